From an optimization exercise on the open Yosys and OpenROAD flow, aimed at small area, a short achievable clock period and few clock cycles; shortcuts taken in it are not production practice. In this exercise RTL edits were held to simulation tests only and were not proved equivalent to the original. Runs are listed by start time; runs that overlapped did not see each other's results, and the first one shown may already differ from the original design. Not every run is shown, and edits may drop behaviour that the tests do not exercise. Power and IR drop assume default switching activity.

==> design.v <==
package cpu_pkg;
  localparam logic [2:0] OP_ARITH  = 3'b000;
  localparam logic [2:0] OP_CMPMUL = 3'b001;
  localparam logic [2:0] OP_LW     = 3'b010;
  localparam logic [2:0] OP_SW     = 3'b011;
  localparam logic [2:0] OP_BEQ    = 3'b100;
  localparam logic [2:0] OP_J      = 3'b101;
endpackage
`timescale 1ns/1ps
module read_arbiter (
  input  logic                       clk,
  input  logic                       rst_n,
  input  logic                       inst_req,
  input  logic [3:0]                 inst_win,
  input  logic                       data_req,
  input  logic [10:0]                data_addr,
  output logic                       grant_inst,
  output logic                       busy,
  output logic [10:4]        burst_seg,   
  output logic                       beat,
  output logic                       beat_inst,
  output logic [6:0]                 beat_idx,    
  output logic [32-1:0] araddr,
  output logic                       arvalid,
  input  logic                       arready,
  input  logic                       rvalid,
  input  logic                       rlast,
  output logic                       rready
);
  logic       busy_q;
  logic       inst_q;
  logic [6:0] ptr_q;    
  logic [6:0] idx_q;
  assign grant_inst = !busy_q && inst_req;
  assign beat       = busy_q && !arvalid && rvalid;
  always_ff @(posedge clk or negedge rst_n) begin
    if (!rst_n) begin
      busy_q  <= 1'b0;
      arvalid <= 1'b0;
      inst_q  <= 1'b0;
      ptr_q   <= '0;
      idx_q   <= '0;
    end else begin
      if (!busy_q && (inst_req || data_req)) begin
        busy_q  <= 1'b1;
        arvalid <= 1'b1;
        inst_q  <= inst_req;
        idx_q   <= '0;
        if (inst_req)                 ptr_q <= {inst_win, 3'b000};
        else if (&data_addr[10:7])    ptr_q <= 7'b1111000;
        else                          ptr_q <= data_addr[10:4];
      end else begin
        if (arvalid && arready) arvalid <= 1'b0;
        if (beat) begin
          idx_q <= idx_q + 7'd1;
          if (rlast) busy_q <= 1'b0;
        end
      end
    end
  end
  assign araddr    = {19'd0, 1'b1, ptr_q, 5'd0};
  assign rready    = 1'b1;
  assign busy      = busy_q;
  assign burst_seg = ptr_q[6:4-4];
  assign beat_inst = beat && inst_q;
  assign beat_idx  = idx_q;
endmodule
`timescale 1ns/1ps
module inst_cache (
  input  logic                   clk,
  input  logic                   rst_n,
  input  logic [12-1:0]  pc,
  output logic [16-1:0] inst,
  output logic                   hit,
  output logic                   present,
  input  logic                   fill_start,
  input  logic                   beat,
  input  logic [16-1:0] bus_data
);
  logic [16-1:0] mem [128];
  logic [3:0]             tag_q;
  logic                   valid_q;
  logic                   full_q;
  logic [6:0]             cnt_q;
  assign present = valid_q && (tag_q == pc[11:8]);
  assign hit     = present && (full_q || (pc[7:1] < cnt_q));
  assign inst    = mem[pc[7:1]];
  always_ff @(posedge clk or negedge rst_n) begin
    if (!rst_n) begin
      tag_q   <= '0;
      valid_q <= 1'b0;
      full_q  <= 1'b0;
      cnt_q   <= '0;
    end else if (fill_start) begin
      tag_q   <= pc[11:8];
      valid_q <= 1'b1;
      full_q  <= 1'b0;
      cnt_q   <= '0;
    end else if (beat) begin
      cnt_q <= cnt_q + 7'd1;
      if (&cnt_q) full_q <= 1'b1;
    end
  end
  always_ff @(posedge clk) begin
    if (beat) mem[cnt_q] <= bus_data;
  end
endmodule
`timescale 1ns/1ps
module data_cache (
  input  logic                       clk,
  input  logic                       rst_n,
  input  logic [10:0]                addr,      
  output logic [16-1:0]     ld_data,
  output logic                       hit,       
  output logic                       st_ok,     
  input  logic                       ld,        
  input  logic                       st,        
  input  logic                       ld_go,     
  input  logic                       st_go,     
  input  logic [16-1:0]     st_data,
  output logic                       bus_req,   
  input  logic                       busy,
  input  logic [10:4]        burst_seg,
  input  logic                       beat,
  input  logic [6:0]                 beat_idx,
  input  logic [16-1:0]     bus_data,
  output logic [32-1:0] awaddr,
  output logic                       awvalid,
  input  logic                       awready,
  output logic [16-1:0]     wdata,
  output logic                       wvalid,
  output logic                       wlast,
  input  logic                       wready,
  input  logic                       bvalid,
  output logic                       bready
);
  localparam int SW  = 4;
  localparam int NS  = 6;
  localparam int TW  = 11 - SW;
  localparam int PW  = 7 - SW;         
  localparam int LW  = 3;
  logic [16-1:0] mem [NS*(2**SW)];
  logic [TW-1:0]          tag_q   [NS];
  logic [PW-1:0]          pos_q   [NS];
  logic [NS-1:0]          alloc_q;
  logic [NS-1:0]          full_q;
  logic [NS-1:0]          fill_q;
  logic [LW-1:0]          order_q [NS];    
  logic [TW-1:0]          seg;
  logic [SW-1:0]          off;
  logic [NS-1:0]          match;
  logic [NS-1:0]          ready;
  logic [NS-1:0]          capk;
  logic [LW-1:0]          hslot;
  logic [LW-1:0]          cslot;
  logic                   present;
  logic                   cap;
  logic                   miss;
  logic [TW-1:0]          rel;
  logic                   catch_up;
  logic                   alloc;
  logic                   touch;
  logic [LW-1:0]          tslot;
  logic [LW-1:0]          victim;
  logic                   wb_empty;
  assign seg = addr[10:SW];
  assign off = addr[SW-1:0];
  always_comb begin
    hslot = '0;
    cslot = '0;
    for (int k = 0; k < NS; k++) begin
      match[k] = alloc_q[k] && (tag_q[k] == seg);
      ready[k] = full_q[k] || (fill_q[k] && ({pos_q[k], off} < beat_idx));
      capk[k]  = fill_q[k] && (pos_q[k] == beat_idx[6:SW]);
      if (match[k]) hslot = LW'(k);
      if (capk[k])  cslot = LW'(k);
    end
  end
  assign present = |match;
  assign hit     = |(match & ready);
  logic [16-1:0] rd_data;
  logic                   sp_hit;
  always_comb begin
    rd_data = '0;
    for (int k = 0; k < NS; k++) begin
      if (match[k]) rd_data = rd_data | mem[{LW'(k), off}];
    end
  end
  assign sp_hit  = sp_q && match[sp_slot_q] && (off == sp_off_q);
  assign ld_data = sp_hit ? sp_data_q : rd_data;
  assign cap     = beat && |capk;
  assign victim  = order_q[NS-1];
  assign miss     = ld && !present && wb_empty;
  assign rel      = seg - burst_seg;
  assign catch_up = busy && (rel < TW'(2**PW)) &&
                    ((rel[PW-1:0] > beat_idx[6:SW]) ||
                     (rel[PW-1:0] == beat_idx[6:SW] && beat_idx[SW-1:0] == '0 && !beat));
  assign alloc    = miss && catch_up;
  assign bus_req  = miss && !busy;
  assign touch = alloc || ((ld || st) && present);
  assign tslot = alloc ? victim : hslot;
  logic [NS-1:0] at;
  logic [NS-1:0] seen;
  logic [LW-1:0] order_d [NS];
  always_comb begin
    for (int j = 0; j < NS; j++) begin
      at[j] = alloc ? (j == NS-1) : match[order_q[j]];
    end
    for (int k = 0; k < NS; k++) begin
      seen[k] = |(at & NS'((2 << k) - 1));
    end
    order_d[0] = tslot;
    for (int k = 1; k < NS; k++) begin
      order_d[k] = seen[k-1] ? order_q[k] : order_q[k-1];
    end
  end
  always_ff @(posedge clk or negedge rst_n) begin
    if (!rst_n) begin
      for (int k = 0; k < NS; k++) order_q[k] <= LW'(k);
    end else if (touch) begin
      for (int k = 0; k < NS; k++) order_q[k] <= order_d[k];
    end
  end
  always_ff @(posedge clk or negedge rst_n) begin
    if (!rst_n) begin
      alloc_q <= '0;
      full_q  <= '0;
      fill_q  <= '0;
      for (int k = 0; k < NS; k++) begin
        tag_q[k] <= '0;
        pos_q[k] <= '0;
      end
    end else begin
      if (cap && &beat_idx[SW-1:0]) begin
        fill_q[cslot] <= 1'b0;
        full_q[cslot] <= 1'b1;
      end
      if (alloc) begin
        tag_q[victim]   <= seg;
        pos_q[victim]   <= rel[PW-1:0];
        alloc_q[victim] <= 1'b1;
        full_q[victim]  <= 1'b0;
        fill_q[victim]  <= 1'b1;
      end
    end
  end
  logic                   sp_q;
  logic [LW-1:0]          sp_slot_q;
  logic [SW-1:0]          sp_off_q;
  logic [16-1:0] sp_data_q;
  always_ff @(posedge clk or negedge rst_n) begin
    if (!rst_n) sp_q <= 1'b0;
    else        sp_q <= st_go && present;
  end
  always_ff @(posedge clk) begin
    sp_slot_q <= hslot;
    sp_off_q  <= off;
    sp_data_q <= st_data;
  end
  logic [16-1:0] slot_wd [NS];
  always_comb begin
    for (int k = 0; k < NS; k++) begin
      slot_wd[k] = (fill_q[k] && |capk) ? bus_data : sp_data_q;
    end
  end
  always_ff @(posedge clk) begin
    for (int k = 0; k < NS; k++) begin
      for (int j = 0; j < 2**SW; j++) begin
        if ((cap && cslot == LW'(k) && beat_idx[SW-1:0] == SW'(j)) ||
            (sp_q && sp_slot_q == LW'(k) && sp_off_q == SW'(j))) begin
          mem[k*(2**SW)+j] <= slot_wd[k];
        end
      end
    end
  end
  logic        aw_q;
  logic        w_q;
  logic        wb_free;
  logic [10:0] wa_q;
  logic [15:0] wd_q;
  assign wb_free  = (!aw_q || awready) && (!w_q || wready);
  assign wb_empty = !aw_q && !w_q;
  assign st_ok    = wb_free && (!present || |(match & full_q));
  always_ff @(posedge clk or negedge rst_n) begin
    if (!rst_n) begin
      aw_q <= 1'b0;
      w_q  <= 1'b0;
    end else if (st_go) begin
      aw_q <= 1'b1;
      w_q  <= 1'b1;
    end else begin
      if (awready) aw_q <= 1'b0;
      if (wready)  w_q  <= 1'b0;
    end
  end
  always_ff @(posedge clk) begin
    if (st && wb_free) begin
      wa_q <= addr;
      wd_q <= st_data;
    end
  end
  assign awaddr  = {19'd0, 1'b1, wa_q, 1'b0};
  assign awvalid = aw_q;
  assign wdata   = wd_q;
  assign wvalid  = w_q;
  assign wlast   = 1'b1;
  assign bready  = 1'b1;
endmodule
`timescale 1ns/1ps
module cpu_core (
  input  logic                   clk,
  input  logic                   rst_n,
  output logic [12-1:0]  fetch_pc,
  input  logic [16-1:0] fetch_inst,
  input  logic                   fetch_hit,
  output logic                   inst_miss_pc_valid,
  output logic [12-1:0]  inst_miss_pc,
  output logic [10:0]            dmem_addr,
  input  logic [16-1:0] dmem_rdata,
  input  logic                   dmem_hit,
  input  logic                   dmem_st_ok,
  output logic                   dmem_ld,
  output logic                   dmem_st,
  output logic                   dmem_ld_go,
  output logic                   dmem_st_go,
  output logic [16-1:0] dmem_wdata,
  output logic                   io_stall
);
  logic [12-1:0]  fa_q;
  logic [12-1:0]  brt_q;
  logic [16-1:0] ir_q;
  logic                   irv_q;
  logic                   stall_q;
  logic [16-1:0] regs [16];
  logic [16-1:0] a_q;
  logic [16-1:0] b_q;
  logic [2:0]             op;
  logic [3:0]             rs;
  logic [3:0]             rt;
  logic [3:0]             rd;
  logic                   fn;
  logic [16-1:0] a;
  logic [16-1:0] b;
  logic [16-1:0] sum;
  logic [16-1:0] alu;
  logic [16-1:0] diff;
  logic [16-1:0] prod;
  logic                   lt;
  logic                   is_alu;
  logic                   is_ld;
  logic                   is_st;
  logic                   retire;
  logic                   redirect;
  logic                   upd;
  logic [12-1:0]  f_brt;
  logic [12-1:0]  f_next;
  logic [16-1:0] finst;
  logic                   fhit;
  logic [3:0]             f_rs;
  logic [3:0]             f_rt;
  logic                   hazard;
  logic                   fvalid;
  logic                   wen;
  logic [3:0]             widx;
  logic [16-1:0] wval;
  logic                   fwd_a;
  logic                   fwd_b;
  assign op    = ir_q[15:13];
  assign rs    = ir_q[12:9];
  assign rt    = ir_q[8:5];
  assign rd    = ir_q[4:1];
  assign fn    = ir_q[0];
  assign a     = a_q;
  assign b     = b_q;
  logic [5:0] lo_a;
  logic [5:0] a_inc;
  logic [5:0] a_dec;
  assign lo_a  = {1'b0, a[4:0]} + {1'b0, ir_q[4:0]};
  assign a_inc = a[10:5] + 6'd1;
  assign a_dec = a[10:5] - 6'd1;
  assign sum[4:0]   = lo_a[4:0];
  assign sum[10:5]  = (ir_q[4] == lo_a[5]) ? a[10:5] : lo_a[5] ? a_inc : a_dec;
  assign sum[15:11] = '0;
  assign is_alu = (op == cpu_pkg::OP_ARITH) || (op == cpu_pkg::OP_CMPMUL);
  assign is_ld  = irv_q && (op == cpu_pkg::OP_LW);
  assign is_st  = irv_q && (op == cpu_pkg::OP_SW);
  cpu_mul16 u_mul (
    .a (a),
    .b (b),
    .p (prod)
  );
  assign diff = a - b;
  assign lt   = (a[15] != b[15]) ? a[15] : diff[15];
  logic                   is_mul;
  logic [16-1:0] alu_lo;
  logic [16-1:0] wval_lo;
  assign is_mul = op[0] && fn;
  always_comb begin
    case ({op[0], fn})
      2'b00:   alu_lo = a + b;
      2'b01:   alu_lo = diff;
      default: alu_lo = {15'd0, lt};
    endcase
  end
  assign alu = is_mul ? prod : alu_lo;
  assign retire = irv_q && (is_ld ? dmem_hit : is_st ? dmem_st_ok : 1'b1);
  assign redirect = irv_q && (op == cpu_pkg::OP_BEQ) && (rs != rt) && (a == b);
  assign fetch_pc = fa_q;
  assign finst    = fetch_inst;
  assign fhit     = fetch_hit;
  assign f_rs     = finst[12:9];
  assign f_rt     = finst[8:5];
  logic [12-1:0] fa_p2;
  logic [5:0]            up_inc;
  logic [5:0]            up_dec;
  logic [6:0]            lo_sum;
  assign fa_p2  = fa_q + 12'd2;
  assign up_inc = fa_p2[11:6] + 6'd1;
  assign up_dec = fa_p2[11:6] - 6'd1;
  assign lo_sum = {1'b0, fa_p2[5:0]} + {1'b0, finst[4:0], 1'b0};
  assign f_brt[5:0]  = lo_sum[5:0];
  assign f_brt[11:6] = (finst[4] == lo_sum[6]) ? fa_p2[11:6] :
                       lo_sum[6] ? up_inc : up_dec;
  always_comb begin
    if (finst[15:13] == cpu_pkg::OP_J)                        f_next = finst[11:0];
    else if (finst[15:13] == cpu_pkg::OP_BEQ && f_rs == f_rt) f_next = f_brt;
    else                                                      f_next = fa_p2;
  end
  assign wen  = retire && (is_alu || op == cpu_pkg::OP_LW);
  assign widx = is_alu ? rd : rt;
  assign wval_lo = is_alu ? alu_lo : dmem_rdata;
  assign wval    = (is_alu && is_mul) ? prod : wval_lo;
  always_ff @(posedge clk or negedge rst_n) begin
    if (!rst_n) begin
      for (int i = 0; i < 16; i++) regs[i] <= '0;
    end else if (wen) begin
      regs[widx] <= wval;
    end
  end
  assign hazard = (op == cpu_pkg::OP_LW) && (f_rs == rt || f_rt == rt);
  assign upd    = retire || !irv_q;
  assign fvalid = fhit && !(retire && hazard) && !redirect;
  assign fwd_a  = retire && is_alu && (rd == f_rs);
  assign fwd_b  = retire && is_alu && (rd == f_rt);
  always_ff @(posedge clk or negedge rst_n) begin
    if (!rst_n) begin
      fa_q    <= '0;
      irv_q   <= 1'b0;
      stall_q <= 1'b1;
    end else begin
      stall_q <= !retire;
      if (upd) begin
        irv_q <= fvalid;
        if (redirect)    fa_q <= brt_q;
        else if (fvalid) fa_q <= f_next;
      end
    end
  end
  always_ff @(posedge clk) begin
    if (upd) begin
      ir_q  <= finst;
      brt_q <= f_brt;
      a_q   <= fwd_a ? alu : regs[f_rs];
      b_q   <= fwd_b ? alu : regs[f_rt];
    end
  end
  assign inst_miss_pc_valid = !irv_q;
  assign inst_miss_pc       = fa_q;
  assign dmem_addr          = sum[10:0];
  assign dmem_ld            = is_ld;
  assign dmem_st            = is_st;
  assign dmem_ld_go         = retire && (op == cpu_pkg::OP_LW);
  assign dmem_st_go         = retire && (op == cpu_pkg::OP_SW);
  assign dmem_wdata         = b;
  assign io_stall = stall_q;
endmodule
module cpu_mul16 (
  input  logic [15:0] a,
  input  logic [15:0] b,
  output logic [15:0] p
);
  logic one_0, two_0, neg_0, pp_0_0, pp_0_1, pp_0_2, pp_0_3, pp_0_4, pp_0_5, pp_0_6, pp_0_7, pp_0_8, pp_0_9, pp_0_10, pp_0_11, pp_0_12, pp_0_13, pp_0_14, pp_0_15, one_1, two_1, neg_1, pp_1_0, pp_1_1, pp_1_2, pp_1_3, pp_1_4, pp_1_5, pp_1_6, pp_1_7, pp_1_8, pp_1_9, pp_1_10, pp_1_11, pp_1_12, pp_1_13, one_2, two_2, neg_2, pp_2_0, pp_2_1, pp_2_2, pp_2_3, pp_2_4, pp_2_5, pp_2_6, pp_2_7, pp_2_8, pp_2_9, pp_2_10, pp_2_11, one_3, two_3, neg_3, pp_3_0, pp_3_1, pp_3_2, pp_3_3, pp_3_4, pp_3_5, pp_3_6, pp_3_7, pp_3_8, pp_3_9, one_4, two_4, neg_4, pp_4_0, pp_4_1, pp_4_2, pp_4_3, pp_4_4, pp_4_5, pp_4_6, pp_4_7, one_5, two_5, neg_5, pp_5_0, pp_5_1, pp_5_2, pp_5_3, pp_5_4, pp_5_5, one_6, two_6, neg_6, pp_6_0, pp_6_1, pp_6_2, pp_6_3, one_7, two_7, neg_7, pp_7_0, pp_7_1, s0, c0, s1, c1, s2, c2, s3, c3, s4, c4, s5, c5, s6, c6, s7, c7, s8, c8, s9, c9, s10, c10, s11, c11, s12, c12, s13, c13, s14, c14, s15, c15, s16, c16, s17, c17, s18, c18, s19, c19, s20, c20, s21, c21, s22, c22, s23, c23, s24, c24, s25, c25, s26, c26, s27, c27, s28, c28, s29, c29, s30, c30, s31, c31, s32, c32, s33, c33, s34, c34, s35, c35, s36, c36, s37, c37, s38, c38, s39, c39, s40, c40, s41, c41, s42, c42, s43, c43, s44, c44, s45, c45, s46, c46, s47, c47, s48, c48, s49, c49, s50, c50, s51, c51, s52, c52, s53, c53, s54, c54, s55, c55;
  assign one_0 = b[0] ^ 1'b0;
  assign two_0 = (b[1] & ~b[0] & ~1'b0) | (~b[1] & b[0] & 1'b0);
  assign neg_0 = b[1];
  assign pp_0_0 = ((one_0 & a[0]) | (two_0 & 1'b0)) ^ neg_0;
  assign pp_0_1 = ((one_0 & a[1]) | (two_0 & a[0])) ^ neg_0;
  assign pp_0_2 = ((one_0 & a[2]) | (two_0 & a[1])) ^ neg_0;
  assign pp_0_3 = ((one_0 & a[3]) | (two_0 & a[2])) ^ neg_0;
  assign pp_0_4 = ((one_0 & a[4]) | (two_0 & a[3])) ^ neg_0;
  assign pp_0_5 = ((one_0 & a[5]) | (two_0 & a[4])) ^ neg_0;
  assign pp_0_6 = ((one_0 & a[6]) | (two_0 & a[5])) ^ neg_0;
  assign pp_0_7 = ((one_0 & a[7]) | (two_0 & a[6])) ^ neg_0;
  assign pp_0_8 = ((one_0 & a[8]) | (two_0 & a[7])) ^ neg_0;
  assign pp_0_9 = ((one_0 & a[9]) | (two_0 & a[8])) ^ neg_0;
  assign pp_0_10 = ((one_0 & a[10]) | (two_0 & a[9])) ^ neg_0;
  assign pp_0_11 = ((one_0 & a[11]) | (two_0 & a[10])) ^ neg_0;
  assign pp_0_12 = ((one_0 & a[12]) | (two_0 & a[11])) ^ neg_0;
  assign pp_0_13 = ((one_0 & a[13]) | (two_0 & a[12])) ^ neg_0;
  assign pp_0_14 = ((one_0 & a[14]) | (two_0 & a[13])) ^ neg_0;
  assign pp_0_15 = ((one_0 & a[15]) | (two_0 & a[14])) ^ neg_0;
  assign one_1 = b[2] ^ b[1];
  assign two_1 = (b[3] & ~b[2] & ~b[1]) | (~b[3] & b[2] & b[1]);
  assign neg_1 = b[3];
  assign pp_1_0 = ((one_1 & a[0]) | (two_1 & 1'b0)) ^ neg_1;
  assign pp_1_1 = ((one_1 & a[1]) | (two_1 & a[0])) ^ neg_1;
  assign pp_1_2 = ((one_1 & a[2]) | (two_1 & a[1])) ^ neg_1;
  assign pp_1_3 = ((one_1 & a[3]) | (two_1 & a[2])) ^ neg_1;
  assign pp_1_4 = ((one_1 & a[4]) | (two_1 & a[3])) ^ neg_1;
  assign pp_1_5 = ((one_1 & a[5]) | (two_1 & a[4])) ^ neg_1;
  assign pp_1_6 = ((one_1 & a[6]) | (two_1 & a[5])) ^ neg_1;
  assign pp_1_7 = ((one_1 & a[7]) | (two_1 & a[6])) ^ neg_1;
  assign pp_1_8 = ((one_1 & a[8]) | (two_1 & a[7])) ^ neg_1;
  assign pp_1_9 = ((one_1 & a[9]) | (two_1 & a[8])) ^ neg_1;
  assign pp_1_10 = ((one_1 & a[10]) | (two_1 & a[9])) ^ neg_1;
  assign pp_1_11 = ((one_1 & a[11]) | (two_1 & a[10])) ^ neg_1;
  assign pp_1_12 = ((one_1 & a[12]) | (two_1 & a[11])) ^ neg_1;
  assign pp_1_13 = ((one_1 & a[13]) | (two_1 & a[12])) ^ neg_1;
  assign one_2 = b[4] ^ b[3];
  assign two_2 = (b[5] & ~b[4] & ~b[3]) | (~b[5] & b[4] & b[3]);
  assign neg_2 = b[5];
  assign pp_2_0 = ((one_2 & a[0]) | (two_2 & 1'b0)) ^ neg_2;
  assign pp_2_1 = ((one_2 & a[1]) | (two_2 & a[0])) ^ neg_2;
  assign pp_2_2 = ((one_2 & a[2]) | (two_2 & a[1])) ^ neg_2;
  assign pp_2_3 = ((one_2 & a[3]) | (two_2 & a[2])) ^ neg_2;
  assign pp_2_4 = ((one_2 & a[4]) | (two_2 & a[3])) ^ neg_2;
  assign pp_2_5 = ((one_2 & a[5]) | (two_2 & a[4])) ^ neg_2;
  assign pp_2_6 = ((one_2 & a[6]) | (two_2 & a[5])) ^ neg_2;
  assign pp_2_7 = ((one_2 & a[7]) | (two_2 & a[6])) ^ neg_2;
  assign pp_2_8 = ((one_2 & a[8]) | (two_2 & a[7])) ^ neg_2;
  assign pp_2_9 = ((one_2 & a[9]) | (two_2 & a[8])) ^ neg_2;
  assign pp_2_10 = ((one_2 & a[10]) | (two_2 & a[9])) ^ neg_2;
  assign pp_2_11 = ((one_2 & a[11]) | (two_2 & a[10])) ^ neg_2;
  assign one_3 = b[6] ^ b[5];
  assign two_3 = (b[7] & ~b[6] & ~b[5]) | (~b[7] & b[6] & b[5]);
  assign neg_3 = b[7];
  assign pp_3_0 = ((one_3 & a[0]) | (two_3 & 1'b0)) ^ neg_3;
  assign pp_3_1 = ((one_3 & a[1]) | (two_3 & a[0])) ^ neg_3;
  assign pp_3_2 = ((one_3 & a[2]) | (two_3 & a[1])) ^ neg_3;
  assign pp_3_3 = ((one_3 & a[3]) | (two_3 & a[2])) ^ neg_3;
  assign pp_3_4 = ((one_3 & a[4]) | (two_3 & a[3])) ^ neg_3;
  assign pp_3_5 = ((one_3 & a[5]) | (two_3 & a[4])) ^ neg_3;
  assign pp_3_6 = ((one_3 & a[6]) | (two_3 & a[5])) ^ neg_3;
  assign pp_3_7 = ((one_3 & a[7]) | (two_3 & a[6])) ^ neg_3;
  assign pp_3_8 = ((one_3 & a[8]) | (two_3 & a[7])) ^ neg_3;
  assign pp_3_9 = ((one_3 & a[9]) | (two_3 & a[8])) ^ neg_3;
  assign one_4 = b[8] ^ b[7];
  assign two_4 = (b[9] & ~b[8] & ~b[7]) | (~b[9] & b[8] & b[7]);
  assign neg_4 = b[9];
  assign pp_4_0 = ((one_4 & a[0]) | (two_4 & 1'b0)) ^ neg_4;
  assign pp_4_1 = ((one_4 & a[1]) | (two_4 & a[0])) ^ neg_4;
  assign pp_4_2 = ((one_4 & a[2]) | (two_4 & a[1])) ^ neg_4;
  assign pp_4_3 = ((one_4 & a[3]) | (two_4 & a[2])) ^ neg_4;
  assign pp_4_4 = ((one_4 & a[4]) | (two_4 & a[3])) ^ neg_4;
  assign pp_4_5 = ((one_4 & a[5]) | (two_4 & a[4])) ^ neg_4;
  assign pp_4_6 = ((one_4 & a[6]) | (two_4 & a[5])) ^ neg_4;
  assign pp_4_7 = ((one_4 & a[7]) | (two_4 & a[6])) ^ neg_4;
  assign one_5 = b[10] ^ b[9];
  assign two_5 = (b[11] & ~b[10] & ~b[9]) | (~b[11] & b[10] & b[9]);
  assign neg_5 = b[11];
  assign pp_5_0 = ((one_5 & a[0]) | (two_5 & 1'b0)) ^ neg_5;
  assign pp_5_1 = ((one_5 & a[1]) | (two_5 & a[0])) ^ neg_5;
  assign pp_5_2 = ((one_5 & a[2]) | (two_5 & a[1])) ^ neg_5;
  assign pp_5_3 = ((one_5 & a[3]) | (two_5 & a[2])) ^ neg_5;
  assign pp_5_4 = ((one_5 & a[4]) | (two_5 & a[3])) ^ neg_5;
  assign pp_5_5 = ((one_5 & a[5]) | (two_5 & a[4])) ^ neg_5;
  assign one_6 = b[12] ^ b[11];
  assign two_6 = (b[13] & ~b[12] & ~b[11]) | (~b[13] & b[12] & b[11]);
  assign neg_6 = b[13];
  assign pp_6_0 = ((one_6 & a[0]) | (two_6 & 1'b0)) ^ neg_6;
  assign pp_6_1 = ((one_6 & a[1]) | (two_6 & a[0])) ^ neg_6;
  assign pp_6_2 = ((one_6 & a[2]) | (two_6 & a[1])) ^ neg_6;
  assign pp_6_3 = ((one_6 & a[3]) | (two_6 & a[2])) ^ neg_6;
  assign one_7 = b[14] ^ b[13];
  assign two_7 = (b[15] & ~b[14] & ~b[13]) | (~b[15] & b[14] & b[13]);
  assign neg_7 = b[15];
  assign pp_7_0 = ((one_7 & a[0]) | (two_7 & 1'b0)) ^ neg_7;
  assign pp_7_1 = ((one_7 & a[1]) | (two_7 & a[0])) ^ neg_7;
  assign s0 = pp_0_10 ^ pp_1_8;
  assign c0 = pp_0_10 & pp_1_8;
  assign s1 = pp_0_11 ^ pp_1_9;
  assign c1 = pp_0_11 & pp_1_9;
  assign s2 = pp_0_12 ^ pp_1_10 ^ pp_2_8;
  assign c2 = (pp_0_12 & pp_1_10) | (pp_0_12 & pp_2_8) | (pp_1_10 & pp_2_8);
  assign s3 = pp_3_6 ^ pp_4_4;
  assign c3 = pp_3_6 & pp_4_4;
  assign s4 = pp_0_13 ^ pp_1_11 ^ pp_2_9;
  assign c4 = (pp_0_13 & pp_1_11) | (pp_0_13 & pp_2_9) | (pp_1_11 & pp_2_9);
  assign s5 = pp_3_7 ^ pp_4_5;
  assign c5 = pp_3_7 & pp_4_5;
  assign s6 = pp_0_14 ^ pp_1_12 ^ pp_2_10;
  assign c6 = (pp_0_14 & pp_1_12) | (pp_0_14 & pp_2_10) | (pp_1_12 & pp_2_10);
  assign s7 = pp_3_8 ^ pp_4_6 ^ pp_5_4;
  assign c7 = (pp_3_8 & pp_4_6) | (pp_3_8 & pp_5_4) | (pp_4_6 & pp_5_4);
  assign s8 = pp_6_2 ^ pp_7_0;
  assign c8 = pp_6_2 & pp_7_0;
  assign s9 = pp_0_15 ^ pp_1_13 ^ pp_2_11;
  assign c9 = (pp_0_15 & pp_1_13) | (pp_0_15 & pp_2_11) | (pp_1_13 & pp_2_11);
  assign s10 = pp_3_9 ^ pp_4_7 ^ pp_5_5;
  assign c10 = (pp_3_9 & pp_4_7) | (pp_3_9 & pp_5_5) | (pp_4_7 & pp_5_5);
  assign s11 = pp_6_3 ^ pp_7_1;
  assign c11 = pp_6_3 & pp_7_1;
  assign s12 = pp_0_6 ^ pp_1_4;
  assign c12 = pp_0_6 & pp_1_4;
  assign s13 = pp_0_7 ^ pp_1_5;
  assign c13 = pp_0_7 & pp_1_5;
  assign s14 = pp_0_8 ^ pp_1_6 ^ pp_2_4;
  assign c14 = (pp_0_8 & pp_1_6) | (pp_0_8 & pp_2_4) | (pp_1_6 & pp_2_4);
  assign s15 = pp_3_2 ^ pp_4_0;
  assign c15 = pp_3_2 & pp_4_0;
  assign s16 = pp_0_9 ^ pp_1_7 ^ pp_2_5;
  assign c16 = (pp_0_9 & pp_1_7) | (pp_0_9 & pp_2_5) | (pp_1_7 & pp_2_5);
  assign s17 = pp_3_3 ^ pp_4_1;
  assign c17 = pp_3_3 & pp_4_1;
  assign s18 = pp_2_6 ^ pp_3_4 ^ pp_4_2;
  assign c18 = (pp_2_6 & pp_3_4) | (pp_2_6 & pp_4_2) | (pp_3_4 & pp_4_2);
  assign s19 = pp_5_0 ^ neg_5 ^ s0;
  assign c19 = (pp_5_0 & neg_5) | (pp_5_0 & s0) | (neg_5 & s0);
  assign s20 = pp_2_7 ^ pp_3_5 ^ pp_4_3;
  assign c20 = (pp_2_7 & pp_3_5) | (pp_2_7 & pp_4_3) | (pp_3_5 & pp_4_3);
  assign s21 = pp_5_1 ^ s1 ^ c0;
  assign c21 = (pp_5_1 & s1) | (pp_5_1 & c0) | (s1 & c0);
  assign s22 = pp_5_2 ^ pp_6_0 ^ neg_6;
  assign c22 = (pp_5_2 & pp_6_0) | (pp_5_2 & neg_6) | (pp_6_0 & neg_6);
  assign s23 = s2 ^ s3 ^ c1;
  assign c23 = (s2 & s3) | (s2 & c1) | (s3 & c1);
  assign s24 = pp_5_3 ^ pp_6_1 ^ s4;
  assign c24 = (pp_5_3 & pp_6_1) | (pp_5_3 & s4) | (pp_6_1 & s4);
  assign s25 = s5 ^ c2 ^ c3;
  assign c25 = (s5 & c2) | (s5 & c3) | (c2 & c3);
  assign s26 = neg_7 ^ s6 ^ s7;
  assign c26 = (neg_7 & s6) | (neg_7 & s7) | (s6 & s7);
  assign s27 = s8 ^ c4 ^ c5;
  assign c27 = (s8 & c4) | (s8 & c5) | (c4 & c5);
  assign s28 = s9 ^ s10 ^ s11;
  assign c28 = (s9 & s10) | (s9 & s11) | (s10 & s11);
  assign s29 = c6 ^ c7 ^ c8;
  assign c29 = (c6 & c7) | (c6 & c8) | (c7 & c8);
  assign s30 = pp_0_4 ^ pp_1_2;
  assign c30 = pp_0_4 & pp_1_2;
  assign s31 = pp_0_5 ^ pp_1_3;
  assign c31 = pp_0_5 & pp_1_3;
  assign s32 = pp_2_2 ^ pp_3_0 ^ neg_3;
  assign c32 = (pp_2_2 & pp_3_0) | (pp_2_2 & neg_3) | (pp_3_0 & neg_3);
  assign s33 = pp_2_3 ^ pp_3_1 ^ s13;
  assign c33 = (pp_2_3 & pp_3_1) | (pp_2_3 & s13) | (pp_3_1 & s13);
  assign s34 = neg_4 ^ s14 ^ s15;
  assign c34 = (neg_4 & s14) | (neg_4 & s15) | (s14 & s15);
  assign s35 = s16 ^ s17 ^ c14;
  assign c35 = (s16 & s17) | (s16 & c14) | (s17 & c14);
  assign s36 = s18 ^ s19 ^ c16;
  assign c36 = (s18 & s19) | (s18 & c16) | (s19 & c16);
  assign s37 = s20 ^ s21 ^ c18;
  assign c37 = (s20 & s21) | (s20 & c18) | (s21 & c18);
  assign s38 = s22 ^ s23 ^ c20;
  assign c38 = (s22 & s23) | (s22 & c20) | (s23 & c20);
  assign s39 = s24 ^ s25 ^ c22;
  assign c39 = (s24 & s25) | (s24 & c22) | (s25 & c22);
  assign s40 = s26 ^ s27 ^ c24;
  assign c40 = (s26 & s27) | (s26 & c24) | (s27 & c24);
  assign s41 = s28 ^ s29 ^ c26;
  assign c41 = (s28 & s29) | (s28 & c26) | (s29 & c26);
  assign s42 = pp_0_2 ^ pp_1_0;
  assign c42 = pp_0_2 & pp_1_0;
  assign s43 = pp_0_3 ^ pp_1_1;
  assign c43 = pp_0_3 & pp_1_1;
  assign s44 = pp_2_0 ^ neg_2 ^ s30;
  assign c44 = (pp_2_0 & neg_2) | (pp_2_0 & s30) | (neg_2 & s30);
  assign s45 = pp_2_1 ^ s31 ^ c30;
  assign c45 = (pp_2_1 & s31) | (pp_2_1 & c30) | (s31 & c30);
  assign s46 = s12 ^ s32 ^ c31;
  assign c46 = (s12 & s32) | (s12 & c31) | (s32 & c31);
  assign s47 = c12 ^ s33 ^ c32;
  assign c47 = (c12 & s33) | (c12 & c32) | (s33 & c32);
  assign s48 = c13 ^ s34 ^ c33;
  assign c48 = (c13 & s34) | (c13 & c33) | (s34 & c33);
  assign s49 = c15 ^ s35 ^ c34;
  assign c49 = (c15 & s35) | (c15 & c34) | (s35 & c34);
  assign s50 = c17 ^ s36 ^ c35;
  assign c50 = (c17 & s36) | (c17 & c35) | (s36 & c35);
  assign s51 = c19 ^ s37 ^ c36;
  assign c51 = (c19 & s37) | (c19 & c36) | (s37 & c36);
  assign s52 = c21 ^ s38 ^ c37;
  assign c52 = (c21 & s38) | (c21 & c37) | (s38 & c37);
  assign s53 = c23 ^ s39 ^ c38;
  assign c53 = (c23 & s39) | (c23 & c38) | (s39 & c38);
  assign s54 = c25 ^ s40 ^ c39;
  assign c54 = (c25 & s40) | (c25 & c39) | (s40 & c39);
  assign s55 = c27 ^ s41 ^ c40;
  assign c55 = (c27 & s41) | (c27 & c40) | (s41 & c40);
  logic [15:0] mx, my, g0, p0;
  assign mx = {s55, s54, s53, s52, s51, s50, s49, s48, s47, s46, s45, s44, s43, neg_1, pp_0_1, pp_0_0};
  assign my = {c54, c53, c52, c51, c50, c49, c48, c47, c46, c45, c44, c43, c42, s42, 1'b0, neg_0};
  assign g0 = mx & my;
  assign p0 = mx ^ my;
  logic [15:0] g1, p1;
  assign g1[0] = g0[0];
  assign p1[0] = p0[0];
  assign g1[1] = g0[1] | (p0[1] & g0[0]);
  assign p1[1] = p0[1] & p0[0];
  assign g1[2] = g0[2] | (p0[2] & g0[1]);
  assign p1[2] = p0[2] & p0[1];
  assign g1[3] = g0[3] | (p0[3] & g0[2]);
  assign p1[3] = p0[3] & p0[2];
  assign g1[4] = g0[4] | (p0[4] & g0[3]);
  assign p1[4] = p0[4] & p0[3];
  assign g1[5] = g0[5] | (p0[5] & g0[4]);
  assign p1[5] = p0[5] & p0[4];
  assign g1[6] = g0[6] | (p0[6] & g0[5]);
  assign p1[6] = p0[6] & p0[5];
  assign g1[7] = g0[7] | (p0[7] & g0[6]);
  assign p1[7] = p0[7] & p0[6];
  assign g1[8] = g0[8] | (p0[8] & g0[7]);
  assign p1[8] = p0[8] & p0[7];
  assign g1[9] = g0[9] | (p0[9] & g0[8]);
  assign p1[9] = p0[9] & p0[8];
  assign g1[10] = g0[10] | (p0[10] & g0[9]);
  assign p1[10] = p0[10] & p0[9];
  assign g1[11] = g0[11] | (p0[11] & g0[10]);
  assign p1[11] = p0[11] & p0[10];
  assign g1[12] = g0[12] | (p0[12] & g0[11]);
  assign p1[12] = p0[12] & p0[11];
  assign g1[13] = g0[13] | (p0[13] & g0[12]);
  assign p1[13] = p0[13] & p0[12];
  assign g1[14] = g0[14] | (p0[14] & g0[13]);
  assign p1[14] = p0[14] & p0[13];
  assign g1[15] = g0[15] | (p0[15] & g0[14]);
  assign p1[15] = p0[15] & p0[14];
  logic [15:0] g2, p2;
  assign g2[0] = g1[0];
  assign p2[0] = p1[0];
  assign g2[1] = g1[1];
  assign p2[1] = p1[1];
  assign g2[2] = g1[2] | (p1[2] & g1[0]);
  assign p2[2] = p1[2] & p1[0];
  assign g2[3] = g1[3] | (p1[3] & g1[1]);
  assign p2[3] = p1[3] & p1[1];
  assign g2[4] = g1[4] | (p1[4] & g1[2]);
  assign p2[4] = p1[4] & p1[2];
  assign g2[5] = g1[5] | (p1[5] & g1[3]);
  assign p2[5] = p1[5] & p1[3];
  assign g2[6] = g1[6] | (p1[6] & g1[4]);
  assign p2[6] = p1[6] & p1[4];
  assign g2[7] = g1[7] | (p1[7] & g1[5]);
  assign p2[7] = p1[7] & p1[5];
  assign g2[8] = g1[8] | (p1[8] & g1[6]);
  assign p2[8] = p1[8] & p1[6];
  assign g2[9] = g1[9] | (p1[9] & g1[7]);
  assign p2[9] = p1[9] & p1[7];
  assign g2[10] = g1[10] | (p1[10] & g1[8]);
  assign p2[10] = p1[10] & p1[8];
  assign g2[11] = g1[11] | (p1[11] & g1[9]);
  assign p2[11] = p1[11] & p1[9];
  assign g2[12] = g1[12] | (p1[12] & g1[10]);
  assign p2[12] = p1[12] & p1[10];
  assign g2[13] = g1[13] | (p1[13] & g1[11]);
  assign p2[13] = p1[13] & p1[11];
  assign g2[14] = g1[14] | (p1[14] & g1[12]);
  assign p2[14] = p1[14] & p1[12];
  assign g2[15] = g1[15] | (p1[15] & g1[13]);
  assign p2[15] = p1[15] & p1[13];
  logic [15:0] g3, p3;
  assign g3[0] = g2[0];
  assign p3[0] = p2[0];
  assign g3[1] = g2[1];
  assign p3[1] = p2[1];
  assign g3[2] = g2[2];
  assign p3[2] = p2[2];
  assign g3[3] = g2[3];
  assign p3[3] = p2[3];
  assign g3[4] = g2[4] | (p2[4] & g2[0]);
  assign p3[4] = p2[4] & p2[0];
  assign g3[5] = g2[5] | (p2[5] & g2[1]);
  assign p3[5] = p2[5] & p2[1];
  assign g3[6] = g2[6] | (p2[6] & g2[2]);
  assign p3[6] = p2[6] & p2[2];
  assign g3[7] = g2[7] | (p2[7] & g2[3]);
  assign p3[7] = p2[7] & p2[3];
  assign g3[8] = g2[8] | (p2[8] & g2[4]);
  assign p3[8] = p2[8] & p2[4];
  assign g3[9] = g2[9] | (p2[9] & g2[5]);
  assign p3[9] = p2[9] & p2[5];
  assign g3[10] = g2[10] | (p2[10] & g2[6]);
  assign p3[10] = p2[10] & p2[6];
  assign g3[11] = g2[11] | (p2[11] & g2[7]);
  assign p3[11] = p2[11] & p2[7];
  assign g3[12] = g2[12] | (p2[12] & g2[8]);
  assign p3[12] = p2[12] & p2[8];
  assign g3[13] = g2[13] | (p2[13] & g2[9]);
  assign p3[13] = p2[13] & p2[9];
  assign g3[14] = g2[14] | (p2[14] & g2[10]);
  assign p3[14] = p2[14] & p2[10];
  assign g3[15] = g2[15] | (p2[15] & g2[11]);
  assign p3[15] = p2[15] & p2[11];
  logic [15:0] g4, p4;
  assign g4[0] = g3[0];
  assign p4[0] = p3[0];
  assign g4[1] = g3[1];
  assign p4[1] = p3[1];
  assign g4[2] = g3[2];
  assign p4[2] = p3[2];
  assign g4[3] = g3[3];
  assign p4[3] = p3[3];
  assign g4[4] = g3[4];
  assign p4[4] = p3[4];
  assign g4[5] = g3[5];
  assign p4[5] = p3[5];
  assign g4[6] = g3[6];
  assign p4[6] = p3[6];
  assign g4[7] = g3[7];
  assign p4[7] = p3[7];
  assign g4[8] = g3[8] | (p3[8] & g3[0]);
  assign p4[8] = p3[8] & p3[0];
  assign g4[9] = g3[9] | (p3[9] & g3[1]);
  assign p4[9] = p3[9] & p3[1];
  assign g4[10] = g3[10] | (p3[10] & g3[2]);
  assign p4[10] = p3[10] & p3[2];
  assign g4[11] = g3[11] | (p3[11] & g3[3]);
  assign p4[11] = p3[11] & p3[3];
  assign g4[12] = g3[12] | (p3[12] & g3[4]);
  assign p4[12] = p3[12] & p3[4];
  assign g4[13] = g3[13] | (p3[13] & g3[5]);
  assign p4[13] = p3[13] & p3[5];
  assign g4[14] = g3[14] | (p3[14] & g3[6]);
  assign p4[14] = p3[14] & p3[6];
  assign g4[15] = g3[15] | (p3[15] & g3[7]);
  assign p4[15] = p3[15] & p3[7];
  assign p = p0 ^ {g4[14:0], 1'b0};
endmodule
`timescale 1ns/1ps
module cpu_top (
  input  logic                       clk,
  input  logic                       rst_n,
  output logic [32-1:0] araddr,
  output logic                       arvalid,
  input  logic                       arready,
  input  logic [16-1:0]     rdata,
  input  logic                       rvalid,
  input  logic                       rlast,
  output logic                       rready,
  output logic [32-1:0] awaddr,
  output logic                       awvalid,
  input  logic                       awready,
  output logic [16-1:0]     wdata,
  output logic                       wvalid,
  output logic                       wlast,
  input  logic                       wready,
  input  logic                       bvalid,
  output logic                       bready,
  output logic                       io_stall
);
  logic [12-1:0]  fetch_pc;
  logic [16-1:0] fetch_inst;
  logic                   fetch_hit;
  logic                   imiss_valid;
  logic [12-1:0]  imiss_pc;
  logic                   ipresent;
  logic [10:0]            dmem_addr;
  logic [16-1:0] dmem_rdata;
  logic                   dmem_hit;
  logic                   dmem_st_ok;
  logic                   dmem_ld;
  logic                   dmem_st;
  logic                   dmem_ld_go;
  logic                   dmem_st_go;
  logic [16-1:0] dmem_wdata;
  logic                   inst_req;
  logic                   data_req;
  logic                   grant_inst;
  logic                   busy;
  logic [10:4]    burst_seg;
  logic                   beat;
  logic                   beat_inst;
  logic [6:0]             beat_idx;
  cpu_core u_core (
    .clk                (clk),
    .rst_n              (rst_n),
    .fetch_pc           (fetch_pc),
    .fetch_inst         (fetch_inst),
    .fetch_hit          (fetch_hit),
    .inst_miss_pc_valid (imiss_valid),
    .inst_miss_pc       (imiss_pc),
    .dmem_addr          (dmem_addr),
    .dmem_rdata         (dmem_rdata),
    .dmem_hit           (dmem_hit),
    .dmem_st_ok         (dmem_st_ok),
    .dmem_ld            (dmem_ld),
    .dmem_st            (dmem_st),
    .dmem_ld_go         (dmem_ld_go),
    .dmem_st_go         (dmem_st_go),
    .dmem_wdata         (dmem_wdata),
    .io_stall           (io_stall)
  );
  inst_cache u_icache (
    .clk        (clk),
    .rst_n      (rst_n),
    .pc         (fetch_pc),
    .inst       (fetch_inst),
    .hit        (fetch_hit),
    .present    (ipresent),
    .fill_start (grant_inst),
    .beat       (beat_inst),
    .bus_data   (rdata)
  );
  data_cache u_dcache (
    .clk        (clk),
    .rst_n      (rst_n),
    .addr       (dmem_addr),
    .ld_data    (dmem_rdata),
    .hit        (dmem_hit),
    .st_ok      (dmem_st_ok),
    .ld         (dmem_ld),
    .st         (dmem_st),
    .ld_go      (dmem_ld_go),
    .st_go      (dmem_st_go),
    .st_data    (dmem_wdata),
    .bus_req    (data_req),
    .busy       (busy),
    .burst_seg  (burst_seg),
    .beat       (beat),
    .beat_idx   (beat_idx),
    .bus_data   (rdata),
    .awaddr     (awaddr),
    .awvalid    (awvalid),
    .awready    (awready),
    .wdata      (wdata),
    .wvalid     (wvalid),
    .wlast      (wlast),
    .wready     (wready),
    .bvalid     (bvalid),
    .bready     (bready)
  );
  assign inst_req = imiss_valid && !ipresent;
  read_arbiter u_rd_arb (
    .clk        (clk),
    .rst_n      (rst_n),
    .inst_req   (inst_req),
    .inst_win   (imiss_pc[11:8]),
    .data_req   (data_req),
    .data_addr  (dmem_addr),
    .grant_inst (grant_inst),
    .busy       (busy),
    .burst_seg  (burst_seg),
    .beat       (beat),
    .beat_inst  (beat_inst),
    .beat_idx   (beat_idx),
    .araddr     (araddr),
    .arvalid    (arvalid),
    .arready    (arready),
    .rvalid     (rvalid),
    .rlast      (rlast),
    .rready     (rready)
  );
endmodule
==> run.sh <==
#!/bin/bash
# synth_recipe.tcl (not shown) runs the flow's synth.tcl, then flattens the netlist and writes it again
# the make line also repeats each setting of config.mk as NAME=value (left out here)
make -C /OpenROAD-flow-scripts/flow DESIGN_CONFIG=/design/flow/config.mk WORK_HOME=/design/flow/orfs CLKGATE_MAP_FILE= SYNTH_SCRIPT=/design/flow/synth_recipe.tcl finish
==> config.mk <==
export PLATFORM = sky130hd
export DESIGN_NAME = cpu_top
export DESIGN_NICKNAME = cpu_top
export VERILOG_FILES = /design/flow/design.v
export SDC_FILE = /design/flow/constraint.sdc
export NUM_CORES = 4
export LEC_CHECK = 0
export ABC_CLOCK_PERIOD_IN_PS = 5000
export CAP_MARGIN = 20
export CORE_MARGIN = 2
export CORE_UTILIZATION = 55
export PLACE_DENSITY = 0.65
export SETUP_SLACK_MARGIN = 1.5
export SLEW_MARGIN = 20
export TNS_END_PERCENT = 10
==> constraint.sdc <==
create_clock -name core_clock -period 7.5 [get_ports {clk}]
set_input_delay 1.5000 -clock core_clock [delete_from_list [all_inputs] [get_ports {clk}]]
set_output_delay 1.5000 -clock core_clock [all_outputs]
set_load 0.01 [all_outputs]
==> results of run 1 <==
-- per-stage QoR --
step	setup slack (ns)	hold WS [ns]	util (%)	total power (W)
after floorplan	1.51	0.392	-	0.0433
after global placement	0.495	0.446	58.4	0.0558
after detailed placement	0.369	0.447	58.4	0.0562
after CTS	1.38	0.460	63.2	0.0774
after global routing	1.31	0.493	63.5	0.0808
final	1.28	0.462	63.6	0.0790
-- routing by layer --
layer	vias up	track usage, %
li1	43788	-
met1	56204	48.7
met2	8398	55.5
met3	1790	8.85
met4	30	20.5
met5	-	0
-- kinds of logic (layout without fill, tap and decap cells) --
group	count (synthesis)	count (layout)	share of synthesized area [%]
simple gates	1950	1955	5.17
buf+inv	893	1778	2.28
xor+xnor	190	190	1.08
fa+ha+maj	184	184	1.50
flops	4091	4091	70.7
compound gates	2389	2389	9.56
mux	957	957	9.69
other cells	2	106	0.00440
-- tightest hold or removal path, stage by stage, from the launching register on --
cell and delay, ns:
dfrtp_1 0.32, inv_1 0.06, nand2_1 0.05
-- timing repair --
item,4_1_cts,5_1_grt
resized for setup,105,84
endpoints found under the setup margin,466,444
endpoints found under the hold margin,0,0
cloned,4,10
setup buffers,59,30
pin swaps,18,31
-- worst max-delay path by stage --
stage / startpoint / endpoint / slack, ns / depth (start not counted)
2_1_floorplan: u_core.fa_q[1]$_DFFE_PN0P_ / u_core.fa_q[11]$_DFFE_PN0P_ / 1.51 / 30
3_3_place_gp: u_core.ir_q[3]$_DFFE_PP_ / u_core.regs[6][1]$_DFFE_PN0P_ / 0.49 / 21
3_5_place_dp: u_core.ir_q[3]$_DFFE_PP_ / u_core.regs[3][1]$_DFFE_PN0P_ / 0.37 / 21
4_1_cts: u_core.fa_q[1]$_DFFE_PN0P_ / u_core.fa_q[11]$_DFFE_PN0P_ / 1.38 / 26
5_1_grt: u_core.fa_q[1]$_DFFE_PN0P_ / u_core.fa_q[11]$_DFFE_PN0P_ / 1.31 / 25
6_report: u_core.fa_q[1]$_DFFE_PN0P_ / u_core.a_q[4]$_DFFE_PP_ / 1.28 / 17
-- area by class of cell --
class / count / area, um2 / area share, %
Sequential cell: 4091 / 121000 / 61.4
Multi-Input combinational cell: 5724 / 48300 / 24.6
Clock buffer: 502 / 10800 / 5.49
Timing Repair Buffer: 859 / 7900 / 4.02
Tap cell: 4120 / 5150 / 2.63
Clock inverter: 267 / 2890 / 1.47
Inverter: 150 / 588 / 0.299
Antenna cell: 57 / 143 / 0.0726
-- power groups by stage --
stage	sequential [W]	clock [W]	combinational [W]
final	0.0267	0.0208	0.0314
after global routing	0.0267	0.0218	0.0322
after CTS	0.0266	0.0209	0.0299
after detailed placement	0.0273	0	0.0289
after global placement	0.0272	0	0.0286
after floorplan	0.0267	0	0.0166
-- cell usage in the layout, fill, tap and decap left out, drive strengths merged, types with 80 or more instances in the layout --
cell type and n:
a21oi 422, a221oi 168, a22o 81, a22oi 375
a31oi 120, buf 809, clkbuf 507, clkinv 209
dfrtp 390, edfxtp 3670, ha 129, inv 151
mux2 177, mux2i 242, mux4 538, nand2 758
nand3 178, nand4 80, nor2 554, o21ai 484
o22ai 208, xnor2 129
-- sequential cells by signal, indices dropped and copies added (netlist names), 7 cells and up --
register and count:
u_rd_arb.ptr_q 7, u_dcache.tag_q 42, u_dcache.mem 1536, u_dcache.wa_q 11
u_dcache.sp_data_q 16, u_icache.cnt_q 7, u_core.b_q 16, u_dcache.order_q 18
u_core.regs 256, u_icache.mem 2048, u_dcache.pos_q 18, u_core.brt_q 11
u_core.a_q 16, u_dcache.wd_q 16, u_rd_arb.idx_q 7, u_core.fa_q 11
u_core.ir_q 16
==> impl_results.md, run 1 <==
- Status: timing/DRC/antenna clean
- H-tree levels: 5
- CTS sink count: 4091
- Syn_area_per_cell: approximately 16 um2
- Reg2reg setup slack: between 1 and 1.5 ns
- DP HPWL: roughly 360 mm
- Share of layout cells above drive strength 1: 21.8%
- RSZ-0062 raised after global routing: true
- Cells after DPL: 14838
- Final nets: roughly 11000
- Post-synthesis cell count: around 11000
- CP peak stage delay: roughly 0.68 ns
- CTS buffer count: between 400 and 500
- Fillers: approximately 22000
- Setup Viol. Count Final: 0
- Seq/Total Area, Yosys: between 70% and 80%
- Post-synthesis register bit count: a little over 4000
- Switch Pwr: slightly above 0.03 W
- Leak pwr: between 60 and 70 nW
- Post-Layout Inst Area: around 200000 um2
- # IOs: roughly 110
- Iteration-0 DRC Markers: 18727
- Largest net degree at the start of global routing: about 150
- Initial antenna violation count: 46
- Total track usage: between 30% and 40%
- TritonRoute pass-1 iters: 10
- First-pass GRT wire length: slightly above 800 mm
- Initial Util: 55.2%
- Yosys top cell area share: around 65%
- Met1 WL: between 200 and 250 mm
- Hold endpoint: u_dcache.alloc_q[3]$_DFFE_PN0N_
- Rows: approximately 200
- Hold_sp: u_dcache.alloc_q[3]$_DFFE_PN0N_
- Finished Layout Cells: 15770
- HP Class: flip-flop to flip-flop
- Flop pwr share: approximately 34%
- CTS tree: done
- Via density: roughly 7.0
- Root Buffer: clkbuf_16
- DR DRC count: 0
- Critical path class: flip-flop to flip-flop
- GPL Wtd Cong: 1.00
- Placed cell area: 180000 um2
- Startpoint Class: flip-flop
- Worst clock skew: around 0.09 ns
- Worst Reg-to-Reg Cells: 17
- Final setup TNS: 0 ns
- Max Used Layer: met5
- Met2 wire len: 264 mm
- Core Area: roughly 310000 um2
- Post-synth EDFFs: between 3000 and 4000
- Hold path cells: 2
- Crit-path most repeated cell: buf_4
- Critical path fanouts, max: 14
- Yosys cell types: around 120
- Critical Path AT: approximately 6.9 ns
- Met3 WL: approximately 73 mm
- Max Cap Violations: 0
- CP delay by family, top: buffers and inverters
- Layout area overhead: 15.1%
- WL/cell: 37.1 um
- Internal power: approximately 0.049 W
- Cts hold-fix bufs: 0
- Net Sw Frac: roughly two fifths
- Peak Freq: ~160 MHz
- Ys flop type: edfxtp_1
- Area of the mapped netlist: 171000 um2
- Top post-synthesis cells by area: edfxtp_1, mux4_2, dfrtp_1
- R2R Path End: u_core.a_q[4]$_DFFE_PP_
- Bufs on Longest Clock Path: 4
- Die H: around 560 um
- Worst rel slew slack: between 10% and 20%
- CP Capture Type: flip-flop
- Die X: ~560 um
- Yosys top cell by area: edfxtp_1
- Total vias in the final route: between 100k and 150k
- PD cells: between 400 and 500 nW/um2
- Most common library cells after synthesis: edfxtp_1, nand2_1, nor2_1, mux4_2, clkbuf_1
- Worst skew pair latency: between 1 and 1.5 ns
- Die ar.: approximately 310000 um2
- Final Hold Fails: 0
- Count leader, synth: edfxtp_1
- Required @ worst endpoint: between 8 and 9 ns
- FF-to-FF Start: u_core.fa_q[1]$_DFFE_PN0P_
- Worst path slowest cell: and3_1
- Comb pwr share: between 30% and 40%
- Cell Chain, Critical Path: buf_12 -> buf_12 -> buf_16 -> buf_4 -> mux4_2 -> mux2i_1 -> o211ai_1 -> nor2_2 -> a22oi_1 -> buf_4 -> nor2_1 -> and3_1 -> buf_4 -> a221oi_1 -> nand3_1 -> o22ai_2 -> o21ai_0
- CP bufs+invs: 6
- Slew @ Worst Pin: around 1.3 ns
- PortBufs: 60
- GRT overflow: 0
- Slew Limit Fails: 0
- Peak supply drop: ~0.46 mV
- Vias in the first global route: 105358
- Tmin final: ~6.2 ns
- Remaining antenna violation count: 0
- Detailed Route WL: slightly below 600 mm
- Clock Pin Slew Worst Setup and Hold Paths: about 0.06 ns
- Ys async rst share: about a tenth
- Period utilization: between 80 and 90%
- Yosys warning count: 11
- Clk pwr share: around a quarter
Testbench counts, summed over its fixed seeds: cycles 42,182.
==> inputs of run 2 (changes only) <==
--- a/design.v
+++ b/design.v
@@ -327,6 +327,9 @@
   output logic                   io_stall
 );
   logic [12-1:0]  fa_q;
+  logic [16-1:0] irf_q;
+  logic                   irfv_q;
+  logic [12-1:0]  brtf_q;
   logic [12-1:0]  brt_q;
   logic [16-1:0] ir_q;
   logic                   irv_q;
@@ -334,6 +337,7 @@
   logic [16-1:0] regs [16];
   logic [16-1:0] a_q;
   logic [16-1:0] b_q;
+  logic [10:0]            addr_q;
   logic [2:0]             op;
   logic [3:0]             rs;
   logic [3:0]             rt;
@@ -341,7 +345,6 @@
   logic                   fn;
   logic [16-1:0] a;
   logic [16-1:0] b;
-  logic [16-1:0] sum;
   logic [16-1:0] alu;
   logic [16-1:0] diff;
   logic [16-1:0] prod;
@@ -351,15 +354,18 @@
   logic                   is_st;
   logic                   retire;
   logic                   redirect;
-  logic                   upd;
+  logic                   e_free;
+  logic                   d_adv;
+  logic                   f_adv;
   logic [12-1:0]  f_brt;
   logic [12-1:0]  f_next;
   logic [16-1:0] finst;
   logic                   fhit;
-  logic [3:0]             f_rs;
-  logic [3:0]             f_rt;
+  logic [3:0]             d_rs;
+  logic [3:0]             d_rt;
+  logic [10:0]            d_addr;
+  logic [16-1:0] d_a;
   logic                   hazard;
-  logic                   fvalid;
   logic                   wen;
   logic [3:0]             widx;
   logic [16-1:0] wval;
@@ -372,15 +378,6 @@
   assign fn    = ir_q[0];
   assign a     = a_q;
   assign b     = b_q;
-  logic [5:0] lo_a;
-  logic [5:0] a_inc;
-  logic [5:0] a_dec;
-  assign lo_a  = {1'b0, a[4:0]} + {1'b0, ir_q[4:0]};
-  assign a_inc = a[10:5] + 6'd1;
-  assign a_dec = a[10:5] - 6'd1;
-  assign sum[4:0]   = lo_a[4:0];
-  assign sum[10:5]  = (ir_q[4] == lo_a[5]) ? a[10:5] : lo_a[5] ? a_inc : a_dec;
-  assign sum[15:11] = '0;
   assign is_alu = (op == cpu_pkg::OP_ARITH) || (op == cpu_pkg::OP_CMPMUL);
   assign is_ld  = irv_q && (op == cpu_pkg::OP_LW);
   assign is_st  = irv_q && (op == cpu_pkg::OP_SW);
@@ -408,8 +405,6 @@
   assign fetch_pc = fa_q;
   assign finst    = fetch_inst;
   assign fhit     = fetch_hit;
-  assign f_rs     = finst[12:9];
-  assign f_rt     = finst[8:5];
   logic [12-1:0] fa_p2;
   logic [5:0]            up_inc;
   logic [5:0]            up_dec;
@@ -422,51 +417,90 @@
   assign f_brt[11:6] = (finst[4] == lo_sum[6]) ? fa_p2[11:6] :
                        lo_sum[6] ? up_inc : up_dec;
   always_comb begin
-    if (finst[15:13] == cpu_pkg::OP_J)                        f_next = finst[11:0];
-    else if (finst[15:13] == cpu_pkg::OP_BEQ && f_rs == f_rt) f_next = f_brt;
-    else                                                      f_next = fa_p2;
+    if (finst[15:13] == cpu_pkg::OP_J)                                  f_next = finst[11:0];
+    else if (finst[15:13] == cpu_pkg::OP_BEQ && finst[12:9] == finst[8:5]) f_next = f_brt;
+    else                                                                f_next = fa_p2;
   end
+  logic                   wbv_q;
+  logic [3:0]             wbi_q;
+  logic [16-1:0] wbd_q;
   assign wen  = retire && (is_alu || op == cpu_pkg::OP_LW);
   assign widx = is_alu ? rd : rt;
   assign wval_lo = is_alu ? alu_lo : dmem_rdata;
   assign wval    = (is_alu && is_mul) ? prod : wval_lo;
   always_ff @(posedge clk or negedge rst_n) begin
+    if (!rst_n) wbv_q <= 1'b0;
+    else        wbv_q <= wen;
+  end
+  always_ff @(posedge clk) begin
+    wbi_q <= widx;
+    wbd_q <= wval;
+  end
+  always_ff @(posedge clk or negedge rst_n) begin
     if (!rst_n) begin
       for (int i = 0; i < 16; i++) regs[i] <= '0;
-    end else if (wen) begin
-      regs[widx] <= wval;
+    end else if (wbv_q) begin
+      regs[wbi_q] <= wbd_q;
     end
   end
-  assign hazard = (op == cpu_pkg::OP_LW) && (f_rs == rt || f_rt == rt);
-  assign upd    = retire || !irv_q;
-  assign fvalid = fhit && !(retire && hazard) && !redirect;
-  assign fwd_a  = retire && is_alu && (rd == f_rs);
-  assign fwd_b  = retire && is_alu && (rd == f_rt);
+  assign d_rs = irf_q[12:9];
+  assign d_rt = irf_q[8:5];
+  assign hazard = irv_q &&
+                  (((op == cpu_pkg::OP_LW) && (d_rs == rt || d_rt == rt)) ||
+                   (is_alu && is_mul && (d_rs == rd || d_rt == rd)) ||
+                   (is_alu && rd == d_rs && irf_q[15:14] == 2'b01));
+  logic [5:0] lo_a;
+  logic [5:0] a_inc;
+  logic [5:0] a_dec;
+  logic [16-1:0] d_b;
+  assign d_a   = (wbv_q && wbi_q == d_rs) ? wbd_q : regs[d_rs];
+  assign d_b   = (wbv_q && wbi_q == d_rt) ? wbd_q : regs[d_rt];
+  assign lo_a  = {1'b0, d_a[4:0]} + {1'b0, irf_q[4:0]};
+  assign a_inc = d_a[10:5] + 6'd1;
+  assign a_dec = d_a[10:5] - 6'd1;
+  assign d_addr[4:0]  = lo_a[4:0];
+  assign d_addr[10:5] = (irf_q[4] == lo_a[5]) ? d_a[10:5] : lo_a[5] ? a_inc : a_dec;
+  assign fwd_a  = retire && is_alu && (rd == d_rs);
+  assign fwd_b  = retire && is_alu && (rd == d_rt);
+  logic [16-1:0] fwd_v;
+  assign fwd_v = alu_lo;
+  assign e_free = !irv_q || retire;
+  assign d_adv  = irfv_q && e_free && !hazard && !redirect;
+  assign f_adv  = !irfv_q || d_adv;
   always_ff @(posedge clk or negedge rst_n) begin
     if (!rst_n) begin
       fa_q    <= '0;
+      irfv_q  <= 1'b0;
       irv_q   <= 1'b0;
       stall_q <= 1'b1;
     end else begin
       stall_q <= !retire;
-      if (upd) begin
-        irv_q <= fvalid;
-        if (redirect)    fa_q <= brt_q;
-        else if (fvalid) fa_q <= f_next;
+      if (e_free) irv_q <= d_adv;
+      if (redirect) begin
+        irfv_q <= 1'b0;
+        fa_q   <= brt_q;
+      end else if (f_adv) begin
+        irfv_q <= fhit;
+        if (fhit) fa_q <= f_next;
       end
     end
   end
   always_ff @(posedge clk) begin
-    if (upd) begin
-      ir_q  <= finst;
-      brt_q <= f_brt;
-      a_q   <= fwd_a ? alu : regs[f_rs];
-      b_q   <= fwd_b ? alu : regs[f_rt];
+    if (f_adv) begin
+      irf_q  <= finst;
+      brtf_q <= f_brt;
+    end
+    if (e_free) begin
+      ir_q   <= irf_q;
+      brt_q  <= brtf_q;
+      a_q    <= fwd_a ? fwd_v : d_a;
+      b_q    <= fwd_b ? fwd_v : d_b;
+      addr_q <= d_addr;
     end
   end
-  assign inst_miss_pc_valid = !irv_q;
+  assign inst_miss_pc_valid = !irv_q && !irfv_q;
   assign inst_miss_pc       = fa_q;
-  assign dmem_addr          = sum[10:0];
+  assign dmem_addr          = addr_q;
   assign dmem_ld            = is_ld;
   assign dmem_st            = is_st;
   assign dmem_ld_go         = retire && (op == cpu_pkg::OP_LW);
--- a/config.mk
+++ b/config.mk
@@ -5,11 +5,11 @@
 export SDC_FILE = /design/flow/constraint.sdc
 export NUM_CORES = 4
 export LEC_CHECK = 0
-export ABC_CLOCK_PERIOD_IN_PS = 5000
 export CAP_MARGIN = 20
 export CORE_MARGIN = 2
 export CORE_UTILIZATION = 55
 export PLACE_DENSITY = 0.65
 export SETUP_SLACK_MARGIN = 1.5
 export SLEW_MARGIN = 20
+export SYNTH_HIERARCHICAL = 1
 export TNS_END_PERCENT = 10
==> impl_results.md, run 2 <==
- Status: timing/DRC/antenna clean
- CTS buffer count: 416 (+0.73%)
- First-pass GRT wire length: 719 mm (-11%)
- Hold path cells: 0 (-2)
- Cts hold-fix bufs: 0 (unchanged)
- WL/cell: 34.3 um (-7.5%)
- Switch Pwr: 0.0230 W (-25%)
- Comb pwr share: 29.3% (-10 points)
- GPL Wtd Cong: 0.940 (-6.0%)
- RSZ-0062 raised after global routing: true
- Share of layout cells above drive strength 1: 20.1% (-1.7 points)
- DP HPWL: 298 mm (-17%)
- Core Area: 306000 um2 (-0.82%)
- Vias in the first global route: 98274 (-6.7%)
- Finished Layout Cells: 14868 (-5.7%)
- Period utilization: 78.6% (-4.3 points)
- Remaining antenna violation count: 0 (unchanged)
- PortBufs: 60 (unchanged)
- Required @ worst endpoint: 8.35 ns (+0.19 ns)
- TritonRoute pass-1 iters: 7 (-3)
- Critical Path AT: 6.75 ns (-0.13 ns)
- CP Capture Type: flip-flop
- Via density: 6.83 (-2.3%)
- Net Sw Frac: 33.4% (-5.1 points)
- Startpoint Class: flip-flop
- Fillers: 21799 (-0.58%)
- Cells after DPL: 14037 (-5.4%)
- Initial antenna violation count: 32 (-30%)
- Flop pwr share: 40.6% (+6.8 points)
- CP peak stage delay: 0.97 ns (+0.29 ns)
- Final nets: 10586 (-7.4%)
- Crit-path most repeated cell: buf_4
- PD cells: 359 nW/um2 (-11%)
- Worst skew pair latency: 1.00 ns (about the same)
- Reg2reg setup slack: 1.60 ns (+0.32 ns)
- Leak pwr: 63.9 nW (-3.0%)
- Power Total: 0.0687 W (-13%)
- R2R Path End: u_core.fa_q[1]$_DFFE_PN0P_
- Final setup TNS: 0 ns (unchanged)
- Internal power: 0.0457 W (-5.8%)
- Setup Viol. Count Final: 0 (unchanged)
- Clock Pin Slew Worst Setup and Hold Paths: 0.06 ns (about the same)
- Die X: 559 um (-0.26%)
- Commonest cells after routing, fill and taps aside: edfxtp_1, a22oi_1, buf_4
- Peak supply drop: 0.296 mV (-35%)
- Layout area overhead: 12.7%
- Final hold slack: 0.420 ns (-0.0419 ns)
- Peak Freq: 170 MHz (+5.5%)
- Hold endpoint: u_core.brt_q[10]$_DFFE_PN_
- GRT overflow: 0 (unchanged)
- Worst Reg-to-Reg Cells: 18 (+1)
- Die ar.: 313000 um2 (-0.53%)
- Clk pwr share: 30.1% (+3.7 points)
- Final worst slack: 1.60 ns (+0.324 ns)
- Rows: 203 (-0.49%)
- Commonest non-fill, non-tap cell in the layout: edfxtp_1
- Slew Limit Fails: 0 (unchanged)
- CTS sink count: 4151 (+1.5%)
- Total track usage: 31.9% (-4.6 points)
- Root Buffer: clkbuf_16
- FF-to-FF Start: u_core.addr_q[9]$_DFFE_PN_
- Initial Util: 55.4% (+0.16 points)
- Slew @ Worst Pin: 1.23 ns (-0.0680 ns)
- Iteration-0 DRC Markers: 16056 (-14%)
- Largest net degree at the start of global routing: 181 (+22%)
- Critical path fanouts, max: 29 (+15)
- Yosys warning count: 17 (+6)
- Final Hold Fails: 0 (unchanged)
- Post-synthesis cell count: 10092 (-5.3%)
- Hold_sp: u_core.brtf_q[10]$_DFFE_PP_
- Reg with most FFs: u_icache.mem
- Syn_area_per_cell: 16.8 um2 (+5.0%)
- Critical path class: flip-flop to flip-flop
- Total vias in the final route: 101544 (-7.9%)
- Bufs on Longest Clock Path: 4 (unchanged)
- Worst path slowest cell: nand4_1
- Die H: 559 um (-0.26%)
- Tmin final: 5.90 ns (-0.324 ns)
- # IOs: 111 (unchanged)
- Max Cap Violations: 0 (unchanged)
- HP Class: flip-flop to flip-flop
- Detailed Route WL: 510 mm (-13%)
- Area of the mapped netlist: 170000 um2 (-0.53%)
- DP Worst Slack: 1.20 ns (+0.828 ns)
- Largest registers: u_icache.mem (2048), u_dcache.mem (1536), u_core.regs (256)
- H-tree levels: 5 (unchanged)
- CTS tree: done
- Cell Chain, Critical Path: buf_4 -> xnor2_1 -> nand4_1 -> nor2_4 -> a22oi_1 -> nand2_1 -> a221oi_1 -> nand4_1 -> mux2i_1 -> nand2_4 -> and3_1 -> nand3_1 -> nand2_1 -> buf_4 -> a21oi_2 -> buf_4 -> a41oi_1 -> o21ai_0
- Worst rel slew slack: 18.1% (+4.8 points)
- DR DRC count: 0 (unchanged)
- Worst clock skew: 0.0762 ns (-0.0156 ns)
- Largest register FFs: 2048 (unchanged)
[run 2: power groups by stage]
| stage | clock network, W | logic [W] | registers (W) |
|---|---|---|---|
| floorplan | 0 | 0.0129 | 0.0275 |
| finish | 0.0207 | 0.0201 | 0.0279 |
| global route | 0.0217 | 0.0213 | 0.0279 |
| global placement | 0 | 0.0191 | 0.0284 |
| detailed placement | 0 | 0.0194 | 0.0284 |
| CTS | 0.0208 | 0.0195 | 0.0279 |
[run 2: critical path, delay by kind of cell, from the launching register on]
family,cells,cell delay [ns]
buffers and inverters,3,0.85
and+or+nand+nor,8,1.92
AOI/OAI and AO/OA,5,1.34
DFF,1,0.88
muxes,1,0.69
xor gates and xnor gates,1,0.08
[run 2: how the worst max path moves through the flow]
stage / start / to / slack (ns) / depth (start not counted)
global route: u_core.b_q[1]$_DFFE_PN_ / u_core.wbd_q[15]$_DFF_P_ / 1.42 / 17
finish: u_core.addr_q[9]$_DFFE_PN_ / u_core.fa_q[1]$_DFFE_PN0P_ / 1.60 / 18
CTS: u_core.b_q[2]$_DFFE_PN_ / u_core.wbd_q[15]$_DFF_P_ / 1.44 / 16
global placement: u_core.fa_q[2]$_DFFE_PN0P_ / u_core.fa_q[11]$_DFFE_PN0P_ / 1.09 / 19
floorplan: u_core.addr_q[4]$_DFFE_PN_ / u_core.fa_q[11]$_DFFE_PN0P_ / 2.00 / 16
detailed placement: u_core.fa_q[2]$_DFFE_PN0P_ / u_core.fa_q[11]$_DFFE_PN0P_ / 1.20 / 18
[run 2: cell type report]
class | count | area, um2 | area share (%)
clock buffer | 524 | 11100 | 5.82
multi-input combinational | 5160 | 45000 | 23.5
timing repair buffer | 536 | 4730 | 2.47
sequential | 4151 | 122000 | 63.9
inverter | 131 | 492 | 0.257
tap | 4100 | 5130 | 2.68
clock inverter | 235 | 2400 | 1.26
antenna | 31 | 77.6 | 0.0406
[run 2: through the flow]
step / util [%] / area [um2]
2_1_floorplan: - / 170000
3_3_place_gp: 57.8 / 177000
3_5_place_dp: 57.8 / 177000
4_1_cts: 62.2 / 191000
5_1_grt: 62.4 / 191000
6_report: 62.4 / 191000
[run 2: routing by layer]
| metal | global-route usage [%] | part of all wire (%) | vias up |
|---|---|---|---|
| met3 | 6.36 | 11 | 1155 |
| met2 | 49.1 | 46 | 6456 |
| met5 | 0 | 0.020 | - |
| met4 | 14.3 | 4.9 | 14 |
| met1 | 44.5 | 38 | 52385 |
| li1 | - | - | 41534 |
[run 2: repair_timing]
action	CTS	global route
setup buffers	2	34
setup endpoints to repair	14	9
gates cloned	0	3
resized for setup	5	14
pin swaps	0	1
Testbench counts for the RTL of run 2, summed over its fixed seeds: cycles 42,656.
==> inputs of run 3 (changes only) <==
--- a/design.v
+++ b/design.v
@@ -329,7 +329,7 @@
   logic [12-1:0]  fa_q;
   logic [16-1:0] irf_q;
   logic                   irfv_q;
-  logic [12-1:0]  brtf_q;
+  logic [12-1:0]  pcf_q;
   logic [12-1:0]  brt_q;
   logic [16-1:0] ir_q;
   logic                   irv_q;
@@ -357,7 +357,6 @@
   logic                   e_free;
   logic                   d_adv;
   logic                   f_adv;
-  logic [12-1:0]  f_brt;
   logic [12-1:0]  f_next;
   logic [16-1:0] finst;
   logic                   fhit;
@@ -381,10 +380,15 @@
   assign is_alu = (op == cpu_pkg::OP_ARITH) || (op == cpu_pkg::OP_CMPMUL);
   assign is_ld  = irv_q && (op == cpu_pkg::OP_LW);
   assign is_st  = irv_q && (op == cpu_pkg::OP_SW);
+  logic [7:0] bone_q;
+  logic [7:0] btwo_q;
+  logic [7:0] bneg_q;
   cpu_mul16 u_mul (
-    .a (a),
-    .b (b),
-    .p (prod)
+    .a   (a),
+    .one (bone_q),
+    .two (btwo_q),
+    .neg (bneg_q),
+    .p   (prod)
   );
   assign diff = a - b;
   assign lt   = (a[15] != b[15]) ? a[15] : diff[15];
@@ -406,21 +410,8 @@
   assign finst    = fetch_inst;
   assign fhit     = fetch_hit;
   logic [12-1:0] fa_p2;
-  logic [5:0]            up_inc;
-  logic [5:0]            up_dec;
-  logic [6:0]            lo_sum;
-  assign fa_p2  = fa_q + 12'd2;
-  assign up_inc = fa_p2[11:6] + 6'd1;
-  assign up_dec = fa_p2[11:6] - 6'd1;
-  assign lo_sum = {1'b0, fa_p2[5:0]} + {1'b0, finst[4:0], 1'b0};
-  assign f_brt[5:0]  = lo_sum[5:0];
-  assign f_brt[11:6] = (finst[4] == lo_sum[6]) ? fa_p2[11:6] :
-                       lo_sum[6] ? up_inc : up_dec;
-  always_comb begin
-    if (finst[15:13] == cpu_pkg::OP_J)                                  f_next = finst[11:0];
-    else if (finst[15:13] == cpu_pkg::OP_BEQ && finst[12:9] == finst[8:5]) f_next = f_brt;
-    else                                                                f_next = fa_p2;
-  end
+  assign fa_p2 = fa_q + 12'd2;
+  assign f_next = (finst[15:13] == cpu_pkg::OP_J) ? finst[11:0] : fa_p2;
   logic                   wbv_q;
   logic [3:0]             wbi_q;
   logic [16-1:0] wbd_q;
@@ -445,25 +436,36 @@
   end
   assign d_rs = irf_q[12:9];
   assign d_rt = irf_q[8:5];
+  logic [12-1:0] d_brt;
+  logic                  d_turn;
+  assign d_brt  = pcf_q + 12'd2 + {{6{irf_q[4]}}, irf_q[4:0], 1'b0};
+  assign d_turn = d_adv && (irf_q[15:13] == cpu_pkg::OP_BEQ) && (d_rs == d_rt);
   assign hazard = irv_q &&
                   (((op == cpu_pkg::OP_LW) && (d_rs == rt || d_rt == rt)) ||
                    (is_alu && is_mul && (d_rs == rd || d_rt == rd)) ||
-                   (is_alu && rd == d_rs && irf_q[15:14] == 2'b01));
+                   (is_alu && rd == d_rs && irf_q[15:14] == 2'b01)) ||
+                  (wbv_q && wbi_q == d_rs && irf_q[15:14] == 2'b01);
   logic [5:0] lo_a;
   logic [5:0] a_inc;
   logic [5:0] a_dec;
   logic [16-1:0] d_b;
-  assign d_a   = (wbv_q && wbi_q == d_rs) ? wbd_q : regs[d_rs];
-  assign d_b   = (wbv_q && wbi_q == d_rt) ? wbd_q : regs[d_rt];
-  assign lo_a  = {1'b0, d_a[4:0]} + {1'b0, irf_q[4:0]};
-  assign a_inc = d_a[10:5] + 6'd1;
-  assign a_dec = d_a[10:5] - 6'd1;
+  logic [16-1:0] d_base;
+  assign d_a    = (wbv_q && wbi_q == d_rs) ? wbd_q : regs[d_rs];
+  assign d_b    = (wbv_q && wbi_q == d_rt) ? wbd_q : regs[d_rt];
+  assign d_base = regs[d_rs];
+  assign lo_a   = {1'b0, d_base[4:0]} + {1'b0, irf_q[4:0]};
+  assign a_inc  = d_base[10:5] + 6'd1;
+  assign a_dec  = d_base[10:5] - 6'd1;
   assign d_addr[4:0]  = lo_a[4:0];
-  assign d_addr[10:5] = (irf_q[4] == lo_a[5]) ? d_a[10:5] : lo_a[5] ? a_inc : a_dec;
+  assign d_addr[10:5] = (irf_q[4] == lo_a[5]) ? d_base[10:5] : lo_a[5] ? a_inc : a_dec;
   assign fwd_a  = retire && is_alu && (rd == d_rs);
   assign fwd_b  = retire && is_alu && (rd == d_rt);
   logic [16-1:0] fwd_v;
+  logic [16-1:0] d_bv;
+  logic [7:0]             d_bm;
   assign fwd_v = alu_lo;
+  assign d_bv  = fwd_b ? fwd_v : d_b;
+  assign d_bm  = {d_bv[13], d_bv[11], d_bv[9], d_bv[7], d_bv[5], d_bv[3], d_bv[1], 1'b0};
   assign e_free = !irv_q || retire;
   assign d_adv  = irfv_q && e_free && !hazard && !redirect;
   assign f_adv  = !irfv_q || d_adv;
@@ -479,6 +481,9 @@
       if (redirect) begin
         irfv_q <= 1'b0;
         fa_q   <= brt_q;
+      end else if (d_turn) begin
+        irfv_q <= 1'b0;
+        fa_q   <= d_brt;
       end else if (f_adv) begin
         irfv_q <= fhit;
         if (fhit) fa_q <= f_next;
@@ -487,14 +492,20 @@
   end
   always_ff @(posedge clk) begin
     if (f_adv) begin
-      irf_q  <= finst;
-      brtf_q <= f_brt;
+      irf_q <= finst;
+      pcf_q <= fa_q;
     end
     if (e_free) begin
       ir_q   <= irf_q;
-      brt_q  <= brtf_q;
+      brt_q  <= d_brt;
       a_q    <= fwd_a ? fwd_v : d_a;
-      b_q    <= fwd_b ? fwd_v : d_b;
+      b_q    <= d_bv;
+      for (int i = 0; i < 8; i++) begin
+        bone_q[i] <= d_bv[2*i] ^ d_bm[i];
+        btwo_q[i] <= (d_bv[2*i+1] & ~d_bv[2*i] & ~d_bm[i]) |
+                     (~d_bv[2*i+1] & d_bv[2*i] & d_bm[i]);
+        bneg_q[i] <= d_bv[2*i+1];
+      end
       addr_q <= d_addr;
     end
   end
@@ -510,13 +521,15 @@
 endmodule
 module cpu_mul16 (
   input  logic [15:0] a,
-  input  logic [15:0] b,
+  input  logic [7:0]  one,
+  input  logic [7:0]  two,
+  input  logic [7:0]  neg,
   output logic [15:0] p
 );
   logic one_0, two_0, neg_0, pp_0_0, pp_0_1, pp_0_2, pp_0_3, pp_0_4, pp_0_5, pp_0_6, pp_0_7, pp_0_8, pp_0_9, pp_0_10, pp_0_11, pp_0_12, pp_0_13, pp_0_14, pp_0_15, one_1, two_1, neg_1, pp_1_0, pp_1_1, pp_1_2, pp_1_3, pp_1_4, pp_1_5, pp_1_6, pp_1_7, pp_1_8, pp_1_9, pp_1_10, pp_1_11, pp_1_12, pp_1_13, one_2, two_2, neg_2, pp_2_0, pp_2_1, pp_2_2, pp_2_3, pp_2_4, pp_2_5, pp_2_6, pp_2_7, pp_2_8, pp_2_9, pp_2_10, pp_2_11, one_3, two_3, neg_3, pp_3_0, pp_3_1, pp_3_2, pp_3_3, pp_3_4, pp_3_5, pp_3_6, pp_3_7, pp_3_8, pp_3_9, one_4, two_4, neg_4, pp_4_0, pp_4_1, pp_4_2, pp_4_3, pp_4_4, pp_4_5, pp_4_6, pp_4_7, one_5, two_5, neg_5, pp_5_0, pp_5_1, pp_5_2, pp_5_3, pp_5_4, pp_5_5, one_6, two_6, neg_6, pp_6_0, pp_6_1, pp_6_2, pp_6_3, one_7, two_7, neg_7, pp_7_0, pp_7_1, s0, c0, s1, c1, s2, c2, s3, c3, s4, c4, s5, c5, s6, c6, s7, c7, s8, c8, s9, c9, s10, c10, s11, c11, s12, c12, s13, c13, s14, c14, s15, c15, s16, c16, s17, c17, s18, c18, s19, c19, s20, c20, s21, c21, s22, c22, s23, c23, s24, c24, s25, c25, s26, c26, s27, c27, s28, c28, s29, c29, s30, c30, s31, c31, s32, c32, s33, c33, s34, c34, s35, c35, s36, c36, s37, c37, s38, c38, s39, c39, s40, c40, s41, c41, s42, c42, s43, c43, s44, c44, s45, c45, s46, c46, s47, c47, s48, c48, s49, c49, s50, c50, s51, c51, s52, c52, s53, c53, s54, c54, s55, c55;
-  assign one_0 = b[0] ^ 1'b0;
-  assign two_0 = (b[1] & ~b[0] & ~1'b0) | (~b[1] & b[0] & 1'b0);
-  assign neg_0 = b[1];
+  assign one_0 = one[0];
+  assign two_0 = two[0];
+  assign neg_0 = neg[0];
   assign pp_0_0 = ((one_0 & a[0]) | (two_0 & 1'b0)) ^ neg_0;
   assign pp_0_1 = ((one_0 & a[1]) | (two_0 & a[0])) ^ neg_0;
   assign pp_0_2 = ((one_0 & a[2]) | (two_0 & a[1])) ^ neg_0;
@@ -533,9 +546,9 @@
   assign pp_0_13 = ((one_0 & a[13]) | (two_0 & a[12])) ^ neg_0;
   assign pp_0_14 = ((one_0 & a[14]) | (two_0 & a[13])) ^ neg_0;
   assign pp_0_15 = ((one_0 & a[15]) | (two_0 & a[14])) ^ neg_0;
-  assign one_1 = b[2] ^ b[1];
-  assign two_1 = (b[3] & ~b[2] & ~b[1]) | (~b[3] & b[2] & b[1]);
-  assign neg_1 = b[3];
+  assign one_1 = one[1];
+  assign two_1 = two[1];
+  assign neg_1 = neg[1];
   assign pp_1_0 = ((one_1 & a[0]) | (two_1 & 1'b0)) ^ neg_1;
   assign pp_1_1 = ((one_1 & a[1]) | (two_1 & a[0])) ^ neg_1;
   assign pp_1_2 = ((one_1 & a[2]) | (two_1 & a[1])) ^ neg_1;
@@ -550,9 +563,9 @@
   assign pp_1_11 = ((one_1 & a[11]) | (two_1 & a[10])) ^ neg_1;
   assign pp_1_12 = ((one_1 & a[12]) | (two_1 & a[11])) ^ neg_1;
   assign pp_1_13 = ((one_1 & a[13]) | (two_1 & a[12])) ^ neg_1;
-  assign one_2 = b[4] ^ b[3];
-  assign two_2 = (b[5] & ~b[4] & ~b[3]) | (~b[5] & b[4] & b[3]);
-  assign neg_2 = b[5];
+  assign one_2 = one[2];
+  assign two_2 = two[2];
+  assign neg_2 = neg[2];
   assign pp_2_0 = ((one_2 & a[0]) | (two_2 & 1'b0)) ^ neg_2;
   assign pp_2_1 = ((one_2 & a[1]) | (two_2 & a[0])) ^ neg_2;
   assign pp_2_2 = ((one_2 & a[2]) | (two_2 & a[1])) ^ neg_2;
@@ -565,9 +578,9 @@
   assign pp_2_9 = ((one_2 & a[9]) | (two_2 & a[8])) ^ neg_2;
   assign pp_2_10 = ((one_2 & a[10]) | (two_2 & a[9])) ^ neg_2;
   assign pp_2_11 = ((one_2 & a[11]) | (two_2 & a[10])) ^ neg_2;
-  assign one_3 = b[6] ^ b[5];
-  assign two_3 = (b[7] & ~b[6] & ~b[5]) | (~b[7] & b[6] & b[5]);
-  assign neg_3 = b[7];
+  assign one_3 = one[3];
+  assign two_3 = two[3];
+  assign neg_3 = neg[3];
   assign pp_3_0 = ((one_3 & a[0]) | (two_3 & 1'b0)) ^ neg_3;
   assign pp_3_1 = ((one_3 & a[1]) | (two_3 & a[0])) ^ neg_3;
   assign pp_3_2 = ((one_3 & a[2]) | (two_3 & a[1])) ^ neg_3;
@@ -578,9 +591,9 @@
   assign pp_3_7 = ((one_3 & a[7]) | (two_3 & a[6])) ^ neg_3;
   assign pp_3_8 = ((one_3 & a[8]) | (two_3 & a[7])) ^ neg_3;
   assign pp_3_9 = ((one_3 & a[9]) | (two_3 & a[8])) ^ neg_3;
-  assign one_4 = b[8] ^ b[7];
-  assign two_4 = (b[9] & ~b[8] & ~b[7]) | (~b[9] & b[8] & b[7]);
-  assign neg_4 = b[9];
+  assign one_4 = one[4];
+  assign two_4 = two[4];
+  assign neg_4 = neg[4];
   assign pp_4_0 = ((one_4 & a[0]) | (two_4 & 1'b0)) ^ neg_4;
   assign pp_4_1 = ((one_4 & a[1]) | (two_4 & a[0])) ^ neg_4;
   assign pp_4_2 = ((one_4 & a[2]) | (two_4 & a[1])) ^ neg_4;
@@ -589,25 +602,25 @@
   assign pp_4_5 = ((one_4 & a[5]) | (two_4 & a[4])) ^ neg_4;
   assign pp_4_6 = ((one_4 & a[6]) | (two_4 & a[5])) ^ neg_4;
   assign pp_4_7 = ((one_4 & a[7]) | (two_4 & a[6])) ^ neg_4;
-  assign one_5 = b[10] ^ b[9];
-  assign two_5 = (b[11] & ~b[10] & ~b[9]) | (~b[11] & b[10] & b[9]);
-  assign neg_5 = b[11];
+  assign one_5 = one[5];
+  assign two_5 = two[5];
+  assign neg_5 = neg[5];
   assign pp_5_0 = ((one_5 & a[0]) | (two_5 & 1'b0)) ^ neg_5;
   assign pp_5_1 = ((one_5 & a[1]) | (two_5 & a[0])) ^ neg_5;
   assign pp_5_2 = ((one_5 & a[2]) | (two_5 & a[1])) ^ neg_5;
   assign pp_5_3 = ((one_5 & a[3]) | (two_5 & a[2])) ^ neg_5;
   assign pp_5_4 = ((one_5 & a[4]) | (two_5 & a[3])) ^ neg_5;
   assign pp_5_5 = ((one_5 & a[5]) | (two_5 & a[4])) ^ neg_5;
-  assign one_6 = b[12] ^ b[11];
-  assign two_6 = (b[13] & ~b[12] & ~b[11]) | (~b[13] & b[12] & b[11]);
-  assign neg_6 = b[13];
+  assign one_6 = one[6];
+  assign two_6 = two[6];
+  assign neg_6 = neg[6];
   assign pp_6_0 = ((one_6 & a[0]) | (two_6 & 1'b0)) ^ neg_6;
   assign pp_6_1 = ((one_6 & a[1]) | (two_6 & a[0])) ^ neg_6;
   assign pp_6_2 = ((one_6 & a[2]) | (two_6 & a[1])) ^ neg_6;
   assign pp_6_3 = ((one_6 & a[3]) | (two_6 & a[2])) ^ neg_6;
-  assign one_7 = b[14] ^ b[13];
-  assign two_7 = (b[15] & ~b[14] & ~b[13]) | (~b[15] & b[14] & b[13]);
-  assign neg_7 = b[15];
+  assign one_7 = one[7];
+  assign two_7 = two[7];
+  assign neg_7 = neg[7];
   assign pp_7_0 = ((one_7 & a[0]) | (two_7 & 1'b0)) ^ neg_7;
   assign pp_7_1 = ((one_7 & a[1]) | (two_7 & a[0])) ^ neg_7;
   assign s0 = pp_0_10 ^ pp_1_8;
--- a/config.mk
+++ b/config.mk
@@ -7,9 +7,9 @@
 export LEC_CHECK = 0
 export CAP_MARGIN = 20
 export CORE_MARGIN = 2
-export CORE_UTILIZATION = 55
-export PLACE_DENSITY = 0.65
-export SETUP_SLACK_MARGIN = 1.5
+export CORE_UTILIZATION = 50
+export PLACE_DENSITY = 0.6
+export SETUP_SLACK_MARGIN = 2.5
 export SLEW_MARGIN = 20
 export SYNTH_HIERARCHICAL = 1
 export TNS_END_PERCENT = 10
==> impl_results.md, run 3 <==
- Syn_area_per_cell: 17.1 um2 (+1.6%)
- Die X: 588 um (+5.1%)
- Critical Path AT: 5.91 ns (-0.84 ns)
- Peak supply drop: 0.306 mV (+3.2%)
- Largest register FFs: 2048 (unchanged)
- Worst clock skew: 0.0945 ns (+0.0184 ns)
- Worst rel slew slack: 20.8% (+2.7 points)
- DP HPWL: 304 mm (+1.7%)
- RSZ-0062 raised after global routing: true
- Finished Layout Cells: 15208 (+2.3%)
- Commonest non-fill, non-tap cell in the layout: edfxtp_1
- Max Cap Violations: 0 (unchanged)
- Bufs on Longest Clock Path: 4 (unchanged)
- # IOs: 111 (unchanged)
- Crit-path most repeated cell: buf_4
- CP delay by family, top: simple AND/OR/NAND/NOR gates
- Iteration-0 DRC Markers: 14219 (-11%)
- CP bufs+invs: 2 (-1)
- Critical path fanouts, max: 30 (+3.4%)
- Cells after DPL: 14360 (+2.3%)
- Worst skew pair latency: 0.98 ns (-0.02 ns)
- Cell Chain, Critical Path: buf_4 -> nor4bb_4 -> buf_4 -> a22o_1 -> a221oi_1 -> nand3_1 -> o221ai_1 -> and2_0 -> and4_1 -> a21oi_1 -> nor2_1 -> a31oi_1
- Total track usage: 29.7% (-2.2 points)
- Remaining antenna violation count: 0 (unchanged)
- Initial antenna violation count: 36 (+13%)
- Startpoint Class: flip-flop
- Worst path slowest cell: edfxtp_1
- Rows: 214 (+5.4%)
- HP Class: flip-flop to flip-flop
- TritonRoute pass-1 iters: 6 (-1)
- Die H: 588 um (+5.1%)
- Core Area: 340000 um2 (+11%)
- CTS buffer count: 422 (+1.4%)
- Fin util: 56.8% (-5.7 points)
- Area of the mapped netlist: 171000 um2 (+0.49%)
- GPL Wtd Cong: 0.942 (+0.27%)
- Clock Pin Slew Worst Setup and Hold Paths: 0.06 ns (about the same)
- Total vias in the final route: 100629 (-0.90%)
- Root Buffer: clkbuf_16
- GRT overflow: 0 (unchanged)
- Peak Freq: 197 MHz (+16%)
- Initial Util: 50.2% (-5.2 points)
- Required @ worst endpoint: 8.34 ns (about the same)
- Largest registers: u_icache.mem (2048), u_dcache.mem (1536), u_core.regs (256)
- Layout area overhead: 13.0%
- Detailed Route WL: 525 mm (+2.8%)
- Status: timing/DRC/antenna clean
- CTS sink count: 4166 (+0.36%)
- H-tree levels: 5 (unchanged)
- Final Hold Fails: 0 (unchanged)
- Setup Viol. Count Final: 0 (unchanged)
- Critical path class: flip-flop to flip-flop
- Largest net degree at the start of global routing: 128 (-29%)
- DR DRC count: 0 (unchanged)
- CTS tree: done
- WL/cell: 34.5 um (+0.50%)
- Leak pwr: 64.5 nW (+0.97%)
- CP peak stage delay: 0.90 ns (-0.07 ns)
- PD cells: 359 nW/um2 (about the same)
- Tmin final: 5.07 ns (-0.824 ns)
- Yosys warning count: 17 (unchanged)
- Period utilization: 67.6% (-11 points)
- Vias in the first global route: 97590 (-0.70%)
- Slew Limit Fails: 0 (unchanged)
- Commonest cells after routing, fill and taps aside: edfxtp_1, a22oi_1, mux2_2
- Final nets: 10483 (-0.97%)
- Final setup TNS: 0 ns (unchanged)
- PortBufs: 60 (unchanged)
- Share of layout cells above drive strength 1: 20.8% (+0.69 points)
- First-pass GRT wire length: 735 mm (+2.2%)
- Power Total: 0.0692 W (+0.76%)
- Final hold slack: 0.474 ns (+0.0541 ns)
- Die ar.: 346000 um2 (+10%)
- Slew @ Worst Pin: 1.18 ns (-0.0474 ns)
- Via density: 6.62 (-3.1%)
- Reg with most FFs: u_icache.mem
- Post-synthesis cell count: 9982 (-1.1%)
- CP Capture Type: flip-flop
[run 3: final cells by class]
| class | count | area [um2] |
|---|---|---|
| fill | 25962 | 147000 |
| sequential | 4166 | 123000 |
| multi-input combinational | 5044 | 45400 |
| clock buffer | 527 | 11300 |
| tap | 4536 | 5680 |
| timing repair buffer | 526 | 4570 |
| clock inverter | 249 | 2490 |
| inverter | 123 | 465 |
| antenna | 36 | 90.1 |
| timing repair inverter | 1 | 7.51 |
[run 3: timing repair]
action | CTS | global route
gates resized for setup | 7 | 10
pin swaps | 2 | 1
hold buffers | 0 | 0
gates cloned | 1 | 1
setup endpoints to repair | 79 | 65
setup buffers | 27 | 5
endpoints found under the hold margin | 0 | 0
[run 3: per-layer routing]
layer,up-vias,share of wire [%],track usage (%)
li1,41215,-,-
met3,1084,10,5.39
met4,8,4.2,11.2
met2,6055,46,46.4
met5,-,0.0067,0
met1,52267,39,41.9
[run 3: final timing paths]
| kind | endpoint | startpoint | depth (start not counted) | slack, ns |
|---|---|---|---|---|
| worst max-delay path | u_core.wbd_q[9]$_DFF_P_ | u_core.addr_q[1]$_DFFE_PN_ | 12 | 2.43 |
| worst min-delay path | u_icache.valid_q$_DFFE_PN0P_ | u_icache.valid_q$_DFFE_PN0P_ | 1 | 0.47 |
| worst max register to register | u_core.wbd_q[9]$_DFF_P_ | u_core.addr_q[1]$_DFFE_PN_ | 12 | 2.43 |
| worst min register to register | u_icache.valid_q$_DFFE_PN0P_ | u_icache.valid_q$_DFFE_PN0P_ | 1 | 0.47 |
| max in group asynchronous | u_core.fa_q[3]$_DFFE_PN0P_ | rst_n | 2 | 5.39 |
| min in group asynchronous | u_dcache.aw_q$_DFFE_PN0P_ | rst_n | 1 | 0.49 |
[run 3: per-stage QoR]
step                      area (um2)  setup slack (ns)
after floorplan               171000              2.73
after global placement        178000              1.89
after detailed placement      178000              1.81
after CTS                     192000              2.38
after global routing          193000              2.28
final                         193000              2.43
[run 3: where the power goes]
| part | internal (W) | switching [W] |
|---|---|---|
| registers | 0.0268 | 0.00146 |
| clock network | 0.0120 | 0.00896 |
| logic | 0.00730 | 0.0127 |
| total | 0.0461 | 0.0231 |
Testbench counts for the RTL of run 3, summed over its fixed seeds: cycles 43,971.
==> inputs of run 4 (changes only) <==
--- a/design.v
+++ b/design.v
@@ -329,7 +329,7 @@
   logic [12-1:0]  fa_q;
   logic [16-1:0] irf_q;
   logic                   irfv_q;
-  logic [12-1:0]  pcf_q;
+  logic [12-1:0]  brtf_q;
   logic [12-1:0]  brt_q;
   logic [16-1:0] ir_q;
   logic                   irv_q;
@@ -357,6 +357,7 @@
   logic                   e_free;
   logic                   d_adv;
   logic                   f_adv;
+  logic [12-1:0]  f_brt;
   logic [12-1:0]  f_next;
   logic [16-1:0] finst;
   logic                   fhit;
@@ -411,7 +412,16 @@
   assign fhit     = fetch_hit;
   logic [12-1:0] fa_p2;
   assign fa_p2 = fa_q + 12'd2;
-  assign f_next = (finst[15:13] == cpu_pkg::OP_J) ? finst[11:0] : fa_p2;
+  cpu_brt u_brt (
+    .pc2 (fa_p2),
+    .imm (finst[4:0]),
+    .tgt (f_brt)
+  );
+  always_comb begin
+    if (finst[15:13] == cpu_pkg::OP_J)                                  f_next = finst[11:0];
+    else if (finst[15:13] == cpu_pkg::OP_BEQ && finst[12:9] == finst[8:5]) f_next = f_brt;
+    else                                                                f_next = fa_p2;
+  end
   logic                   wbv_q;
   logic [3:0]             wbi_q;
   logic [16-1:0] wbd_q;
@@ -436,28 +446,19 @@
   end
   assign d_rs = irf_q[12:9];
   assign d_rt = irf_q[8:5];
-  logic [12-1:0] d_brt;
-  logic                  d_turn;
-  assign d_brt  = pcf_q + 12'd2 + {{6{irf_q[4]}}, irf_q[4:0], 1'b0};
-  assign d_turn = d_adv && (irf_q[15:13] == cpu_pkg::OP_BEQ) && (d_rs == d_rt);
   assign hazard = irv_q &&
                   (((op == cpu_pkg::OP_LW) && (d_rs == rt || d_rt == rt)) ||
                    (is_alu && is_mul && (d_rs == rd || d_rt == rd)) ||
                    (is_alu && rd == d_rs && irf_q[15:14] == 2'b01)) ||
                   (wbv_q && wbi_q == d_rs && irf_q[15:14] == 2'b01);
-  logic [5:0] lo_a;
-  logic [5:0] a_inc;
-  logic [5:0] a_dec;
   logic [16-1:0] d_b;
-  logic [16-1:0] d_base;
-  assign d_a    = (wbv_q && wbi_q == d_rs) ? wbd_q : regs[d_rs];
-  assign d_b    = (wbv_q && wbi_q == d_rt) ? wbd_q : regs[d_rt];
-  assign d_base = regs[d_rs];
-  assign lo_a   = {1'b0, d_base[4:0]} + {1'b0, irf_q[4:0]};
-  assign a_inc  = d_base[10:5] + 6'd1;
-  assign a_dec  = d_base[10:5] - 6'd1;
-  assign d_addr[4:0]  = lo_a[4:0];
-  assign d_addr[10:5] = (irf_q[4] == lo_a[5]) ? d_base[10:5] : lo_a[5] ? a_inc : a_dec;
+  assign d_a   = (wbv_q && wbi_q == d_rs) ? wbd_q : regs[d_rs];
+  assign d_b   = (wbv_q && wbi_q == d_rt) ? wbd_q : regs[d_rt];
+  cpu_agen u_agen (
+    .base (regs[d_rs][10:0]),
+    .imm  (irf_q[4:0]),
+    .addr (d_addr)
+  );
   assign fwd_a  = retire && is_alu && (rd == d_rs);
   assign fwd_b  = retire && is_alu && (rd == d_rt);
   logic [16-1:0] fwd_v;
@@ -481,9 +482,6 @@
       if (redirect) begin
         irfv_q <= 1'b0;
         fa_q   <= brt_q;
-      end else if (d_turn) begin
-        irfv_q <= 1'b0;
-        fa_q   <= d_brt;
       end else if (f_adv) begin
         irfv_q <= fhit;
         if (fhit) fa_q <= f_next;
@@ -492,12 +490,12 @@
   end
   always_ff @(posedge clk) begin
     if (f_adv) begin
-      irf_q <= finst;
-      pcf_q <= fa_q;
+      irf_q  <= finst;
+      brtf_q <= f_brt;
     end
     if (e_free) begin
       ir_q   <= irf_q;
-      brt_q  <= d_brt;
+      brt_q  <= brtf_q;
       a_q    <= fwd_a ? fwd_v : d_a;
       b_q    <= d_bv;
       for (int i = 0; i < 8; i++) begin
@@ -519,6 +517,34 @@
   assign dmem_wdata         = b;
   assign io_stall = stall_q;
 endmodule
+module cpu_brt (
+  input  logic [11:0] pc2,
+  input  logic [4:0]  imm,
+  output logic [11:0] tgt
+);
+  logic [5:0] up_inc;
+  logic [5:0] up_dec;
+  logic [6:0] lo_sum;
+  assign up_inc = pc2[11:6] + 6'd1;
+  assign up_dec = pc2[11:6] - 6'd1;
+  assign lo_sum = {1'b0, pc2[5:0]} + {1'b0, imm, 1'b0};
+  assign tgt[5:0]  = lo_sum[5:0];
+  assign tgt[11:6] = (imm[4] == lo_sum[6]) ? pc2[11:6] : lo_sum[6] ? up_inc : up_dec;
+endmodule
+module cpu_agen (
+  input  logic [10:0] base,
+  input  logic [4:0]  imm,
+  output logic [10:0] addr
+);
+  logic [5:0] up_inc;
+  logic [5:0] up_dec;
+  logic [5:0] lo_sum;
+  assign up_inc = base[10:5] + 6'd1;
+  assign up_dec = base[10:5] - 6'd1;
+  assign lo_sum = {1'b0, base[4:0]} + {1'b0, imm};
+  assign addr[4:0]  = lo_sum[4:0];
+  assign addr[10:5] = (imm[4] == lo_sum[5]) ? base[10:5] : lo_sum[5] ? up_inc : up_dec;
+endmodule
 module cpu_mul16 (
   input  logic [15:0] a,
   input  logic [7:0]  one,
==> impl_results.md, run 4 <==
- Die X: 588 um (about the same)
- Tmin final: 5.28 ns (+0.211 ns)
- Power Total: 0.0586 W (-15%)
- Net Sw Frac: 28.5% (-4.9 points)
- Layout area overhead: 14.3%
- Comb pwr share: 19.3% (-9.6 points)
- Max Cap Violations: 0 (unchanged)
- Status: timing/DRC/antenna clean
- Remaining antenna violation count: 0 (unchanged)
- Commonest non-fill, non-tap cell in the layout: edfxtp_1
- Slew Limit Fails: 0 (unchanged)
- Required @ worst endpoint: 8.32 ns (-0.02 ns)
- Final Hold Fails: 0 (unchanged)
- Via density: 6.62 (about the same)
- H-tree levels: 5 (unchanged)
- TritonRoute pass-1 iters: 10 (+4)
- Detailed Route WL: 535 mm (+2.0%)
- Worst rel slew slack: 9.12% (-12 points)
- Internal power: 0.0419 W (-9.1%)
- RSZ-0062 raised after global routing: true
- Critical Path Source: u_core.fa_q[1]$_DFFE_PN0P_
- CTS buffer count: 425 (+0.71%)
- Final worst slack: 2.22 ns (-0.211 ns)
- Share of layout cells above drive strength 1: 22.2% (+1.4 points)
- Commonest cells after routing, fill and taps aside: edfxtp_1, a22oi_1, buf_4
- # IOs: 111 (unchanged)
- Worst skew pair latency: 1.01 ns (+0.03 ns)
- Iteration-0 DRC Markers: 14646 (+3.0%)
- CP Capture Type: flip-flop
- Fin util: 57.5% (+0.73 points)
- First-pass GRT wire length: 747 mm (+1.6%)
- Initial Util: 50.3% (about the same)
- Largest registers: u_icache.mem (2048), u_dcache.mem (1536), u_core.regs (256)
- Syn_area_per_cell: 17.0 um2 (-0.54%)
- Flop pwr share: 44.8% (+4.0 points)
- GRT overflow: 0 (unchanged)
- Initial antenna violation count: 29 (-19%)
- Critical Path AT: 6.10 ns (+0.19 ns)
- Bufs on Longest Clock Path: 4 (unchanged)
- Clk pwr share: 35.9% (+5.6 points)
- Critical path class: flip-flop to flip-flop
- Core Area: 340000 um2 (about the same)
- Hold_sp: u_core.brtf_q[9]$_DFFE_PP_
- PortBufs: 60 (unchanged)
- Largest register FFs: 2048 (unchanged)
- Total track usage: 30.3% (+0.55 points)
- Peak supply drop: 0.262 mV (-14%)
- WL/cell: 34.8 um (+0.96%)
- PD cells: 300 nW/um2 (-16%)
- Final hold slack: 0.413 ns (-0.0608 ns)
- Total vias in the final route: 101695 (+1.1%)
- DP Worst Slack: 1.33 ns (-0.479 ns)
- CTS tree: done
- Clock Pin Slew Worst Setup and Hold Paths: 0.06 ns (about the same)
- Period utilization: 70.4% (+2.8 points)
- GPL Wtd Cong: 1.01 (+6.7%)
- CTS sink count: 4166 (unchanged)
- FF-to-FF Start: u_core.fa_q[1]$_DFFE_PN0P_
- Leak pwr: 67.7 nW (+5.0%)
- DR DRC count: 0 (unchanged)
- Reg with most FFs: u_icache.mem
- Startpoint Class: flip-flop
- Yosys warning count: 18 (+1)
- Vias in the first global route: 99022 (+1.5%)
- Slew @ Worst Pin: 1.36 ns (+0.180 ns)
- Die ar.: 346000 um2 (+0.16%)
- Worst clock skew: 0.140 ns (+0.0450 ns)
- Setup Viol. Count Final: 0 (unchanged)
- Final nets: 10639 (+1.5%)
- HP Class: flip-flop to flip-flop
- Rows: 214 (unchanged)
- DP HPWL: 311 mm (+2.4%)
- Root Buffer: clkbuf_16
- Die H: 588 um (about the same)
- Post-synthesis cell count: 10052 (+0.70%)
- Largest net degree at the start of global routing: 181 (+41%)
- Peak Freq: 189 MHz (-4.0%)
- Critical path fanouts, max: 17 (-43%)
- Area of the mapped netlist: 171000 um2 (+0.16%)
- Reg2reg setup slack: 2.22 ns (-0.21 ns)
- Final setup TNS: 0 ns (unchanged)
- Switch Pwr: 0.0167 W (-28%)
run 4: power groups by stage:
| stage | combinational [W] | clock (W) | sequential, W |
|---|---|---|---|
| 2_1_floorplan | 0.00668 | 0 | 0.0264 |
| 3_3_place_gp | 0.0100 | 0 | 0.0268 |
| 3_5_place_dp | 0.0101 | 0 | 0.0269 |
| 4_1_cts | 0.0105 | 0.0213 | 0.0263 |
| 5_1_grt | 0.0119 | 0.0222 | 0.0263 |
| 6_report | 0.0113 | 0.0211 | 0.0263 |
run 4: area by class of cell:
type / instances / area (um2)
Fill cell: 25704 / 144000
Antenna cell: 17 / 42.5
Multi-Input combinational cell: 5097 / 46500
Inverter: 147 / 554
Timing Repair Buffer: 611 / 6070
Clock buffer: 532 / 11200
Tap cell: 4536 / 5680
Sequential cell: 4166 / 123000
Clock inverter: 252 / 2580
run 4: per-layer routing:
metal	GRT usage, %	wire length, um	up-vias	share of wire (%)
met5	0	118	-	0.022
met4	11.7	22300	12	4.2
met3	6.89	57900	1045	11
met2	46.4	245000	6035	46
met1	42.3	209000	52999	39
li1	-	-	41604	-
run 4: final timing paths:
path / end / cells past startpoint
max in group asynchronous: u_core.regs[8][9]$_DFFE_PN0P_ / 2
setup / recovery: u_core.fa_q[11]$_DFFE_PN0P_ / 22
setup reg to reg: u_core.fa_q[11]$_DFFE_PN0P_ / 22
min in group asynchronous: u_dcache.tag_q[5][3]$_DFFE_PN0P_ / 1
hold reg to reg: u_core.brt_q[9]$_DFFE_PN_ / 0
hold / removal: u_core.brt_q[9]$_DFFE_PN_ / 0
run 4: repair_timing:
| action | CTS | global route |
|---|---|---|
| gates resized for setup | 113 | 82 |
| endpoints found under the hold margin | 0 | 0 |
| endpoints found under the setup margin | 169 | 108 |
| setup buffers | 48 | 62 |
| gates cloned | 18 | 0 |
| hold buffers | 0 | 0 |
| pin swaps | 16 | 27 |
run 4: worst max-delay path, stage by stage (launching register included):
cell,delay (ns)
dfrtp_4,0.51
buf_16,0.24
buf_16,0.22
mux4_2,0.53
a211oi_1,0.54
nand2_1,0.12
nand4_1,0.27
nor2_4,0.12
ha_4,0.19
a211oi_4,0.24
o21bai_2,0.12
a21oi_4,0.29
buf_6,0.16
ha_4,0.13
o21ai_0,0.09
o21a_1,0.22
o21a_1,0.19
mux2i_1,0.16
xnor2_1,0.16
mux2i_1,0.13
a211oi_2,0.23
a21oi_1,0.06
o21ai_1,0.13
run 4: per-stage QoR:
step	instances	instance area (um2)
6_report	15358	195000
2_1_floorplan	10097	171000
3_5_place_dp	14424	179000
5_1_grt	15345	195000
3_3_place_gp	14423	179000
4_1_cts	15274	194000
Testbench counts for the RTL of run 4, summed over its fixed seeds: cycles 42,679.
==> inputs of run 5 (changes only) <==
--- a/design.v
+++ b/design.v
@@ -273,36 +273,46 @@
       end
     end
   end
-  logic        aw_q;
-  logic        w_q;
+  logic [10:0] wa_q [2];
+  logic [15:0] wd_q [2];
+  logic        wr_ptr_q;
+  logic        aw_ptr_q;
+  logic        w_ptr_q;
+  logic [1:0]  aw_cnt_q;
+  logic [1:0]  w_cnt_q;
   logic        wb_free;
-  logic [10:0] wa_q;
-  logic [15:0] wd_q;
-  assign wb_free  = (!aw_q || awready) && (!w_q || wready);
-  assign wb_empty = !aw_q && !w_q;
+  logic        aw_go;
+  logic        w_go;
+  assign wb_free  = !aw_cnt_q[1] && !w_cnt_q[1];
+  assign wb_empty = (aw_cnt_q == 2'd0) && (w_cnt_q == 2'd0);
   assign st_ok    = wb_free && (!present || |(match & full_q));
+  assign aw_go    = awvalid && awready;
+  assign w_go     = wvalid && wready;
   always_ff @(posedge clk or negedge rst_n) begin
     if (!rst_n) begin
-      aw_q <= 1'b0;
-      w_q  <= 1'b0;
-    end else if (st_go) begin
-      aw_q <= 1'b1;
-      w_q  <= 1'b1;
+      wr_ptr_q <= 1'b0;
+      aw_ptr_q <= 1'b0;
+      w_ptr_q  <= 1'b0;
+      aw_cnt_q <= '0;
+      w_cnt_q  <= '0;
     end else begin
-      if (awready) aw_q <= 1'b0;
-      if (wready)  w_q  <= 1'b0;
+      if (st_go) wr_ptr_q <= !wr_ptr_q;
+      if (aw_go) aw_ptr_q <= !aw_ptr_q;
+      if (w_go)  w_ptr_q  <= !w_ptr_q;
+      aw_cnt_q <= aw_cnt_q + {1'b0, st_go} - {1'b0, aw_go};
+      w_cnt_q  <= w_cnt_q + {1'b0, st_go} - {1'b0, w_go};
     end
   end
   always_ff @(posedge clk) begin
     if (st && wb_free) begin
-      wa_q <= addr;
-      wd_q <= st_data;
+      wa_q[wr_ptr_q] <= addr;
+      wd_q[wr_ptr_q] <= st_data;
     end
   end
-  assign awaddr  = {19'd0, 1'b1, wa_q, 1'b0};
-  assign awvalid = aw_q;
-  assign wdata   = wd_q;
-  assign wvalid  = w_q;
+  assign awaddr  = {19'd0, 1'b1, wa_q[aw_ptr_q], 1'b0};
+  assign awvalid = (aw_cnt_q != 2'd0);
+  assign wdata   = wd_q[w_ptr_q];
+  assign wvalid  = (w_cnt_q != 2'd0);
   assign wlast   = 1'b1;
   assign bready  = 1'b1;
 endmodule
@@ -329,7 +339,7 @@
   logic [12-1:0]  fa_q;
   logic [16-1:0] irf_q;
   logic                   irfv_q;
-  logic [12-1:0]  brtf_q;
+  logic [12-1:0]  pcf_q;
   logic [12-1:0]  brt_q;
   logic [16-1:0] ir_q;
   logic                   irv_q;
@@ -357,7 +367,6 @@
   logic                   e_free;
   logic                   d_adv;
   logic                   f_adv;
-  logic [12-1:0]  f_brt;
   logic [12-1:0]  f_next;
   logic [16-1:0] finst;
   logic                   fhit;
@@ -412,16 +421,7 @@
   assign fhit     = fetch_hit;
   logic [12-1:0] fa_p2;
   assign fa_p2 = fa_q + 12'd2;
-  cpu_brt u_brt (
-    .pc2 (fa_p2),
-    .imm (finst[4:0]),
-    .tgt (f_brt)
-  );
-  always_comb begin
-    if (finst[15:13] == cpu_pkg::OP_J)                                  f_next = finst[11:0];
-    else if (finst[15:13] == cpu_pkg::OP_BEQ && finst[12:9] == finst[8:5]) f_next = f_brt;
-    else                                                                f_next = fa_p2;
-  end
+  assign f_next = (finst[15:13] == cpu_pkg::OP_J) ? finst[11:0] : fa_p2;
   logic                   wbv_q;
   logic [3:0]             wbi_q;
   logic [16-1:0] wbd_q;
@@ -446,16 +446,22 @@
   end
   assign d_rs = irf_q[12:9];
   assign d_rt = irf_q[8:5];
+  logic [12-1:0] d_brt;
+  logic                  d_turn;
+  assign d_brt  = pcf_q + 12'd2 + {{6{irf_q[4]}}, irf_q[4:0], 1'b0};
+  assign d_turn = d_adv && (irf_q[15:13] == cpu_pkg::OP_BEQ) && (d_rs == d_rt);
   assign hazard = irv_q &&
                   (((op == cpu_pkg::OP_LW) && (d_rs == rt || d_rt == rt)) ||
                    (is_alu && is_mul && (d_rs == rd || d_rt == rd)) ||
                    (is_alu && rd == d_rs && irf_q[15:14] == 2'b01)) ||
                   (wbv_q && wbi_q == d_rs && irf_q[15:14] == 2'b01);
   logic [16-1:0] d_b;
-  assign d_a   = (wbv_q && wbi_q == d_rs) ? wbd_q : regs[d_rs];
-  assign d_b   = (wbv_q && wbi_q == d_rt) ? wbd_q : regs[d_rt];
+  logic [16-1:0] d_base;
+  assign d_a    = (wbv_q && wbi_q == d_rs) ? wbd_q : regs[d_rs];
+  assign d_b    = (wbv_q && wbi_q == d_rt) ? wbd_q : regs[d_rt];
+  assign d_base = regs[d_rs];
   cpu_agen u_agen (
-    .base (regs[d_rs][10:0]),
+    .base (d_base[10:0]),
     .imm  (irf_q[4:0]),
     .addr (d_addr)
   );
@@ -482,6 +488,9 @@
       if (redirect) begin
         irfv_q <= 1'b0;
         fa_q   <= brt_q;
+      end else if (d_turn) begin
+        irfv_q <= 1'b0;
+        fa_q   <= d_brt;
       end else if (f_adv) begin
         irfv_q <= fhit;
         if (fhit) fa_q <= f_next;
@@ -490,12 +499,12 @@
   end
   always_ff @(posedge clk) begin
     if (f_adv) begin
-      irf_q  <= finst;
-      brtf_q <= f_brt;
+      irf_q <= finst;
+      pcf_q <= fa_q;
     end
     if (e_free) begin
       ir_q   <= irf_q;
-      brt_q  <= brtf_q;
+      brt_q  <= d_brt;
       a_q    <= fwd_a ? fwd_v : d_a;
       b_q    <= d_bv;
       for (int i = 0; i < 8; i++) begin
@@ -517,20 +526,6 @@
   assign dmem_wdata         = b;
   assign io_stall = stall_q;
 endmodule
-module cpu_brt (
-  input  logic [11:0] pc2,
-  input  logic [4:0]  imm,
-  output logic [11:0] tgt
-);
-  logic [5:0] up_inc;
-  logic [5:0] up_dec;
-  logic [6:0] lo_sum;
-  assign up_inc = pc2[11:6] + 6'd1;
-  assign up_dec = pc2[11:6] - 6'd1;
-  assign lo_sum = {1'b0, pc2[5:0]} + {1'b0, imm, 1'b0};
-  assign tgt[5:0]  = lo_sum[5:0];
-  assign tgt[11:6] = (imm[4] == lo_sum[6]) ? pc2[11:6] : lo_sum[6] ? up_inc : up_dec;
-endmodule
 module cpu_agen (
   input  logic [10:0] base,
   input  logic [4:0]  imm,
--- a/config.mk
+++ b/config.mk
@@ -9,7 +9,7 @@
 export CORE_MARGIN = 2
 export CORE_UTILIZATION = 50
 export PLACE_DENSITY = 0.6
-export SETUP_SLACK_MARGIN = 2.5
+export SETUP_SLACK_MARGIN = 3.5
 export SLEW_MARGIN = 20
 export SYNTH_HIERARCHICAL = 1
 export TNS_END_PERCENT = 10
==> impl_results.md, run 5 <==
- Commonest cells after routing, fill and taps aside: edfxtp_1, a22oi_1, buf_4
- Total vias in the final route: 102663 (+0.95%)
- Setup Viol. Count Final: 0 (unchanged)
- Yosys warning count: 17 (-1)
- Worst path slowest cell: dfrtp_1
- CP peak stage delay: 0.82 ns (+0.28 ns)
- Vias in the first global route: 99511 (+0.49%)
- HP Class: flip-flop to flip-flop
- RSZ-0062 raised after global routing: true
- Initial antenna violation count: 35 (+21%)
- CP Capture Type: primary output
- Period utilization: 58.5% (-12 points)
- Post-synthesis cell count: 10066 (+0.14%)
- # IOs: 111 (unchanged)
- Final worst slack: 3.11 ns (+0.893 ns)
- GPL Wtd Cong: 0.930 (-7.5%)
- DR DRC count: 0 (unchanged)
- Area of the mapped netlist: 172000 um2 (+0.42%)
- DP HPWL: 306 mm (-1.5%)
- Largest registers: u_icache.mem (2048), u_dcache.mem (1536), u_core.regs (256)
- CTS tree: done
- Final nets: 10740 (+0.95%)
- Critical path fanouts, max: 12 (-5)
- Share of layout cells above drive strength 1: 22.8% (+0.57 points)
- Peak supply drop: 0.336 mV (+28%)
- Final setup TNS: 0 ns (unchanged)
- Bufs on Longest Clock Path: 4 (unchanged)
- PortBufs: 60 (unchanged)
- Total track usage: 30.2% (-0.076 points)
- DP Worst Slack: 1.53 ns (+0.204 ns)
- Iteration-0 DRC Markers: 15494 (+5.8%)
- CP bufs+invs: 1 (-2)
- Root Buffer: clkbuf_16
- CP delay by family, top: flip-flops
- Syn_area_per_cell: 17.0 um2 (+0.28%)
- CTS sink count: 4198 (+0.77%)
- First-pass GRT wire length: 747 mm (about the same)
- Die ar.: 348000 um2 (+0.42%)
- H-tree levels: 5 (unchanged)
- Slew @ Worst Pin: 1.32 ns (-0.0346 ns)
- Largest register FFs: 2048 (unchanged)
- Final Hold Fails: 0 (unchanged)
- Die X: 590 um (+0.21%)
- Initial Util: 50.1% (-0.14 points)
- Largest net degree at the start of global routing: 149 (-18%)
- Layout area overhead: 14.8%
- PD cells: 370 nW/um2 (+23%)
- Commonest non-fill, non-tap cell in the layout: edfxtp_1
- Required @ worst endpoint: 6.00 ns (-2.32 ns)
- Critical path class: flip-flop to primary output
- Remaining antenna violation count: 0 (unchanged)
- Max Cap Violations: 0 (unchanged)
- TritonRoute pass-1 iters: 8 (-2)
- Status: timing/DRC/antenna clean
- Leak pwr: 66.1 nW (-2.3%)
- Clock Pin Slew Worst Setup and Hold Paths: 0.06 ns (about the same)
- Cts hold-fix bufs: 0 (unchanged)
- CTS buffer count: 429 (+0.94%)
- GRT overflow: 0 (unchanged)
- Peak Freq: 228 MHz (+20%)
- Cell Chain, Critical Path: mux2_2 -> clkdlybuf4s50_1
- Worst skew pair latency: 1.00 ns (about the same)
- Core Area: 342000 um2 (+0.70%)
- Slew Limit Fails: 0 (unchanged)
- Worst clock skew: 0.0740 ns (-0.0655 ns)
- WL/cell: 34.5 um (-1.0%)
- Die H: 590 um (+0.21%)
- Detailed Route WL: 535 mm (about the same)
- Tmin final: 4.39 ns (-0.893 ns)
- Critical Path AT: 2.89 ns (-3.21 ns)
- Fin util: 57.5% (+0.060 points)
- Via density: 6.61 (-0.11%)
- Rows: 215 (+0.47%)
- Reg with most FFs: u_icache.mem
- Startpoint Class: flip-flop
- Worst rel slew slack: 11.7% (+2.6 points)
[run 5: what timing repair did]
item / 4_1_cts / 5_1_grt
endpoints found under the setup margin: 1134 / 993
resized for setup: 197 / 33
pin swaps: 51 / 19
gates cloned: 10 / 1
setup buffers: 178 / 20
[run 5: path summary, 6_finish.rpt]
kind | startpoint | endpoint | slack, ns | cells after the start
max | u_dcache.aw_ptr_q$_DFFE_PN0P_ | awaddr[2] | 3.11 | 2
min | u_core.irf_q[13]$_DFFE_PP_ | u_core.ir_q[13]$_DFFE_PN_ | 0.46 | 0
max reg2reg | u_core.btwo_q[0]$_DFFE_PN_ | u_core.wbd_q[14]$_DFF_P_ | 3.13 | 14
min reg2reg | u_core.irf_q[13]$_DFFE_PP_ | u_core.ir_q[13]$_DFFE_PN_ | 0.46 | 0
max in group asynchronous | rst_n | u_core.fa_q[3]$_DFFE_PN0P_ | 5.41 | 2
min in group asynchronous | rst_n | u_dcache.w_ptr_q$_DFFE_PN0P_ | 0.54 | 1
[run 5: where the power goes]
part / switching (W) / internal [W] / leakage (nW)
sequential: 0.00113 / 0.0274 / 40.1
clock: 0.00907 / 0.0122 / 6.80
combinational: 0.0145 / 0.00859 / 19.2
[run 5: layout make-up]
cell class	instances	area, um2
Clock inverter	258	2600
Antenna cell	57	143
Multi-Input combinational cell	5080	46500
Sequential cell	4198	124000
Tap cell	4557	5700
Timing Repair Buffer	676	6390
Fill cell	25956	145000
Clock buffer	543	11400
Inverter	152	571
[run 5: per-stage QoR]
step	hold WS, ns	area (um2)	std cells	power (W)
after detailed placement	0.447	180000	14452	0.0496
after floorplan	0.377	172000	10111	0.0419
after CTS	0.462	196000	15441	0.0724
after global routing	0.464	197000	15475	0.0754
after global placement	0.445	180000	14452	0.0493
final	0.460	197000	15521	0.0729
[run 5: layer usage]
layer	GRT usage [%]	routed length, um	vias to the layer above
li1	-	-	41896
met3	7.62	60200	1087
met2	45.6	241000	6336
met4	10.9	21700	2
met5	0	13	-
met1	42.7	213000	53342
Testbench counts for the RTL of run 5, summed over its fixed seeds: cycles 43,719.
==> inputs of run 6 (changes only) <==
--- a/design.v
+++ b/design.v
@@ -110,6 +110,7 @@
   input  logic                       clk,
   input  logic                       rst_n,
   input  logic [10:0]                addr,      
+  input  logic [(2**4)-1:0]  off1h,     
   output logic [16-1:0]     ld_data,
   output logic                       hit,       
   output logic                       st_ok,     
@@ -183,7 +184,9 @@
   always_comb begin
     rd_data = '0;
     for (int k = 0; k < NS; k++) begin
-      if (match[k]) rd_data = rd_data | mem[{LW'(k), off}];
+      for (int j = 0; j < 2**SW; j++) begin
+        rd_data = rd_data | (mem[k*(2**SW)+j] & {16{match[k] && off1h[j]}});
+      end
     end
   end
   assign sp_hit  = sp_q && match[sp_slot_q] && (off == sp_off_q);
@@ -326,6 +329,7 @@
   output logic                   inst_miss_pc_valid,
   output logic [12-1:0]  inst_miss_pc,
   output logic [10:0]            dmem_addr,
+  output logic [15:0]            dmem_off1h,
   input  logic [16-1:0] dmem_rdata,
   input  logic                   dmem_hit,
   input  logic                   dmem_st_ok,
@@ -348,6 +352,7 @@
   logic [16-1:0] a_q;
   logic [16-1:0] b_q;
   logic [10:0]            addr_q;
+  logic [15:0]            off1h_q;     
   logic [2:0]             op;
   logic [3:0]             rs;
   logic [3:0]             rt;
@@ -514,11 +519,13 @@
         bneg_q[i] <= d_bv[2*i+1];
       end
       addr_q <= d_addr;
+      off1h_q <= 16'd1 << d_addr[3:0];
     end
   end
   assign inst_miss_pc_valid = !irv_q && !irfv_q;
   assign inst_miss_pc       = fa_q;
   assign dmem_addr          = addr_q;
+  assign dmem_off1h         = off1h_q;
   assign dmem_ld            = is_ld;
   assign dmem_st            = is_st;
   assign dmem_ld_go         = retire && (op == cpu_pkg::OP_LW);
@@ -924,6 +931,7 @@
   logic [12-1:0]  imiss_pc;
   logic                   ipresent;
   logic [10:0]            dmem_addr;
+  logic [15:0]            dmem_off1h;
   logic [16-1:0] dmem_rdata;
   logic                   dmem_hit;
   logic                   dmem_st_ok;
@@ -949,6 +957,7 @@
     .inst_miss_pc_valid (imiss_valid),
     .inst_miss_pc       (imiss_pc),
     .dmem_addr          (dmem_addr),
+    .dmem_off1h         (dmem_off1h),
     .dmem_rdata         (dmem_rdata),
     .dmem_hit           (dmem_hit),
     .dmem_st_ok         (dmem_st_ok),
@@ -974,6 +983,7 @@
     .clk        (clk),
     .rst_n      (rst_n),
     .addr       (dmem_addr),
+    .off1h      (dmem_off1h),
     .ld_data    (dmem_rdata),
     .hit        (dmem_hit),
     .st_ok      (dmem_st_ok),
==> impl_results.md, run 6 <==
- Status: timing/DRC/antenna clean
- Final hold slack: 0.476 ns (+0.0166 ns)
- Setup Viol. Count Final: 0 (unchanged)
- Largest registers: u_icache.mem (2048), u_dcache.mem (1536), u_core.regs (256)
- Area of the mapped netlist: 172000 um2 (+0.51%)
- Crit-path most repeated cell: buf_4
- Core Area: 343000 um2 (+0.24%)
- Cts hold-fix bufs: 0 (unchanged)
- Max Cap Violations: 0 (unchanged)
- GPL Wtd Cong: 0.962 (+3.4%)
- GRT overflow: 0 (unchanged)
- CTS buffer count: 433 (+0.93%)
- Multi-input logic area: 47400 um2 (+2.0%)
- Tmin final: 4.58 ns (+0.187 ns)
- Die X: 591 um (+0.25%)
- Period utilization: 61.0% (+2.5 points)
- CP bufs+invs: 3 (+2)
- Required @ worst endpoint: 8.32 ns (+2.32 ns)
- Slew Limit Fails: 0 (unchanged)
- Slew @ Worst Pin: 1.25 ns (-0.0700 ns)
- Via density: 6.73 (+1.8%)
- Fillers: 25692 (-1.0%)
- CP Capture Type: flip-flop
- HP Class: flip-flop to flip-flop
- Syn_area_per_cell: 17.1 um2 (about the same)
- Initial antenna violation count: 30 (-14%)
- Rows: 215 (unchanged)
- Commonest non-fill, non-tap cell in the layout: edfxtp_1
- Worst clock skew: 0.120 ns (+0.0459 ns)
- Vias in the first global route: 101887 (+2.4%)
- DP HPWL: 338 mm (+10%)
- Final Hold Fails: 0 (unchanged)
- Largest net degree at the start of global routing: 132 (-11%)
- Worst path slowest cell: nor4_1
- Startpoint Class: flip-flop
- Reg with most FFs: u_icache.mem
- Critical Path AT: 5.40 ns (+2.51 ns)
- Total vias in the final route: 104707 (+2.0%)
- Die ar.: 350000 um2 (+0.51%)
- DR DRC count: 0 (unchanged)
- Post-synthesis cell count: 10108 (+0.42%)
- Worst rel slew slack: 16.2% (+4.5 points)
- Cells after DPL: 14481 (+0.20%)
- Total track usage: 32.1% (+1.9 points)
- Clock Pin Slew Worst Setup and Hold Paths: 0.06 ns (about the same)
- Worst skew pair latency: 1.05 ns (+0.05 ns)
- Placed cell area: 181000 um2 (+0.62%)
- Largest register FFs: 2048 (unchanged)
- Peak supply drop: 0.416 mV (+24%)
- Share of layout cells above drive strength 1: 23.3% (+0.55 points)
- TritonRoute pass-1 iters: 8 (unchanged)
- # IOs: 111 (unchanged)
- Final setup TNS: 0 ns (unchanged)
- Power Total: 0.0726 W (-0.43%)
- CP delay by family, top: simple AND/OR/NAND/NOR gates
- First-pass GRT wire length: 790 mm (+5.7%)
- Leak pwr: 66.7 nW (+0.78%)
- Storage cell area: 124000 um2 (+0.39%)
- Initial Util: 50.3% (+0.14 points)
- CTS tree: done
- Critical path class: flip-flop to flip-flop
- CP peak stage delay: 0.90 ns (+0.08 ns)
- Post-Layout Inst Area: 198000 um2 (+0.81%)
- Remaining antenna violation count: 0 (unchanged)
- Iteration-0 DRC Markers: 16615 (+7.2%)
- CTS sink count: 4214 (+0.38%)
- Layout area overhead: 15.1%
- Final nets: 10820 (+0.74%)
- WL/cell: 36.6 um (+6.2%)
- Commonest cells after routing, fill and taps aside: edfxtp_1, a22oi_1, buf_4
- Bufs on Longest Clock Path: 4 (unchanged)
- PD cells: 366 nW/um2 (-1.2%)
- RSZ-0062 raised after global routing: true
- PortBufs: 60 (unchanged)
- Detailed Route WL: 569 mm (+6.4%)
- Finished Layout Cells: 15548 (+0.17%)
- Critical path fanouts, max: 12 (unchanged)
- Root Buffer: clkbuf_16
- Cell Chain, Critical Path: buf_4 -> xnor2_1 -> nand4_1 -> buf_4 -> or2_2 -> a21oi_1 -> a21oi_1 -> o21ai_0 -> nor4_1 -> a41oi_1 -> buf_4 -> nor2_1 -> a31oi_1
- Peak Freq: 219 MHz (-4.1%)
- H-tree levels: 5 (unchanged)
- Yosys warning count: 17 (unchanged)
- Die H: 591 um (+0.25%)
- Reg2reg setup slack: 2.92 ns (-0.21 ns)
-- run 6: metrics by stage --
stage | setup WS, ns | utilization [%]
2_1_floorplan | 3.17 | -
3_3_place_gp | 1.52 | 52.6
3_5_place_dp | 1.48 | 52.7
4_1_cts | 2.97 | 57.7
5_1_grt | 2.93 | 57.9
6_report | 2.92 | 57.9
-- run 6: area by class of cell --
type                       count  share of cell area (%)
antenna                       10                  0.0126
timing repair inverter         1                 0.00378
sequential                  4214                    62.5
tap                         4557                    2.87
clock buffer                 540                    5.76
timing repair buffer         714                    3.58
multi-input combinational   5104                    23.9
inverter                     149                   0.284
clock inverter               259                    1.07
-- run 6: power by group --
group | switching (W) | total [W] | leakage, nW | internal (W)
sequential | 0.00153 | 0.0290 | 40.1 | 0.0275
clock | 0.00918 | 0.0208 | 6.64 | 0.0116
combinational | 0.0140 | 0.0228 | 19.9 | 0.00883
total | 0.0247 | 0.0726 | 66.7 | 0.0479
-- run 6: worst paths after layout --
check,from,end,depth (start not counted)
setup / recovery,u_core.addr_q[4]$_DFFE_PN_,u_core.wbd_q[15]$_DFF_P_,13
hold reg to reg,u_icache.valid_q$_DFFE_PN0P_,u_icache.valid_q$_DFFE_PN0P_,1
min in group asynchronous,rst_n,u_rd_arb.ptr_q[6]$_DFFE_PN0N_,1
setup reg to reg,u_core.addr_q[4]$_DFFE_PN_,u_core.wbd_q[15]$_DFF_P_,13
max in group asynchronous,rst_n,u_core.fa_q[5]$_DFFE_PN0P_,2
hold / removal,u_icache.valid_q$_DFFE_PN0P_,u_icache.valid_q$_DFFE_PN0P_,1
-- run 6: worst reg2reg max path, stage by stage (launching register included) --
cell and delay, ns:
edfxtp_1 0.53, buf_4 0.23, xnor2_1 0.12, nand4_1 0.20, buf_4 0.28, or2_2 0.57, a21oi_1 0.09, a21oi_1 0.52
o21ai_0 0.24, nor4_1 0.90, a41oi_1 0.27, buf_4 0.27, nor2_1 0.16, a31oi_1 0.06
-- run 6: routing by layer --
layer  GRT usage (%)  routed length, um  up-vias
li1                -                  -    42159
met1            44.1             217000    54101
met2            48.1             252000     6992
met3            7.93              65700     1433
met4            16.0              33700       22
met5           0.298                292        -
-- run 6: timing repair --
item,CTS,global route
setup buffers,211,18
endpoints found under the setup margin,2071,3017
hold endpoints to repair,0,0
pin swaps,104,32
gates cloned,16,0
gates resized for setup,269,27
Testbench counts for the RTL of run 6, summed over its fixed seeds: cycles 43,719.
==> inputs of run 7 (changes only) <==
==> design.v: back to that of run 5 <==
--- a/config.mk
+++ b/config.mk
@@ -7,8 +7,8 @@
 export LEC_CHECK = 0
 export CAP_MARGIN = 20
 export CORE_MARGIN = 2
-export CORE_UTILIZATION = 50
-export PLACE_DENSITY = 0.6
+export CORE_UTILIZATION = 58
+export PLACE_DENSITY = 0.7
 export SETUP_SLACK_MARGIN = 3.5
 export SLEW_MARGIN = 20
 export SYNTH_HIERARCHICAL = 1
==> impl_results.md, run 7 <==
- Critical path fanouts, max: 4 (-8)
- Period utilization: 60.5% (-0.53 points)
- Bufs on Longest Clock Path: 4 (unchanged)
- Area of the mapped netlist: 172000 um2 (-0.51%)
- # IOs: 111 (unchanged)
- Power Total: 0.0723 W (-0.40%)
- Leak pwr: 66.4 nW (-0.45%)
- Remaining antenna violation count: 0 (unchanged)
- PortBufs: 60 (unchanged)
- Status: timing/DRC/antenna clean
- Critical Path AT: 5.39 ns (about the same)
- Worst rel slew slack: 14.6% (-1.6 points)
- Commonest non-fill, non-tap cell in the layout: edfxtp_1
- DP HPWL: 289 mm (-15%)
- Die ar.: 300000 um2 (-14%)
- Yosys warning count: 17 (unchanged)
- Via density: 6.96 (+3.4%)
- Multi-input logic area: 46400 um2 (-2.1%)
- Slew @ Worst Pin: 1.28 ns (+0.0254 ns)
- Final nets: 10803 (-0.16%)
- Root Buffer: clkbuf_16
- Max Cap Violations: 0 (unchanged)
- Startpoint Class: flip-flop
- Cts hold-fix bufs: 0 (unchanged)
- Peak Freq: 220 MHz (+0.88%)
- Final Hold Fails: 0 (unchanged)
- Syn_area_per_cell: 17.0 um2 (about the same)
- Largest register FFs: 2048 (unchanged)
- GRT overflow: 0 (unchanged)
- Iteration-0 DRC Markers: 16694 (+0.48%)
- Core Area: 294000 um2 (-14%)
- CTS tree: done
- Reg with most FFs: u_icache.mem
- Storage cell area: 124000 um2 (-0.39%)
- WL/cell: 34.2 um (-6.7%)
- Fillers: 19228 (-25%)
- Total vias in the final route: 103776 (-0.89%)
- GPL Wtd Cong: 0.947 (-1.6%)
- DR DRC count: 0 (unchanged)
- Clock Pin Slew Worst Setup and Hold Paths: 0.06 ns (about the same)
- CP Capture Type: flip-flop
- Die H: 548 um (-7.3%)
- Final hold slack: 0.469 ns (-0.00722 ns)
- CTS sink count: 4198 (-0.38%)
- Rows: 199 (-7.4%)
- Post-synthesis cell count: 10066 (-0.42%)
- Initial antenna violation count: 31 (+3.3%)
- Layout area overhead: 14.2%
- Critical path class: flip-flop to flip-flop
- HP Class: flip-flop to flip-flop
- Die X: 548 um (-7.3%)
- Largest net degree at the start of global routing: 128 (-3.0%)
- Required @ worst endpoint: 8.36 ns (+0.04 ns)
- Worst skew pair latency: 0.97 ns (-0.08 ns)
- Vias in the first global route: 100301 (-1.6%)
- Share of layout cells above drive strength 1: 23.5% (+0.18 points)
- CTS buffer count: 413 (-4.6%)
- Tmin final: 4.54 ns (-0.0401 ns)
- Setup Viol. Count Final: 0 (unchanged)
- Commonest cells after routing, fill and taps aside: edfxtp_1, a22oi_1, buf_4
- H-tree levels: 5 (unchanged)
- TritonRoute pass-1 iters: 9 (+1)
- PD cells: 369 nW/um2 (+0.95%)
- Slew Limit Fails: 0 (unchanged)
- Initial Util: 58.3% (+8.1 points)
- Largest registers: u_icache.mem (2048), u_dcache.mem (1536), u_core.regs (256)
- Fin util: 66.6% (+8.7 points)
- Final setup TNS: 0 ns (unchanged)
- Detailed Route WL: 509 mm (-11%)
- First-pass GRT wire length: 716 mm (-9.3%)
- Peak supply drop: 0.418 mV (+0.36%)
- RSZ-0062 raised after global routing: true
- Worst clock skew: 0.105 ns (-0.0154 ns)
- Total track usage: 33.1% (+1.0 points)
## run 7: power breakdown
| part | switching [W] | internal, W | total, W |
|---|---|---|---|
| combinational | 0.0145 | 0.00868 | 0.0231 |
| sequential | 0.00124 | 0.0274 | 0.0286 |
| clock | 0.00890 | 0.0117 | 0.0206 |
| total | 0.0246 | 0.0477 | 0.0723 |
## run 7: cell type report
type | count | area share [%]
flip-flops and latches | 4198 | 63.1
repair buffers | 747 | 3.45
well taps | 3919 | 2.50
multi-input cells | 5088 | 23.7
clock buffers | 522 | 5.63
diodes | 29 | 0.0371
inverters | 152 | 0.293
clock inverters | 250 | 1.25
## run 7: per-stage QoR
stage / setup WS, ns / instances / cell area (um2)
floorplan: 3.32 / 10111 / 172000
global placement: 1.74 / 13847 / 179000
detailed placement: 1.68 / 13847 / 179000
CTS: 3.06 / 14800 / 194000
global route: 2.86 / 14878 / 196000
finish: 2.96 / 14905 / 196000
## run 7: critical path, cell delays in order, from the launching register on
cell and delay, ns:
edfxtp_1 0.39, buf_6 0.16, a22oi_2 0.26, xor2_2 0.12
fa_1 0.55, inv_1 0.05, fa_1 0.48, fa_1 0.52
ha_4 0.30, nand2_2 0.08, a2111oi_4 0.37, nand4_1 0.18
o211ai_1 0.21, a21oi_1 0.10, xnor2_1 0.32, nand2_1 0.16
a31oi_2 0.21
## run 7: final timing paths
kind / start / end / slack, ns / cells past startpoint
hold reg to reg: u_core.irf_q[13]$_DFFE_PP_ / u_core.ir_q[13]$_DFFE_PN_ / 0.47 / 0
max in group asynchronous: rst_n / u_rd_arb.idx_q[1]$_DFFE_PN0P_ / 5.43 / 2
hold / removal: u_core.irf_q[13]$_DFFE_PP_ / u_core.ir_q[13]$_DFFE_PN_ / 0.47 / 0
setup / recovery: u_core.a_q[4]$_DFFE_PN_ / u_core.wbd_q[13]$_DFF_P_ / 2.96 / 16
setup reg to reg: u_core.a_q[4]$_DFFE_PN_ / u_core.wbd_q[13]$_DFF_P_ / 2.96 / 16
min in group asynchronous: rst_n / u_dcache.tag_q[3][2]$_DFFE_PN0P_ / 0.58 / 1
## run 7: per-layer routing
layer	part of all wire (%)	track usage, %	up-vias
li1	-	-	41967
met1	36	45.2	52963
met2	46	50.3	7427
met3	13	8.62	1393
met4	5.4	15.6	26
met5	0.036	0	-
## run 7: what timing repair did
action,4_1_cts,5_1_grt
gates resized for setup,140,133
setup buffers,166,68
pin swaps,42,66
setup endpoints to repair,1726,1513
gates cloned,15,5
Testbench counts for the RTL of run 7, summed over its fixed seeds: cycles 43,719.
==> inputs of run 8 (changes only) <==
--- a/config.mk
+++ b/config.mk
@@ -7,9 +7,9 @@
 export LEC_CHECK = 0
 export CAP_MARGIN = 20
 export CORE_MARGIN = 2
-export CORE_UTILIZATION = 58
-export PLACE_DENSITY = 0.7
-export SETUP_SLACK_MARGIN = 3.5
+export CORE_UTILIZATION = 50
+export PLACE_DENSITY = 0.6
+export SETUP_SLACK_MARGIN = 3.0
 export SLEW_MARGIN = 20
 export SYNTH_HIERARCHICAL = 1
 export TNS_END_PERCENT = 10
==> impl_results.md, run 8 <==
- Status: timing/DRC/antenna clean
- WL/cell: 34.4 um (+0.56%)
- Cts hold-fix bufs: 0 (unchanged)
- Critical Path Source: u_core.addr_q[2]$_DFFE_PN_
- Layout area overhead: 13.4%
- First-pass GRT wire length: 741 mm (+3.6%)
- DP HPWL: 306 mm (+5.9%)
- Leak pwr: 65.3 nW (-1.7%)
- Critical path class: flip-flop to flip-flop
- Peak Freq: 216 MHz (-1.9%)
- Initial Util: 50.1% (-8.2 points)
- Final setup TNS: 0 ns (unchanged)
- Slew @ Worst Pin: 1.30 ns (+0.0198 ns)
- Iteration-0 DRC Markers: 14844 (-11%)
- Critical path fanouts, max: 59 (+55)
- Setup Viol. Count Final: 0 (unchanged)
- Startpoint Class: flip-flop
- Yosys warning count: 17 (unchanged)
- HP Class: flip-flop to flip-flop
- Largest net degree at the start of global routing: 166 (+30%)
- Tmin final: 4.62 ns (+0.0862 ns)
- Detailed Route WL: 530 mm (+4.0%)
- Share of layout cells above drive strength 1: 21.1% (-2.3 points)
- Die X: 590 um (+7.6%)
- Worst skew pair latency: 1.00 ns (+0.03 ns)
- Hold path cells: 1 (+1)
- Slew Limit Fails: 0 (unchanged)
- Worst clock skew: 0.0942 ns (-0.0103 ns)
- Reg with most FFs: u_icache.mem
- Rows: 215 (+8.0%)
- CTS tree: done
- Hold_sp: u_icache.valid_q$_DFFE_PN0P_
- Final nets: 10665 (-1.3%)
- Area of the mapped netlist: 172000 um2 (unchanged)
- Reg2reg setup slack: 2.88 ns (-0.09 ns)
- # IOs: 111 (unchanged)
- Root Buffer: clkbuf_16
- Largest registers: u_icache.mem (2048), u_dcache.mem (1536), u_core.regs (256)
- Post-synthesis cell count: 10066 (unchanged)
- Clock Pin Slew Worst Setup and Hold Paths: 0.06 ns (about the same)
- Worst Setup EP: u_core.wbd_q[14]$_DFF_P_
- CTS buffer count: 429 (+3.9%)
- Max Cap Violations: 0 (unchanged)
- Commonest cells after routing, fill and taps aside: edfxtp_1, a22oi_1, buf_4
- Via density: 6.63 (-4.7%)
- FF-to-FF Start: u_core.addr_q[2]$_DFFE_PN_
- RSZ-0062 raised after global routing: true
- GPL Wtd Cong: 0.903 (-4.7%)
- PD cells: 366 nW/um2 (-0.83%)
- Total vias in the final route: 102270 (-1.5%)
- Required @ worst endpoint: 8.28 ns (-0.08 ns)
- H-tree levels: 5 (unchanged)
- PortBufs: 60 (unchanged)
- CTS sink count: 4198 (unchanged)
- Largest register FFs: 2048 (unchanged)
- Bufs on Longest Clock Path: 4 (unchanged)
- Commonest non-fill, non-tap cell in the layout: edfxtp_1
- Die ar.: 348000 um2 (+16%)
- Worst rel slew slack: 13.4% (-1.2 points)
- TritonRoute pass-1 iters: 7 (-2)
- Final hold slack: 0.471 ns (+0.00240 ns)
- R2R Path End: u_core.wbd_q[14]$_DFF_P_
- DR DRC count: 0 (unchanged)
- Vias in the first global route: 99322 (-0.98%)
- Remaining antenna violation count: 0 (unchanged)
- Peak supply drop: 0.354 mV (-15%)
- Worst Reg-to-Reg Cells: 12 (-4)
- Core Area: 342000 um2 (+16%)
- Total track usage: 29.9% (-3.3 points)
- GRT overflow: 0 (unchanged)
- Period utilization: 61.6% (+1.1 points)
- Critical Path AT: 5.40 ns (about the same)
- Syn_area_per_cell: 17.0 um2 (unchanged)
- Initial antenna violation count: 40 (+29%)
- CP Capture Type: flip-flop
- Final Hold Fails: 0 (unchanged)
- Die H: 590 um (+7.6%)
-- run 8: per-layer routing --
| layer | part of all wire [%] | GRT usage (%) |
|---|---|---|
| met2 | 45 | 45.4 |
| met1 | 40 | 42.2 |
| met3 | 10 | 6.38 |
| met4 | 4.6 | 12.3 |
| met5 | 0.015 | 0 |
-- run 8: worst max-delay path: stages (launching register included) --
cell,delay (ns)
edfxtp_1,0.52
buf_4,0.40
and4b_4,0.44
buf_12,0.34
a22o_1,0.26
a221oi_1,0.21
nand3_1,0.19
o221ai_1,0.68
and4_1,0.31
nand3_1,0.30
mux2_2,0.51
nor2_1,0.15
a31oi_1,0.05
-- run 8: area by class of cell --
cell class	count	area, um2
Tap cell	4557	5700
Antenna cell	47	118
Clock inverter	232	2060
Timing Repair Buffer	602	5310
Inverter	152	571
Fill cell	26161	148000
Sequential cell	4198	124000
Clock buffer	549	11400
Multi-Input combinational cell	5079	45800
-- run 8: power breakdown --
part | switching, W | internal (W) | total (W)
Clock | 0.00898 | 0.0117 | 0.0207
Sequential | 0.00122 | 0.0274 | 0.0286
Combinational | 0.0141 | 0.00786 | 0.0220
-- run 8: stage by stage --
step	setup WS (ns)	std cells	util, %	cell area [um2]	power [W]
after floorplan	3.01	10111	-	172000	0.0418
after global placement	1.60	14458	52.4	179000	0.0492
after detailed placement	1.52	14460	52.4	179000	0.0495
after CTS	2.86	15309	56.6	194000	0.0705
after global routing	2.91	15376	56.8	194000	0.0737
final	2.88	15416	56.9	195000	0.0713
-- run 8: repair_timing --
item	in CTS	in global routing
setup endpoints to repair	424	55
cloned	3	3
gates resized for setup	32	42
pin swaps	4	9
setup buffers	65	55
-- run 8: how the worst min path moves through the flow --
stage	endpoint
floorplan	u_dcache.sp_off_q[0]$_DFF_P_
global placement	u_core.ir_q[13]$_DFFE_PN_
detailed placement	u_icache.valid_q$_DFFE_PN0P_
CTS	u_icache.valid_q$_DFFE_PN0P_
global route	u_icache.valid_q$_DFFE_PN0P_
finish	u_icache.valid_q$_DFFE_PN0P_

-- what the ideal ports hide --
How much do the figures lean on ideal ports? The routed layouts below were timed once more, with nothing changed but the port constraints. Step 1 assumes that a clkbuf_16 drives the clock port and a buf_2 every other input. Step 2 times the ports against the registers' clock, not the clock port: input delays grow and output delays shrink by t, the midpoint of the rising clock arrivals with the driver on. Slacks: no drivers / after step 1 / after step 2; pairs: no drivers / after step 1.
run | shift t [ns] | setup slack, ns | worst hold slack (ns) | worst setup path after step 2 | worst data-port slew with drivers (ns)
run 1 | 1.073 | 1.280 / 1.280 / 1.280 | 0.462 / 0.462 / 0.462 | register to register | 0.16
run 2 | 1.060 | 1.604 / 1.604 / 1.599 | 0.420 / 0.420 / 0.420 | input to register | 0.07
run 3 | 1.038 | 2.429 / 2.429 / 1.784 | 0.474 / 0.450 / 0.474 | input to register | 0.06
run 4 | 1.054 | 2.218 / 2.218 / 1.506 | 0.413 / 0.413 / 0.413 | input to register | 0.18
run 5 | 1.066 | 3.111 / 3.006 / 2.218 | 0.460 / 0.460 / 0.460 | input to register | 0.07
run 6 | 1.081 | 2.924 / 2.924 / 2.443 | 0.476 / 0.476 / 0.476 | input to register | 0.09
run 7 | 1.023 | 2.964 / 2.964 / 2.572 | 0.469 / 0.469 / 0.469 | input to register | 0.07
run 8 | 1.069 | 2.878 / 2.863 / 1.975 | 0.471 / 0.471 / 0.471 | input to register | 0.06
After both steps every run listed still meets setup and hold. For run 8, which loses most, drivers alone change the setup slack by -0.015 ns; drivers and shift together by -0.903 ns.
